From an optimization exercise on the open Yosys and OpenROAD flow, aimed at small area; shortcuts taken in it are not production practice.
RTL that was checked went through simulation tests only; none was proved equivalent to the original.
Runs are listed by start time; runs that overlapped did not see each other's results, and the first one shown may already differ from the original design.
Some runs may be left out. An edit can pass the tests and still lose a function that they never use.
The RTL of runs 4, 16 and 17 was laid out without a check of its function.
No activity file was given, so power comes from the tool's default toggle rates.

## flow/design.v

```verilog
package reg_bank_pkg;
    typedef enum logic {
        IDLE,
        ARMED
    } commit_state_t;
    typedef enum logic [1:0] {
        REG_RO,
        REG_RW,
        REG_OOR
    } region_t;
    function automatic region_t decode_region(
        input int unsigned addr,
        input int unsigned ro_depth,
        input int unsigned rw_depth
    );
        if (addr < ro_depth) begin
            decode_region = reg_bank_pkg::REG_RO;
        end else if (addr < ro_depth + rw_depth) begin
            decode_region = reg_bank_pkg::REG_RW;
        end else begin
            decode_region = reg_bank_pkg::REG_OOR;
        end
    endfunction
endpackage
module reg_bank_commit_fsm
#(
    parameter int unsigned COMMIT_MODE = 0
) (
    input  logic clk,
    input  logic rst,
    input  logic commit_req,
    input  logic frame_start,
    output logic copy_en,
    output logic commit_pending,
    output logic commit_done
);
    reg_bank_pkg::commit_state_t state_q;
    logic          pending_q;
    logic          done_q;
    always_comb begin
        copy_en = 1'b0;
        if (COMMIT_MODE == 0) begin
            copy_en = (state_q == reg_bank_pkg::ARMED) && frame_start;
        end else begin
            copy_en = (state_q == reg_bank_pkg::IDLE) && commit_req;
        end
    end
    always_ff @(posedge clk) begin
        if (rst) begin
            state_q   <= reg_bank_pkg::IDLE;
            pending_q <= 1'b0;
            done_q    <= 1'b0;
        end else begin
            done_q <= copy_en;
            unique case (state_q)
                reg_bank_pkg::IDLE: begin
                    if (COMMIT_MODE == 0 && commit_req) begin
                        state_q   <= reg_bank_pkg::ARMED;
                        pending_q <= 1'b1;
                    end
                end
                reg_bank_pkg::ARMED: begin
                    if (frame_start) begin
                        state_q   <= reg_bank_pkg::IDLE;
                        pending_q <= 1'b0;
                    end
                end
            endcase
        end
    end
    assign commit_pending = pending_q;
    assign commit_done    = done_q;
endmodule
module reg_bank_shadowed
#(
    parameter int unsigned DATA_WIDTH   = 16,
    parameter int unsigned RO_DEPTH     = 128,
    parameter int unsigned RW_DEPTH     = 128,
    parameter int unsigned RO_CH        = 4,
    parameter int unsigned DP_CH        = 4,
    parameter int unsigned COMMIT_MODE  = 0,
    parameter int unsigned RW_RESET_VAL = 0
) (
    input  logic                        clk,
    input  logic                        rst,
    input  logic [$clog2(RO_DEPTH + RW_DEPTH)-1:0] mem_addr,
    input  logic [DATA_WIDTH-1:0]       mem_data_in,
    input  logic                        mem_we,
    input  logic                        mem_re,
    output logic [DATA_WIDTH-1:0]       mem_data_out,
    output logic                        mem_rvalid,
    output logic                        mem_err,
    input  logic [RO_CH*DATA_WIDTH-1:0] ro_in,
    input  logic                        commit_req,
    input  logic                        frame_start,
    output logic                        commit_pending,
    output logic                        commit_done,
    output logic [DP_CH*DATA_WIDTH-1:0] dp_out
);
    localparam int unsigned ADDR_W = $clog2(RO_DEPTH + RW_DEPTH);
    localparam int unsigned RW_IW  =
        (RW_DEPTH > 1) ? $clog2(RW_DEPTH) : 1;
    localparam logic [DATA_WIDTH-1:0] RST_W =
        DATA_WIDTH'(RW_RESET_VAL);
    if (RO_CH > RO_DEPTH) begin : g_bad_ro_ch
        $error("RO_CH must not exceed RO_DEPTH");
    end
    if (DP_CH > RW_DEPTH) begin : g_bad_dp_ch
        $error("DP_CH must not exceed RW_DEPTH");
    end
    if (RO_DEPTH < 1) begin : g_bad_ro_depth
        $error("RO_DEPTH must be at least 1");
    end
    if (RW_DEPTH < 1) begin : g_bad_rw_depth
        $error("RW_DEPTH must be at least 1");
    end
    logic [DATA_WIDTH-1:0] ro_w     [RO_CH];
    logic [DATA_WIDTH-1:0] shadow_q [RW_DEPTH];
    logic [DATA_WIDTH-1:0] active_q [DP_CH];
    logic [DATA_WIDTH-1:0] rdata_d;
    logic [DATA_WIDTH-1:0] rdata_q;
    logic                  rvalid_q;
    logic                  err_q;
    reg_bank_pkg::region_t               region;
    logic [RW_IW-1:0]      rw_idx;
    logic                  wr_ok;
    logic                  wr_err;
    logic                  rd_err;
    logic                  copy_en;
    for (genvar c = 0; c < RO_CH; c++) begin : g_ro
        assign ro_w[c] = ro_in[c*DATA_WIDTH +: DATA_WIDTH];
    end
    assign region = reg_bank_pkg::decode_region(32'(mem_addr), RO_DEPTH, RW_DEPTH);
    assign rw_idx = RW_IW'(mem_addr - ADDR_W'(RO_DEPTH));
    assign wr_ok  = mem_we && (region == reg_bank_pkg::REG_RW);
    assign wr_err = mem_we && (region != reg_bank_pkg::REG_RW);
    assign rd_err = mem_re && (region == reg_bank_pkg::REG_OOR);
    always_comb begin
        rdata_d = '0;
        unique case (region)
            reg_bank_pkg::REG_RO: begin
                for (int c = 0; c < int'(RO_CH); c++) begin
                    if (mem_addr == ADDR_W'(c)) begin
                        rdata_d = ro_w[c];
                    end
                end
            end
            reg_bank_pkg::REG_RW:  rdata_d = shadow_q[rw_idx];
            default: rdata_d = '0;
        endcase
    end
    always_ff @(posedge clk) begin
        if (rst) begin
            for (int i = 0; i < int'(RW_DEPTH); i++) begin
                shadow_q[i] <= RST_W;
            end
        end else if (wr_ok) begin
            shadow_q[rw_idx] <= mem_data_in;
        end
    end
    always_ff @(posedge clk) begin
        if (rst) begin
            for (int i = 0; i < int'(DP_CH); i++) begin
                active_q[i] <= RST_W;
            end
        end else if (copy_en) begin
            for (int i = 0; i < int'(DP_CH); i++) begin
                active_q[i] <= shadow_q[i];
            end
        end
    end
    always_ff @(posedge clk) begin
        if (rst) begin
            rdata_q  <= '0;
            rvalid_q <= 1'b0;
            err_q    <= 1'b0;
        end else begin
            rvalid_q <= mem_re;
            err_q    <= rd_err || wr_err;
            if (mem_re) begin
                rdata_q <= rdata_d;
            end
        end
    end
    assign mem_data_out = rdata_q;
    assign mem_rvalid   = rvalid_q;
    assign mem_err      = err_q;
    for (genvar d = 0; d < DP_CH; d++) begin : g_dp
        assign dp_out[d*DATA_WIDTH +: DATA_WIDTH] = active_q[d];
    end
    reg_bank_commit_fsm #(
        .COMMIT_MODE (COMMIT_MODE)
    ) u_commit (
        .clk            (clk),
        .rst            (rst),
        .commit_req     (commit_req),
        .frame_start    (frame_start),
        .copy_en        (copy_en),
        .commit_pending (commit_pending),
        .commit_done    (commit_done)
    );
endmodule
```

## flow/run.sh

```bash
#!/bin/bash
# synth_recipe.tcl (not shown) runs the flow's synth.tcl, then flattens the netlist and writes it again
# the make line also repeats each setting of config.mk as NAME=value (left out here)
make -C /OpenROAD-flow-scripts/flow DESIGN_CONFIG=/design/flow/config.mk WORK_HOME=/design/flow/orfs CLKGATE_MAP_FILE= SYNTH_SCRIPT=/design/flow/synth_recipe.tcl finish
```

## flow/config.mk

```make
export PLATFORM = sky130hd
export DESIGN_NAME = reg_bank_shadowed
export DESIGN_NICKNAME = reg_bank_shadowed
export VERILOG_FILES = /design/flow/design.v
export SDC_FILE = /design/flow/constraint.sdc
export NUM_CORES = 4
export LEC_CHECK = 0
export CAP_MARGIN = 20
export CORE_MARGIN = 2
export CORE_UTILIZATION = 35
export SLEW_MARGIN = 20
```

## flow/constraint.sdc

```tcl
create_clock -name core_clock -period 4.5 [get_ports {clk}]
set_input_delay 0.9000 -clock core_clock [delete_from_list [all_inputs] [get_ports {clk}]]
set_output_delay 0.9000 -clock core_clock [all_outputs]
set_load 0.01 [all_outputs]
```

==> results.json, run 1 <==
{
  "status": "no timing/DRC/antenna violations",
  "synth_top_cells_by_area": "edfxtp_1, and2_1, mux4_2",
  "antenna_found_initial": 31,
  "hold_viol": 0,
  "maxSlewHeadroom_pct": 24.1,
  "skew_ps": 91.2,
  "dp_hpwl_um": 231000,
  "setup_violations": 0,
  "ys_ff_latch": 2133,
  "numCtsBuffers": 225,
  "start_util_pct": 35.1,
  "grt_max_degree": 88,
  "vias": 65176,
  "required_ps": 5280,
  "core_um2": 276000,
  "avgSynthCellArea_um2": 13.6,
  "ir_drop_mv": 0.363,
  "setup.worst_path.class": "in2reg",
  "root_buffer": "clkbuf_16",
  "dp.cells": 10767,
  "wl_per_cell_um": 32.5,
  "die_w_um": 530,
  "drive_gt1_share_pct": 16.8,
  "clockBufferDepth": 3,
  "synth_warnings": 4,
  "grt_pass1_wl_um": 504000,
  "vias_per_cell": 5.81,
  "worst_pin_slew_ps": 1130,
  "drt_pre_antenna_iters": 6,
  "antenna_left": 0,
  "nFillCells": 25353,
  "ys_seq_area_share_pct": 65.2,
  "clk_pin_slew_ps": 60,
  "grt_setup_unrepaired": "false",
  "die_h_um": 530,
  "ios": 178,
  "synthMostInstantiatedCell": "and2_1",
  "synth_cells": 7119,
  "gr-total-overflow": 0,
  "area_growth_pct": 15.7,
  "gp_congestion": 1.02,
  "drt_iter0_markers": 9882,
  "final_cell_area_um2": 112000,
  "worstPathArrival_ps": 4640,
  "placed_cell_area_um2": 105000,
  "holdBufCountCts": 0,
  "h-tree-depth": 4,
  "ys_async_sr_fraction_pct": 0,
  "cts_sinks": 2133,
  "grt_pass1_vias": 62542,
  "netlist_area_um2": 96900,
  "r2r_slack_ps": 1230,
  "period_share_pct": 85.8,
  "synth_largest_area_cell": "edfxtp_1",
  "cts_resized": 0,
  "instances_no_fill": 11211,
  "hp-class": "reg2reg",
  "cp-end-kind": "flip-flop",
  "grt_use_total_pct": 25.4,
  "dieArea_um2": 281000,
  "totalWireLength_um": 365000,
  "max_freq_ghz": 0.259,
  "drt_drc_violations_left": 0,
  "period_minus_slack_ps": 3860,
  "p_leak_nw": 38.9,
  "design_power_total_w": 0.0458,
  "powerDensity_nw_per_um2": 408,
  "start_kind": "primary input",
  "maxCapViolations": 0,
  "cts_tree": "done",
  "io_buffers": 177,
  "cp_max_fo": 44,
  "synth_edf_count": 2048,
  "fin_nets": 7383,
  "synth-main-ff-cell": "edfxtp_1",
  "core.rowCount": 193,
  "synth_common_cells": "and2_1, edfxtp_1, clkbuf_1",
  "synth_top_area_share_pct": 63.4,
  "clk_latency_ps": 930,
  "post-cts-setup-buffer-count": 0,
  "synth.distinct_cells": 78,
  "drv_slew": 0
}
layout make-up:
cell class / instances / area, um^2 / area share, %
flip-flops and latches: 2133 / 63200 / 56.3
clock inverters: 141 / 1460 / 1.30
diodes: 21 / 52.6 / 0.0468
well taps: 3705 / 4640 / 4.13
multi-input cells: 4274 / 30900 / 27.5
clock buffers: 282 / 5940 / 5.29
inverters: 9 / 45.0 / 0.0401
repair buffers: 646 / 5990 / 5.34
flip-flops by register name, summed over array words and instances, names as in the netlist:
name	flops
u_commit.pending_q	1
shadow_q	2048
rvalid_q	1
u_commit.done_q	1
rdata_q	16
dp_out	64
err_q	1
u_commit.state_q	1
through the flow:
stage                     hold WS (ps)  setup WS (ps)  setup TNS [ps]  util [%]
final                              478            640               0      40.6
after global routing               493            778               0      40.6
after CTS                          482            905               0      40.6
after detailed placement           466          -29.3           -29.3      37.9
after global placement             448           -276            -295      37.9
after floorplan                    455           1230               0         -
layout by cell type (no fill, tap or decap), drive strengths merged, types with 23 or more instances in the layout:
master / synthesis / routed
o2bb2ai: 26 / 26
a221oi: 297 / 297
o21ai: 122 / 122
clkbuf: 515 / 282
o211ai: 36 / 36
nand3: 31 / 31
o221ai: 23 / 23
dfxtp: 85 / 85
and2: 2057 / 2057
a22o: 100 / 100
nor3: 31 / 31
mux2: 152 / 152
mux4: 132 / 132
o22ai: 36 / 36
mux2i: 164 / 164
or2: 131 / 131
clkdlybuf4s50: 0 / 154
buf: 187 / 492
a21oi: 145 / 145
clkinv: 1 / 112
nor2: 269 / 269
edfxtp: 2048 / 2048
a22oi: 165 / 165
a221o: 27 / 27
nand2: 113 / 113
cells by family (layout without fill, tap and decap cells):
kind of cell	count (synthesis)	in the layout	share of synthesized area (%)
AOI/OAI and AO/OA	1104	1104	8.57
buffers and inverters	712	1078	3.10
DFF	2133	2133	65.2
muxes	448	448	6.53
other	0	21	0
and+or+nand+nor	2722	2722	16.6
worst max-delay path, stage by stage:
cell       delay, ps
buf_8            340
buf_4            290
buf_12           300
mux2i_1          490
o2bb2ai_1        210
a211oi_1         260
nor4b_1          140
a221oi_1         830
buf_4            240
o2111ai_1        160
a221o_1          340
power breakdown:
group	switching (W)	internal, W	total, W	leakage [nW]
registers	0.000372	0.0227	0.0231	20.1
clock network	0.00835	0.0104	0.0188	3.56
logic	0.00277	0.00119	0.00396	15.2
per-layer routing:
metal / share of wire [%] / track usage [%]
met5: 0.024 / 0
met4: 5.3 / 12.2
met3: 11 / 5.55
met2: 45 / 38.4
met1: 39 / 34.5
worst paths after layout:
kind                                       from         end  cells after the start
worst min register to register       dp_out[42]  dp_out[42]                      1
worst max-delay path                mem_addr[2]  rdata_q[4]                     11
worst max register to register  shadow_q[41][4]  rdata_q[4]                      8
worst min-delay path                 dp_out[42]  dp_out[42]                      1
==> run 2: changes to the inputs <==
==> flow/design.v (replaced) <==
package reg_bank_pkg;
    typedef enum logic {
        IDLE,
        ARMED
    } commit_state_t;
endpackage
module reg_bank_commit_fsm (
    input  logic clk,
    input  logic rst,
    input  logic commit_req,
    input  logic frame_start,
    output logic copy_en,
    output logic commit_pending,
    output logic commit_done
);
    logic pending_q;
    logic done_q;
    assign copy_en = pending_q & frame_start;
    always_ff @(posedge clk) begin
        if (rst) begin
            pending_q <= 1'b0;
            done_q    <= 1'b0;
        end else begin
            done_q    <= copy_en;
            pending_q <= pending_q ? ~frame_start : commit_req;
        end
    end
    assign commit_pending = pending_q;
    assign commit_done    = done_q;
endmodule
module reg_bank_shadowed
#(
    parameter int unsigned DATA_WIDTH   = 16,
    parameter int unsigned RO_DEPTH     = 128,
    parameter int unsigned RW_DEPTH     = 128,
    parameter int unsigned RO_CH        = 4,
    parameter int unsigned DP_CH        = 4,
    parameter int unsigned COMMIT_MODE  = 0,
    parameter int unsigned RW_RESET_VAL = 0
) (
    input  logic                        clk,
    input  logic                        rst,
    input  logic [$clog2(RO_DEPTH + RW_DEPTH)-1:0] mem_addr,
    input  logic [DATA_WIDTH-1:0]       mem_data_in,
    input  logic                        mem_we,
    input  logic                        mem_re,
    output logic [DATA_WIDTH-1:0]       mem_data_out,
    output logic                        mem_rvalid,
    output logic                        mem_err,
    input  logic [RO_CH*DATA_WIDTH-1:0] ro_in,
    input  logic                        commit_req,
    input  logic                        frame_start,
    output logic                        commit_pending,
    output logic                        commit_done,
    output logic [DP_CH*DATA_WIDTH-1:0] dp_out
);
    if (DATA_WIDTH != 16 || RO_DEPTH != 128 || RW_DEPTH != 128 ||
        RO_CH != 4 || DP_CH != 4 || COMMIT_MODE != 0 ||
        RW_RESET_VAL != 0) begin : g_bad_params
        $error("this implementation supports the default parameters only");
    end
    localparam int W  = 16;
    localparam int NR = 128;
    localparam int NP = 4;      
    logic [6:0]  a;
    logic        a_hi;
    logic [7:0]  dec_lo;        
    logic [15:0] dec_hi;        
    logic [15:0] wdec_hi;       
    logic [NR-1:0] rsel;        
    logic [NR-1:0] wsel;        
    logic        phase_q;
    logic [W-1:0] col;          
    logic [W-1:0] q      [NR];
    logic [W-1:0] act_q  [DP_CH];
    logic [W-1:0] rdata_d;
    logic [W-1:0] rdata_q;
    logic        rvalid_q;
    logic        err_q;
    logic        copy_en;
    assign a    = mem_addr[6:0];
    assign a_hi = mem_addr[7];
    for (genvar j = 0; j < 8; j++) begin : g_dlo
        assign dec_lo[j] = (a[2:0] == 3'(j));
    end
    for (genvar k = 0; k < 16; k++) begin : g_dhi
        assign dec_hi[k]  = (a[6:3] == 4'(k));
        assign wdec_hi[k] = dec_hi[k] & mem_we & a_hi;
    end
    for (genvar r = 0; r < NR; r++) begin : g_sel
        assign rsel[r] = dec_lo[r % 8] & dec_hi[r / 8];
        assign wsel[r] = dec_lo[r % 8] & wdec_hi[r / 8];
    end
    always_ff @(posedge clk) begin
        if (rst) phase_q <= 1'b0;
        else     phase_q <= ~phase_q;
    end
    assign col = mem_data_in ^ {W{phase_q}};
    for (genvar r = 0; r < NP; r++) begin : g_plain
        always_ff @(posedge clk) begin
            if (rst | wsel[r]) q[r] <= mem_data_in & {W{~rst}};
        end
    end
    for (genvar r = NP; r < NR; r++) begin : g_tog
        logic set_r;
        logic keep_r;
        assign set_r  = rst | wsel[r];
        assign keep_r = rst | ~wsel[r];
        always_ff @(posedge clk) begin
            q[r] <= ~((q[r] | {W{set_r}}) & (col | {W{keep_r}}));
        end
    end
    for (genvar d = 0; d < DP_CH; d++) begin : g_act
        always_ff @(posedge clk) begin
            if (rst | copy_en) act_q[d] <= q[d] & {W{~rst}};
        end
        assign dp_out[d*W +: W] = act_q[d];
    end
    logic [W-1:0] rd_tog;       
    logic [W-1:0] rd_low;       
    logic         low4;
    always_comb begin
        rd_tog = '0;
        for (int r = NP; r < NR; r++) begin
            rd_tog = rd_tog | (q[r] & {W{rsel[r]}});
        end
    end
    always_comb begin
        unique case ({a_hi, a[1:0]})
            3'd0: rd_low = ro_in[0*W +: W];
            3'd1: rd_low = ro_in[1*W +: W];
            3'd2: rd_low = ro_in[2*W +: W];
            3'd3: rd_low = ro_in[3*W +: W];
            3'd4: rd_low = q[0];
            3'd5: rd_low = q[1];
            3'd6: rd_low = q[2];
            default: rd_low = q[3];
        endcase
    end
    assign low4 = (a[6:2] == 5'd0);
    assign rdata_d = low4 ? rd_low :
                     (a_hi ? (rd_tog ^ {W{phase_q}}) : '0);
    always_ff @(posedge clk) begin
        if (rst) begin
            rdata_q  <= '0;
            rvalid_q <= 1'b0;
            err_q    <= 1'b0;
        end else begin
            rvalid_q <= mem_re;
            err_q    <= mem_we & ~a_hi;
            if (mem_re) rdata_q <= rdata_d;
        end
    end
    assign mem_data_out = rdata_q;
    assign mem_rvalid   = rvalid_q;
    assign mem_err      = err_q;
    reg_bank_commit_fsm u_commit (
        .clk            (clk),
        .rst            (rst),
        .commit_req     (commit_req),
        .frame_start    (frame_start),
        .copy_en        (copy_en),
        .commit_pending (commit_pending),
        .commit_done    (commit_done)
    );
endmodule
==> results.json, run 2 <==
{
  "cpMaxStageDelayCell": "a222oi_1",
  "ys_ff_latch": 2133,
  "status": "complete, but fails checks",
  "clk_pin_slew_ps": 60,
  "h-tree-depth": 4,
  "cts_tree": "done",
  "start_util_pct": 35.2,
  "regMostFlops": "q",
  "powerDensity_nw_per_um2": 483,
  "start_kind": "primary input",
  "setup_violations": 10,
  "max_freq_ghz": 0.206,
  "synth_xor_area_share_pct": 0.332,
  "ys_seq_area_share_pct": 57.5,
  "vias": 93763,
  "grt_pass1_vias": 80893,
  "area_growth_pct": 32.9,
  "numCtsBuffers": 228,
  "root_buffer": "clkbuf_16",
  "synthAdderAreaFrac_pct": 0,
  "cp_cell_sequence": "buf_2, buf_4, buf_4, nor3b_2, buf_4, buf_4, a22o_1, a222oi_1, o21ai_0, or3_1, nor4_2, buf_4, xor2_1, buf_4, o211ai_1",
  "ir_drop_mv": 0.492,
  "synth_top_cells_by_area": "dfxtp_1, o22ai_1, edfxtp_1",
  "maxCapViolations": 0,
  "drt_pre_antenna_iters": 15,
  "post-cts-setup-buffer-count": 0,
  "clockBufferDepth": 3,
  "maxSlewHeadroom_pct": 7.03,
  "max_stage_delay_ps": 710,
  "antenna_left": 0,
  "synth_warnings": 4,
  "dp_hpwl_um": 478000,
  "gr-total-overflow": 0,
  "drt_drc_violations_left": 0,
  "path_buf_inv": 7,
  "layout_commonest_cell": "o22ai_1",
  "synth_common_cells": "o22ai_1, dfxtp_1, clkbuf_1",
  "layout_common_cells": "o22ai_1, dfxtp_1, buf_4",
  "crit_family": "compound AO/OA/AOI/OAI gates",
  "wl_per_cell_um": 58.0,
  "die_w_um": 471,
  "grt_pass1_wl_um": 851000,
  "required_ps": 5250,
  "synthMostInstantiatedCell": "o22ai_1",
  "synth_top_area_share_pct": 52.5,
  "gp_congestion": 1.19,
  "cp-end-kind": "flip-flop",
  "grt_use_total_pct": 58.4,
  "setup.worst_path.class": "in2reg",
  "netlist_area_um2": 76500,
  "cts_sinks": 2133,
  "synth-main-ff-cell": "dfxtp_1",
  "final.setup.tns_ps": -1810,
  "min_delay_path_depth": 2,
  "die_h_um": 471,
  "p_leak_nw": 38.9,
  "core.rowCount": 171,
  "dieArea_um2": 222000,
  "drv_slew": 0,
  "grt_setup_unrepaired": "false",
  "post-place-ws_ps": -1050,
  "worstPathArrival_ps": 5600,
  "drt_iter0_markers": 22342,
  "worstSetupPathDepth": 15,
  "synth_cells": 7476,
  "io_buffers": 177,
  "skew_ps": 58.4,
  "period_share_pct": 108,
  "fin_nets": 8603,
  "antenna_found_initial": 128,
  "ys_async_sr_fraction_pct": 0,
  "cp_max_fo": 10,
  "final_core_util_pct": 46.8,
  "worst_slack_ps": -349,
  "synthMuxAreaShare_pct": 0.984,
  "synth_comb_area_leader": "compound AO/OA/AOI/OAI gates",
  "crit_top_cell": "buf_4",
  "ff2ff_path_depth": 9,
  "avgSynthCellArea_um2": 10.2,
  "totalWireLength_um": 677000,
  "largest_reg_flops": 2048,
  "synth.distinct_cells": 80,
  "vias_per_cell": 8.03,
  "grt_max_degree": 88,
  "ios": 178,
  "violations": "setup timing",
  "yosys.area_share.simple_pct": 9.20,
  "drive_gt1_share_pct": 23.2,
  "clk_latency_ps": 960,
  "synth_edf_count": 128,
  "period_minus_slack_ps": 4850,
  "worst_pin_slew_ps": 1390,
  "instances_no_fill": 11678,
  "synth_largest_area_cell": "dfxtp_1",
  "hp-class": "in2reg",
  "synth_compound_area_share_pct": 27.4,
  "hold_viol": 0,
  "core_um2": 217000,
  "dp.cells": 11127
}
-- run 2: cell count changes in the layout (fill, tap and decap cells not counted), sizes merged, moves of 277 or more --
cell,previous run,this run
and2,2057,5
o22ai,36,2047
dfxtp,85,2005
edfxtp,2048,128
buf,492,1472
nand3,31,445
a22oi,165,442
-- run 2: kinds of logic after synthesis --
| family | Yosys count |
|---|---|
| flops | 2133 |
| xor+xnor | 29 |
| buf+inv | 845 |
| mux | 65 |
| simple gates | 1297 |
| compound gates | 3107 |
-- run 2: layer usage --
layer / part of all wire [%] / wire (um) / GRT usage (%)
met1: 33 / 226000 / 64.2
met2: 36 / 246000 / 74.4
met3: 18 / 120000 / 37.9
met4: 12 / 83600 / 54.0
met5: 0.25 / 1680 / 4.07
-- run 2: area by class of cell --
class,count,area [um^2]
Clock inverter,99,1560
Timing Repair Buffer,1644,15900
Fill cell,19987,116000
Antenna cell,121,303
Clock buffer,325,6690
Inverter,4,15.0
Multi-Input combinational cell,4498,29600
Tap cell,2854,3570
Sequential cell,2133,44000
-- run 2: through the flow --
stage / hold WS, ps / cell area [um^2] / power (W)
CTS: 343 / 101000 / 0.0481
finish: 404 / 102000 / 0.0490
floorplan: 403 / 76500 / 0.0238
global placement: 413 / 92900 / 0.0275
detailed placement: 419 / 92900 / 0.0276
global route: 384 / 101000 / 0.0492
-- run 2: repair_timing --
item / CTS / global route
hold buffers: 0 / 0
cloned: 0 / 0
gates resized for setup: 1 / 4
setup endpoints to repair: 1 / 4
-- run 2: power breakdown --
group	switching [W]	leakage [nW]	internal [W]
sequential	0.00128	18.1	0.0205
combinational	0.00426	16.8	0.00186
clock	0.00880	4.03	0.0123
-- run 2: final timing paths --
kind	from	endpoint	slack, ps
worst max-delay path	mem_addr[2]	rdata_q[6]	-350
worst min-delay path	rst	phase_q	400
worst max register to register	q[39][13]	rdata_q[13]	320
worst min register to register	q[124][10]	q[124][10]	430
==> run 3: changes to the inputs <==
--- a/flow/design.v
+++ b/flow/design.v
@@ -119,12 +119,15 @@
     logic [W-1:0] rd_tog;       
     logic [W-1:0] rd_low;       
     logic         low4;
-    always_comb begin
-        rd_tog = '0;
-        for (int r = NP; r < NR; r++) begin
-            rd_tog = rd_tog | (q[r] & {W{rsel[r]}});
-        end
+    logic [W*(NR-NP)-1:0] q_tog;
+    for (genvar r = NP; r < NR; r++) begin : g_qt
+        assign q_tog[(r-NP)*W +: W] = q[r];
     end
+    reg_bank_rd_mux #(.W(W), .N(NR - NP)) u_rd_mux (
+        .q     (q_tog),
+        .sel_n (~rsel[NR-1:NP]),
+        .out   (rd_tog)
+    );
     always_comb begin
         unique case ({a_hi, a[1:0]})
             3'd0: rd_low = ro_in[0*W +: W];
@@ -164,3 +167,16 @@
         .commit_done    (commit_done)
     );
 endmodule
+module reg_bank_rd_mux #(
+    parameter int W = 16,
+    parameter int N = 124
+) (
+    input  logic [W*N-1:0] q,
+    input  logic [N-1:0]   sel_n,
+    output logic [W-1:0]   out
+);
+    always_comb begin
+        out = '1;
+        for (int i = 0; i < N; i++) out = out & (q[i*W +: W] | {W{sel_n[i]}});
+    end
+endmodule
--- a/flow/config.mk
+++ b/flow/config.mk
@@ -7,5 +7,6 @@
 export LEC_CHECK = 0
 export CAP_MARGIN = 20
 export CORE_MARGIN = 2
-export CORE_UTILIZATION = 35
+export CORE_UTILIZATION = 65
 export SLEW_MARGIN = 20
+export SYNTH_HIERARCHICAL = 1
==> results.json, run 3 <==
{
  "drt_iter0_markers": 13383,
  "max_freq_ghz": 0.218,
  "ys_seq_area_share_pct": 59.5,
  "hold_slack_ps": 434,
  "drive_gt1_share_pct": 15.5,
  "clk_pin_slew_ps": 60,
  "vias": 72743,
  "start_util_pct": 65.7,
  "synthMostInstantiatedCell": "o22ai_1",
  "final_core_util_pct": 78.4,
  "totalWireLength_um": 324000,
  "holdBufCountCts": 0,
  "hp-class": "reg2reg",
  "drt_pre_antenna_iters": 14,
  "synth_top_cells_by_area": "dfxtp_1, o22ai_1, edfxtp_1",
  "start_kind": "primary input",
  "grt_use_total_pct": 53.8,
  "core_um2": 113000,
  "setup_violations": 4,
  "netlist_area_um2": 74000,
  "ys_ff_latch": 2133,
  "crit_top_cell": "buf_4",
  "synth_cells": 7284,
  "cp-end-kind": "flip-flop",
  "vias_per_cell": 7.80,
  "worst_pin_slew_ps": 1290,
  "ys_async_sr_fraction_pct": 0,
  "area_growth_pct": 19.5,
  "ios": 178,
  "p_leak_nw": 34.0,
  "io_buffers": 177,
  "maxCapViolations": 0,
  "avgSynthCellArea_um2": 10.2,
  "maxSlewHeadroom_pct": 12.9,
  "core.rowCount": 123,
  "startpoint": "mem_addr[3]",
  "ir_drop_mv": 0.417,
  "cts_sinks": 2133,
  "crit_family": "simple AND/OR/NAND/NOR gates",
  "synth.distinct_cells": 54,
  "hp-start": "q[126][0]",
  "layout_commonest_cell": "o22ai_1",
  "regMostFlops": "q",
  "wl_per_cell_um": 34.8,
  "die_w_um": 341,
  "required_ps": 5220,
  "layout_common_cells": "o22ai_1, dfxtp_1, buf_4",
  "r2r_start": "q[119][4]",
  "dieArea_um2": 117000,
  "clk_latency_ps": 870,
  "synth_top_area_share_pct": 54.3,
  "cp_max_fo": 15,
  "cp_cell_sequence": "clkdlybuf4s50_1, buf_4, nand2b_1, nor2_2, nand2_1, buf_4, o22ai_1, nor2_1, nand4_1, or4_1, buf_4, nor4_2, xnor2_1, o21ai_0, o2bb2ai_1",
  "post-cts-setup-buffer-count": 0,
  "gp_congestion": 1.11,
  "dp_hpwl_um": 216000,
  "max_stage_delay_ps": 670,
  "skew_ps": 40.7,
  "synth_edf_count": 128,
  "grt_setup_unrepaired": "true",
  "drv_slew": 0,
  "status": "complete, but fails checks",
  "clockBufferDepth": 3,
  "antenna_found_initial": 19,
  "dp.cells": 8945,
  "period_share_pct": 102,
  "fin_nets": 7739,
  "synth-main-ff-cell": "dfxtp_1",
  "hold_viol": 0,
  "numCtsBuffers": 197,
  "violations": "setup timing",
  "setup.worst_path.class": "in2reg",
  "h-tree-depth": 4,
  "cpMaxStageDelayCell": "or4_1",
  "cts_tree": "done",
  "grt_pass1_wl_um": 462000,
  "synth_common_cells": "o22ai_1, dfxtp_1, clkbuf_1",
  "period_minus_slack_ps": 4600,
  "nFillCells": 7439,
  "largest_reg_flops": 2048,
  "root_buffer": "clkbuf_16",
  "die_h_um": 341,
  "powerDensity_nw_per_um2": 483,
  "worstPathArrival_ps": 5320,
  "path_buf_inv": 4,
  "final.setup.tns_ps": -295,
  "synth_warnings": 11,
  "instances_no_fill": 9322,
  "antenna_left": 0,
  "synth_largest_area_cell": "dfxtp_1",
  "drt_drc_violations_left": 0,
  "grt_max_degree": 138,
  "gr-total-overflow": 0,
  "grt_pass1_vias": 67501,
  "worst_slack_ps": -97.2
}
run 3: per-module statistics from Yosys (local to each module, per instance), a selection:
module / flip-flops and latches / copies in the design
reg_bank_commit_fsm: 2 / 1
reg_bank_shadowed: 2131 / 1
run 3: kinds of logic (layout without fill, tap and decap cells):
| kind of cell | after synthesis | in the layout | share of synthesized area (%) |
|---|---|---|---|
| other | 0 | 19 | 0 |
| flip-flops | 2133 | 2133 | 59.5 |
| AND/OR/NAND/NOR | 1064 | 1064 | 6.74 |
| AO/OA/AOI/OAI | 3197 | 3197 | 27.7 |
| buffers and inverters | 839 | 1358 | 5.37 |
| multiplexers | 19 | 19 | 0.311 |
| XOR/XNOR | 32 | 32 | 0.379 |
run 3: worst paths after layout:
kind,endpoint,slack (ps),depth (start not counted)
max,rdata_q[4],-100,15
min,q[126][0],430,1
max reg2reg,rdata_q[4],1180,9
min reg2reg,q[126][0],430,1
run 3: what timing repair did:
| item | 4_1_cts | 5_1_grt |
|---|---|---|
| pin swaps | 0 | 9 |
| setup endpoints to repair | 1 | 10 |
| gates resized for setup | 2 | 22 |
run 3: cell type report:
cell class                 count  area (um^2)  share of cell area (%)
sequential                  2133        44000                    49.8
multi-input combinational   4312        26600                    30.0
timing repair buffer         981         9230                    10.4
clock buffer                 305         5880                    6.65
tap                         1500         1880                    2.12
clock inverter                52          724                   0.820
inverter                      20         75.1                  0.0850
antenna                       19         47.5                  0.0538
run 3: worst reg2reg max path, delay by kind of cell (launching register included):
family	cells	cell delay (ps)
xor+xnor	1	190
simple gates	4	1820
compound gates	3	630
buf+inv	1	210
flops	1	340
run 3: layer usage:
layer	GRT usage (%)	routed length, um	up-vias
li1	-	-	29218
met1	63.7	108000	34791
met2	75.8	132000	6827
met5	0.980	285	-
met4	44.9	34200	18
met3	22.7	49800	1889
run 3: where the power goes:
part	switching, W	total, W	internal, W
Clock	0.00747	0.0171	0.00965
Combinational	0.00269	0.00422	0.00153
Sequential	0.000871	0.0214	0.0205
run 3: stage by stage:
step	total power [W]	worst slack (ps)	cell area [um^2]
floorplan	0.0236	405	74000
global placement	0.0254	-1070	81600
detailed placement	0.0256	-1030	81600
CTS	0.0422	25.8	88200
global route	0.0435	-30.5	88300
finish	0.0427	-97.2	88400
==> run 4: changes to the inputs <==
--- a/flow/design.v
+++ b/flow/design.v
@@ -73,7 +73,6 @@
     logic [W-1:0] col;          
     logic [W-1:0] q      [NR];
     logic [W-1:0] act_q  [DP_CH];
-    logic [W-1:0] rdata_d;
     logic [W-1:0] rdata_q;
     logic        rvalid_q;
     logic        err_q;
@@ -87,6 +86,12 @@
         assign dec_hi[k]  = (a[6:3] == 4'(k));
         assign wdec_hi[k] = dec_hi[k] & mem_we & a_hi;
     end
+    logic [7:0]  lo_set_n;      
+    logic [7:0]  lo_wr;         
+    logic [15:0] whi_set_n;     
+    assign lo_set_n  = ~(dec_lo | {8{rst}});
+    assign lo_wr     = dec_lo & {8{~rst}};
+    assign whi_set_n = ~(wdec_hi | {16{rst}});
     for (genvar r = 0; r < NR; r++) begin : g_sel
         assign rsel[r] = dec_lo[r % 8] & dec_hi[r / 8];
         assign wsel[r] = dec_lo[r % 8] & wdec_hi[r / 8];
@@ -97,36 +102,56 @@
     end
     assign col = mem_data_in ^ {W{phase_q}};
     for (genvar r = 0; r < NP; r++) begin : g_plain
+        logic keep_r;
+        logic load_r;
+        assign keep_r = ~wsel[r] & ~rst;
+        assign load_r = wsel[r] & ~rst;
         always_ff @(posedge clk) begin
-            if (rst | wsel[r]) q[r] <= mem_data_in & {W{~rst}};
+            q[r] <= (q[r] & {W{keep_r}}) | (mem_data_in & {W{load_r}});
         end
     end
     for (genvar r = NP; r < NR; r++) begin : g_tog
         logic set_r;
         logic keep_r;
-        assign set_r  = rst | wsel[r];
-        assign keep_r = rst | ~wsel[r];
+        assign set_r  = ~(lo_set_n[r % 8] | whi_set_n[r / 8]);
+        assign keep_r = ~(lo_wr[r % 8] & wdec_hi[r / 8]);
         always_ff @(posedge clk) begin
             q[r] <= ~((q[r] | {W{set_r}}) & (col | {W{keep_r}}));
         end
     end
+    logic act_keep;
+    logic act_load;
+    assign act_keep = ~copy_en & ~rst;
+    assign act_load = copy_en & ~rst;
     for (genvar d = 0; d < DP_CH; d++) begin : g_act
         always_ff @(posedge clk) begin
-            if (rst | copy_en) act_q[d] <= q[d] & {W{~rst}};
+            act_q[d] <= (act_q[d] & {W{act_keep}}) | (q[d] & {W{act_load}});
         end
         assign dp_out[d*W +: W] = act_q[d];
     end
-    logic [W-1:0] rd_tog;       
     logic [W-1:0] rd_low;       
     logic         low4;
     logic [W*(NR-NP)-1:0] q_tog;
     for (genvar r = NP; r < NR; r++) begin : g_qt
         assign q_tog[(r-NP)*W +: W] = q[r];
     end
+    logic         rd_en;
+    logic         use_tog;
+    logic [W-1:0] rd_base;
+    logic [W-1:0] val1;
+    logic [W-1:0] val0;
+    logic [W-1:0] rdata_nxt;
+    assign rd_en   = mem_re & ~rst;
+    assign use_tog = rd_en & a_hi & ~low4;
+    assign rd_base = (rdata_q & {W{~mem_re & ~rst}}) | (rd_low & {W{rd_en & low4}});
+    assign val1    = rd_base | {W{use_tog & ~phase_q}};
+    assign val0    = rd_base | {W{use_tog & phase_q}};
     reg_bank_rd_mux #(.W(W), .N(NR - NP)) u_rd_mux (
         .q     (q_tog),
         .sel_n (~rsel[NR-1:NP]),
-        .out   (rd_tog)
+        .val1  (val1),
+        .val0  (val0),
+        .out   (rdata_nxt)
     );
     always_comb begin
         unique case ({a_hi, a[1:0]})
@@ -141,18 +166,17 @@
         endcase
     end
     assign low4 = (a[6:2] == 5'd0);
-    assign rdata_d = low4 ? rd_low :
-                     (a_hi ? (rd_tog ^ {W{phase_q}}) : '0);
     always_ff @(posedge clk) begin
         if (rst) begin
-            rdata_q  <= '0;
             rvalid_q <= 1'b0;
             err_q    <= 1'b0;
         end else begin
             rvalid_q <= mem_re;
             err_q    <= mem_we & ~a_hi;
-            if (mem_re) rdata_q <= rdata_d;
-        end
+        end
+    end
+    always_ff @(posedge clk) begin
+        rdata_q <= rdata_nxt;
     end
     assign mem_data_out = rdata_q;
     assign mem_rvalid   = rvalid_q;
@@ -173,10 +197,16 @@
 ) (
     input  logic [W*N-1:0] q,
     input  logic [N-1:0]   sel_n,
+    input  logic [W-1:0]   val1,
+    input  logic [W-1:0]   val0,
     output logic [W-1:0]   out
 );
+    logic [W-1:0] t;
     always_comb begin
-        out = '1;
-        for (int i = 0; i < N; i++) out = out & (q[i*W +: W] | {W{sel_n[i]}});
+        t = '1;
+        for (int i = 0; i < N; i++) t = t & (q[i*W +: W] | {W{sel_n[i]}});
+    end
+    for (genvar c = 0; c < W; c++) begin : g_out
+        assign out[c] = t[c] ? val1[c] : val0[c];
     end
 endmodule
==> flow/flow/run.sh (new file) <==
#!/bin/bash
# Standard layout, with two ORFS options the settings list does not
# expose: drop the buffers ABC inserted before placement, and build the
# clock tree without dummy loads.
cp standard.sh standard_copy.txt
cp config.mk config_copy.txt
export REMOVE_ABC_BUFFERS=1
export CTS_ARGS="-sink_clustering_enable -repair_clock_nets -sink_clustering_size 15 -sink_clustering_max_diameter 40 -buf_list sky130_fd_sc_hd__clkbuf_8 -dont_use_dummy_load"
bash standard.sh > standard.log 2>&1
==> flow/standard.sh (new file) <==
#!/bin/bash
# synth_recipe.tcl (not shown) runs the flow's synth.tcl, then flattens the netlist and writes it again
# the make line also repeats each setting of config.mk as NAME=value (left out here)
make -C /OpenROAD-flow-scripts/flow DESIGN_CONFIG=/design/flow/config.mk WORK_HOME=/design/flow/orfs CLKGATE_MAP_FILE= SYNTH_SCRIPT=/design/flow/synth_recipe.tcl "${@:-finish}"
--- a/flow/config.mk
+++ b/flow/config.mk
@@ -8,5 +8,9 @@
 export CAP_MARGIN = 20
 export CORE_MARGIN = 2
 export CORE_UTILIZATION = 65
+export CTS_BUF_LIST = sky130_fd_sc_hd__clkbuf_8
+export CTS_CLUSTER_DIAMETER = 40
+export CTS_CLUSTER_SIZE = 15
+export GPL_TIMING_DRIVEN = 0
 export SLEW_MARGIN = 20
 export SYNTH_HIERARCHICAL = 1
removed: flow/run.sh
==> results.json, run 4 <==
{
  "status": "complete, but fails checks",
  "violations": "setup timing",
  "synth_common_cells": "o22ai_1, dfxtp_1, clkbuf_1",
  "nFillCells": 8345,
  "synth_xor_area_share_pct": 0.190,
  "period_share_pct": 106,
  "dp.cells": 8242,
  "vias_per_cell": 8.04,
  "grt_max_degree": 75,
  "clk_latency_ps": 970,
  "path_buf_inv": 3,
  "yosys.area_share.simple_pct": 5.87,
  "synthAdderAreaFrac_pct": 0,
  "setup_violations": 15,
  "maxCapViolations": 0,
  "synth_edf_count": 0,
  "area_growth_pct": 10.2,
  "instances_no_fill": 8450,
  "drv_slew": 0,
  "dp_hpwl_um": 203000,
  "cp_max_fo": 58,
  "synth-main-ff-cell": "dfxtp_1",
  "root_buffer": "clkbuf_8",
  "multi_input_area_um2": 28300,
  "post-place-ws_ps": -2120,
  "core.rowCount": 123,
  "met2_usage_pct": 66.4,
  "p_clk_share_pct": 28.8,
  "ys_async_sr_fraction_pct": 0,
  "startpoint": "mem_addr[0]",
  "start_util_pct": 65.5,
  "max_freq_ghz": 0.210,
  "start_kind": "primary input",
  "die_h_um": 341,
  "r2r_start": "q[93][2]",
  "antenna_left": 0,
  "clk_pin_slew_ps": 80,
  "h-tree-depth": 4,
  "worstPathArrival_ps": 5560,
  "totalWireLength_um": 296000,
  "synthMostInstantiatedCell": "o22ai_1",
  "ios": 178,
  "holdBufCountCts": 0,
  "cts_tree": "done",
  "regArea_um2": 42700,
  "setup.worst_path.class": "in2reg",
  "period_minus_slack_ps": 4750,
  "regMostFlops": "q",
  "ys_ff_latch": 2133,
  "grt_use_total_pct": 48.9,
  "drive_gt1_share_pct": 8.77,
  "wl_per_cell_um": 35.1,
  "synth_compound_area_share_pct": 29.4,
  "hp-class": "reg2reg",
  "cpMaxStageDelayCell": "nor4_2",
  "fin_nets": 7042,
  "grt_setup_unrepaired": "false",
  "p_seq_share_pct": 59.4,
  "post-cts-setup-buffer-count": 0,
  "netSwitchingPower_w": 0.00953,
  "gr-total-overflow": 0,
  "ir_drop_mv": 0.348,
  "worst_slack_ps": -251,
  "synth_warnings": 11,
  "netSwitchingFraction_pct": 27.0,
  "synth.distinct_cells": 57,
  "ys_seq_area_share_pct": 58.0,
  "drt_pre_antenna_iters": 10,
  "hp-start": "q[105][8]",
  "vias": 67907,
  "intPower_w": 0.0257,
  "crit_family": "simple AND/OR/NAND/NOR gates",
  "synth_comb_area_leader": "compound AO/OA/AOI/OAI gates",
  "clockBufferDepth": 3,
  "grtUsageMet3_pct": 21.5,
  "hold_viol": 0,
  "synth_cells": 7238,
  "cts_sinks": 2133,
  "dieArea_um2": 116000,
  "cp-end-kind": "flip-flop",
  "largest_reg_flops": 2048,
  "use_met1_pct": 63.6,
  "synth_top_cells_by_area": "dfxtp_1, o22ai_1, buf_2",
  "antenna_found_initial": 10,
  "drt_iter0_markers": 12131,
  "layout_common_cells": "o22ai_1, dfxtp_1, nand2_1",
  "hold_slack_ps": 435,
  "avgSynthCellArea_um2": 10.2,
  "numCtsBuffers": 204,
  "maxSlewHeadroom_pct": 15.3,
  "cp_cell_sequence": "buf_6, nand2b_1, nor2_4, buf_12, buf_16, nand2_2, o22ai_1, nor4_2, nand4_1, nor4_4, mux2_1",
  "p_comb_share_pct": 11.7,
  "grt_pass1_vias": 61915,
  "synthMuxAreaShare_pct": 1.18,
  "io_buffers": 177,
  "netlist_area_um2": 73600,
  "drt_drc_violations_left": 0,
  "worst_pin_slew_ps": 1260,
  "top_usage_layer": "met2",
  "max_stage_delay_ps": 770,
  "die_w_um": 341,
  "required_ps": 5310,
  "layout_commonest_cell": "o22ai_1",
  "powerDensity_nw_per_um2": 434,
  "grt_pass1_wl_um": 424000,
  "p_leak_nw": 29.7,
  "core_um2": 112000,
  "synth_top_area_share_pct": 58.0,
  "synth_largest_area_cell": "dfxtp_1",
  "gp_congestion": 0.996,
  "skew_ps": 85.8
}
-- run 4: changes by cell type in the layout (fill, tap and decap cells not counted), sizes merged, moves of 82 or more --
cell    change
edfxtp    -128
nor4       +93
buf       -639
o22a       +96
nor2      -348
clkbuf     -99
o22ai     -193
dfxtp     +128
nor3      +100
o221ai     +86
nor2b      -82
-- run 4: cell families after synthesis --
logic type,count (synthesis)
AO/OA/AOI/OAI,3298
flip-flops,2133
buffers and inverters,855
AND/OR/NAND/NOR,851
multiplexers,85
XOR/XNOR,16
-- run 4: modules after synthesis (local to each module, per instance), a selection --
module               times used  cells  flip-flops and latches
reg_bank_shadowed             1   5639                    2131
reg_bank_commit_fsm           1      7                       2
-- run 4: path summary, 6_finish.rpt --
| kind | endpoint | slack [ps] | cells past startpoint |
|---|---|---|---|
| worst min-delay path | q[105][8] | 430 | 1 |
| worst max-delay path | rdata_q[6] | -250 | 11 |
| worst min register to register | q[105][8] | 430 | 1 |
| worst max register to register | rdata_q[2] | 1300 | 6 |
-- run 4: per-layer routing --
layer | wire length, um | vias up | part of all wire, %
met5 | 170 | - | 0.057
met4 | 22100 | 16 | 7.4
met3 | 49400 | 1285 | 17
met2 | 117000 | 5903 | 40
met1 | 107000 | 32801 | 36
li1 | - | 27902 | -
-- run 4: final cells by class --
cell class              instances  share of cell area [%]
repair buffers                341                    6.60
clock buffers                 204                    3.46
well taps                    1500                    2.31
inverters                      18                  0.0832
multi-input cells            4250                    34.9
diodes                          4                  0.0123
flip-flops and latches       2133                    52.6
-- run 4: per-stage QoR --
step                       TNS, ps  utilization [%]  area [um^2]  power [W]
after global placement           -             65.3        73400     0.0243
final                        -2110             72.1        81200     0.0352
after detailed placement    -33630             69.0        77700     0.0251
after global routing             0             72.1        81200     0.0360
after floorplan           -2413660                -        69800     0.0228
after CTS                        0             71.9        80900     0.0348
-- run 4: power by group through the flow --
| stage | registers, W | logic (W) | clock network, W |
|---|---|---|---|
| 6_report | 0.0209 | 0.00413 | 0.0102 |
| 5_1_grt | 0.0211 | 0.00418 | 0.0108 |
| 4_1_cts | 0.0209 | 0.00386 | 0.0100 |
| 3_5_place_dp | 0.0213 | 0.00381 | 0 |
| 3_3_place_gp | 0.0213 | 0.00304 | 0 |
| 2_1_floorplan | 0.0212 | 0.00169 | 0 |
-- run 4: repair_timing --
| action | 4_1_cts | 5_1_grt |
|---|---|---|
| endpoints found under the setup margin | 16 | 16 |
| gates resized for setup | 85 | 64 |
| pin swaps | 4 | 11 |
==> run 5: changes to the inputs <==
--- a/flow/design.v
+++ b/flow/design.v
@@ -67,7 +67,6 @@
     logic [7:0]  dec_lo;        
     logic [15:0] dec_hi;        
     logic [15:0] wdec_hi;       
-    logic [NR-1:0] rsel;        
     logic [NR-1:0] wsel;        
     logic        phase_q;
     logic [W-1:0] col;          
@@ -93,7 +92,6 @@
     assign lo_wr     = dec_lo & {8{~rst}};
     assign whi_set_n = ~(wdec_hi | {16{rst}});
     for (genvar r = 0; r < NR; r++) begin : g_sel
-        assign rsel[r] = dec_lo[r % 8] & dec_hi[r / 8];
         assign wsel[r] = dec_lo[r % 8] & wdec_hi[r / 8];
     end
     always_ff @(posedge clk) begin
@@ -146,9 +144,14 @@
     assign rd_base = (rdata_q & {W{~mem_re & ~rst}}) | (rd_low & {W{rd_en & low4}});
     assign val1    = rd_base | {W{use_tog & ~phase_q}};
     assign val0    = rd_base | {W{use_tog & phase_q}};
+    logic [NR-NP-1:0] rsel_n;
+    reg_bank_rd_dec #(.N(NR - NP)) u_rd_dec (
+        .addr  (a),
+        .sel_n (rsel_n)
+    );
     reg_bank_rd_mux #(.W(W), .N(NR - NP)) u_rd_mux (
         .q     (q_tog),
-        .sel_n (~rsel[NR-1:NP]),
+        .sel_n (rsel_n),
         .val1  (val1),
         .val0  (val0),
         .out   (rdata_nxt)
@@ -210,3 +213,21 @@
         assign out[c] = t[c] ? val1[c] : val0[c];
     end
 endmodule
+module reg_bank_rd_dec #(
+    parameter int N = 124
+) (
+    input  logic [6:0]   addr,
+    output logic [N-1:0] sel_n
+);
+    logic [7:0]  dlo;
+    logic [15:0] dhi;
+    for (genvar j = 0; j < 8; j++) begin : g_dlo
+        assign dlo[j] = (addr[2:0] == 3'(j));
+    end
+    for (genvar k = 0; k < 16; k++) begin : g_dhi
+        assign dhi[k] = (addr[6:3] == 4'(k));
+    end
+    for (genvar i = 0; i < N; i++) begin : g_sel
+        assign sel_n[i] = ~(dlo[(128 - N + i) % 8] & dhi[(128 - N + i) / 8]);
+    end
+endmodule
==> flow/flow/run.sh (replaced) <==
#!/bin/bash
# Standard layout, with ORFS options the settings list does not expose:
# drop the buffers ABC inserted before placement, keep none of the
# buffers timing-driven global placement tries out, and build the clock
# tree without dummy loads.
export REMOVE_ABC_BUFFERS=1
export GPL_KEEP_OVERFLOW=0
export CTS_ARGS="-sink_clustering_enable -repair_clock_nets -sink_clustering_size 15 -sink_clustering_max_diameter 40 -buf_list sky130_fd_sc_hd__clkbuf_8 -dont_use_dummy_load"
bash standard.sh > standard.log 2>&1
--- a/flow/config.mk
+++ b/flow/config.mk
@@ -7,10 +7,11 @@
 export LEC_CHECK = 0
 export CAP_MARGIN = 20
 export CORE_MARGIN = 2
-export CORE_UTILIZATION = 65
+export CORE_UTILIZATION = 60
 export CTS_BUF_LIST = sky130_fd_sc_hd__clkbuf_8
 export CTS_CLUSTER_DIAMETER = 40
 export CTS_CLUSTER_SIZE = 15
-export GPL_TIMING_DRIVEN = 0
+export GPL_TIMING_DRIVEN = 1
+export SETUP_SLACK_MARGIN = 0.3
 export SLEW_MARGIN = 20
 export SYNTH_HIERARCHICAL = 1
==> results.json, run 5 <==
{
  "status": "complete, but fails checks",
  "violations": "setup timing",
  "layout_commonest_cell": "o22ai_1",
  "layout_common_cells": "o22ai_1, dfxtp_1, clkbuf_8",
  "cp_cell_sequence": "buf_2, buf_12, and3b_2, nand2_2, o22ai_1, nor4_2, nand4_1, nor4_4, mux2_1",
  "grt_pass1_vias": 63137,
  "yosys.area_share.simple_pct": 6.88,
  "post-cts-setup-buffer-count": 0,
  "gp_congestion": 1.05,
  "synth_common_cells": "o22ai_1, dfxtp_1, clkbuf_1",
  "hp-class": "in2reg",
  "die_w_um": 354,
  "setup.worst_path.class": "in2reg",
  "start_kind": "primary input",
  "avgSynthCellArea_um2": 10.1,
  "synthMuxAreaShare_pct": 1.24,
  "dieArea_um2": 125000,
  "worst_pin_slew_ps": 1340,
  "worst_slack_ps": -189,
  "synth_warnings": 11,
  "h-tree-depth": 4,
  "netSwitchingPower_w": 0.0109,
  "fin_nets": 7112,
  "path_buf_inv": 2,
  "cp_max_fo": 19,
  "drt_iter0_markers": 11787,
  "synth_xor_area_share_pct": 0.191,
  "dp_hpwl_um": 225000,
  "synth.distinct_cells": 62,
  "synth-main-ff-cell": "dfxtp_1",
  "period_minus_slack_ps": 4690,
  "final_core_util_pct": 67.7,
  "largest_reg_flops": 2048,
  "start_util_pct": 60.4,
  "grt_pass1_wl_um": 459000,
  "intPower_w": 0.0276,
  "synth_cells": 7237,
  "area_growth_pct": 12.2,
  "grt_setup_unrepaired": "true",
  "synth_top_area_share_pct": 58.2,
  "p_clk_share_pct": 27.6,
  "wl_per_cell_um": 37.6,
  "p_comb_share_pct": 13.3,
  "period_share_pct": 104,
  "cts_tree": "done",
  "ios": 178,
  "max_stage_delay_ps": 830,
  "root_buffer": "clkbuf_8",
  "hold_viol": 0,
  "drv_slew": 0,
  "drt_drc_violations_left": 0,
  "max_freq_ghz": 0.213,
  "worstPathArrival_ps": 5550,
  "die_h_um": 354,
  "totalWireLength_um": 326000,
  "regMostFlops": "q",
  "numCtsBuffers": 218,
  "p_seq_share_pct": 59.1,
  "ys_async_sr_fraction_pct": 0,
  "maxCapViolations": 0,
  "netSwitchingFraction_pct": 28.3,
  "antenna_left": 0,
  "grt_max_degree": 78,
  "p_leak_nw": 29.4,
  "placed_cell_area_um2": 78800,
  "ys_seq_area_share_pct": 58.2,
  "cpMaxStageDelayCell": "nor4_2",
  "clockBufferDepth": 3,
  "drive_gt1_share_pct": 11.3,
  "core_um2": 122000,
  "ys_ff_latch": 2133,
  "synth_top_cells_by_area": "dfxtp_1, o22ai_1, clkbuf_1",
  "netlist_area_um2": 73400,
  "synthAdderAreaFrac_pct": 0,
  "final_cell_area_um2": 82400,
  "skew_ps": 93.6,
  "cts_sinks": 2133,
  "synth_compound_area_share_pct": 28.2,
  "synth_comb_area_leader": "compound AO/OA/AOI/OAI gates",
  "setup_violations": 3,
  "synthMostInstantiatedCell": "o22ai_1",
  "vias_per_cell": 8.01,
  "drt_pre_antenna_iters": 11,
  "vias": 69338,
  "synth_largest_area_cell": "dfxtp_1",
  "maxSlewHeadroom_pct": 10.4,
  "required_ps": 5360,
  "core.rowCount": 128,
  "grt_use_total_pct": 50.1,
  "synth_edf_count": 0,
  "gr-total-overflow": 0,
  "clk_latency_ps": 1040,
  "nFillCells": 9392,
  "ir_drop_mv": 0.390,
  "io_buffers": 177,
  "cp-end-kind": "flip-flop",
  "crit_family": "simple AND/OR/NAND/NOR gates",
  "powerDensity_nw_per_um2": 468,
  "clk_pin_slew_ps": 80,
  "antenna_found_initial": 14,
  "hold_slack_ps": 393
}
[run 5: worst paths after layout]
| path | startpoint | endpoint | slack [ps] | depth (start not counted) |
|---|---|---|---|---|
| hold reg to reg | q[70][3] | q[70][3] | 430 | 1 |
| setup / recovery | mem_addr[2] | rdata_q[6] | -190 | 9 |
| hold / removal | rst | act_q[0][0] | 390 | 2 |
| setup reg to reg | q[78][15] | rdata_q[15] | 1240 | 6 |
[run 5: power groups by stage]
stage	logic (W)	clock network (W)	registers, W
final	0.00513	0.0106	0.0228
after global routing	0.00524	0.0113	0.0230
after CTS	0.00483	0.0105	0.0227
after detailed placement	0.00483	0	0.0231
after global placement	0.00377	0	0.0231
after floorplan	0.00228	0	0.0227
[run 5: cell type report]
cell class | count | area [um^2] | area share [%]
diodes | 14 | 35.0 | 0.0425
clock buffers | 218 | 3000 | 3.64
inverters | 19 | 71.3 | 0.0866
multi-input cells | 4262 | 28500 | 34.6
flip-flops and latches | 2133 | 42700 | 51.9
well taps | 1625 | 2030 | 2.47
repair buffers | 384 | 5990 | 7.28
[run 5: layer usage]
metal / global-route usage, % / share of wire, % / vias to the layer above
met4: 33.1 / 8.3 / 24
met2: 65.8 / 38 / 6068
met1: 63.8 / 37 / 33769
met3: 25.2 / 17 / 1499
li1: - / - / 27978
met5: 1.47 / 0.23 / -
[run 5: kinds of logic after synthesis]
group                  Yosys count
AO/OA/AOI/OAI                 3167
XOR/XNOR                        16
multiplexers                    89
flip-flops                    2133
AND/OR/NAND/NOR                990
buffers and inverters          842
[run 5: per-stage QoR]
stage / worst slack [ps] / instances / power, W / TNS, ps
floorplan: -1300 / 6414 / 0.0250 / -2413850
global placement: -8200 / 8216 / 0.0268 / -
detailed placement: -2130 / 8421 / 0.0279 / -278090
CTS: 152 / 8639 / 0.0380 / 0
global route: 233 / 8645 / 0.0395 / 0
finish: -189 / 8655 / 0.0385 / -276
[run 5: modules after synthesis (local to each module, per instance), a selection]
module               cells inside  copies in the design  flip-flops and latches  cell area [um^2]
reg_bank_shadowed            5463                     1                    2131             61900
reg_bank_commit_fsm             7                     1                       2              80.1
[run 5: what timing repair did]
action	CTS	global route
pin swaps	2	10
hold buffers	0	0
setup endpoints to repair	16	14
resized for setup	49	72
==> run 6: changes to the inputs <==
==> flow/flow/run.sh (replaced) <==
#!/bin/bash
# Standard layout, with two ORFS options the settings list does not
# expose: drop the buffers ABC inserted before placement, and build the
# clock tree without dummy loads.
cp standard.sh standard_copy.txt
cp config.mk config_copy.txt
export REMOVE_ABC_BUFFERS=1
export CTS_ARGS="-sink_clustering_enable -repair_clock_nets -sink_clustering_size 15 -sink_clustering_max_diameter 40 -buf_list sky130_fd_sc_hd__clkbuf_8 -dont_use_dummy_load"
bash standard.sh > standard.log 2>&1
--- a/flow/config.mk
+++ b/flow/config.mk
@@ -7,11 +7,11 @@
 export LEC_CHECK = 0
 export CAP_MARGIN = 20
 export CORE_MARGIN = 2
-export CORE_UTILIZATION = 60
+export CORE_UTILIZATION = 55
 export CTS_BUF_LIST = sky130_fd_sc_hd__clkbuf_8
 export CTS_CLUSTER_DIAMETER = 40
 export CTS_CLUSTER_SIZE = 15
-export GPL_TIMING_DRIVEN = 1
-export SETUP_SLACK_MARGIN = 0.3
+export GPL_TIMING_DRIVEN = 0
+export SETUP_SLACK_MARGIN = 0.4
 export SLEW_MARGIN = 20
 export SYNTH_HIERARCHICAL = 1
==> results.json, run 6 <==
{
  "min_delay_path_depth": 2,
  "p_leak_nw": 29.8,
  "ios": 178,
  "hold_path_end": "act_q[0][15]",
  "cp_cell_sequence": "buf_2, buf_12, and3b_4, nand2_2, o22a_1, o221ai_1, nor3_1, nand4_1, nor4_4, mux2_1",
  "dp.cells": 8558,
  "gr-total-overflow": 0,
  "core.rowCount": 134,
  "synth_top_cells_by_area": "dfxtp_1, o22ai_1, clkbuf_1",
  "start_util_pct": 55.2,
  "setup_violations": 0,
  "cts_sinks": 2133,
  "ff2ff_path_depth": 5,
  "ys_async_sr_fraction_pct": 0,
  "max_freq_ghz": 0.231,
  "antenna_found_initial": 12,
  "cp_max_fo": 25,
  "synth_xor_area_share_pct": 0.191,
  "synth_common_cells": "o22ai_1, dfxtp_1, clkbuf_1",
  "final_core_util_pct": 62.5,
  "drt_iter0_markers": 10396,
  "r2r_start": "q[87][1]",
  "status": "no timing/DRC/antenna violations",
  "ir_drop_mv": 0.324,
  "core_um2": 133000,
  "grt_use_total_pct": 44.8,
  "final.setup.tns_ps": 0,
  "cpMaxStageDelayCell": "nand4_1",
  "synth_comb_area_leader": "compound AO/OA/AOI/OAI gates",
  "regMostFlops": "q",
  "wl_per_cell_um": 35.9,
  "synth-main-ff-cell": "dfxtp_1",
  "hp-class": "in2reg",
  "powerDensity_nw_per_um2": 467,
  "die_w_um": 369,
  "synth.distinct_cells": 62,
  "synth_top_area_share_pct": 58.2,
  "drive_gt1_share_pct": 12.1,
  "numCtsBuffers": 234,
  "maxSlewHeadroom_pct": 13.6,
  "rr_endpoint": "rdata_q[1]",
  "dp_hpwl_um": 222000,
  "post-cts-setup-buffer-count": 0,
  "cp-end-kind": "flip-flop",
  "worst_pin_slew_ps": 1300,
  "vias": 66929,
  "required_ps": 5320,
  "layout_commonest_cell": "o22ai_1",
  "grt_max_degree": 77,
  "maxCapViolations": 0,
  "setup.worst_path.class": "in2reg",
  "synth_compound_area_share_pct": 28.2,
  "ys_ff_latch": 2133,
  "r2r_slack_ps": 1260,
  "instances_no_fill": 8800,
  "hp-start": "rst",
  "synth_warnings": 11,
  "largest_reg_flops": 2048,
  "die_h_um": 369,
  "skew_ps": 99.8,
  "dieArea_um2": 136000,
  "grt_setup_unrepaired": "true",
  "area_growth_pct": 13.2,
  "totalWireLength_um": 316000,
  "yosys.area_share.simple_pct": 6.88,
  "synth_cells": 7237,
  "netlist_area_um2": 73400,
  "root_buffer": "clkbuf_8",
  "clk_pin_slew_ps": 80,
  "drv_slew": 0,
  "synthMostInstantiatedCell": "o22ai_1",
  "layout_common_cells": "o22ai_1, dfxtp_1, clkbuf_8",
  "cts_tree": "done",
  "grt_pass1_vias": 62257,
  "synth_edf_count": 0,
  "period_share_pct": 96.2,
  "max_stage_delay_ps": 760,
  "worstPathArrival_ps": 5150,
  "drt_drc_violations_left": 0,
  "grt_pass1_wl_um": 449000,
  "io_buffers": 177,
  "h-tree-depth": 4,
  "hold_viol": 0,
  "avgSynthCellArea_um2": 10.1,
  "clockBufferDepth": 3,
  "nFillCells": 11056,
  "fin_nets": 7124,
  "period_minus_slack_ps": 4330,
  "gp_congestion": 0.984,
  "synthAdderAreaFrac_pct": 0,
  "synth_largest_area_cell": "dfxtp_1",
  "vias_per_cell": 7.61,
  "antenna_left": 0,
  "clk_latency_ps": 1030,
  "drt_pre_antenna_iters": 9,
  "synthMuxAreaShare_pct": 1.24,
  "ys_seq_area_share_pct": 58.2,
  "start_kind": "primary input"
}
==> run 6: cell types whose count changed in the layout (fill, tap and decap cells not counted), sizes merged <==
cell	before	now
clkbuf	218	238
diode	14	4
buf	214	208
clkdlybuf4s15	2	0
==> run 6: where the power goes <==
part	total (W)	switching, W	internal [W]
clock network	0.0110	0.00644	0.00457
registers	0.0227	0.00131	0.0214
logic	0.00518	0.00315	0.00203
total	0.0388	0.0109	0.0280
==> run 6: routing by layer <==
metal	vias up	global-route usage, %	part of all wire [%]
met1	32963	58.3	39
met4	26	27.5	7.1
li1	28039	-	-
met3	1104	17.9	14
met5	-	1.42	0.14
met2	4797	61.8	40
==> run 6: area by class of cell <==
| class | count | area (um^2) | area share (%) |
|---|---|---|---|
| tap | 1768 | 2210 | 2.66 |
| clock buffer | 234 | 3220 | 3.87 |
| timing repair buffer | 380 | 6010 | 7.23 |
| sequential | 2133 | 42700 | 51.4 |
| antenna | 4 | 10.0 | 0.0120 |
| multi-input combinational | 4262 | 28900 | 34.8 |
| inverter | 19 | 71.3 | 0.0858 |
==> run 6: cells by family after synthesis <==
group,count (synthesis)
AO/OA/AOI/OAI,3167
multiplexers,89
buffers and inverters,842
flip-flops,2133
XOR/XNOR,16
AND/OR/NAND/NOR,990
==> run 6: worst max-delay path: cells and delay by family <==
family / cells / cell delay [ps]
and+or+nand+nor: 5 / 2890
buffers and inverters: 2 / 580
muxes: 1 / 360
AOI/OAI and AO/OA: 2 / 330
==> run 6: how the worst max path moves through the flow <==
stage | start | to | slack, ps | cells after the start
finish | mem_addr[2] | rdata_q[6] | 170 | 10
global route | mem_addr[1] | rdata_q[6] | 370 | 12
CTS | mem_addr[1] | rdata_q[8] | 360 | 9
detailed placement | mem_addr[3] | rdata_q[0] | -2620 | 8
global placement | mem_data_in[3] | q[101][3] | -7730 | 3
floorplan | mem_data_in[15] | q[100][15] | -1300 | 2
==> run 6: timing repair <==
action	CTS	global route
pin swaps	19	21
setup endpoints to repair	43	16
resized for setup	171	54
hold buffers	0	0
cloned	0	0
==> run 6: modules after synthesis, one instance, submodules excluded, a selection <==
module,cells,flops+latches,copies in the design,cell area (um^2)
reg_bank_commit_fsm,7,2,1,80.1
reg_bank_shadowed,5463,2131,1,61900
==> run 6: per-stage QoR <==
step                      instance area, um^2  total power, W  worst slack [ps]  hold slack (ps)
after floorplan                         69600          0.0250             -1300              412
after global placement                  73600          0.0268             -7730              418
after detailed placement                78900          0.0279             -2620              427
after CTS                               82800          0.0385               362              355
after global routing                    83100          0.0399               370              390
final                                   83100          0.0388               173              381
==> run 7: changes to the inputs <==
==> flow/config.mk (replaced) <==
export PLATFORM = sky130hd
export DESIGN_NAME = reg_bank_shadowed
export DESIGN_NICKNAME = reg_bank_shadowed
export VERILOG_FILES = /design/flow/design.v
export SDC_FILE = /design/flow/constraint.sdc
export NUM_CORES = 4
export LEC_CHECK = 0
export CAP_MARGIN = 0
export CORE_MARGIN = 2
export CORE_UTILIZATION = 55
export CTS_BUF_LIST = sky130_fd_sc_hd__clkbuf_8
export CTS_CLUSTER_DIAMETER = 40
export CTS_CLUSTER_SIZE = 15
export GPL_TIMING_DRIVEN = 0
export SETUP_SLACK_MARGIN = 0.5
export SLEW_MARGIN = 0
export SYNTH_HIERARCHICAL = 1
==> results.json, run 7 <==
{
  "cp-end-kind": "flip-flop",
  "synth_comb_area_leader": "compound AO/OA/AOI/OAI gates",
  "synth-main-ff-cell": "dfxtp_1",
  "synthMostInstantiatedCell": "o22ai_1",
  "layout_common_cells": "o22ai_1, dfxtp_1, clkbuf_8",
  "drv_slew": 54,
  "grt_setup_unrepaired": "true",
  "synth_warnings": 11,
  "totalWireLength_um": 316000,
  "ys_seq_area_share_pct": 58.2,
  "root_buffer": "clkbuf_8",
  "synthMuxAreaShare_pct": 1.24,
  "worstPathArrival_ps": 5190,
  "clk_latency_ps": 1010,
  "max_freq_ghz": 0.228,
  "avgSynthCellArea_um2": 10.1,
  "wl_met2_um": 128000,
  "post-place-ws_ps": -2820,
  "drt_drc_violations_left": 0,
  "violations": "capacitance limit, slew limit",
  "grt_use_total_pct": 44.7,
  "clk_pin_slew_ps": 70,
  "start_kind": "primary input",
  "setup_violations": 0,
  "met3_wirelength_um": 44400,
  "die_h_um": 369,
  "p_seq_share_pct": 58.7,
  "dp.cells": 8520,
  "core_um2": 133000,
  "synth.distinct_cells": 62,
  "wl_met1_um": 122000,
  "period_share_pct": 97.6,
  "synth_xor_area_share_pct": 0.191,
  "gr-total-overflow": 0,
  "p_comb_share_pct": 12.8,
  "setup.worst_path.class": "in2reg",
  "vias_per_cell": 7.62,
  "ir_drop_mv": 0.369,
  "wl_per_cell_um": 36.0,
  "yosys.area_share.simple_pct": 6.88,
  "multi_input_area_um2": 28800,
  "worst_slack_ps": 107,
  "intPower_w": 0.0278,
  "regArea_um2": 42700,
  "holdBufCountCts": 0,
  "p_leak_nw": 29.5,
  "hold_viol": 0,
  "start_util_pct": 55.2,
  "drt_pre_antenna_iters": 9,
  "synth_top_cells_by_area": "dfxtp_1, o22ai_1, clkbuf_1",
  "area_growth_pct": 11.9,
  "ios": 178,
  "skew_ps": 101,
  "netlist_area_um2": 73400,
  "maxSlewHeadroom_pct": -12.5,
  "grt_pass1_vias": 61570,
  "clockBufferDepth": 3,
  "fin_nets": 7103,
  "numCtsBuffers": 235,
  "vias": 66902,
  "required_ps": 5290,
  "hp-class": "in2reg",
  "io_buffers": 177,
  "drive_gt1_share_pct": 11.2,
  "core.rowCount": 134,
  "synth_largest_area_cell": "dfxtp_1",
  "ys_ff_latch": 2133,
  "p_clk_share_pct": 28.5,
  "largest_reg_flops": 2048,
  "period_minus_slack_ps": 4390,
  "maxCapViolations": 7,
  "die_w_um": 369,
  "gp_congestion": 0.984,
  "cts_sinks": 2133,
  "layout_commonest_cell": "o22ai_1",
  "antenna_found_initial": 12,
  "antenna_left": 0,
  "cp_max_fo": 29,
  "worst_pin_slew_ps": 1680,
  "nFillCells": 11232,
  "grt_pass1_wl_um": 448000,
  "instances_no_fill": 8782,
  "synth_edf_count": 0,
  "synth_top_area_share_pct": 58.2,
  "cts_tree": "done",
  "regMostFlops": "q",
  "h-tree-depth": 4,
  "final.setup.tns_ps": 0,
  "dieArea_um2": 136000,
  "drt_iter0_markers": 10269,
  "synthAdderAreaFrac_pct": 0,
  "design_power_total_w": 0.0386,
  "netSwitchingFraction_pct": 28.0,
  "grt_max_degree": 79,
  "ys_async_sr_fraction_pct": 0,
  "status": "complete, but fails checks",
  "powerDensity_nw_per_um2": 470,
  "top_layer_used": "met5",
  "synth_common_cells": "o22ai_1, dfxtp_1, clkbuf_1",
  "synth_compound_area_share_pct": 28.2,
  "dp_hpwl_um": 219000,
  "netSwitchingPower_w": 0.0108,
  "synth_cells": 7237
}
-- run 7: cell counts after synthesis --
Identical to the previous run, type by type.
-- run 7: cell families after synthesis --
group,after synthesis
buf+inv,842
mux,89
compound gates,3167
flops,2133
simple gates,990
xor+xnor,16
-- run 7: timing repair --
item                                    CTS  global route
gates resized for setup                 225            55
setup buffers                             5            12
endpoints found under the setup margin  307            16
pin swaps                                25            22
-- run 7: critical path, cell delays in order --
cell and delay [ps]:
buf_2 210, buf_12 260, and3b_2 570, nand2_4 420, o22a_1 180, o221ai_1 160, nor3_2 450, nand4_1 920
nor4_4 650, mux2_1 360
-- run 7: worst paths after layout --
check                    from      endpoint  slack [ps]  cells after the start
setup / recovery  mem_addr[2]    rdata_q[6]         110                     10
hold / removal            rst  act_q[1][14]         310                      2
setup reg to reg     q[59][6]    rdata_q[6]        1290                      6
hold reg to reg     q[121][3]     q[121][3]         430                      1
-- run 7: routing by layer --
metal	global-route usage [%]	vias to the layer above
met4	25.3	20
met2	62.4	4900
met3	17.4	1050
li1	-	27963
met5	1.46	-
met1	58.6	32969
-- run 7: stage by stage --
| step | hold WS (ps) | utilization [%] | instance area, um^2 |
|---|---|---|---|
| finish | 308 | 61.8 | 82200 |
| global route | 299 | 61.8 | 82200 |
| CTS | 258 | 61.5 | 81700 |
| detailed placement | 427 | 58.3 | 77500 |
| global placement | 418 | 55.3 | 73600 |
| floorplan | 412 | - | 69600 |
-- run 7: power by group through the flow --
stage | clock network (W) | registers (W) | logic (W)
finish | 0.0110 | 0.0227 | 0.00494
global route | 0.0117 | 0.0229 | 0.00510
CTS | 0.0109 | 0.0226 | 0.00469
detailed placement | 0 | 0.0230 | 0.00460
global placement | 0 | 0.0230 | 0.00385
floorplan | 0 | 0.0227 | 0.00228
-- run 7: area by class of cell --
class | count | share of cell area, %
antenna | 7 | 0.0213
timing repair buffer | 358 | 6.26
multi-input combinational | 4262 | 35.0
clock buffer | 235 | 3.94
tap | 1768 | 2.69
sequential | 2133 | 52.0
inverter | 19 | 0.0868
-- run 7: Yosys stat by module, one instance, submodules excluded, a selection --
module | times used | cells inside | area, um^2
reg_bank_commit_fsm | 1 | 7 | 80.1
reg_bank_shadowed | 1 | 5463 | 61900
==> run 8: changes to the inputs <==
==> flow/config.mk (replaced) <==
export PLATFORM = sky130hd
export DESIGN_NAME = reg_bank_shadowed
export DESIGN_NICKNAME = reg_bank_shadowed
export VERILOG_FILES = /design/flow/design.v
export SDC_FILE = /design/flow/constraint.sdc
export NUM_CORES = 4
export LEC_CHECK = 0
export CAP_MARGIN = 20
export CORE_MARGIN = 2
export CORE_UTILIZATION = 60
export CTS_BUF_LIST = sky130_fd_sc_hd__clkbuf_8
export CTS_CLUSTER_DIAMETER = 40
export CTS_CLUSTER_SIZE = 15
export GPL_TIMING_DRIVEN = 0
export SETUP_SLACK_MARGIN = 0.6
export SLEW_MARGIN = 20
export SYNTH_HIERARCHICAL = 1
==> results.json, run 8 <==
{
  "grt_pass1_wl_um": 444000,
  "grt_use_total_pct": 47.9,
  "ios": 178,
  "largest_reg_flops": 2048,
  "ir_drop_mv": 0.376,
  "status": "no timing/DRC/antenna violations",
  "grt_pass1_vias": 62534,
  "cts_sinks": 2133,
  "dieArea_um2": 125000,
  "p_comb_share_pct": 13.6,
  "area_growth_pct": 13.1,
  "gp_congestion": 1.01,
  "drt_drc_violations_left": 0,
  "synth_cells": 7237,
  "grt_max_degree": 78,
  "period_minus_slack_ps": 4190,
  "layout_common_cells": "o22ai_1, dfxtp_1, clkbuf_8",
  "post-place-ws_ps": -2320,
  "gr-total-overflow": 0,
  "drt_iter0_markers": 11478,
  "final.setup.tns_ps": 0,
  "period_share_pct": 93.1,
  "numCtsBuffers": 212,
  "root_buffer": "clkbuf_8",
  "fin_nets": 7120,
  "drv_slew": 0,
  "worst_slack_ps": 312,
  "netSwitchingFraction_pct": 28.1,
  "clk_latency_ps": 1030,
  "cts_tree": "done",
  "powerDensity_nw_per_um2": 462,
  "die_h_um": 354,
  "synth_top_cells_by_area": "dfxtp_1, o22ai_1, clkbuf_1",
  "avgSynthCellArea_um2": 10.1,
  "netSwitchingPower_w": 0.0108,
  "synthMostInstantiatedCell": "o22ai_1",
  "dp_hpwl_um": 214000,
  "antenna_found_initial": 17,
  "regMostFlops": "q",
  "hp-class": "in2reg",
  "grt_setup_unrepaired": "true",
  "maxCapViolations": 0,
  "p_leak_nw": 30.0,
  "totalWireLength_um": 313000,
  "core_um2": 122000,
  "required_ps": 5340,
  "skew_ps": 92.4,
  "die_w_um": 354,
  "cp-end-kind": "flip-flop",
  "synth_edf_count": 0,
  "intPower_w": 0.0276,
  "start_util_pct": 60.4,
  "synth_warnings": 11,
  "max_freq_ghz": 0.239,
  "setup.worst_path.class": "in2reg",
  "synth_largest_area_cell": "dfxtp_1",
  "ys_ff_latch": 2133,
  "synth.distinct_cells": 62,
  "worstPathArrival_ps": 5030,
  "drive_gt1_share_pct": 12.4,
  "synth_top_area_share_pct": 58.2,
  "start_kind": "primary input",
  "p_seq_share_pct": 59.2,
  "antenna_left": 0,
  "netlist_area_um2": 73400,
  "vias": 68458,
  "ys_async_sr_fraction_pct": 0,
  "ys_seq_area_share_pct": 58.2,
  "clk_pin_slew_ps": 70,
  "p_clk_share_pct": 27.2,
  "drt_pre_antenna_iters": 12,
  "setup_violations": 0,
  "layout_commonest_cell": "o22ai_1",
  "synth_common_cells": "o22ai_1, dfxtp_1, clkbuf_1",
  "worst_pin_slew_ps": 1330,
  "vias_per_cell": 7.91,
  "core.rowCount": 128,
  "h-tree-depth": 4,
  "hold_viol": 0,
  "clockBufferDepth": 3,
  "io_buffers": 177,
  "cp_max_fo": 25,
  "maxSlewHeadroom_pct": 11.2,
  "wl_per_cell_um": 36.2,
  "synth-main-ff-cell": "dfxtp_1"
}
## run 8: cell counts after synthesis
No cell type changed its count.
## run 8: per-stage QoR
step                instances  hold slack (ps)  cell area, um^2  util, %  power (W)
floorplan                6414              412            69600        -     0.0250
global placement         8216              418            73400     60.4     0.0268
detailed placement       8413              427            78600     64.7     0.0278
CTS                      8630              304            82400     67.8     0.0378
global route             8651              339            83000     68.3     0.0393
finish                   8656              313            83100     68.3     0.0383
## run 8: worst paths after layout
kind                    start           end  slack (ps)  cells past startpoint
setup / recovery  mem_addr[2]   rdata_q[15]         310                     10
hold / removal            rst  act_q[1][12]         310                      2
setup reg to reg     q[61][6]    rdata_q[6]        1270                      6
hold reg to reg     q[114][6]     q[114][6]         430                      1
## run 8: kinds of logic after synthesis
kind of cell / after synthesis / share of synthesized area [%]
multiplexers: 89 / 1.24
AO/OA/AOI/OAI: 3167 / 28.2
buffers and inverters: 842 / 5.30
flip-flops: 2133 / 58.2
XOR/XNOR: 16 / 0.191
AND/OR/NAND/NOR: 990 / 6.88
## run 8: repair_timing
| item | in CTS | in global routing |
|---|---|---|
| pin swaps | 14 | 26 |
| gates cloned | 0 | 2 |
| resized for setup | 189 | 81 |
| setup endpoints to repair | 19 | 16 |
| hold buffers | 0 | 0 |
| setup buffers | 5 | 17 |
## run 8: area by class of cell
class,instances,area (um^2)
multi-input cells,4262,29100
repair buffers,398,6190
clock buffers,212,2920
diodes,7,17.5
inverters,19,71.3
flip-flops and latches,2133,42700
well taps,1625,2030
fillers,9329,38500
## run 8: power groups by stage
stage | Sequential (W) | Combinational [W] | Clock (W)
finish | 0.0227 | 0.00523 | 0.0104
global route | 0.0229 | 0.00534 | 0.0110
floorplan | 0.0227 | 0.00228 | 0
CTS | 0.0226 | 0.00490 | 0.0103
detailed placement | 0.0230 | 0.00482 | 0
global placement | 0.0230 | 0.00379 | 0
## run 8: per-module statistics from Yosys, one instance, submodules excluded, a selection
module	copies in the design	cells inside
reg_bank_shadowed	1	5463
reg_bank_commit_fsm	1	7
## run 8: per-layer routing
| metal | vias to the layer above | track usage, % | wire length, um |
|---|---|---|---|
| li1 | 28013 | - | - |
| met1 | 33254 | 62.2 | 116000 |
| met2 | 5714 | 64.4 | 122000 |
| met3 | 1447 | 21.8 | 49300 |
| met4 | 30 | 28.8 | 24400 |
| met5 | - | 4.49 | 913 |
## run 8: worst max-delay path, stage by stage
cell and delay [ps]:
clkbuf_4 280, buf_12 250, nor3_4 170, buf_8 220, nand2_2 430, o22ai_1 180
nor4_1 590, nand4_1 880, nor4_4 670, mux2_1 360
==> run 9: changes to the inputs <==
==> flow/flow/run.sh (replaced) <==
#!/bin/bash
# Standard layout, with two ORFS options the settings list does not
# expose: drop the buffers ABC inserted before placement, and build the
# clock tree without dummy loads; after global routing, downsize gates
# off the critical paths (ORFS power recovery).
cp standard.sh standard_copy.txt
cp config.mk config_copy.txt
export REMOVE_ABC_BUFFERS=1
export RECOVER_POWER=100
export CTS_ARGS="-sink_clustering_enable -repair_clock_nets -sink_clustering_size 15 -sink_clustering_max_diameter 40 -buf_list sky130_fd_sc_hd__clkbuf_8 -dont_use_dummy_load"
bash standard.sh > standard.log 2>&1
==> flow/config.mk (replaced) <==
export PLATFORM = sky130hd
export DESIGN_NAME = reg_bank_shadowed
export DESIGN_NICKNAME = reg_bank_shadowed
export VERILOG_FILES = /design/flow/design.v
export SDC_FILE = /design/flow/constraint.sdc
export NUM_CORES = 4
export LEC_CHECK = 0
export CAP_MARGIN = 10
export CORE_MARGIN = 2
export CORE_UTILIZATION = 55
export CTS_BUF_LIST = sky130_fd_sc_hd__clkbuf_8
export CTS_CLUSTER_DIAMETER = 40
export CTS_CLUSTER_SIZE = 15
export GPL_TIMING_DRIVEN = 0
export SETUP_SLACK_MARGIN = 0.4
export SLEW_MARGIN = 10
export SYNTH_HIERARCHICAL = 1
==> results.json, run 9 <==
{
  "hold_path_end": "act_q[0][15]",
  "start_kind": "primary input",
  "clk_pin_slew_ps": 80,
  "maxCapViolations": 14,
  "area_growth_pct": 11.8,
  "drt_pre_antenna_iters": 15,
  "synth_edf_count": 0,
  "synth_compound_area_share_pct": 28.2,
  "max_freq_ghz": 0.215,
  "gr-total-overflow": 0,
  "gp_congestion": 0.984,
  "totalWireLength_um": 317000,
  "worstPathArrival_ps": 5510,
  "r2r_start": "phase_q",
  "synth_xor_area_share_pct": 0.191,
  "drive_gt1_share_pct": 11.1,
  "instances_no_fill": 8808,
  "max_stage_delay_ps": 1110,
  "min_delay_path_depth": 2,
  "dp.cells": 8552,
  "ys_async_sr_fraction_pct": 0,
  "die_h_um": 369,
  "io_buffers": 177,
  "synth_warnings": 11,
  "grt_max_degree": 78,
  "setup.worst_path.class": "in2reg",
  "fin_nets": 7119,
  "core_um2": 133000,
  "worst_pin_slew_ps": 2710,
  "cts_tree": "done",
  "drv_slew": 192,
  "synthAdderAreaFrac_pct": 0,
  "synth_top_area_share_pct": 58.2,
  "cp_cell_sequence": "buf_4, buf_16, and3b_4, nand2_4, o22ai_1, nor4_2, nand4_1, nor4_1, mux2_1",
  "netlist_area_um2": 73400,
  "regMostFlops": "q",
  "largest_reg_flops": 2048,
  "antenna_found_initial": 17,
  "synth-main-ff-cell": "dfxtp_1",
  "violations": "capacitance limit, slew limit, setup timing",
  "clockBufferDepth": 3,
  "grt_pass1_wl_um": 449000,
  "period_share_pct": 103,
  "grt_use_total_pct": 44.8,
  "antenna_left": 0,
  "nFillCells": 11247,
  "numCtsBuffers": 231,
  "cts_sinks": 2133,
  "multi_input_area_um2": 28500,
  "design_power_total_w": 0.0385,
  "hp-class": "in2reg",
  "synth_comb_area_leader": "compound AO/OA/AOI/OAI gates",
  "synth.distinct_cells": 62,
  "dp_hpwl_um": 221000,
  "synth_cells": 7237,
  "p_leak_nw": 29.7,
  "cp-end-kind": "flip-flop",
  "vias": 67271,
  "cp_max_fo": 59,
  "regArea_um2": 42700,
  "r2r_slack_ps": 320,
  "holdBufCountCts": 0,
  "synthMostInstantiatedCell": "o22ai_1",
  "hp-start": "rst",
  "start_util_pct": 55.2,
  "wl_per_cell_um": 36.0,
  "rr_endpoint": "q[109][4]",
  "ff2ff_path_depth": 5,
  "cpMaxStageDelayCell": "nor4_1",
  "layout_commonest_cell": "o22ai_1",
  "ir_drop_mv": 0.323,
  "status": "complete, but fails checks",
  "hold_viol": 0,
  "worst_slack_ps": -146,
  "layout_common_cells": "o22ai_1, dfxtp_1, clkbuf_8",
  "clk_latency_ps": 1040,
  "grt_setup_unrepaired": "true",
  "synthMuxAreaShare_pct": 1.24,
  "setup_violations": 10,
  "ys_ff_latch": 2133,
  "drt_iter0_markers": 10263,
  "core.rowCount": 134,
  "period_minus_slack_ps": 4650,
  "maxSlewHeadroom_pct": -80.4,
  "synth_common_cells": "o22ai_1, dfxtp_1, clkbuf_1",
  "required_ps": 5370,
  "powerDensity_nw_per_um2": 469,
  "synth_top_cells_by_area": "dfxtp_1, o22ai_1, clkbuf_1",
  "yosys.area_share.simple_pct": 6.88,
  "grt_pass1_vias": 61652,
  "synth_largest_area_cell": "dfxtp_1",
  "vias_per_cell": 7.64,
  "ys_seq_area_share_pct": 58.2,
  "root_buffer": "clkbuf_8",
  "avgSynthCellArea_um2": 10.1,
  "die_w_um": 369,
  "ios": 178,
  "drt_drc_violations_left": 0,
  "h-tree-depth": 4,
  "dieArea_um2": 136000,
  "skew_ps": 89.0
}
## run 9: final cells by class
cell class | count | area share [%]
inverter | 19 | 0.0869
clock buffer | 231 | 3.87
antenna | 17 | 0.0518
sequential | 2133 | 52.0
timing repair buffer | 378 | 6.60
tap | 1768 | 2.69
multi-input combinational | 4262 | 34.7
## run 9: layer usage
layer	wire length [um]	up-vias	part of all wire (%)	track usage [%]
met4	23300	20	7.4	26.5
li1	-	28012	-	-
met3	45100	1070	14	17.0
met5	349	-	0.11	0.427
met2	127000	4930	40	62.1
met1	122000	33239	38	59.0
## run 9: critical path: cells and delay by family
| kind | cells | cell delay, ps |
|---|---|---|
| simple gates | 5 | 3400 |
| buf+inv | 2 | 520 |
| mux | 1 | 380 |
| compound gates | 1 | 170 |
## run 9: report_power, final
part / internal [W] / switching (W)
clock network: 0.00451 / 0.00639
logic: 0.00186 / 0.00310
registers: 0.0214 / 0.00131
total: 0.0277 / 0.0108
## run 9: Yosys stat by module, one instance, submodules excluded, excerpt
module               cells  copies in the design  cell area (um^2)
reg_bank_shadowed     5463                     1             61900
reg_bank_commit_fsm      7                     1              80.1
## run 9: how the worst max path moves through the flow
stage	cells past startpoint	to	startpoint	slack [ps]
2_1_floorplan	2	q[100][15]	mem_data_in[15]	-1300
3_3_place_gp	3	q[101][3]	mem_data_in[3]	-7730
3_5_place_dp	8	rdata_q[0]	mem_addr[3]	-2610
4_1_cts	10	rdata_q[0]	mem_addr[1]	350
5_1_grt	11	rdata_q[2]	mem_addr[1]	220
6_report	9	rdata_q[2]	mem_addr[1]	-150
## run 9: repair_timing
| item | CTS | global route |
|---|---|---|
| resized for setup | 164 | 66 |
| setup endpoints to repair | 46 | 16 |
| setup buffers | 0 | 2 |
| pin swaps | 14 | 16 |
## run 9: cells by family (layout without fill, tap and decap cells)
kind of cell	Yosys count	count (layout)
AOI/OAI and AO/OA	3167	3167
xor gates and xnor gates	16	16
buffers and inverters	842	628
DFF	2133	2133
muxes	89	89
other	0	17
and+or+nand+nor	990	990
## run 9: per-stage QoR
step	hold WS (ps)	worst slack [ps]	setup TNS, ps	util (%)	area, um^2
after floorplan	412	-1300	-2413850	-	69600
after global routing	253	223	0	61.7	82100
after detailed placement	427	-2610	-357020	58.8	78200
final	258	-146	-357	61.8	82100
after global placement	418	-7730	-	55.3	73600
after CTS	231	353	0	61.7	82000
==> run 10: changes to the inputs <==
--- a/flow/flow/run.sh
+++ b/flow/flow/run.sh
@@ -6,6 +6,6 @@
 cp standard.sh standard_copy.txt
 cp config.mk config_copy.txt
 export REMOVE_ABC_BUFFERS=1
-export RECOVER_POWER=100
+export RECOVER_POWER=50
 export CTS_ARGS="-sink_clustering_enable -repair_clock_nets -sink_clustering_size 15 -sink_clustering_max_diameter 40 -buf_list sky130_fd_sc_hd__clkbuf_8 -dont_use_dummy_load"
 bash standard.sh > standard.log 2>&1
==> results.json, run 10 <==
{
  "setup.worst_path.class": "in2reg",
  "clk_pin_slew_ps": 70,
  "period_share_pct": 102,
  "p_comb_share_pct": 12.9,
  "skew_ps": 102,
  "die_h_um": 369,
  "io_buffers": 177,
  "netSwitchingPower_w": 0.0108,
  "worst_pin_slew_ps": 2750,
  "worstPathArrival_ps": 5480,
  "max_stage_delay_ps": 2070,
  "p_seq_share_pct": 58.8,
  "numCtsBuffers": 231,
  "cpMaxStageDelayCell": "a21oi_1",
  "p_clk_share_pct": 28.3,
  "gp_congestion": 0.984,
  "fin_nets": 7119,
  "powerDensity_nw_per_um2": 469,
  "cp_cell_sequence": "dlygate4sd3_1, and4bb_2, a21oi_1, nor2_1, clkbuf_2, o22ai_1",
  "synthAdderAreaFrac_pct": 0,
  "cts_tree": "done",
  "synth_compound_area_share_pct": 28.2,
  "vias": 67383,
  "cp_max_fo": 13,
  "final.setup.tns_ps": -639,
  "largest_reg_flops": 2048,
  "clk_latency_ps": 1050,
  "clockBufferDepth": 3,
  "grt_pass1_vias": 61652,
  "grt_max_degree": 78,
  "required_ps": 5390,
  "root_buffer": "clkbuf_8",
  "synth_comb_area_leader": "compound AO/OA/AOI/OAI gates",
  "synth_largest_area_cell": "dfxtp_1",
  "antenna_left": 0,
  "ys_seq_area_share_pct": 58.2,
  "drv_slew": 183,
  "maxSlewHeadroom_pct": -83.4,
  "area_growth_pct": 12.0,
  "synthMuxAreaShare_pct": 1.24,
  "final_core_util_pct": 61.8,
  "grt_setup_unrepaired": "true",
  "vias_per_cell": 7.65,
  "synth_xor_area_share_pct": 0.191,
  "cts_sinks": 2133,
  "design_power_total_w": 0.0385,
  "synth_top_cells_by_area": "dfxtp_1, o22ai_1, clkbuf_1",
  "ys_async_sr_fraction_pct": 0,
  "die_w_um": 369,
  "synth_cells": 7237,
  "drive_gt1_share_pct": 11.2,
  "layout_common_cells": "o22ai_1, dfxtp_1, clkbuf_8",
  "synth_edf_count": 0,
  "status": "complete, but fails checks",
  "ios": 178,
  "synth-main-ff-cell": "dfxtp_1",
  "synthMostInstantiatedCell": "o22ai_1",
  "nFillCells": 11221,
  "core_um2": 133000,
  "period_minus_slack_ps": 4590,
  "start_util_pct": 55.2,
  "drt_iter0_markers": 10074,
  "ir_drop_mv": 0.325,
  "start_kind": "primary input",
  "grt_pass1_wl_um": 449000,
  "yosys.area_share.simple_pct": 6.88,
  "drt_pre_antenna_iters": 10,
  "setup_violations": 13,
  "wl_per_cell_um": 36.0,
  "synth_warnings": 11,
  "netlist_area_um2": 73400,
  "worst_slack_ps": -88.5,
  "max_freq_ghz": 0.218,
  "avgSynthCellArea_um2": 10.1,
  "hold_slack_ps": 250,
  "violations": "capacitance limit, slew limit, setup timing",
  "ys_ff_latch": 2133,
  "grt_use_total_pct": 44.8,
  "totalWireLength_um": 317000,
  "hold_viol": 0,
  "holdBufCountCts": 0,
  "antenna_found_initial": 15,
  "intPower_w": 0.0278,
  "hp-class": "in2reg",
  "dieArea_um2": 136000,
  "cp-end-kind": "flip-flop",
  "gr-total-overflow": 0,
  "p_leak_nw": 29.7,
  "h-tree-depth": 4,
  "dp_hpwl_um": 221000,
  "netSwitchingFraction_pct": 28.0,
  "layout_commonest_cell": "o22ai_1",
  "synth.distinct_cells": 62,
  "maxCapViolations": 13,
  "regMostFlops": "q",
  "core.rowCount": 134,
  "synth_common_cells": "o22ai_1, dfxtp_1, clkbuf_1",
  "drt_drc_violations_left": 0,
  "synth_top_area_share_pct": 58.2
}
[run 10: cell counts after synthesis]
Identical to the previous run, type by type.
[run 10: area by class of cell]
class | count | area, um^2 | share of cell area, %
tap | 1768 | 2210 | 2.69
multi-input combinational | 4262 | 28600 | 34.7
clock buffer | 231 | 3180 | 3.87
antenna | 18 | 45.0 | 0.0548
inverter | 19 | 71.3 | 0.0867
sequential | 2133 | 42700 | 51.9
timing repair buffer | 378 | 5440 | 6.61
[run 10: final timing paths]
path / start / to / slack (ps) / cells after the start
hold / removal: rst / act_q[0][15] / 250 / 2
hold reg to reg: q[110][13] / q[110][13] / 430 / 1
setup / recovery: mem_we / q[85][7] / -90 / 6
setup reg to reg: phase_q / q[109][4] / 340 / 5
[run 10: per-stage QoR]
stage               instance area (um^2)  std cells  setup WS, ps
global route                       82200       8800           261
CTS                                82000       8783           353
floorplan                          69600       6414         -1300
global placement                   73600       8359         -7730
finish                             82200       8809         -88.5
detailed placement                 78200       8552         -2610
[run 10: layer usage]
layer,GRT usage (%),share of wire (%)
met5,0.427,0.084
met4,26.5,7.2
met3,17.0,14
met2,62.1,40
met1,59.0,38
[run 10: modules after synthesis (local to each module, per instance), excerpt]
| module | cells | flops+latches | cell area, um^2 | copies in the design |
|---|---|---|---|---|
| reg_bank_commit_fsm | 7 | 2 | 80.1 | 1 |
| reg_bank_shadowed | 5463 | 2131 | 61900 | 1 |
[run 10: repair_timing]
action,in CTS,in global routing
setup endpoints to repair,46,16
pin swaps,14,16
endpoints found under the hold margin,0,0
setup buffers,0,2
resized for setup,164,66
[run 10: power groups by stage]
| stage | registers, W | logic (W) | clock network [W] |
|---|---|---|---|
| after floorplan | 0.0227 | 0.00228 | 0 |
| after global placement | 0.0230 | 0.00385 | 0 |
| after detailed placement | 0.0230 | 0.00470 | 0 |
| after CTS | 0.0226 | 0.00477 | 0.0109 |
| after global routing | 0.0229 | 0.00514 | 0.0116 |
| final | 0.0227 | 0.00499 | 0.0109 |
[run 10: cells by family after synthesis]
logic type | after synthesis
compound gates | 3167
xor+xnor | 16
buf+inv | 842
flops | 2133
mux | 89
simple gates | 990
[run 10: worst max-delay path, delay by kind of cell]
kind                   cells  cell delay [ps]
AO/OA/AOI/OAI              2             2310
buffers and inverters      2             1230
AND/OR/NAND/NOR            2             1020
==> run 11: changes to the inputs <==
--- a/flow/design.v
+++ b/flow/design.v
@@ -144,14 +144,17 @@
     assign rd_base = (rdata_q & {W{~mem_re & ~rst}}) | (rd_low & {W{rd_en & low4}});
     assign val1    = rd_base | {W{use_tog & ~phase_q}};
     assign val0    = rd_base | {W{use_tog & phase_q}};
-    logic [NR-NP-1:0] rsel_n;
-    reg_bank_rd_dec #(.N(NR - NP)) u_rd_dec (
+    logic [7:0]  rlo_n;
+    logic [15:0] rhi_n;
+    reg_bank_rd_dec u_rd_dec (
         .addr  (a),
-        .sel_n (rsel_n)
+        .lo_n  (rlo_n),
+        .hi_n  (rhi_n)
     );
     reg_bank_rd_mux #(.W(W), .N(NR - NP)) u_rd_mux (
         .q     (q_tog),
-        .sel_n (rsel_n),
+        .lo_n  (rlo_n),
+        .hi_n  (rhi_n),
         .val1  (val1),
         .val0  (val0),
         .out   (rdata_nxt)
@@ -199,35 +202,39 @@
     parameter int N = 124
 ) (
     input  logic [W*N-1:0] q,
-    input  logic [N-1:0]   sel_n,
+    input  logic [7:0]     lo_n,
+    input  logic [15:0]    hi_n,
     input  logic [W-1:0]   val1,
     input  logic [W-1:0]   val0,
     output logic [W-1:0]   out
 );
+    localparam int FIRST = 128 - N;
+    logic [W-1:0] grp [16];
     logic [W-1:0] t;
     always_comb begin
+        for (int k = 0; k < 16; k++) begin
+            grp[k] = '1;
+            for (int j = 0; j < 8; j++) begin
+                if (8*k + j >= FIRST)
+                    grp[k] = grp[k] & (q[(8*k + j - FIRST)*W +: W] | {W{lo_n[j]}});
+            end
+        end
         t = '1;
-        for (int i = 0; i < N; i++) t = t & (q[i*W +: W] | {W{sel_n[i]}});
+        for (int k = 0; k < 16; k++) t = t & (grp[k] | {W{hi_n[k]}});
     end
     for (genvar c = 0; c < W; c++) begin : g_out
         assign out[c] = t[c] ? val1[c] : val0[c];
     end
 endmodule
-module reg_bank_rd_dec #(
-    parameter int N = 124
-) (
-    input  logic [6:0]   addr,
-    output logic [N-1:0] sel_n
-);
-    logic [7:0]  dlo;
-    logic [15:0] dhi;
-    for (genvar j = 0; j < 8; j++) begin : g_dlo
-        assign dlo[j] = (addr[2:0] == 3'(j));
-    end
-    for (genvar k = 0; k < 16; k++) begin : g_dhi
-        assign dhi[k] = (addr[6:3] == 4'(k));
-    end
-    for (genvar i = 0; i < N; i++) begin : g_sel
-        assign sel_n[i] = ~(dlo[(128 - N + i) % 8] & dhi[(128 - N + i) / 8]);
-    end
-endmodule
+module reg_bank_rd_dec (
+    input  logic [6:0]  addr,
+    output logic [7:0]  lo_n,
+    output logic [15:0] hi_n
+);
+    for (genvar j = 0; j < 8; j++) begin : g_lo
+        assign lo_n[j] = ~(addr[2:0] == 3'(j));
+    end
+    for (genvar k = 0; k < 16; k++) begin : g_hi
+        assign hi_n[k] = ~(addr[6:3] == 4'(k));
+    end
+endmodule
==> flow/flow/run.sh (replaced) <==
#!/bin/bash
# Standard layout, with two ORFS options the settings list does not
# expose: drop the buffers ABC inserted before placement, and build the
# clock tree without dummy loads.
cp standard.sh standard_copy.txt
cp config.mk config_copy.txt
export REMOVE_ABC_BUFFERS=1
export CTS_ARGS="-sink_clustering_enable -repair_clock_nets -sink_clustering_size 15 -sink_clustering_max_diameter 40 -buf_list sky130_fd_sc_hd__clkbuf_8 -dont_use_dummy_load"
bash standard.sh > standard.log 2>&1
==> results.json, run 11 <==
{
  "status": "no timing/DRC/antenna violations",
  "avgSynthCellArea_um2": 10.2,
  "drt_iter0_markers": 9516,
  "wl_per_cell_um": 33.1,
  "clockBufferDepth": 3,
  "dp_hpwl_um": 188000,
  "skew_ps": 69.3,
  "setup_violations": 0,
  "final.setup.tns_ps": 0,
  "clk_latency_ps": 1020,
  "vias": 65544,
  "layout_commonest_cell": "o22ai_1",
  "drt_drc_violations_left": 0,
  "synth.distinct_cells": 59,
  "cp-end-kind": "flip-flop",
  "numCtsBuffers": 234,
  "cts_sinks": 2133,
  "antenna_left": 0,
  "cts_tree": "done",
  "maxCapViolations": 0,
  "h-tree-depth": 4,
  "gr-total-overflow": 0,
  "core.rowCount": 133,
  "grt_max_degree": 84,
  "totalWireLength_um": 288000,
  "netlist_area_um2": 72500,
  "dp.cells": 8440,
  "gp_congestion": 0.874,
  "largest_reg_flops": 2048,
  "required_ps": 5370,
  "powerDensity_nw_per_um2": 476,
  "period_minus_slack_ps": 4260,
  "synth_top_area_share_pct": 58.9,
  "p_leak_nw": 29.5,
  "instances_no_fill": 8700,
  "placed_cell_area_um2": 78200,
  "hp-class": "in2reg",
  "grt_pass1_vias": 59871,
  "clk_pin_slew_ps": 90,
  "die_h_um": 367,
  "synth_common_cells": "o22ai_1, dfxtp_1, clkbuf_1",
  "core_um2": 131000,
  "ys_seq_area_share_pct": 58.9,
  "grt_pass1_wl_um": 410000,
  "io_buffers": 177,
  "drive_gt1_share_pct": 10.7,
  "synth_warnings": 12,
  "dieArea_um2": 135000,
  "start_kind": "primary input",
  "final_cell_area_um2": 82600,
  "r2r_slack_ps": 1630,
  "worst_slack_ps": 241,
  "vias_per_cell": 7.53,
  "final_core_util_pct": 63.0,
  "post-place-ws_ps": -1440,
  "grt_setup_unrepaired": "false",
  "synth-main-ff-cell": "dfxtp_1",
  "die_w_um": 367,
  "synth_top_cells_by_area": "dfxtp_1, o22ai_1, clkbuf_1",
  "worstPathArrival_ps": 5130,
  "ios": 178,
  "hold_viol": 0,
  "synthMostInstantiatedCell": "o22ai_1",
  "ys_async_sr_fraction_pct": 0,
  "synth_edf_count": 0,
  "area_growth_pct": 13.8,
  "start_util_pct": 55.3,
  "ir_drop_mv": 0.320,
  "regMostFlops": "q",
  "root_buffer": "clkbuf_8",
  "max_freq_ghz": 0.235,
  "layout_common_cells": "o22ai_1, dfxtp_1, clkbuf_8",
  "drt_pre_antenna_iters": 9,
  "setup.worst_path.class": "in2reg",
  "maxSlewHeadroom_pct": 7.69,
  "synth_cells": 7093,
  "nFillCells": 10861,
  "antenna_found_initial": 12,
  "synth_largest_area_cell": "dfxtp_1",
  "fin_nets": 7036,
  "drv_slew": 0,
  "worst_pin_slew_ps": 1370,
  "period_share_pct": 94.6,
  "ys_ff_latch": 2133,
  "cp_max_fo": 57,
  "grt_use_total_pct": 40.3
}
## run 11: changes by cell type after synthesis, sizes merged, moves of 33 or more
cell / previous run / this run
o22ai: 2688 / 2976
nand4: 65 / 2
o22a: 144 / 0
nor4: 114 / 81
nor3: 154 / 9
buf: 405 / 352
o221ai: 144 / 0
o2111ai: 1 / 65
nand2: 275 / 151
o41ai: 11 / 187
## run 11: final cells by class
cell class / count / area, um^2 / share of cell area (%)
Multi-Input combinational cell: 4142 / 28000 / 33.9
Timing Repair Buffer: 401 / 6290 / 7.62
Clock buffer: 234 / 3220 / 3.90
Antenna cell: 5 / 12.5 / 0.0152
Inverter: 30 / 113 / 0.136
Sequential cell: 2133 / 42700 / 51.7
Tap cell: 1755 / 2200 / 2.66
## run 11: repair_timing
| item | 4_1_cts | 5_1_grt |
|---|---|---|
| hold buffers | 0 | 0 |
| gates resized for setup | 88 | 41 |
| pin swaps | 0 | 2 |
| setup buffers | 3 | 4 |
| gates cloned | 0 | 4 |
| endpoints found under the hold margin | 0 | 0 |
| setup endpoints to repair | 16 | 16 |
## run 11: layer usage
| layer | global-route usage (%) | routed length [um] | vias up |
|---|---|---|---|
| li1 | - | - | 27982 |
| met1 | 54.5 | 114000 | 32520 |
| met2 | 59.9 | 125000 | 4235 |
| met3 | 10.6 | 32900 | 795 |
| met4 | 19.3 | 15400 | 12 |
| met5 | 0 | 80 | - |
## run 11: report_power, final
part           internal, W  total (W)  leakage [nW]  switching, W
clock network      0.00457     0.0109          1.68       0.00637
registers           0.0214     0.0227          17.9       0.00132
logic              0.00219    0.00570          9.88       0.00351
## run 11: logic make-up (layout without fill, tap and decap cells)
kind of cell	Yosys count	after routing	share of synthesized area, %
AND/OR/NAND/NOR	610	614	4.20
XOR/XNOR	16	16	0.193
other	0	5	0
multiplexers	89	89	1.26
buffers and inverters	822	665	4.79
flip-flops	2133	2133	58.9
AO/OA/AOI/OAI	3423	3423	30.7
## run 11: critical path: stages
cell and delay (ps):
buf_2 390, buf_12 270, or3b_4 390, buf_16 290, buf_16 310, o22ai_1 200, o41ai_1 950, o2111ai_1 470
nor4_2 490, mux2_1 370
## run 11: Yosys stat by module, one instance, submodules excluded, a selection
module | copies in the design | flip-flops and latches | area (um^2) | cells inside
reg_bank_shadowed | 1 | 2131 | 61900 | 5463
reg_bank_commit_fsm | 1 | 2 | 80.1 | 7
reg_bank_rd_dec | 1 | 0 | 246 | 28
## run 11: path summary, 6_finish.rpt
path / cells past startpoint / startpoint / end
worst min register to register: 1 / q[86][10] / q[86][10]
worst max-delay path: 10 / mem_addr[2] / rdata_q[15]
worst min-delay path: 2 / rst / u_commit.done_q
worst max register to register: 5 / q[63][8] / rdata_q[8]
## run 11: through the flow
step                hold slack [ps]  total power [W]
detailed placement              427           0.0284
global placement                417           0.0276
finish                          260           0.0393
global route                    243           0.0404
CTS                             213           0.0390
floorplan                       412           0.0255
==> run 12: changes to the inputs <==
==> flow/design.v: back to that of run 5 <==
==> results.json, run 12 <==
{
  "totalWireLength_um": 317000,
  "synth_edf_count": 0,
  "area_growth_pct": 12.3,
  "die_h_um": 369,
  "placed_cell_area_um2": 78200,
  "setup.worst_path.class": "in2reg",
  "layout_commonest_cell": "o22ai_1",
  "met3_wirelength_um": 44500,
  "hold_viol": 0,
  "design_power_total_w": 0.0386,
  "synthMostInstantiatedCell": "o22ai_1",
  "wl_per_cell_um": 36.0,
  "netlist_area_um2": 73400,
  "maxCapViolations": 0,
  "fin_nets": 7119,
  "ys_ff_latch": 2133,
  "final.setup.tns_ps": 0,
  "p_seq_share_pct": 58.8,
  "vias": 67344,
  "netSwitchingPower_w": 0.0108,
  "core.rowCount": 134,
  "regMostFlops": "q",
  "p_comb_share_pct": 13.0,
  "worstPathArrival_ps": 5200,
  "synth_top_cells_by_area": "dfxtp_1, o22ai_1, clkbuf_1",
  "synth_cells": 7237,
  "layout_common_cells": "o22ai_1, dfxtp_1, clkbuf_8",
  "instances_no_fill": 8803,
  "hp-class": "in2reg",
  "io_buffers": 177,
  "drive_gt1_share_pct": 11.7,
  "rr_endpoint": "rdata_q[0]",
  "post-place-ws_ps": -2610,
  "drt_pre_antenna_iters": 9,
  "clockBufferDepth": 3,
  "wl_met1_um": 123000,
  "cp-end-kind": "flip-flop",
  "top_layer_used": "met5",
  "ff2ff_path_depth": 5,
  "grt_use_total_pct": 44.8,
  "core_um2": 133000,
  "holdBufCountCts": 0,
  "dp.cells": 8552,
  "gr-total-overflow": 0,
  "largest_reg_flops": 2048,
  "required_ps": 5380,
  "final_cell_area_um2": 82500,
  "grt_pass1_vias": 61652,
  "multi_input_area_um2": 28700,
  "h-tree-depth": 4,
  "grt_setup_unrepaired": "true",
  "maxSlewHeadroom_pct": 9.63,
  "nFillCells": 11183,
  "synth_warnings": 11,
  "min_delay_path_depth": 2,
  "antenna_found_initial": 15,
  "cts_tree": "done",
  "antenna_left": 0,
  "grt_max_degree": 78,
  "r2r_start": "q[115][0]",
  "hp-start": "rst",
  "hold_path_end": "act_q[0][15]",
  "wl_met2_um": 127000,
  "start_util_pct": 55.2,
  "cts_sinks": 2133,
  "synth.distinct_cells": 62,
  "powerDensity_nw_per_um2": 468,
  "avgSynthCellArea_um2": 10.1,
  "r2r_slack_ps": 1250,
  "synth_top_area_share_pct": 58.2,
  "dp_hpwl_um": 221000,
  "drt_iter0_markers": 10057,
  "clk_latency_ps": 1040,
  "worst_slack_ps": 173,
  "drv_slew": 0,
  "clk_pin_slew_ps": 90,
  "p_clk_share_pct": 28.2,
  "start_kind": "primary input",
  "ir_drop_mv": 0.322,
  "setup_violations": 0,
  "cp_max_fo": 25,
  "max_freq_ghz": 0.231,
  "gp_congestion": 0.984,
  "status": "no timing/DRC/antenna violations",
  "period_share_pct": 96.1,
  "synth_common_cells": "o22ai_1, dfxtp_1, clkbuf_1",
  "ys_async_sr_fraction_pct": 0,
  "vias_per_cell": 7.65,
  "synth_largest_area_cell": "dfxtp_1",
  "skew_ps": 96.9,
  "grt_pass1_wl_um": 449000,
  "ys_seq_area_share_pct": 58.2,
  "synth-main-ff-cell": "dfxtp_1",
  "dieArea_um2": 136000,
  "die_w_um": 369,
  "drt_drc_violations_left": 0,
  "ios": 178,
  "numCtsBuffers": 231,
  "netSwitchingFraction_pct": 28.0,
  "root_buffer": "clkbuf_8",
  "regArea_um2": 42700,
  "p_leak_nw": 29.5,
  "period_minus_slack_ps": 4330,
  "intPower_w": 0.0278,
  "worst_pin_slew_ps": 1360
}
run 12: worst max-delay path by stage:
stage	start	to	slack (ps)	depth (start not counted)
after global routing	mem_addr[1]	rdata_q[3]	370	10
after CTS	mem_addr[1]	rdata_q[0]	350	10
final	mem_addr[2]	rdata_q[4]	170	10
after floorplan	mem_data_in[15]	q[100][15]	-1300	2
after global placement	mem_data_in[3]	q[101][3]	-7730	3
after detailed placement	mem_addr[3]	rdata_q[0]	-2610	8
run 12: power by group through the flow:
stage / logic, W / registers, W / clock network, W
after global placement: 0.00385 / 0.0230 / 0
after global routing: 0.00517 / 0.0229 / 0.0116
after floorplan: 0.00228 / 0.0227 / 0
after CTS: 0.00477 / 0.0226 / 0.0109
final: 0.00501 / 0.0227 / 0.0109
after detailed placement: 0.00470 / 0.0230 / 0
run 12: per-stage QoR:
stage | hold WS, ps | utilization [%]
6_report | 259 | 62.0
5_1_grt | 262 | 62.0
4_1_cts | 231 | 61.7
3_5_place_dp | 427 | 58.8
3_3_place_gp | 418 | 55.3
2_1_floorplan | 412 | -
run 12: cells by family after synthesis:
logic type      Yosys count  synth area share [%]
compound gates         3167                  28.2
xor+xnor                 16                 0.191
buf+inv                 842                  5.30
flops                  2133                  58.2
mux                      89                  1.24
simple gates            990                  6.88
run 12: final cells by class:
class / instances / share of cell area [%]
Sequential cell: 2133 / 51.8
Multi-Input combinational cell: 4262 / 34.8
Timing Repair Buffer: 378 / 6.76
Clock buffer: 231 / 3.86
Tap cell: 1768 / 2.68
Inverter: 19 / 0.0865
Antenna cell: 12 / 0.0364
run 12: critical path, cell delays in order:
cell	delay (ps)
buf_2	330
buf_12	260
nor3b_4	150
buf_8	220
nand2_2	490
o22ai_1	240
nor4_2	750
nand4_1	760
nor4_2	650
mux2_1	370
run 12: repair_timing:
action,CTS,global route
setup endpoints to repair,46,16
resized for setup,164,66
pin swaps,14,16
setup buffers,0,2
run 12: per-layer routing:
layer	vias to the layer above	global-route usage, %
met5	-	0.427
li1	28008	-
met1	33389	59.0
met3	1059	17.0
met4	16	26.5
met2	4872	62.1
run 12: Yosys stat by module, one instance, submodules excluded, a selection:
module	cell area, um^2	copies in the design	flops+latches
reg_bank_shadowed	61900	1	2131
reg_bank_commit_fsm	80.1	1	2
==> run 13: changes to the inputs <==
==> flow/design.v: back to that of run 11 <==
==> flow/flow/run.sh (replaced) <==
#!/bin/bash
# Standard layout, with ORFS options the settings list does not
# expose: drop the buffers ABC inserted before placement, and build the
# clock tree without dummy loads; port buffers are sky130_fd_sc_hd__buf_1.
export REMOVE_ABC_BUFFERS=1
export BUFFER_PORTS_ARGS="-buffer_cell sky130_fd_sc_hd__buf_1"
export CTS_ARGS="-sink_clustering_enable -repair_clock_nets -sink_clustering_size 15 -sink_clustering_max_diameter 40 -buf_list sky130_fd_sc_hd__clkbuf_8 -dont_use_dummy_load"
bash standard.sh > standard.log 2>&1
--- a/flow/config.mk
+++ b/flow/config.mk
@@ -5,7 +5,7 @@
 export SDC_FILE = /design/flow/constraint.sdc
 export NUM_CORES = 4
 export LEC_CHECK = 0
-export CAP_MARGIN = 10
+export CAP_MARGIN = 20
 export CORE_MARGIN = 2
 export CORE_UTILIZATION = 55
 export CTS_BUF_LIST = sky130_fd_sc_hd__clkbuf_8
@@ -13,5 +13,5 @@
 export CTS_CLUSTER_SIZE = 15
 export GPL_TIMING_DRIVEN = 0
 export SETUP_SLACK_MARGIN = 0.4
-export SLEW_MARGIN = 10
+export SLEW_MARGIN = 20
 export SYNTH_HIERARCHICAL = 1
==> results.json, run 13 <==
{
  "max_freq_ghz": 0.234,
  "holdBufCountCts": 0,
  "h-tree-depth": 4,
  "setup_violations": 0,
  "r2r_start": "q[61][8]",
  "netlist_area_um2": 72500,
  "synth_top_cells_by_area": "dfxtp_1, o22ai_1, clkbuf_1",
  "regMostFlops": "q",
  "core.rowCount": 133,
  "start_util_pct": 55.3,
  "setup.worst_path.class": "in2reg",
  "required_ps": 5320,
  "fin_nets": 7062,
  "startpoint": "mem_addr[1]",
  "clockBufferDepth": 3,
  "powerDensity_nw_per_um2": 478,
  "cp-end-kind": "flip-flop",
  "synthMostInstantiatedCell": "o22ai_1",
  "drt_iter0_markers": 8813,
  "ys_seq_area_share_pct": 58.9,
  "instances_no_fill": 8730,
  "hold_viol": 0,
  "synth_cells": 7093,
  "clk_pin_slew_ps": 60,
  "drv_slew": 0,
  "vias_per_cell": 7.49,
  "root_buffer": "clkbuf_8",
  "grt_pass1_vias": 59930,
  "status": "no timing/DRC/antenna violations",
  "maxSlewHeadroom_pct": 15.0,
  "drt_drc_violations_left": 0,
  "wl_per_cell_um": 32.9,
  "worst_pin_slew_ps": 1260,
  "worst_slack_ps": 228,
  "drt_pre_antenna_iters": 6,
  "maxCapViolations": 0,
  "regArea_um2": 42700,
  "grt_max_degree": 56,
  "clk_latency_ps": 1000,
  "hp-start": "commit_req",
  "ys_ff_latch": 2133,
  "synth_common_cells": "o22ai_1, dfxtp_1, clkbuf_1",
  "synth-main-ff-cell": "dfxtp_1",
  "layout_common_cells": "o22ai_1, dfxtp_1, clkbuf_8",
  "dieArea_um2": 135000,
  "period_minus_slack_ps": 4270,
  "grt_pass1_wl_um": 411000,
  "worstPathArrival_ps": 5090,
  "p_leak_nw": 29.4,
  "synth.distinct_cells": 59,
  "multi_input_area_um2": 28300,
  "ys_async_sr_fraction_pct": 0,
  "ff2ff_path_depth": 5,
  "antenna_left": 0,
  "totalWireLength_um": 287000,
  "largest_reg_flops": 2048,
  "ios": 178,
  "synth_warnings": 12,
  "area_growth_pct": 13.6,
  "gp_congestion": 0.896,
  "period_share_pct": 94.9,
  "nFillCells": 10915,
  "synth_largest_area_cell": "dfxtp_1",
  "skew_ps": 103,
  "antenna_found_initial": 15,
  "gr-total-overflow": 0,
  "min_delay_path_depth": 3,
  "grt_use_total_pct": 40.4,
  "dp.cells": 8480,
  "die_w_um": 367,
  "dp_hpwl_um": 192000,
  "drive_gt1_share_pct": 12.0,
  "io_buffers": 177,
  "start_kind": "primary input",
  "synth_edf_count": 0,
  "hp-class": "in2reg",
  "grt_setup_unrepaired": "true",
  "cp_max_fo": 22,
  "vias": 65384,
  "design_power_total_w": 0.0394,
  "numCtsBuffers": 234,
  "cts_sinks": 2133,
  "ir_drop_mv": 0.313,
  "core_um2": 131000,
  "synth_top_area_share_pct": 58.9,
  "layout_commonest_cell": "o22ai_1",
  "avgSynthCellArea_um2": 10.2,
  "die_h_um": 367,
  "cts_tree": "done",
  "post-place-ws_ps": -1340
}
## run 13: cell types whose count changed in the layout (fill, tap and decap cells not counted), moves of 83 or more
cell	delta
clkdlybuf4s50_1	-168
o22ai_1	+288
nor3_1	-125
o41ai_1	+92
buf_1	+168
o41ai_2	+83
o22a_1	-144
o221ai_1	-141
## run 13: path summary, 6_finish.rpt
check	to	slack [ps]
setup / recovery	rdata_q[15]	230
hold / removal	u_commit.pending_q	230
setup reg to reg	rdata_q[8]	1560
hold reg to reg	q[71][8]	430
## run 13: area by class of cell
type | instances | area share [%]
Tap cell | 1755 | 2.66
Multi-Input combinational cell | 4140 | 34.3
Inverter | 30 | 0.137
Timing Repair Buffer | 429 | 7.12
Clock buffer | 234 | 3.91
Sequential cell | 2133 | 51.8
Antenna cell | 9 | 0.0273
## run 13: stage by stage
stage | setup TNS [ps] | hold slack [ps] | area [um^2] | utilization [%]
after floorplan | -2458390 | 412 | 69200 | -
final | 0 | 226 | 82400 | 62.8
after detailed placement | -17140 | 427 | 78100 | 59.6
after global routing | 0 | 220 | 82400 | 62.8
after global placement | - | 417 | 72000 | 54.9
after CTS | 0 | 173 | 81900 | 62.5
## run 13: report_power, final
group,switching [W],internal [W]
registers,0.00130,0.0214
clock network,0.00635,0.00457
logic,0.00358,0.00226
total,0.0112,0.0282
## run 13: repair_timing
action,CTS,global route
setup buffers,0,1
gates resized for setup,79,46
setup endpoints to repair,16,16
pin swaps,0,2
gates cloned,1,1
## run 13: cell families after synthesis
kind of cell | count (synthesis) | share of synthesized area (%)
AOI/OAI and AO/OA | 3423 | 30.7
DFF | 2133 | 58.9
buffers and inverters | 822 | 4.79
and+or+nand+nor | 610 | 4.20
muxes | 89 | 1.26
xor gates and xnor gates | 16 | 0.193
## run 13: Yosys stat by module, one instance, submodules excluded, excerpt
| module | cells | area [um^2] | copies in the design | flip-flops and latches |
|---|---|---|---|---|
| reg_bank_shadowed | 5463 | 61900 | 1 | 2131 |
| reg_bank_rd_dec | 28 | 246 | 1 | 0 |
| reg_bank_commit_fsm | 7 | 80.1 | 1 | 2 |
## run 13: worst max-delay path, stage by stage
cell       delay, ps
buf_2            390
buf_16           230
nand3b_1         320
buf_6            230
buf_6            170
buf_6            200
buf_6            220
buf_8            190
o22ai_1          150
o41ai_2          650
o2111ai_1        480
nor4_1           540
mux2_1           370
## run 13: metal layers
layer	part of all wire [%]	global-route usage, %	wire length [um]
met5	0.040	0	116
met4	5.6	21.0	16100
met3	11	11.9	32200
met2	44	60.5	126000
met1	39	52.9	113000
==> run 14: changes to the inputs <==
==> flow/flow/run.sh (replaced) <==
#!/bin/bash
# Standard layout, with ORFS options the settings list does not
# expose: drop the buffers ABC inserted before placement, and build the
# clock tree without dummy loads; port buffers are sky130_fd_sc_hd__buf_2.
export REMOVE_ABC_BUFFERS=1
export BUFFER_PORTS_ARGS="-buffer_cell sky130_fd_sc_hd__buf_2"
export CTS_ARGS="-sink_clustering_enable -repair_clock_nets -sink_clustering_size 15 -sink_clustering_max_diameter 40 -buf_list sky130_fd_sc_hd__clkbuf_8 -dont_use_dummy_load"
bash standard.sh > standard.log 2>&1
--- a/flow/config.mk
+++ b/flow/config.mk
@@ -7,7 +7,7 @@
 export LEC_CHECK = 0
 export CAP_MARGIN = 20
 export CORE_MARGIN = 2
-export CORE_UTILIZATION = 55
+export CORE_UTILIZATION = 50
 export CTS_BUF_LIST = sky130_fd_sc_hd__clkbuf_8
 export CTS_CLUSTER_DIAMETER = 40
 export CTS_CLUSTER_SIZE = 15
==> results.json, run 14 <==
{
  "antenna_found_initial": 16,
  "synth.distinct_cells": 59,
  "synth-main-ff-cell": "dfxtp_1",
  "clockBufferDepth": 4,
  "grt_pass1_wl_um": 417000,
  "max_stage_delay_ps": 980,
  "hold_viol": 0,
  "wl_per_cell_um": 32.5,
  "hold_slack_ps": 163,
  "numCtsBuffers": 277,
  "dp_hpwl_um": 192000,
  "die_w_um": 385,
  "h-tree-depth": 5,
  "setup.worst_path.class": "in2reg",
  "gr-total-overflow": 0,
  "ys_ff_latch": 2133,
  "worst_slack_ps": 290,
  "synth_edf_count": 0,
  "io_buffers": 177,
  "area_growth_pct": 14.2,
  "synth_top_area_share_pct": 58.9,
  "drt_iter0_markers": 8742,
  "setup_violations": 0,
  "antenna_left": 0,
  "post-place-ws_ps": -1550,
  "status": "no timing/DRC/antenna violations",
  "start_util_pct": 50.4,
  "grt_use_total_pct": 37.5,
  "vias_per_cell": 7.39,
  "synth_largest_area_cell": "dfxtp_1",
  "cp_cell_sequence": "buf_4, or3b_4, buf_12, buf_16, o22ai_1, o41ai_1, o2111ai_2, nor4_1, mux2_1",
  "root_buffer": "clkbuf_8",
  "grt_max_degree": 80,
  "drive_gt1_share_pct": 14.2,
  "layout_common_cells": "o22ai_1, dfxtp_1, clkbuf_8",
  "ios": 178,
  "cts_tree": "done",
  "synth_top_cells_by_area": "dfxtp_1, o22ai_1, clkbuf_1",
  "ir_drop_mv": 0.333,
  "maxCapViolations": 0,
  "drt_pre_antenna_iters": 6,
  "synthMostInstantiatedCell": "o22ai_1",
  "required_ps": 5420,
  "synth_cells": 7093,
  "cts_sinks": 2133,
  "maxSlewHeadroom_pct": 12.9,
  "start_kind": "primary input",
  "core_um2": 144000,
  "synth_warnings": 12,
  "cpMaxStageDelayCell": "o41ai_1",
  "placed_cell_area_um2": 78200,
  "ys_seq_area_share_pct": 58.9,
  "skew_ps": 69.8,
  "drv_slew": 0,
  "instances_no_fill": 8914,
  "grt_pass1_vias": 60993,
  "multi_input_area_um2": 27900,
  "grt_setup_unrepaired": "true",
  "synth_common_cells": "o22ai_1, dfxtp_1, clkbuf_1",
  "ys_async_sr_fraction_pct": 0,
  "worst_pin_slew_ps": 1290,
  "nFillCells": 12119,
  "cp_max_fo": 42,
  "clk_latency_ps": 1030,
  "core.rowCount": 139,
  "dp.cells": 8614,
  "largest_reg_flops": 2048,
  "avgSynthCellArea_um2": 10.2,
  "gp_congestion": 0.899,
  "layout_commonest_cell": "o22ai_1",
  "powerDensity_nw_per_um2": 489,
  "dieArea_um2": 148000,
  "hp-class": "in2reg",
  "worstPathArrival_ps": 5130,
  "max_freq_ghz": 0.238,
  "vias": 65841,
  "period_share_pct": 93.6,
  "die_h_um": 385,
  "totalWireLength_um": 290000,
  "fin_nets": 7094,
  "final.setup.tns_ps": 0,
  "regArea_um2": 42700,
  "cp-end-kind": "flip-flop",
  "final_cell_area_um2": 82800,
  "regMostFlops": "q",
  "period_minus_slack_ps": 4210,
  "drt_drc_violations_left": 0,
  "netlist_area_um2": 72500,
  "p_leak_nw": 30.0,
  "clk_pin_slew_ps": 80,
  "holdBufCountCts": 0
}
==> run 14: cell counts after synthesis <==
Identical to the previous run, type by type.
==> run 14: worst paths after layout <==
check / startpoint / to / slack [ps] / cells past startpoint
setup / recovery: mem_addr[2] / rdata_q[2] / 290 / 9
hold / removal: commit_req / u_commit.pending_q / 160 / 3
setup reg to reg: q[46][2] / rdata_q[2] / 1540 / 5
hold reg to reg: q[44][0] / q[44][0] / 430 / 1
==> run 14: per-stage QoR <==
step | util (%) | total power, W
finish | 57.6 | 0.0405
global route | 57.6 | 0.0418
CTS | 57.3 | 0.0403
detailed placement | 54.4 | 0.0285
global placement | 50.4 | 0.0275
floorplan | - | 0.0255
==> run 14: final cells by class <==
class                           count  share of cell area (%)
Antenna cell                       13                  0.0393
Multi-Input combinational cell   4140                    33.7
Inverter                           30                   0.136
Sequential cell                  2133                    51.6
Timing Repair Buffer              418                    7.11
Tap cell                         1903                    2.87
Clock buffer                      277                    4.60
==> run 14: cell families (layout without fill, tap and decap cells) <==
kind of cell    after synthesis  count (layout)  share of synthesized area, %
compound gates             3423            3423                          30.7
mux                          89              89                          1.26
other cells                   0              13                             0
flops                      2133            2133                          58.9
xor+xnor                     16              16                         0.193
simple gates                610             612                          4.20
buf+inv                     822             725                          4.79
==> run 14: timing repair <==
action | CTS | global route
gates resized for setup | 65 | 26
cloned | 1 | 1
endpoints found under the hold margin | 0 | 0
pin swaps | 1 | 2
setup buffers | 1 | 3
setup endpoints to repair | 16 | 16
==> run 14: per-layer routing <==
metal	wire [um]	part of all wire [%]	global-route usage, %	vias up
met3	35700	12	12.2	832
met5	51	0.018	0	-
met4	16100	5.5	19.1	8
met1	112000	39	48.9	32550
met2	126000	43	55.6	4364
li1	-	-	-	28087
==> run 14: critical path: cells and delay by family <==
kind	cells	cell delay, ps
and+or+nand+nor	2	970
buffers and inverters	3	1080
muxes	1	350
AOI/OAI and AO/OA	3	1690
==> run 14: where the power goes <==
part | internal [W] | switching [W] | total [W]
Clock | 0.00547 | 0.00661 | 0.0121
Sequential | 0.0214 | 0.00131 | 0.0227
Combinational | 0.00223 | 0.00357 | 0.00579
Total | 0.0291 | 0.0115 | 0.0405
==> run 14: per-module statistics from Yosys (local to each module, per instance), a selection <==
module | cell area [um^2] | cells
reg_bank_rd_dec | 246 | 28
reg_bank_commit_fsm | 80.1 | 7
reg_bank_shadowed | 61900 | 5463
==> run 15: changes to the inputs <==
--- a/flow/config.mk
+++ b/flow/config.mk
@@ -7,7 +7,7 @@
 export LEC_CHECK = 0
 export CAP_MARGIN = 20
 export CORE_MARGIN = 2
-export CORE_UTILIZATION = 50
+export CORE_UTILIZATION = 55
 export CTS_BUF_LIST = sky130_fd_sc_hd__clkbuf_8
 export CTS_CLUSTER_DIAMETER = 40
 export CTS_CLUSTER_SIZE = 15
==> results.json, run 15 <==
{
  "numCtsBuffers": 234,
  "regMostFlops": "q",
  "synth-main-ff-cell": "dfxtp_1",
  "period_minus_slack_ps": 4290,
  "synth_edf_count": 0,
  "max_freq_ghz": 0.233,
  "synth_top_area_share_pct": 58.9,
  "gp_congestion": 0.874,
  "cp-end-kind": "flip-flop",
  "synth_common_cells": "o22ai_1, dfxtp_1, clkbuf_1",
  "vias_per_cell": 7.51,
  "clk_pin_slew_ps": 70,
  "synth.distinct_cells": 59,
  "setup_violations": 0,
  "synth_top_cells_by_area": "dfxtp_1, o22ai_1, clkbuf_1",
  "skew_ps": 73.5,
  "grt_setup_unrepaired": "true",
  "ios": 178,
  "drt_drc_violations_left": 0,
  "p_leak_nw": 29.7,
  "setup.worst_path.class": "in2reg",
  "status": "no timing/DRC/antenna violations",
  "start_kind": "primary input",
  "period_share_pct": 95.4,
  "clockBufferDepth": 3,
  "placed_cell_area_um2": 78000,
  "regArea_um2": 42700,
  "cts_sinks": 2133,
  "dieArea_um2": 135000,
  "ys_async_sr_fraction_pct": 0,
  "required_ps": 5320,
  "layout_common_cells": "o22ai_1, dfxtp_1, clkbuf_8",
  "multi_input_area_um2": 27900,
  "antenna_left": 0,
  "synth_cells": 7093,
  "synthMostInstantiatedCell": "o22ai_1",
  "drt_pre_antenna_iters": 6,
  "core_um2": 131000,
  "ys_seq_area_share_pct": 58.9,
  "largest_reg_flops": 2048,
  "wl_per_cell_um": 32.8,
  "worst_pin_slew_ps": 1320,
  "area_growth_pct": 13.1,
  "layout_commonest_cell": "o22ai_1",
  "final_core_util_pct": 62.5,
  "gr-total-overflow": 0,
  "antenna_found_initial": 15,
  "grt_pass1_wl_um": 412000,
  "synth_largest_area_cell": "dfxtp_1",
  "worstPathArrival_ps": 5110,
  "powerDensity_nw_per_um2": 480,
  "netlist_area_um2": 72500,
  "io_buffers": 177,
  "hp-class": "in2reg",
  "drt_iter0_markers": 9492,
  "final.setup.tns_ps": 0,
  "maxCapViolations": 0,
  "cts_tree": "done",
  "ir_drop_mv": 0.316,
  "grt_use_total_pct": 40.4,
  "root_buffer": "clkbuf_8",
  "grt_max_degree": 81,
  "totalWireLength_um": 286000,
  "ys_ff_latch": 2133,
  "drv_slew": 0,
  "die_h_um": 367,
  "core.rowCount": 133,
  "die_w_um": 367,
  "hold_viol": 0,
  "final_cell_area_um2": 82000,
  "dp_hpwl_um": 190000,
  "grt_pass1_vias": 60075,
  "maxSlewHeadroom_pct": 11.1,
  "start_util_pct": 55.3,
  "cp_max_fo": 67,
  "fin_nets": 7049,
  "vias": 65468,
  "avgSynthCellArea_um2": 10.2,
  "clk_latency_ps": 980,
  "drive_gt1_share_pct": 13.7,
  "nFillCells": 10888,
  "h-tree-depth": 4,
  "synth_warnings": 12
}
==> run 15: changes by cell type in the layout (fill, tap and decap cells not counted), sizes merged <==
cell    delta
buf        -3
clkbuf    -44
or3        +1
or3b       +1
==> run 15: layout make-up <==
cell class,count,area share (%)
repair buffers,414,7.10
diodes,13,0.0397
inverters,30,0.137
clock buffers,234,3.93
flip-flops and latches,2133,52.1
multi-input cells,4142,34.0
well taps,1755,2.68
==> run 15: power breakdown <==
group	leakage [nW]	internal [W]	total [W]	switching, W
clock	1.68	0.00457	0.0110	0.00638
combinational	10.1	0.00223	0.00575	0.00353
sequential	17.9	0.0214	0.0227	0.00130
total	29.7	0.0281	0.0394	0.0112
==> run 15: cell families after synthesis <==
family / synth area share [%]
xor gates and xnor gates: 0.193
AOI/OAI and AO/OA: 30.7
muxes: 1.26
DFF: 58.9
and+or+nand+nor: 4.20
buffers and inverters: 4.79
==> run 15: final timing paths <==
kind / endpoint / cells past startpoint / slack [ps] / startpoint
setup / recovery: rdata_q[14] / 9 / 210 / mem_addr[0]
hold / removal: u_commit.pending_q / 3 / 240 / commit_req
setup reg to reg: rdata_q[14] / 5 / 1620 / q[63][14]
hold reg to reg: q[84][7] / 1 / 430 / q[84][7]
==> run 15: per-module statistics from Yosys (local to each module, per instance), excerpt <==
module               flops+latches  times used  cells  cell area [um^2]
reg_bank_shadowed             2131           1   5463             61900
reg_bank_rd_dec                  0           1     28               246
reg_bank_commit_fsm              2           1      7              80.1
==> run 15: critical path, stage by stage <==
cell	delay, ps
buf_6	480
or3b_4	570
buf_12	300
buf_16	290
o22ai_1	160
o41ai_1	940
o2111ai_1	500
nor4_2	470
mux2_1	360
==> run 15: per-layer routing <==
| layer | vias up | GRT usage (%) | wire length [um] |
|---|---|---|---|
| met1 | 32303 | 54.4 | 114000 |
| met4 | 8 | 20.9 | 16200 |
| met3 | 813 | 10.2 | 31600 |
| met2 | 4290 | 60.1 | 125000 |
| li1 | 28054 | - | - |
| met5 | - | 0.534 | 147 |
==> run 15: metrics by stage <==
step | setup slack, ps | instances | power (W) | hold slack [ps]
2_1_floorplan | -2840 | 6301 | 0.0255 | 412
3_5_place_dp | -1720 | 8460 | 0.0285 | 427
6_report | 205 | 8721 | 0.0394 | 240
5_1_grt | 342 | 8715 | 0.0405 | 237
3_3_place_gp | -12530 | 8233 | 0.0275 | 417
4_1_cts | 318 | 8701 | 0.0391 | 188
==> run 15: timing repair <==
action | in CTS | in global routing
setup buffers | 5 | 0
pin swaps | 3 | 3
setup endpoints to repair | 16 | 14
hold buffers | 0 | 0
gates resized for setup | 59 | 22
gates cloned | 2 | 2
==> run 16: changes to the inputs <==
--- a/flow/design.v
+++ b/flow/design.v
@@ -69,7 +69,6 @@
     logic [15:0] wdec_hi;       
     logic [NR-1:0] wsel;        
     logic        phase_q;
-    logic [W-1:0] col;          
     logic [W-1:0] q      [NR];
     logic [W-1:0] act_q  [DP_CH];
     logic [W-1:0] rdata_q;
@@ -98,7 +97,15 @@
         if (rst) phase_q <= 1'b0;
         else     phase_q <= ~phase_q;
     end
-    assign col = mem_data_in ^ {W{phase_q}};
+    localparam int NCOPY = 4;
+    logic [W-1:0] col_cp [NCOPY];
+    for (genvar k = 0; k < NCOPY; k++) begin : g_col
+        reg_bank_col_drv #(.W(W)) u_col (
+            .din   (mem_data_in),
+            .phase (phase_q),
+            .col   (col_cp[k])
+        );
+    end
     for (genvar r = 0; r < NP; r++) begin : g_plain
         logic keep_r;
         logic load_r;
@@ -114,7 +121,7 @@
         assign set_r  = ~(lo_set_n[r % 8] | whi_set_n[r / 8]);
         assign keep_r = ~(lo_wr[r % 8] & wdec_hi[r / 8]);
         always_ff @(posedge clk) begin
-            q[r] <= ~((q[r] | {W{set_r}}) & (col | {W{keep_r}}));
+            q[r] <= ~((q[r] | {W{set_r}}) & (col_cp[(r - NP) * NCOPY / (NR - NP)] | {W{keep_r}}));
         end
     end
     logic act_keep;
@@ -238,3 +245,12 @@
         assign hi_n[k] = ~(addr[6:3] == 4'(k));
     end
 endmodule
+module reg_bank_col_drv #(
+    parameter int W = 16
+) (
+    input  logic [W-1:0] din,
+    input  logic         phase,
+    output logic [W-1:0] col
+);
+    assign col = din ^ {W{phase}};
+endmodule
==> results.json, run 16 <==
{
  "synth_common_cells": "o22ai_1, dfxtp_1, buf_2",
  "die_w_um": 370,
  "gr-total-overflow": 0,
  "worst_pin_slew_ps": 1340,
  "intPower_w": 0.0281,
  "netSwitchingPower_w": 0.0114,
  "required_ps": 5310,
  "drt_pre_antenna_iters": 9,
  "synth_warnings": 15,
  "period_share_pct": 94.1,
  "multi_input_area_um2": 30500,
  "synth_top_cells_by_area": "dfxtp_1, o22ai_1, buf_2",
  "numCtsBuffers": 238,
  "grt_setup_unrepaired": "true",
  "r2r_slack_ps": 1080,
  "hp-start": "commit_req",
  "ir_drop_mv": 0.298,
  "synth_largest_area_cell": "dfxtp_1",
  "final_core_util_pct": 63.2,
  "grt_max_degree": 81,
  "max_freq_ghz": 0.236,
  "clk_pin_slew_ps": 60,
  "status": "no timing/DRC/antenna violations",
  "cts_sinks": 2133,
  "grt_pass1_wl_um": 427000,
  "start_util_pct": 55.3,
  "regArea_um2": 42700,
  "cp_max_fo": 39,
  "totalWireLength_um": 299000,
  "skew_ps": 75.5,
  "hold_slack_ps": 229,
  "p_comb_share_pct": 14.9,
  "cts_tree": "done",
  "clk_latency_ps": 990,
  "maxSlewHeadroom_pct": 10.7,
  "largest_reg_flops": 2048,
  "placed_cell_area_um2": 79200,
  "core_um2": 133000,
  "hold_path_end": "u_commit.pending_q",
  "p_leak_nw": 30.7,
  "netSwitchingFraction_pct": 28.9,
  "synthMostInstantiatedCell": "o22ai_1",
  "synth_cells": 7131,
  "dp_hpwl_um": 195000,
  "setup.worst_path.class": "in2reg",
  "drt_drc_violations_left": 0,
  "worstPathArrival_ps": 5040,
  "dieArea_um2": 137000,
  "grt_pass1_vias": 61193,
  "die_h_um": 370,
  "synth.distinct_cells": 69,
  "maxCapViolations": 0,
  "antenna_found_initial": 12,
  "root_buffer": "clkbuf_8",
  "wl_per_cell_um": 34.2,
  "layout_commonest_cell": "o22ai_1",
  "period_minus_slack_ps": 4240,
  "synth-main-ff-cell": "dfxtp_1",
  "avgSynthCellArea_um2": 10.3,
  "min_delay_path_depth": 3,
  "core.rowCount": 134,
  "final_cell_area_um2": 84100,
  "drt_iter0_markers": 9088,
  "drive_gt1_share_pct": 16.0,
  "layout_common_cells": "o22ai_1, dfxtp_1, clkbuf_8",
  "drv_slew": 0,
  "r2r_start": "phase_q",
  "regMostFlops": "q",
  "fin_nets": 7087,
  "ys_seq_area_share_pct": 58.0,
  "synth_edf_count": 0,
  "gp_congestion": 0.923,
  "vias_per_cell": 7.55,
  "p_clk_share_pct": 27.8,
  "synth_top_area_share_pct": 58.0,
  "nFillCells": 10789,
  "area_growth_pct": 14.3,
  "vias": 66226,
  "netlist_area_um2": 73600,
  "ios": 178,
  "design_power_total_w": 0.0396,
  "ff2ff_path_depth": 8,
  "grt_use_total_pct": 41.9,
  "p_seq_share_pct": 57.3,
  "ys_async_sr_fraction_pct": 0,
  "clockBufferDepth": 3,
  "ys_ff_latch": 2133,
  "setup_violations": 0,
  "antenna_left": 0,
  "cp-end-kind": "flip-flop",
  "hold_viol": 0,
  "powerDensity_nw_per_um2": 471,
  "holdBufCountCts": 0,
  "h-tree-depth": 4,
  "hp-class": "in2reg",
  "start_kind": "primary input",
  "io_buffers": 177,
  "rr_endpoint": "q[60][5]"
}
run 16: changes by cell type in the layout (fill, tap and decap cells not counted), sizes merged:
cell,before,now
diode,13,8
or3,2,1
xor2,16,64
buf,414,401
or3b,17,16
clkbuf,234,239
nor2b,5,4
and2b,0,1
run 16: logic make-up after synthesis:
kind of cell	Yosys count	synth area share [%]
muxes	89	1.24
xor gates and xnor gates	64	0.762
DFF	2133	58.0
and+or+nand+nor	610	4.50
buffers and inverters	812	5.16
AOI/OAI and AO/OA	3423	30.3
run 16: repair_timing:
item	in CTS	in global routing
setup buffers	2	0
gates cloned	2	0
resized for setup	152	39
setup endpoints to repair	16	16
pin swaps	5	9
run 16: power groups by stage:
stage,combinational [W],sequential (W),clock [W]
2_1_floorplan,0.00281,0.0227,0
3_3_place_gp,0.00460,0.0229,0
3_5_place_dp,0.00548,0.0230,0
4_1_cts,0.00562,0.0226,0.0110
5_1_grt,0.00609,0.0229,0.0118
6_report,0.00590,0.0227,0.0110
run 16: worst max path at each step:
stage | slack (ps) | endpoint | startpoint
2_1_floorplan | -2840 | rdata_q[0] | mem_addr[0]
3_3_place_gp | -13130 | rdata_q[12] | mem_addr[1]
3_5_place_dp | -1990 | rdata_q[3] | mem_addr[2]
4_1_cts | 410 | rdata_q[14] | mem_addr[6]
5_1_grt | 340 | rdata_q[8] | mem_addr[1]
6_report | 260 | rdata_q[12] | mem_addr[2]
run 16: area by class of cell:
cell class	instances	share of cell area, %
Inverter	30	0.134
Multi-Input combinational cell	4188	36.2
Clock buffer	238	3.89
Tap cell	1768	2.63
Timing Repair Buffer	402	6.32
Sequential cell	2133	50.8
Antenna cell	8	0.0238
run 16: per-stage QoR:
stage | setup slack (ps) | cells | setup TNS, ps
floorplan | -2840 | 6349 | -44540
global placement | -13130 | 8294 | -6076670
detailed placement | -1990 | 8513 | -28830
CTS | 408 | 8755 | 0
global route | 341 | 8764 | 0
finish | 264 | 8767 | 0
run 16: Yosys stat by module, one instance, submodules excluded, a selection:
module               area [um^2]  copies in the design
reg_bank_rd_dec              246                     1
reg_bank_shadowed          62300                     1
reg_bank_commit_fsm         80.1                     1
run 16: routing by layer:
layer  GRT usage, %  vias up  routed length, um
li1               -    28146                  -
met2           60.0     4366             126000
met1           55.4    32749             117000
met4           26.1        4              21200
met5              0        -                 29
met3           12.5      961              35400
run 16: worst max-delay path: stages:
cell and delay (ps):
buf_6 230, nand3_4 450, buf_16 320, buf_12 270
buf_12 260, o22ai_1 110, o41ai_1 890, o2111ai_2 510
nor4_4 630, mux2_1 370
==> run 17: changes to the inputs <==
--- a/flow/design.v
+++ b/flow/design.v
@@ -97,7 +97,7 @@
         if (rst) phase_q <= 1'b0;
         else     phase_q <= ~phase_q;
     end
-    localparam int NCOPY = 4;
+    localparam int NCOPY = 8;
     logic [W-1:0] col_cp [NCOPY];
     for (genvar k = 0; k < NCOPY; k++) begin : g_col
         reg_bank_col_drv #(.W(W)) u_col (
==> results.json, run 17 <==
{
  "status": "no timing/DRC/antenna violations",
  "worstSetupPathDepth": 10,
  "final_cell_area_um2": 83700,
  "p_seq_share_pct": 57.5,
  "grt_pass1_wl_um": 438000,
  "totalWireLength_um": 311000,
  "netlist_area_um2": 74100,
  "min_delay_path_depth": 3,
  "cp_cell_sequence": "buf_8, or3b_4, buf_12, buf_12, buf_16, o22ai_1, o41ai_2, o2111ai_1, nor4_4, mux2_1",
  "vias": 66674,
  "worstPathArrival_ps": 5140,
  "die_h_um": 371,
  "cpMaxStageDelayCell": "o41ai_2",
  "synth-main-ff-cell": "dfxtp_1",
  "ys_async_sr_fraction_pct": 0,
  "ys_ff_latch": 2133,
  "synth_common_cells": "o22ai_1, dfxtp_1, clkbuf_1",
  "placed_cell_area_um2": 79300,
  "fin_nets": 7180,
  "core_um2": 134000,
  "drt_drc_violations_left": 0,
  "largest_reg_flops": 2048,
  "post-place-ws_ps": -1870,
  "setup.worst_path.class": "in2reg",
  "layout_common_cells": "o22ai_1, dfxtp_1, clkbuf_8",
  "skew_ps": 71.1,
  "synthMostInstantiatedCell": "o22ai_1",
  "cts_sinks": 2133,
  "max_stage_delay_ps": 810,
  "ir_drop_mv": 0.313,
  "avgSynthCellArea_um2": 10.3,
  "worst_pin_slew_ps": 1360,
  "synth_edf_count": 0,
  "io_buffers": 177,
  "synth_largest_area_cell": "dfxtp_1",
  "worst_slack_ps": 194,
  "grt_pass1_vias": 61442,
  "antenna_left": 0,
  "netSwitchingFraction_pct": 29.1,
  "p_leak_nw": 30.4,
  "antenna_found_initial": 20,
  "crit_top_cell": "buf_12",
  "drv_slew": 0,
  "drive_gt1_share_pct": 16.7,
  "grt_max_degree": 80,
  "die_w_um": 371,
  "synth_warnings": 15,
  "intPower_w": 0.0279,
  "drt_iter0_markers": 9020,
  "required_ps": 5340,
  "gr-total-overflow": 0,
  "setup_violations": 0,
  "regMostFlops": "q",
  "synth_cells": 7203,
  "vias_per_cell": 7.52,
  "root_buffer": "clkbuf_8",
  "maxSlewHeadroom_pct": 8.05,
  "hold_viol": 0,
  "grt_setup_unrepaired": "true",
  "synth.distinct_cells": 68,
  "grt_use_total_pct": 43.4,
  "cp_max_fo": 64,
  "p_clk_share_pct": 27.8,
  "maxCapViolations": 0,
  "numCtsBuffers": 235,
  "h-tree-depth": 4,
  "ios": 178,
  "crit_family": "compound AO/OA/AOI/OAI gates",
  "period_minus_slack_ps": 4310,
  "hp-class": "in2reg",
  "hold_slack_ps": 225,
  "synth_top_cells_by_area": "dfxtp_1, o22ai_1, o41ai_1",
  "netSwitchingPower_w": 0.0115,
  "start_util_pct": 55.5,
  "p_comb_share_pct": 14.6,
  "period_share_pct": 95.7,
  "ys_seq_area_share_pct": 57.6,
  "powerDensity_nw_per_um2": 471,
  "r2r_slack_ps": 1160,
  "final.setup.tns_ps": 0,
  "dp_hpwl_um": 202000,
  "wl_per_cell_um": 35.1,
  "start_kind": "primary input",
  "area_growth_pct": 12.9,
  "layout_commonest_cell": "o22ai_1",
  "path_buf_inv": 4,
  "dieArea_um2": 138000,
  "gp_congestion": 0.948,
  "clockBufferDepth": 3,
  "max_freq_ghz": 0.232,
  "synth_top_area_share_pct": 57.6,
  "cp-end-kind": "flip-flop",
  "core.rowCount": 134,
  "drt_pre_antenna_iters": 9,
  "clk_pin_slew_ps": 60,
  "cts_tree": "done",
  "ff2ff_path_depth": 5,
  "clk_latency_ps": 1000
}
==> run 17: changes by cell type in the layout (fill, tap and decap cells not counted), moves of 11 or more <==
cell / change
o2111ai_1: +39
buf_16: -60
o2111ai_4: -13
nand2_4: -16
xor2_4: -59
nor4_4: +17
buf_6: +44
o2111ai_2: -26
xor2_2: +123
nor4_2: +18
nand2_1: +22
buf_4: +33
nor4_1: -35
buf_8: +11
==> run 17: power groups by stage <==
stage / clock [W] / sequential (W) / combinational [W]
after global routing: 0.0117 / 0.0229 / 0.00596
after global placement: 0 / 0.0230 / 0.00471
after CTS: 0.0110 / 0.0226 / 0.00550
after detailed placement: 0 / 0.0230 / 0.00538
final: 0.0110 / 0.0227 / 0.00577
after floorplan: 0 / 0.0227 / 0.00284
==> run 17: per-module statistics from Yosys, one instance, submodules excluded, excerpt <==
module	flip-flops and latches	times used	cells	cell area, um^2
reg_bank_commit_fsm	2	1	7	80.1
reg_bank_shadowed	2131	1	5429	62100
reg_bank_rd_dec	0	1	28	246
==> run 17: worst min-delay path, delay by kind of cell <==
| family | cells | cell delay (ps) |
|---|---|---|
| buffers and inverters | 1 | 100 |
| and+or+nand+nor | 1 | 50 |
| AOI/OAI and AO/OA | 1 | 60 |
==> run 17: worst paths after layout <==
check | from | endpoint
setup / recovery | mem_addr[0] | rdata_q[9]
hold / removal | commit_req | u_commit.pending_q
setup reg to reg | q[22][3] | rdata_q[3]
hold reg to reg | q[68][5] | q[68][5]
==> run 17: logic make-up (layout without fill, tap and decap cells) <==
group	Yosys count	in the layout	synth area share, %
xor gates and xnor gates	128	128	1.51
AOI/OAI and AO/OA	3423	3423	30.1
buffers and inverters	820	700	5.22
and+or+nand+nor	610	611	4.31
other	0	10	0
DFF	2133	2133	57.6
muxes	89	89	1.23
==> run 17: cell type report <==
| class | count | area [um^2] |
|---|---|---|
| Fill cell | 10850 | 50000 |
| Tap cell | 1768 | 2210 |
| Inverter | 30 | 113 |
| Antenna cell | 10 | 25.0 |
| Timing Repair Buffer | 435 | 4610 |
| Clock buffer | 235 | 3230 |
| Sequential cell | 2133 | 42700 |
| Multi-Input combinational cell | 4251 | 30800 |
==> run 17: metrics by stage <==
| step | utilization, % | power [W] | std cells |
|---|---|---|---|
| finish | 62.6 | 0.0394 | 8862 |
| global route | 62.6 | 0.0405 | 8858 |
| CTS | 62.3 | 0.0390 | 8850 |
| detailed placement | 59.3 | 0.0284 | 8608 |
| global placement | 55.0 | 0.0277 | 8358 |
| floorplan | - | 0.0256 | 6413 |
==> run 17: metal layers <==
metal,vias up,global-route usage [%],part of all wire (%)
met5,-,0.559,0.089
met4,24,29.0,7.7
met3,1000,14.4,13
met2,4557,61.7,42
met1,32835,55.7,38
li1,28258,-,-
==> run 17: what timing repair did <==
item                                    4_1_cts  5_1_grt
resized for setup                            92       40
setup buffers                                 6        1
cloned                                        1        0
endpoints found under the setup margin       16       16
pin swaps                                     3        7
hold buffers                                  0        0
==> run 18: changes to the inputs <==
--- a/flow/design.v
+++ b/flow/design.v
@@ -69,6 +69,7 @@
     logic [15:0] wdec_hi;       
     logic [NR-1:0] wsel;        
     logic        phase_q;
+    logic [W-1:0] col;          
     logic [W-1:0] q      [NR];
     logic [W-1:0] act_q  [DP_CH];
     logic [W-1:0] rdata_q;
@@ -97,15 +98,7 @@
         if (rst) phase_q <= 1'b0;
         else     phase_q <= ~phase_q;
     end
-    localparam int NCOPY = 8;
-    logic [W-1:0] col_cp [NCOPY];
-    for (genvar k = 0; k < NCOPY; k++) begin : g_col
-        reg_bank_col_drv #(.W(W)) u_col (
-            .din   (mem_data_in),
-            .phase (phase_q),
-            .col   (col_cp[k])
-        );
-    end
+    assign col = mem_data_in ^ {W{phase_q}};
     for (genvar r = 0; r < NP; r++) begin : g_plain
         logic keep_r;
         logic load_r;
@@ -121,7 +114,7 @@
         assign set_r  = ~(lo_set_n[r % 8] | whi_set_n[r / 8]);
         assign keep_r = ~(lo_wr[r % 8] & wdec_hi[r / 8]);
         always_ff @(posedge clk) begin
-            q[r] <= ~((q[r] | {W{set_r}}) & (col_cp[(r - NP) * NCOPY / (NR - NP)] | {W{keep_r}}));
+            q[r] <= ~((q[r] | {W{set_r}}) & (col | {W{keep_r}}));
         end
     end
     logic act_keep;
@@ -245,12 +238,3 @@
         assign hi_n[k] = ~(addr[6:3] == 4'(k));
     end
 endmodule
-module reg_bank_col_drv #(
-    parameter int W = 16
-) (
-    input  logic [W-1:0] din,
-    input  logic         phase,
-    output logic [W-1:0] col
-);
-    assign col = din ^ {W{phase}};
-endmodule
--- a/flow/config.mk
+++ b/flow/config.mk
@@ -12,6 +12,7 @@
 export CTS_CLUSTER_DIAMETER = 40
 export CTS_CLUSTER_SIZE = 15
 export GPL_TIMING_DRIVEN = 0
+export PLACE_DENSITY = 0.75
 export SETUP_SLACK_MARGIN = 0.4
 export SLEW_MARGIN = 20
 export SYNTH_HIERARCHICAL = 1
==> results.json, run 18 <==
{
  "dieArea_um2": 135000,
  "netlist_area_um2": 72500,
  "hold_viol": 0,
  "ys_seq_area_share_pct": 58.9,
  "ff2ff_path_depth": 5,
  "startpoint": "mem_addr[0]",
  "powerDensity_nw_per_um2": 474,
  "wl_met1_um": 97000,
  "setup.worst_path.class": "in2reg",
  "area_growth_pct": 12.4,
  "cts_tree": "done",
  "cpMaxStageDelayCell": "o41ai_1",
  "io_buffers": 177,
  "ir_drop_mv": 0.376,
  "final_core_util_pct": 62.2,
  "synthMostInstantiatedCell": "o22ai_1",
  "required_ps": 5370,
  "worstPathArrival_ps": 5150,
  "vias_per_cell": 7.73,
  "crit_top_cell": "buf_16",
  "die_w_um": 367,
  "grt_pass1_vias": 61868,
  "period_share_pct": 95.0,
  "rr_endpoint": "rdata_q[0]",
  "max_freq_ghz": 0.234,
  "root_buffer": "clkbuf_8",
  "synthMuxAreaShare_pct": 1.26,
  "synth_compound_area_share_pct": 30.7,
  "drt_drc_violations_left": 0,
  "synthAdderAreaFrac_pct": 0,
  "grt_max_degree": 82,
  "drv_slew": 0,
  "drt_pre_antenna_iters": 12,
  "cp_cell_sequence": "buf_8, or3b_4, buf_16, buf_16, o22ai_1, o41ai_1, o2111ai_1, nor4_2, mux2_1",
  "clk_pin_slew_ps": 90,
  "antenna_left": 0,
  "synth_warnings": 12,
  "met3_wirelength_um": 38300,
  "core_um2": 131000,
  "setup_violations": 0,
  "maxCapViolations": 0,
  "p_leak_nw": 29.4,
  "skew_ps": 82.1,
  "drive_gt1_share_pct": 12.9,
  "r2r_start": "q[122][0]",
  "ios": 178,
  "grt_setup_unrepaired": "true",
  "nFillCells": 10187,
  "start_kind": "primary input",
  "grt_pass1_wl_um": 393000,
  "core.rowCount": 133,
  "vias": 67020,
  "synth_top_cells_by_area": "dfxtp_1, o22ai_1, clkbuf_1",
  "maxSlewHeadroom_pct": 16.7,
  "placed_cell_area_um2": 77500,
  "synth_comb_area_leader": "compound AO/OA/AOI/OAI gates",
  "wl_met2_um": 114000,
  "dp_hpwl_um": 175000,
  "synth_largest_area_cell": "dfxtp_1",
  "largest_reg_flops": 2048,
  "ys_ff_latch": 2133,
  "worst_pin_slew_ps": 1240,
  "hp-class": "in2reg",
  "avgSynthCellArea_um2": 10.2,
  "synth_cells": 7093,
  "gr-total-overflow": 0,
  "synth.distinct_cells": 59,
  "layout_common_cells": "o22ai_1, dfxtp_1, clkbuf_8",
  "layout_commonest_cell": "o22ai_1",
  "grt_use_total_pct": 37.6,
  "max_stage_delay_ps": 950,
  "hp-start": "commit_req",
  "design_power_total_w": 0.0387,
  "synth_top_area_share_pct": 58.9,
  "cts_sinks": 2133,
  "synth_edf_count": 0,
  "drt_iter0_markers": 11210,
  "clk_latency_ps": 1010,
  "h-tree-depth": 4,
  "clockBufferDepth": 3,
  "path_buf_inv": 3,
  "regMostFlops": "q",
  "cp_max_fo": 67,
  "die_h_um": 367,
  "r2r_slack_ps": 1350,
  "cp-end-kind": "flip-flop",
  "status": "no timing/DRC/antenna violations",
  "period_minus_slack_ps": 4270,
  "totalWireLength_um": 270000,
  "fin_nets": 6998,
  "top_layer_used": "met5",
  "synth-main-ff-cell": "dfxtp_1",
  "worstSetupPathDepth": 9,
  "start_util_pct": 55.3,
  "synth_xor_area_share_pct": 0.193,
  "yosys.area_share.simple_pct": 4.20,
  "final_cell_area_um2": 81500,
  "crit_end": "rdata_q[0]",
  "crit_family": "compound AO/OA/AOI/OAI gates",
  "synth_common_cells": "o22ai_1, dfxtp_1, clkbuf_1",
  "ys_async_sr_fraction_pct": 0,
  "wl_per_cell_um": 31.2,
  "gp_congestion": 0.928,
  "numCtsBuffers": 204,
  "antenna_found_initial": 14
}
[run 18: report_power, final]
part / internal (W) / switching [W]
registers: 0.0213 / 0.00138
clock network: 0.00401 / 0.00615
logic: 0.00223 / 0.00355
[run 18: final cells by class]
type                            instances  area, um^2  share of cell area (%)
Tap cell                             1755        2200                    2.69
Multi-Input combinational cell       4142       28200                    34.6
Antenna cell                           11        27.5                  0.0338
Timing Repair Buffer                  393        5520                    6.77
Inverter                               30         113                   0.138
Clock buffer                          204        2810                    3.44
Sequential cell                      2133       42700                    52.4
[run 18: tightest hold or removal path, stage by stage]
cell	delay (ps)
buf_2	100
nand2b_1	60
a21oi_1	60
[run 18: worst min path at each step]
stage / depth (start not counted) / to
after CTS: 3 / u_commit.pending_q
final: 3 / u_commit.pending_q
after global routing: 3 / u_commit.pending_q
after detailed placement: 1 / q[102][5]
after floorplan: 1 / q[101][0]
after global placement: 1 / q[85][5]
[run 18: stage by stage]
step / std cells / TNS, ps / setup WS, ps / hold WS (ps)
global placement: 8233 / - / -11010 / 418
global route: 8663 / 0 / 355 / 191
detailed placement: 8440 / -28680 / -1920 / 427
finish: 8668 / 0 / 226 / 171
floorplan: 6301 / -2458390 / -2840 / 412
CTS: 8652 / 0 / 377 / 134
[run 18: layer usage]
| metal | track usage, % | up-vias |
|---|---|---|
| li1 | - | 27882 |
| met1 | 47.3 | 32426 |
| met2 | 54.8 | 5395 |
| met3 | 13.7 | 1305 |
| met4 | 23.1 | 12 |
| met5 | 0 | - |
[run 18: cell families (layout without fill, tap and decap cells)]
group,after synthesis,after routing
other,0,11
xor gates and xnor gates,16,16
buffers and inverters,822,627
muxes,89,89
DFF,2133,2133
AOI/OAI and AO/OA,3423,3423
and+or+nand+nor,610,614
[run 18: repair_timing]
item	CTS	global route
gates cloned	3	1
setup buffers	5	0
pin swaps	3	2
setup endpoints to repair	16	16
gates resized for setup	91	41
hold buffers	0	0
[run 18: modules after synthesis (local to each module, per instance), excerpt]
module,flops+latches,copies in the design
reg_bank_shadowed,2131,1
reg_bank_rd_dec,0,1
reg_bank_commit_fsm,2,1

static timing again, ports no longer ideal:
In the flow no input, the clock included, has a driving cell. The finished layouts below were timed again as built, in two steps. Step 1 sets driving cells, clkbuf_16 on the clock port and buf_2 on the other inputs (assumed; they add their load-dependent delay and slew). Step 2 also shifts input and output timing later by t, the mid clock arrival at the registers, as if the neighbouring blocks saw the same clock. Three values: no drivers, after step 1, after step 2; two values: the first two.
run | t (ns) | setup WS [ns] | hold WS [ns] | worst register clock-pin slew, ns | cell pins on the clock port's net
run 1 | 0.986 | 0.640 / 0.683 / -0.302 | 0.478 / 0.478 / 0.478 | 0.07 / 0.07 | 1
run 2 | 1.012 | -0.349 / -0.294 / -1.306 | 0.404 / 0.364 / 0.433 | 0.07 / 0.07 | 1
run 3 | 0.935 | -0.097 / -0.151 / -1.086 | 0.434 / 0.434 / 0.434 | 0.07 / 0.07 | 1
run 4 | 1.004 | -0.251 / -0.217 / -1.221 | 0.435 / 0.435 / 0.435 | 0.10 / 0.10 | 1
run 5 | 1.063 | -0.189 / -0.146 / -1.209 | 0.393 / 0.346 / 0.432 | 0.10 / 0.10 | 1
run 6 | 1.047 | 0.173 / 0.190 / -0.857 | 0.381 / 0.336 / 0.433 | 0.10 / 0.10 | 1
run 7 | 1.043 | 0.107 / 0.135 / -0.908 | 0.308 / 0.250 / 0.432 | 0.10 / 0.10 | 1
run 8 | 1.053 | 0.312 / 0.336 / -0.717 | 0.313 / 0.271 / 0.434 | 0.10 / 0.10 | 1
run 9 | 1.067 | -0.146 / -0.113 / -1.180 | 0.258 / 0.208 / 0.432 | 0.10 / 0.10 | 1
run 10 | 1.073 | -0.088 / -0.125 / -1.198 | 0.250 / 0.202 / 0.432 | 0.10 / 0.10 | 1
run 11 | 1.045 | 0.241 / 0.264 / -0.781 | 0.260 / 0.223 / 0.433 | 0.10 / 0.10 | 1
run 12 | 1.066 | 0.173 / 0.195 / -0.870 | 0.259 / 0.212 / 0.432 | 0.10 / 0.10 | 1
run 13 | 1.024 | 0.228 / 0.281 / -0.743 | 0.226 / 0.172 / 0.431 | 0.10 / 0.10 | 1
run 14 | 1.081 | 0.290 / 0.319 / -0.762 | 0.163 / 0.104 / 0.433 | 0.10 / 0.10 | 1
run 15 | 1.027 | 0.205 / 0.250 / -0.777 | 0.240 / 0.181 / 0.433 | 0.09 / 0.09 | 1
run 16 | 1.027 | 0.264 / 0.273 / -0.754 | 0.229 / 0.172 / 0.432 | 0.10 / 0.10 | 1
run 17 | 1.031 | 0.194 / 0.220 / -0.811 | 0.225 / 0.169 / 0.430 | 0.10 / 0.10 | 1
run 18 | 1.048 | 0.226 / 0.252 / -0.796 | 0.171 / 0.119 / 0.432 | 0.10 / 0.10 | 1
For run 10, which loses most, drivers alone change the setup slack by -0.037 ns; drivers and shift together by -1.110 ns.
